Background: an optimization exercise with open tools, aiming at small area. Do not read the settings as production practice.
Function was checked by simulation only, so behaviour that the tests miss may differ from the original.
The runs stand in the order in which they began. Some may have run side by side, so a run need not build on the results above it, and the first need not be the original design.
The series may have gaps, and a smaller design here may also do less where the tests do not look.
Power and IR drop assume default switching activity.

File: flow/config.mk
export PLATFORM = sky130hd
export DESIGN_NAME = rhythm_slot_regularity_tracker_unit
export DESIGN_NICKNAME = rhythm_slot_regularity_tracker_unit
export VERILOG_FILES = /design/flow/design.v
export SDC_FILE = /design/flow/constraint.sdc
export NUM_CORES = 4
export LEC_CHECK = 0
export CAP_MARGIN = 20
export CORE_MARGIN = 2
export CORE_UTILIZATION = 40
export SLEW_MARGIN = 20
File: flow/run.sh
#!/bin/bash
# synth_recipe.tcl (not shown) runs the flow's synth.tcl, then flattens the netlist and writes it again
# the make line also repeats each setting of config.mk as NAME=value (left out here)
make -C /OpenROAD-flow-scripts/flow DESIGN_CONFIG=/design/flow/config.mk WORK_HOME=/design/flow/orfs CLKGATE_MAP_FILE= SYNTH_SCRIPT=/design/flow/synth_recipe.tcl finish
File: flow/constraint.sdc
create_clock -name core_clock -period 10.0 [get_ports {aclk}]
set_input_delay 2.0000 -clock core_clock [delete_from_list [all_inputs] [get_ports {aclk}]]
set_output_delay 2.0000 -clock core_clock [all_outputs]
set_load 0.01 [all_outputs]
File: flow/design.v
`timescale 1ns / 1ps
`default_nettype none
package rsrt_pkg;
    localparam logic [1:0] REQ_ADD    = 2'd0;
    localparam logic [1:0] REQ_CLEAR  = 2'd1;
    localparam logic [1:0] REQ_SMOOTH = 2'd2;
    localparam logic [1:0] REQ_STEP   = 2'd3;
endpackage
`default_nettype wire
`timescale 1ns / 1ps
`default_nettype none
module rhythm_slot_regularity_tracker_unit (
    input  wire logic        aclk,
    input  wire logic        aresetn,
    input  wire logic        s_valid,
    output logic             s_ready,
    input  wire logic [13:0] s_data,
    output logic             m_valid,
    input  wire logic        m_ready,
    output logic [35:0]      m_data,
    input  wire logic        cfg_valid,
    output logic             cfg_ready,
    input  wire logic [0:0]  cfg_index,
    input  wire logic [15:0] cfg_data
);
    localparam logic [2:0] ST_INIT = 3'd0;
    localparam logic [2:0] ST_IDLE = 3'd1;
    localparam logic [2:0] ST_P0   = 3'd2;
    localparam logic [2:0] ST_P1   = 3'd3;
    localparam logic [2:0] ST_P2   = 3'd4;
    localparam logic [2:0] ST_P3   = 3'd5;
    localparam logic [2:0] ST_P4   = 3'd6;
    logic [7:0]  hist [16];
    logic [7:0]  refr [16];
    logic [3:0]  pos;
    logic [2:0]  st;
    logic        mv_q;
    logic [7:0]  mean_q;      
    logic [15:0] score_q;
    logic [7:0]  act_q;
    logic [7:0]  lim_q;       
    logic        limhi_q;     
    logic [12:0] r_q;         
    logic [4:0]  n_q;         
    logic [7:0]  raw_q;
    logic        dis_q;
    logic [1:0]  case_q;
    wire [1:0] typ  = s_data[13:12];
    wire [3:0] slot = s_data[11:8];
    wire [7:0] amt  = s_data[7:0];
    wire is_add    = (typ == 2'd0);
    wire is_clr    = (typ == 2'd1);
    wire is_smooth = (typ == 2'd2);
    wire is_step   = (typ == 2'd3);
    wire in_init = (st == ST_INIT);
    wire in_idle = (st == ST_IDLE);
    wire in_p0   = (st == ST_P0);
    wire in_p1   = (st == ST_P1);
    wire in_p2   = (st == ST_P2);
    wire in_p3   = (st == ST_P3);
    wire in_p4   = (st == ST_P4);
    wire       p15     = (pos == 4'hF);
    wire [3:0] pos_inc = pos + 4'd1;
    wire       lo_half = !pos[3];
    wire [7:0] h  = hist[0];
    wire [7:0] rr = refr[0];
    wire       nz = (h != 8'd0);
    wire low    = mean_q < act_q;
    wire active = mean_q > act_q;
    wire match = (is_step && !low) ? (pos_inc == slot) : (pos == slot);
    wire [8:0] add_sum = {1'b0, h} + {1'b0, amt};
    wire [7:0] add_val = add_sum[8] ? 8'hFF : add_sum[7:0];
    wire [9:0] h3      = {2'b00, h} + {1'b0, h, 1'b0};
    wire       kill_lo = in_p2 && nz && (h3 < {2'b00, mean_q});
    wire       h_gt_m  = h > mean_q;
    wire       kill_hi = in_p3 && nz && !limhi_q && h_gt_m;
    wire       kill    = kill_lo || kill_hi;
    wire       keep    = in_p3 && nz && !kill_hi;
    wire       hzero    = in_init || (in_p0 && is_clr) || kill;
    wire       hadd     = in_p0 && is_add && match;
    wire [7:0] hist_new = hzero ? 8'd0 : (hadd ? add_val : h);
    wire       step_hit = in_p0 && is_step && match;
    wire       refwr    = in_init || step_hit;
    wire [7:0] ref_new  = refwr ? hist_new : rr;
    wire       h_gt_r  = h > rr;
    wire       c_empty = !nz && (rr == 8'd0);
    wire       c_hit   = nz && h_gt_r;
    wire       c_miss  = nz && !h_gt_r;
    wire [1:0] case_val = c_empty ? 2'd1 : c_hit ? 2'd2 : c_miss ? 2'd3 : 2'd0;
    wire       step_do = step_hit && !low;
    wire [5:0] t     = r_q[12:7];
    wire       ge    = (n_q != 5'd0) && (t[5:1] >= n_q);
    wire [4:0] tdiff = t[5:1] - n_q;
    wire [4:0] trem  = ge ? {tdiff[3:0], t[0]} : t[4:0];
    wire [12:0] div_next = {trem, r_q[6:0], ge};
    wire       lbit   = lim_q[pos[2:0]];
    wire [8:0] addend = in_p2 ? {1'b0, lbit ? mean_q : 8'd0} : {h, in_p3};
    wire [13:0] sum   = {1'b0, r_q} + {5'd0, addend};
    wire go     = in_idle && !mv_q && s_valid && p15;
    wire commit = p15 && ((in_p0 && !is_smooth) || in_p4);
    assign s_ready   = commit;
    assign m_valid   = mv_q;
    assign cfg_ready = 1'b1;
    assign m_data    = {mean_q, raw_q, dis_q, active, score_q, case_q};
    always_ff @(posedge aclk) begin
        for (int i = 0; i < 15; i++) begin
            hist[i] <= hist[i + 1];
            refr[i] <= refr[i + 1];
        end
        hist[15] <= hist_new;
        refr[15] <= ref_new;
    end
    always_ff @(posedge aclk) begin
        if (!aresetn) begin
            pos     <= 4'd0;
            st      <= ST_INIT;
            mv_q    <= 1'b0;
            mean_q  <= 8'd0;
            score_q <= 16'd0;
            act_q   <= 8'd4;
            lim_q   <= 8'hFF;
            limhi_q <= 1'b1;
        end else begin
            pos <= pos_inc;
            if (cfg_valid) begin
                if (cfg_index == 1'b0) begin
                    act_q <= cfg_data[7:0];
                end else begin
                    lim_q   <= cfg_data[7:0];
                    limhi_q <= |cfg_data[15:8];
                end
            end
            unique case (st)
                ST_INIT: if (p15) st <= ST_IDLE;
                ST_IDLE: begin
                    if (mv_q) begin
                        if (m_ready) mv_q <= 1'b0;
                    end else if (go) begin
                        st <= ST_P0;
                    end
                end
                ST_P0: if (p15) st <= is_smooth ? ST_P1 : ST_IDLE;
                ST_P1: if (p15) st <= ST_P2;
                ST_P2: if (p15) st <= ST_P3;
                ST_P3: if (p15) st <= ST_P4;
                ST_P4: if (p15) st <= ST_IDLE;
                default: st <= ST_IDLE;
            endcase
            if (commit) mv_q <= 1'b1;
            if (go && is_smooth) mean_q <= 8'd0;
            else if (in_p0 && is_smooth && h_gt_m) mean_q <= h;
            else if ((in_p2 || in_p4) && p15) mean_q <= r_q[7:0];
            if (step_do) begin
                if (c_empty || c_hit) begin
                    if (score_q != 16'hFFFF) score_q <= score_q + 16'd1;
                end else if (c_miss) begin
                    if (score_q != 16'd0) score_q <= score_q - 16'd1;
                end
            end
        end
    end
    always_ff @(posedge aclk) begin
        if (in_idle) r_q <= 13'd0;
        else if (in_p0 && is_smooth) r_q <= sum[12:0];
        else if ((in_p1 || in_p4) && lo_half) r_q <= div_next;
        else if (in_p2 && lo_half) r_q <= sum[13:1];
        else if ((in_p1 || in_p2) && p15) r_q <= 13'd0;
        else if (keep) r_q <= sum[12:0];
        if (in_idle || (in_p2 && p15)) n_q <= 5'd0;
        else if ((in_p0 && is_smooth && nz) || keep) n_q <= n_q + 5'd1;
        if (go || (in_p1 && p15)) raw_q <= r_q[7:0];
        if (go) dis_q <= 1'b0;
        else if (kill) dis_q <= 1'b1;
        if (go) case_q <= 2'd0;
        else if (step_do) case_q <= case_val;
    end
endmodule
`default_nettype wire
==> impl_metrics.env, run 1 <==
export IMPL_status="finished clean"
export IMPL_worstPathRequired_ps=8000
export IMPL_p_leak_nw=5.73
export IMPL_synth_compound_area_share_pct=12.6
export IMPL_clk_latency_ps=560
export IMPL_drc=0
export IMPL_min_period_ps=5750
export IMPL_cts_tree="built"
export IMPL_antenna_found_initial=1
export IMPL_tightest_slew_ps=990
export IMPL_synth_xor_area_share_pct=3.37
export IMPL_fin_setup_tns_ps=0
export IMPL_synth_simple_area_share_pct=11.9
export IMPL_start_util_pct=40.5
export IMPL_critical_path_max_fanout=4
export IMPL_grt_first_pass_wirelength_mm=39.9
export IMPL_postRouteAntennaNets=0
export IMPL_post_route_cell_area_um2=14000
export IMPL_holdWs_ps=314
export IMPL_r2r_start="hist[0][1]"
export IMPL_port_buffers=73
export IMPL_hold_viol_final=0
export IMPL_ys_warn_count=3
export IMPL_endpoint_kind="output pin"
export IMPL_dr_total_vias=7905
export IMPL_synth_seq_area_share_pct=56.7
export IMPL_synth_async_reset_ratio_pct=0
export IMPL_synth_cells=1112
export IMPL_synth_mux_area_share_pct=2.84
export IMPL_fillers=2740
export IMPL_hp_class="flop to flop"
export IMPL_synthTopCellsByArea="dfxtp_1 55%, ha_1 8.7%, nand2_1 2.9%"
export IMPL_drive_above_1_share_pct=5.29
export IMPL_layoutNonFillerInstCount=1601
export IMPL_clock_skew_ps=18.9
export IMPL_fin_crit_sh_pct=57.5
export IMPL_ys_ff_latch=334
export IMPL_clk_path_buf_depth=3
export IMPL_start_kind="input port"
export IMPL_dieArea_um2=31200
export IMPL_ios=75
export IMPL_synth_fa_ha_area_share_pct=9.54
export IMPL_fp_row_count=63
export IMPL_netlist_area_leader_share_pct=54.7
export IMPL_cts_buffers=31
export IMPL_finalSetupViolCount=0
export IMPL_postSynthAreaPerCell_um2=10.7
export IMPL_h_tree_depth=1
export IMPL_wire_per_inst_um=15.1
export IMPL_nNetsFinal=1312
export IMPL_grt_pass1_vias=7812
export IMPL_post_cts_setup_buffer_count=0
export IMPL_maxSlewHeadroom_pct=33.9
export IMPL_synth_edff_count=8
export IMPL_power_density_nw_per_um2=185
export IMPL_gr_total_overflow=0
export IMPL_synthesis_nets=1236
export IMPL_hold_buffers=0
export IMPL_maxCapViolCount=0
export IMPL_netlist_area_um2=11900
export IMPL_gp_congestion=0.877
export IMPL_cts_sinks=334
export IMPL_grt_start_max_net_pins=30
export IMPL_die_x_um=177
export IMPL_cts_repair_resized=0
export IMPL_reg2reg_depth=15
export IMPL_cts_root_buf="clkbuf_16"
export IMPL_core_um2=29500
export IMPL_drt_iter0_drc=445
export IMPL_dp_hpwl_mm=17.5
export IMPL_synth_ff_type="dfxtp_1"
export IMPL_placed_cell_area_um2=13000
export IMPL_synth_area_leader_cell="dfxtp_1"
export IMPL_track_usage_pct=15.8
export IMPL_area_growth_pct=17.5
export IMPL_critical_path_class="input port to output pin"
export IMPL_die_h_um=177
export IMPL_synth_comb_area_leader="compound AO/OA/AOI/OAI gates"
export IMPL_cts_clk_slew_worst_paths_ps=60
export IMPL_drtPass1Iterations=5
export IMPL_fmax_ghz=0.174
export IMPL_drt_wl_total_mm=24.2
export IMPL_peakVddDrop_uv=170
export IMPL_arrival_ps=3750
export IMPL_rsz0062_at_grt="no"
export IMPL_min_from="hist[6][2]"
export IMPL_startpoint="s_data[12]"
export IMPL_dp_cells=1545
export IMPL_routed_via_density=4.94
export IMPL_synth_cell_types=75
export IMPL_hold_depth=0
export IMPL_drv_slew=0
[placed cells by master (no fill, tap or decap), drive strengths merged, types with 10 or more instances in the layout]
master         count
dfxtp            326
nand2             91
ha                83
nor2              77
clkdlybuf4s50     73
a21oi             65
inv               60
o21ai             49
clkbuf            45
xnor2             31
nand3             27
mux2i             26
a211oi            23
nor2b             16
a21o              16
xor2              15
nand4             14
nand2b            13
o21a              12
nor4              11
and2              10
[path summary, 6_finish.rpt]
path	endpoint	slack, ps
worst max-delay path	s_ready	4250
worst min-delay path	hist[5][2]	310
worst max register to register	score_q[15]	5160
worst min register to register	hist[5][2]	310
[registers in the layout, indices dropped and copies added (netlist names)]
| signal | cells |
|---|---|
| hist | 128 |
| refr | 128 |
| score_q | 16 |
| r_q | 13 |
| act_q | 8 |
| lim_q | 8 |
| mean_q | 8 |
| raw_q | 8 |
| n_q | 5 |
| pos | 4 |
| st | 3 |
| case_q | 2 |
| dis_q | 1 |
| limhi_q | 1 |
| mv_q | 1 |
[synth_stat cells (5+ instances only)]
cell	number
a21oi_1	65
a31oi_1	6
o21ai_0	41
nand3_1	27
dfxtp_1	326
fa_1	5
buf_2	5
nand4_1	14
o21bai_1	8
a22oi_1	5
xor2_1	15
and3_1	6
buf_4	5
edfxtp_1	8
mux2i_1	26
o21a_1	12
nor2b_1	16
o211ai_1	9
a211oi_1	22
nor2_1	76
ha_1	83
a21o_1	16
nor3_1	6
nor4_1	11
clkbuf_1	19
nand2b_1	13
o21ai_1	8
inv_1	58
and2_1	10
or3_1	7
nand2_1	91
xnor2_1	31
[layout make-up]
cell class / count / area [um2] / area share [%]
Antenna cell: 1 / 2.50 / 0.0178
Clock buffer: 45 / 880 / 6.27
Clock inverter: 10 / 126 / 0.901
Inverter: 58 / 218 / 1.55
Multi-Input combinational cell: 689 / 4810 / 34.3
Sequential cell: 334 / 6770 / 48.2
Tap cell: 390 / 488 / 3.48
Timing Repair Buffer: 74 / 738 / 5.26
[metal layers]
| layer | GRT usage, % | wire length, um |
|---|---|---|
| met1 | 21.6 | 11800 |
| met2 | 25.3 | 10600 |
| met3 | 3.24 | 1140 |
| met4 | 4.68 | 615 |
| met5 | 0 | 0 |
[worst max-delay path, stage by stage]
cell	delay, ps
clkdlybuf4s50_1	530
inv_1	80
nand2_1	90
nor2_1	60
nor4b_1	390
clkdlybuf4s50_1	610
[metrics by stage]
step           setup WS [ps]  power (W)  util (%)
2_1_floorplan           5280    0.00145         -
3_3_place_gp            4290    0.00148      44.2
3_5_place_dp            4260    0.00148      44.2
4_1_cts                 4250    0.00264      47.6
5_1_grt                 4030    0.00270      47.6
6_report                4250    0.00260      47.6
[power by group]
part	total, W	internal (W)	switching (W)
Combinational	0.0000863	0.0000443	0.0000420
Clock	0.00115	0.000664	0.000485
Sequential	0.00136	0.00135	0.0000160
Total	0.00260	0.00206	0.000543
[logic make-up (layout without fill, tap and decap cells)]
group	after synthesis	after routing
adders and majority gates	88	88
other	1	2
buffers and inverters	89	187
DFF	334	334
and+or+nand+nor	295	295
muxes	31	31
xor gates and xnor gates	46	46
AOI/OAI and AO/OA	228	228
==> inputs of run 2 (changes only) <==
==> flow/design.v (replaced) <==
`timescale 1ns / 1ps
`default_nettype none
package rsrt_pkg;
    localparam logic [1:0] REQ_ADD    = 2'd0;
    localparam logic [1:0] REQ_CLEAR  = 2'd1;
    localparam logic [1:0] REQ_SMOOTH = 2'd2;
    localparam logic [1:0] REQ_STEP   = 2'd3;
endpackage
`default_nettype wire
`timescale 1ns / 1ps
`default_nettype none
module rhythm_slot_regularity_tracker_unit (
    input  wire logic        aclk,
    input  wire logic        aresetn,
    input  wire logic        s_valid,
    output logic             s_ready,
    input  wire logic [13:0] s_data,
    output logic             m_valid,
    input  wire logic        m_ready,
    output logic [35:0]      m_data,
    input  wire logic        cfg_valid,
    output logic             cfg_ready,
    input  wire logic [0:0]  cfg_index,
    input  wire logic [15:0] cfg_data
);
    localparam logic [3:0] ST_INIT = 4'd8;
    localparam logic [3:0] ST_IDLE = 4'd9;
    logic [7:0]  hist [16];
    logic [7:0]  refr [16];
    logic [3:0]  pos;
    logic [3:0]  st;
    logic        mv_q;
    logic [7:0]  mean_q;      
    logic [15:0] score_q;     
    logic        c_q;         
    logic [7:0]  act_q;
    logic [7:0]  lim_q;       
    logic        limhi_q;     
    logic [12:0] r_q;         
    logic [4:0]  n_q;         
    logic [7:0]  raw_q;
    logic        dis_q;
    logic [1:0]  case_q;
    wire [1:0] typ  = s_data[13:12];
    wire [3:0] slot = s_data[11:8];
    wire [7:0] amt  = s_data[7:0];
    wire is_add    = (typ == 2'd0);
    wire is_clr    = (typ == 2'd1);
    wire is_smooth = (typ == 2'd2);
    wire is_step   = (typ == 2'd3);
    wire in_init = (st == ST_INIT);
    wire in_idle = (st == ST_IDLE);
    wire in_p0   = (st == 4'd0);
    wire in_p1   = (st == 4'd1);
    wire in_p2   = (st == 4'd2);
    wire in_p3   = (st == 4'd3);
    wire in_p4   = (st == 4'd4);
    wire in_p5   = (st == 4'd5);
    wire in_p6   = (st == 4'd6);
    wire in_p7   = (st == 4'd7);
    wire       p15     = (pos == 4'hF);
    wire [3:0] pos_inc = pos + 4'd1;
    wire       lo_half = !pos[3];
    wire [7:0] h  = hist[0];
    wire [7:0] rr = refr[0];
    wire       nz = (h != 8'd0);
    wire low    = mean_q < act_q;
    wire active = mean_q > act_q;
    wire match = (is_step && !low) ? (pos_inc == slot) : (pos == slot);
    wire [8:0] add_sum = {1'b0, h} + {1'b0, amt};
    wire [7:0] add_val = add_sum[8] ? 8'hFF : add_sum[7:0];
    wire       h_gt_m  = h > mean_q;
    wire       kill_lo = in_p3 && nz && !h_gt_m;
    wire       kill_hi = in_p6 && nz && !limhi_q && h_gt_m;
    wire       kill    = kill_lo || kill_hi;
    wire       keep    = in_p6 && nz && !kill_hi;
    wire       hzero    = in_init || (in_p0 && is_clr) || kill;
    wire       hadd     = in_p0 && is_add && match;
    wire [7:0] hist_new = hzero ? 8'd0 : (hadd ? add_val : h);
    wire       step_hit = in_p0 && is_step && match;
    wire       refwr    = in_init || step_hit;
    wire [7:0] ref_new  = refwr ? hist_new : rr;
    wire       h_gt_r  = h > rr;
    wire       c_empty = !nz && (rr == 8'd0);
    wire       c_hit   = nz && h_gt_r;
    wire       c_miss  = nz && !h_gt_r;
    wire [1:0] case_val = c_empty ? 2'd1 : c_hit ? 2'd2 : c_miss ? 2'd3 : 2'd0;
    wire       step_do = step_hit && !low;
    wire       upd   = case_q != 2'd0;
    wire       dec   = case_q == 2'd3;
    wire       sb    = score_q[0];
    wire       cn    = c_q && (sb ^ dec);
    wire       s_sh  = in_init || (is_step && (in_p1 || in_p2));
    wire       s_new = !in_init && (sb ^ (c_q && in_p2));
    wire [5:0] t     = r_q[12:7];
    wire [5:0] tsub  = {1'b0, t[5:1]} - {1'b0, n_q};
    wire       ge    = (n_q != 5'd0) && !tsub[5];
    wire [4:0] trem  = ge ? {tsub[3:0], t[0]} : t[4:0];
    wire [12:0] div_next = {trem, r_q[6:0], ge};
    wire       kbit   = in_p2 ? !pos[0] : lim_q[pos[2:0]];
    wire       mul    = in_p2 || in_p5;
    wire [8:0] addend = mul ? {1'b0, kbit ? mean_q : 8'd0} : {h, in_p6};
    wire [13:0] sum   = {1'b0, r_q} + {5'd0, addend};
    wire go     = in_idle && !mv_q && s_valid && p15;
    wire last   = in_p7 || (in_p0 && (is_add || is_clr)) || (in_p2 && is_step);
    wire commit = p15 && last;
    assign s_ready   = commit;
    assign m_valid   = mv_q;
    assign cfg_ready = 1'b1;
    assign m_data    = {mean_q, raw_q, dis_q, active, score_q, case_q};
    always_ff @(posedge aclk) begin
        for (int i = 0; i < 15; i++) begin
            hist[i] <= hist[i + 1];
            refr[i] <= refr[i + 1];
        end
        hist[15] <= hist_new;
        refr[15] <= ref_new;
        if (s_sh) score_q <= {s_new, score_q[15:1]};
    end
    always_ff @(posedge aclk) begin
        if (!aresetn) begin
            pos     <= 4'd0;
            st      <= ST_INIT;
            mv_q    <= 1'b0;
            mean_q  <= 8'd0;
            act_q   <= 8'd4;
            lim_q   <= 8'hFF;
            limhi_q <= 1'b1;
        end else begin
            pos <= pos_inc;
            if (cfg_valid) begin
                if (cfg_index == 1'b0) begin
                    act_q <= cfg_data[7:0];
                end else begin
                    lim_q   <= cfg_data[7:0];
                    limhi_q <= |cfg_data[15:8];
                end
            end
            if (in_init) begin
                if (p15) st <= ST_IDLE;
            end else if (in_idle) begin
                if (mv_q) begin
                    if (m_ready) mv_q <= 1'b0;
                end else if (go) begin
                    st <= 4'd0;
                end
            end else if (p15) begin
                st <= last ? ST_IDLE : st + 4'd1;
            end
            if (commit) mv_q <= 1'b1;
            if ((go || (p15 && (in_p2 || in_p3 || in_p5 || in_p7))) && is_smooth)
                mean_q <= r_q[7:0];
            else if ((in_p4 || (in_p0 && is_smooth)) && h_gt_m)
                mean_q <= h;
        end
    end
    always_ff @(posedge aclk) begin
        if (in_idle) r_q <= 13'd0;
        else if (in_p0 && is_smooth) r_q <= sum[12:0];
        else if ((in_p1 || in_p7) && lo_half) r_q <= div_next;
        else if (mul && lo_half) r_q <= sum[13:1];
        else if ((in_p1 || in_p2 || in_p5) && p15) r_q <= 13'd0;
        else if (keep) r_q <= sum[12:0];
        if (in_idle || (in_p5 && p15)) n_q <= 5'd0;
        else if ((in_p0 && is_smooth && nz) || keep) n_q <= n_q + 5'd1;
        if (in_p0 && p15) c_q <= 1'b1;
        else if (in_p1 && p15) c_q <= upd && !cn;
        else c_q <= cn;
        if (go || (in_p1 && p15)) raw_q <= r_q[7:0];
        if (go) dis_q <= 1'b0;
        else if (kill) dis_q <= 1'b1;
        if (go) case_q <= 2'd0;
        else if (step_do) case_q <= case_val;
    end
endmodule
`default_nettype wire
==> run 2 against run 1 <==
Net effect: core utilization rose by 1.4 points; final area is 5.8% lower; global-route usage down 0.82 points; flip-flop and latch count up 2; first-iteration DRC count down 11%; combinational power fell by 24%; die area shrank 8.1%; synthesized area shrank 8.2%; sequential power hardly changed; critical path depth stayed put; largest power group unchanged; count of clock-buffer cells in the layout is 1 higher.
==> impl_metrics.env, run 2 <==
export IMPL_cts_repair_resized=0
export IMPL_ys_warn_count=3
export IMPL_fillers=2393
export IMPL_nNetsFinal=1102
export IMPL_critPathTopFamily="buffers and inverters"
export IMPL_r2r_end="r_q[11]"
export IMPL_post_cts_setup_buffer_count=0
export IMPL_cts_sinks=336
export IMPL_h_tree_depth=2
export IMPL_hold_depth=0
export IMPL_hold_viol_final=0
export IMPL_holdWs_ps=322
export IMPL_dp_hpwl_mm=14.9
export IMPL_die_h_um=169
export IMPL_synth_seq_area_share_pct=63.6
export IMPL_endpoint_kind="output pin"
export IMPL_routed_via_density=4.97
export IMPL_cts_root_buf="clkbuf_16"
export IMPL_regToRegSetupSlack_ps=5690
export IMPL_gr_max_usage_layer="met2"
export IMPL_synth_edff_count=24
export IMPL_synth_async_reset_ratio_pct=0
export IMPL_ys_ff_latch=336
export IMPL_setup_ws_ps=4040
export IMPL_largestRegisters="hist x128, refr x128, score_q x16"
export IMPL_startpoint="s_data[12]"
export IMPL_grt_pass1_vias=6554
export IMPL_grt_start_max_net_pins=35
export IMPL_path_cells="clkdlybuf4s50_1 > and3_1 > o31ai_1 > or2_2 > nor2_1 > clkdlybuf4s50_1"
export IMPL_synth_ff_type="dfxtp_1"
export IMPL_start_kind="input port"
export IMPL_cts_clk_slew_worst_paths_ps=60
export IMPL_drt_wl_total_mm=21.1
export IMPL_fin_setup_tns_ps=0
export IMPL_postRouteAntennaNets=0
export IMPL_netlist_area_um2=11000
export IMPL_slowest_stage="clkdlybuf4s50_1"
export IMPL_min_period_ps=5960
export IMPL_netlist_area_leader_share_pct=57.0
export IMPL_postSynthAreaPerCell_um2=11.8
export IMPL_drc=0
export IMPL_fp_row_count=60
export IMPL_drive_above_1_share_pct=7.84
export IMPL_power_density_nw_per_um2=211
export IMPL_die_x_um=169
export IMPL_reg2reg_depth=16
export IMPL_synthTopCellsByArea="dfxtp_1 57%, edfxtp_1 6.6%, ha_1 6.2%"
export IMPL_p_leak_nw=5.44
export IMPL_cts_buffers=34
export IMPL_multiInputGateArea_um2=3680
export IMPL_diodes=0
export IMPL_start_util_pct=40.6
export IMPL_dieArea_um2=28700
export IMPL_synth_cells=925
export IMPL_clk_latency_ps=500
export IMPL_cp_slowest_stage_delay_ps=640
export IMPL_track_usage_pct=15.0
export IMPL_layout_common_cells="312 x dfxtp_1, 73 x nand2_1, 72 x clkdlybuf4s50_1"
export IMPL_drt_iter0_drc=397
export IMPL_register_area_um2=6970
export IMPL_drtPass1Iterations=6
export IMPL_fin_crit_sh_pct=59.6
export IMPL_arrival_ps=3960
export IMPL_place_ws_ps=4030
export IMPL_grt_first_pass_wirelength_mm=34.3
export IMPL_synthesis_nets=1018
export IMPL_wire_per_inst_um=15.4
export IMPL_fmax_ghz=0.168
export IMPL_maxSlewHeadroom_pct=34.1
export IMPL_met1_usage_pct=20.9
export IMPL_grtUsageMet2_pct=23.1
export IMPL_path_common_cell="clkdlybuf4s50_1"
export IMPL_hp_class="flop to flop"
export IMPL_cts_tree="built"
export IMPL_port_buffers=73
export IMPL_finalSetupViolCount=0
export IMPL_drv_slew=0
export IMPL_rsz0062_at_grt="no"
export IMPL_min_from="hist[1][5]"
export IMPL_clk_path_buf_depth=3
export IMPL_antenna_found_initial=0
export IMPL_critical_path_class="input port to output pin"
export IMPL_core_um2=27000
export IMPL_min_to="hist[0][5]"
export IMPL_gp_congestion=0.847
export IMPL_ys_top_cells_by_count="312 x dfxtp_1, 73 x nand2_1, 54 x ha_1"
export IMPL_r2r_start="pos[1]"
export IMPL_path_buf_inv=2
export IMPL_final_core_util_pct=49.0
export IMPL_clock_skew_ps=13.4
export IMPL_yosysMostFrequentCell="dfxtp_1"
export IMPL_area_growth_pct=20.6
export IMPL_status="finished clean"
export IMPL_synth_cell_types=72
export IMPL_peakVddDrop_uv=128
export IMPL_gr_total_overflow=0
export IMPL_dr_total_vias=6822
export IMPL_final_common_cell="dfxtp_1"
export IMPL_critical_path_max_fanout=7
export IMPL_ios=75
export IMPL_hold_buffers=0
export IMPL_tightest_slew_ps=982
export IMPL_maxCapViolCount=0
export IMPL_worstPathRequired_ps=8000
export IMPL_synth_area_leader_cell="dfxtp_1"
export IMPL_grt_util_met3_pct=2.94
[run 2: cell types whose count changed after synthesis, sizes merged, moves of 9 or more]
cell	delta
o21ai	-13
mux2i	-15
a211oi	-10
nand2	-18
a21oi	-21
nor2	-33
dfxtp	-14
ha	-29
edfxtp	+16
inv	-9
xnor2	-9
[run 2: cell type report]
| type | instances | area share, % |
|---|---|---|
| inverter | 49 | 1.39 |
| tap | 341 | 3.23 |
| multi-input combinational | 515 | 27.8 |
| clock inverter | 14 | 1.76 |
| sequential | 336 | 52.7 |
| clock buffer | 46 | 7.55 |
| timing repair buffer | 73 | 5.49 |
[run 2: kinds of logic (layout without fill, tap and decap cells)]
group	Yosys count	count (layout)	share of synthesized area, %
adder cells (fa/ha/maj)	57	57	6.72
XOR/XNOR	30	30	2.57
flip-flops	336	336	63.6
buffers and inverters	74	182	2.86
other	1	1	0.0342
AND/OR/NAND/NOR	221	221	10.1
multiplexers	22	22	2.65
AO/OA/AOI/OAI	184	184	11.4
[run 2: worst register-to-register path, stage by stage, from the launching register on]
cell	delay (ps)
dfxtp_1	460
mux4_1	610
a21oi_1	130
nor2_1	50
a31oi_1	230
nor2_1	190
nand2_1	110
o21ai_0	100
ha_1	250
fa_1	440
a211oi_1	230
o21bai_1	170
o221a_2	330
o21ai_0	390
xnor2_1	110
a22oi_1	190
o311ai_0	140
[run 2: per-stage QoR]
step | instances | total power (W) | instance area, um2
detailed placement | 1314 | 0.00146 | 12000
CTS | 1374 | 0.00282 | 13200
global placement | 1314 | 0.00146 | 12000
floorplan | 925 | 0.00144 | 11000
global route | 1374 | 0.00288 | 13200
finish | 1374 | 0.00278 | 13200
[run 2: worst max-delay path by stage]
stage               to  slack, ps  depth (start not counted)
3_3_place_gp   s_ready       4060                          6
3_5_place_dp   s_ready       4030                          6
2_1_floorplan  s_ready       4960                          5
4_1_cts        s_ready       4030                          6
6_report       s_ready       4040                          6
5_1_grt        s_ready       3950                          6
[run 2: report_power, final]
| group | switching [W] | leakage (nW) | total, W | internal (W) |
|---|---|---|---|---|
| Sequential | 0.00000784 | 2.79 | 0.00137 | 0.00136 |
| Clock | 0.000493 | 0.611 | 0.00135 | 0.000857 |
| Combinational | 0.0000318 | 2.04 | 0.0000659 | 0.0000341 |
[run 2: layer usage]
layer	vias up	share of wire (%)
met3	46	4.3
met4	0	3.1
met2	163	43
met1	3210	50
li1	3403	-
met5	-	0
==> inputs of run 3 (changes only) <==
--- a/flow/config.mk
+++ b/flow/config.mk
@@ -8,4 +8,6 @@
 export CAP_MARGIN = 20
 export CORE_MARGIN = 2
 export CORE_UTILIZATION = 40
+export CTS_BUF_LIST = sky130_fd_sc_hd__clkbuf_4
+export CTS_CLUSTER_SIZE = 20
 export SLEW_MARGIN = 20
==> run 3 against run 2 <==
Net effect: still clean; die area is the same; flip-flop and latch count stayed put; combinational power about the same; core utilization shrank 0.77 points; critical path depth is the same; final area decreased by 1.6%; power fell by 10%; worst hold slack got worse by 28 ps; critical endpoint unchanged; largest power group unchanged; highest routed layer unchanged.
==> impl_metrics.env, run 3 <==
export IMPL_status="finished clean"
export IMPL_synth_area_leader_cell="dfxtp_1"
export IMPL_largestRegisters="hist x128, refr x128, score_q x16"
export IMPL_ys_ff_latch=336
export IMPL_synth_async_reset_ratio_pct=0
export IMPL_post_cts_setup_buffer_count=0
export IMPL_dp_hpwl_mm=14.9
export IMPL_maxSlewHeadroom_pct=33.5
export IMPL_netlist_area_um2=11000
export IMPL_fmax_ghz=0.168
export IMPL_worstPathRequired_ps=8000
export IMPL_grt_first_pass_wirelength_mm=35.3
export IMPL_critical_path_max_fanout=7
export IMPL_cts_tree="built"
export IMPL_fillers=2456
export IMPL_gr_max_usage_layer="met2"
export IMPL_synth_ff_type="dfxtp_1"
export IMPL_antenna_found_initial=1
export IMPL_port_buffers=73
export IMPL_die_x_um=169
export IMPL_drtPass1Iterations=5
export IMPL_layout_common_cells="312 x dfxtp_1, 117 x clkbuf_4, 73 x nand2_1"
export IMPL_postSynthAreaPerCell_um2=11.8
export IMPL_yosysMostFrequentCell="dfxtp_1"
export IMPL_final_common_cell="dfxtp_1"
export IMPL_clk_path_buf_depth=3
export IMPL_final_core_util_pct=48.2
export IMPL_start_util_pct=40.6
export IMPL_netlist_area_leader_share_pct=57.0
export IMPL_synth_cell_types=72
export IMPL_clock_skew_ps=66.2
export IMPL_grt_util_met3_pct=4.03
export IMPL_endpoint_kind="output pin"
export IMPL_core_um2=27000
export IMPL_arrival_ps=3960
export IMPL_tightest_slew_ps=992
export IMPL_gr_total_overflow=0
export IMPL_dp_cells=1314
export IMPL_cts_repair_resized=0
export IMPL_cts_sinks=336
export IMPL_grt_pass1_vias=6989
export IMPL_synthTopCellsByArea="dfxtp_1 57%, edfxtp_1 6.6%, ha_1 6.2%"
export IMPL_maxCapViolCount=0
export IMPL_routed_via_density=4.87
export IMPL_fin_setup_tns_ps=0
export IMPL_drv_slew=0
export IMPL_hold_viol_final=0
export IMPL_drive_above_1_share_pct=13.3
export IMPL_wire_per_inst_um=14.7
export IMPL_met1_usage_pct=20.9
export IMPL_drc=0
export IMPL_track_usage_pct=15.5
export IMPL_area_growth_pct=18.7
export IMPL_fp_row_count=60
export IMPL_die_h_um=169
export IMPL_h_tree_depth=3
export IMPL_start_kind="input port"
export IMPL_ys_top_cells_by_count="312 x dfxtp_1, 73 x nand2_1, 54 x ha_1"
export IMPL_synthesis_nets=1018
export IMPL_synth_cells=925
export IMPL_postRouteAntennaNets=0
export IMPL_layoutNonFillerInstCount=1458
export IMPL_cts_buffers=82
export IMPL_nNetsFinal=1150
export IMPL_finalSetupViolCount=0
export IMPL_ios=75
export IMPL_cts_clk_slew_worst_paths_ps=60
export IMPL_dr_total_vias=7105
export IMPL_grtUsageMet2_pct=23.2
export IMPL_p_leak_nw=5.43
export IMPL_fin_crit_sh_pct=59.6
export IMPL_drt_wl_total_mm=21.5
export IMPL_hp_class="flop to flop"
export IMPL_power_density_nw_per_um2=192
export IMPL_hold_buffers=0
export IMPL_rsz0062_at_grt="no"
export IMPL_critical_path_class="input port to output pin"
export IMPL_total_power_w=0.00250
export IMPL_synth_seq_area_share_pct=63.6
export IMPL_min_period_ps=5960
export IMPL_drt_iter0_drc=361
export IMPL_cts_root_buf="clkbuf_4"
export IMPL_peakVddDrop_uv=121
export IMPL_clk_latency_ps=690
export IMPL_dieArea_um2=28700
export IMPL_synth_edff_count=24
export IMPL_grt_start_max_net_pins=35
export IMPL_gp_congestion=0.847
export IMPL_ys_warn_count=3
## run 3: cell counts after synthesis
No cell type changed its count.
## run 3: per-layer routing
layer	wire length, um	vias up	part of all wire [%]
met5	0	-	0
met4	658	0	3.1
met3	1020	49	4.7
met2	9320	176	43
met1	10500	3328	49
li1	-	3552	-
## run 3: critical path, stage by stage
cell and delay (ps):
clkdlybuf4s50_1 650, and3_1 200, o31ai_1 70, or2_2 340
nor2_1 150, clkdlybuf4s50_1 550
## run 3: stage by stage
stage | setup slack (ps) | hold WS [ps] | area (um2)
2_1_floorplan | 4960 | 310 | 11000
3_3_place_gp | 4060 | 310 | 12000
3_5_place_dp | 4030 | 312 | 12000
4_1_cts | 4030 | 282 | 13000
5_1_grt | 3950 | 263 | 13000
6_report | 4040 | 294 | 13000
## run 3: worst paths after layout
check                           cells past startpoint       start  slack [ps]          to
worst max-delay path                                6  s_data[12]        4040     s_ready
worst min-delay path                                0  refr[1][5]         290  refr[0][5]
worst max register to register                     16       st[0]        5700     r_q[11]
worst min register to register                      0  refr[1][5]         290  refr[0][5]
## run 3: report_power, final
part | internal (W) | switching (W)
Combinational | 0.0000341 | 0.0000319
Sequential | 0.00136 | 0.00000788
Clock | 0.000567 | 0.000502
## run 3: cell families (layout without fill, tap and decap cells)
| group | count (synthesis) | in the layout | share of synthesized area [%] |
|---|---|---|---|
| AOI/OAI and AO/OA | 184 | 184 | 11.4 |
| other | 1 | 4 | 0.0342 |
| muxes | 22 | 22 | 2.65 |
| buffers and inverters | 74 | 263 | 2.86 |
| DFF | 336 | 336 | 63.6 |
| xor gates and xnor gates | 30 | 30 | 2.57 |
| and+or+nand+nor | 221 | 221 | 10.1 |
| adders and majority gates | 57 | 57 | 6.72 |
## run 3: layout make-up
type / count / area [um2] / share of cell area (%)
flip-flops and latches: 336 / 6970 / 53.6
multi-input cells: 515 / 3680 / 28.3
clock buffers: 117 / 878 / 6.75
repair buffers: 73 / 726 / 5.58
well taps: 341 / 427 / 3.28
inverters: 49 / 184 / 1.41
clock inverters: 24 / 136 / 1.05
diodes: 3 / 7.51 / 0.0577
==> inputs of run 4 (changes only) <==
--- a/flow/config.mk
+++ b/flow/config.mk
@@ -7,7 +7,8 @@
 export LEC_CHECK = 0
 export CAP_MARGIN = 20
 export CORE_MARGIN = 2
-export CORE_UTILIZATION = 40
-export CTS_BUF_LIST = sky130_fd_sc_hd__clkbuf_4
-export CTS_CLUSTER_SIZE = 20
+export CORE_UTILIZATION = 60
+export CTS_BUF_LIST = sky130_fd_sc_hd__clkbuf_16
+export CTS_CLUSTER_DIAMETER = 150
+export CTS_CLUSTER_SIZE = 26
 export SLEW_MARGIN = 20
==> run 4 against run 3 <==
Net effect: worst hold slack better by 29 ps; still clean; cell count down 16%; largest cell class unchanged; worst setup slack worse by 82 ps; sequential power about the same; clock power down 35%; highest routed layer unchanged; largest power group unchanged; core utilization up 20 points; synthesized cell count unchanged.
==> impl_metrics.env, run 4 <==
export IMPL_p_leak_nw=5.07
export IMPL_clock_skew_ps=31.8
export IMPL_critPathCapture="s_ready"
export IMPL_drt_wl_total_mm=21.9
export IMPL_antenna_found_initial=1
export IMPL_regToRegSetupSlack_ps=5630
export IMPL_final_core_util_pct=68.4
export IMPL_startpoint="s_data[12]"
export IMPL_final_common_cell="dfxtp_1"
export IMPL_track_usage_pct=22.5
export IMPL_wl_met3_um=882
export IMPL_hp_class="flop to flop"
export IMPL_power_density_nw_per_um2=173
export IMPL_path_cells="clkdlybuf4s50_1 > and3_1 > o31ai_1 > or2_2 > nor2_1 > clkdlybuf4s50_1"
export IMPL_dieArea_um2=19400
export IMPL_synthTopCellsByArea="dfxtp_1 57%, edfxtp_1 6.6%, ha_1 6.2%"
export IMPL_area_growth_pct=12.2
export IMPL_grt_start_max_net_pins=35
export IMPL_ys_ff_latch=336
export IMPL_cts_sinks=336
export IMPL_synth_async_reset_ratio_pct=0
export IMPL_holdWs_ps=323
export IMPL_wire_per_inst_um=17.9
export IMPL_clk_latency_ps=510
export IMPL_min_period_ps=6040
export IMPL_maxCapViolCount=0
export IMPL_drive_above_1_share_pct=4.22
export IMPL_cp_slowest_stage_delay_ps=640
export IMPL_synth_area_leader_cell="dfxtp_1"
export IMPL_hold_viol_final=0
export IMPL_die_x_um=139
export IMPL_grt_pass1_vias=6789
export IMPL_dp_hpwl_mm=15.9
export IMPL_maxSlewHeadroom_pct=36.1
export IMPL_h_tree_depth=1
export IMPL_critical_path_max_fanout=7
export IMPL_cts_buffers=16
export IMPL_port_buffers=73
export IMPL_fp_row_count=49
export IMPL_fin_crit_sh_pct=60.4
export IMPL_drtPass1Iterations=7
export IMPL_routed_via_density=5.55
export IMPL_tightest_slew_ps=952
export IMPL_layout_common_cells="312 x dfxtp_1, 73 x nand2_1, 72 x clkdlybuf4s50_1"
export IMPL_diodes=0
export IMPL_route_met2_wl_mm=10.4
export IMPL_r2r_start="pos[1]"
export IMPL_ys_top_cells_by_count="312 x dfxtp_1, 73 x nand2_1, 54 x ha_1"
export IMPL_synth_edff_count=24
export IMPL_dr_total_vias=6799
export IMPL_post_route_cell_area_um2=12300
export IMPL_gr_total_overflow=0
export IMPL_cts_repair_resized=0
export IMPL_drc=0
export IMPL_start_util_pct=61.0
export IMPL_largestRegisters="hist x128, refr x128, score_q x16"
export IMPL_critPathTopFamily="buffers and inverters"
export IMPL_synth_cell_types=72
export IMPL_grt_first_pass_wirelength_mm=35.1
export IMPL_synth_seq_area_share_pct=63.6
export IMPL_post_cts_setup_buffer_count=0
export IMPL_postRouteAntennaNets=0
export IMPL_slowest_stage="clkdlybuf4s50_1"
export IMPL_worstPathRequired_ps=8000
export IMPL_endpoint_kind="output pin"
export IMPL_fin_setup_tns_ps=0
export IMPL_netlist_area_um2=11000
export IMPL_cts_clk_slew_worst_paths_ps=100
export IMPL_ys_warn_count=3
export IMPL_peakVddDrop_uv=240
export IMPL_netlist_area_leader_share_pct=57.0
export IMPL_cts_root_buf="clkbuf_16"
export IMPL_reg2reg_depth=16
export IMPL_status="finished clean"
export IMPL_ios=75
export IMPL_drt_iter0_drc=521
export IMPL_synth_ff_type="dfxtp_1"
export IMPL_postSynthAreaPerCell_um2=11.8
export IMPL_synthesis_nets=1018
export IMPL_nNetsFinal=1085
export IMPL_finalSetupViolCount=0
export IMPL_die_h_um=139
export IMPL_path_buf_inv=2
export IMPL_synth_cells=925
export IMPL_fmax_ghz=0.165
export IMPL_core_um2=18000
export IMPL_hold_buffers=0
export IMPL_start_kind="input port"
export IMPL_total_power_w=0.00213
export IMPL_path_common_cell="clkdlybuf4s50_1"
export IMPL_rsz0062_at_grt="no"
export IMPL_placed_cell_area_um2=11800
export IMPL_yosysMostFrequentCell="dfxtp_1"
export IMPL_gp_congestion=0.884
export IMPL_drv_slew=0
export IMPL_clk_path_buf_depth=3
export IMPL_r2r_end="r_q[11]"
export IMPL_worst_path_stages=6
export IMPL_highest_layer="met4"
export IMPL_critical_path_class="input port to output pin"
export IMPL_cts_tree="built"
export IMPL_arrival_ps=4040
export IMPL_route_layer_met1_wl_mm=10.0
run 4: cell types whose count changed in the layout (fill, tap and decap cells not counted), moves of 2 or more:
cell,before,now
inv_2,2,0
inv_1,49,53
clkinv_1,17,1
clkinv_4,2,0
diode_2,3,0
inv_6,2,0
clkbuf_4,117,0
clkbuf_16,0,17
run 4: stage by stage:
step | std cells | worst slack (ps)
after global placement | 1203 | 4060
after detailed placement | 1203 | 3970
final | 1225 | 3960
after CTS | 1225 | 3980
after global routing | 1225 | 3920
after floorplan | 925 | 4960
run 4: cell families (layout without fill, tap and decap cells):
group	after synthesis	in the layout	share of synthesized area [%]
flip-flops	336	336	63.6
AND/OR/NAND/NOR	221	221	10.1
AO/OA/AOI/OAI	184	184	11.4
buffers and inverters	74	145	2.86
adder cells (fa/ha/maj)	57	57	6.72
XOR/XNOR	30	30	2.57
multiplexers	22	22	2.65
other	1	1	0.0342
run 4: routing by layer:
| metal | global-route usage, % | vias up |
|---|---|---|
| met5 | 0 | - |
| met4 | 6.91 | 0 |
| met3 | 2.87 | 50 |
| met2 | 38.0 | 190 |
| met1 | 30.6 | 3220 |
| li1 | - | 3339 |
run 4: final cells by class:
cell class | instances | area (um2)
clock buffers | 17 | 425
clock inverters | 5 | 18.8
fillers | 1296 | 5670
inverters | 49 | 184
multi-input cells | 515 | 3680
flip-flops and latches | 336 | 6970
well taps | 229 | 287
repair buffers | 74 | 733
run 4: how the worst min path moves through the flow:
stage	from	end	slack [ps]	cells past startpoint
floorplan	hist[1][0]	hist[0][0]	310	0
global placement	hist[10][5]	hist[9][5]	310	0
detailed placement	hist[12][6]	hist[11][6]	310	0
CTS	hist[7][0]	hist[6][0]	320	0
global route	refr[11][1]	refr[10][1]	330	0
finish	hist[7][0]	hist[6][0]	320	0
run 4: worst register-to-register path, cell delays in order, from the launching register on:
cell and delay, ps:
dfxtp_1 480, mux4_1 590, a21oi_1 130, nor2_1 50, a31oi_1 240, nor2_1 200, nand2_1 110, o21ai_0 110
ha_1 280, fa_1 440, a211oi_1 270, o21bai_1 170, o221a_2 320, o21ai_0 400, xnor2_1 120, a22oi_1 190
o311ai_0 140
run 4: power by group:
group          internal [W]  switching, W
clock              0.000308      0.000388
sequential          0.00136    0.00000789
combinational     0.0000342     0.0000320
total               0.00170      0.000428
==> inputs of run 5 (changes only) <==
--- a/flow/design.v
+++ b/flow/design.v
@@ -41,6 +41,7 @@
     logic [7:0]  raw_q;
     logic        dis_q;
     logic [1:0]  case_q;
+    logic [7:0]  add_val;     
     wire [1:0] typ  = s_data[13:12];
     wire [3:0] slot = s_data[11:8];
     wire [7:0] amt  = s_data[7:0];
@@ -67,8 +68,6 @@
     wire low    = mean_q < act_q;
     wire active = mean_q > act_q;
     wire match = (is_step && !low) ? (pos_inc == slot) : (pos == slot);
-    wire [8:0] add_sum = {1'b0, h} + {1'b0, amt};
-    wire [7:0] add_val = add_sum[8] ? 8'hFF : add_sum[7:0];
     wire       h_gt_m  = h > mean_q;
     wire       kill_lo = in_p3 && nz && !h_gt_m;
     wire       kill_hi = in_p6 && nz && !limhi_q && h_gt_m;
@@ -101,6 +100,7 @@
     wire       mul    = in_p2 || in_p5;
     wire [8:0] addend = mul ? {1'b0, kbit ? mean_q : 8'd0} : {h, in_p6};
     wire [13:0] sum   = {1'b0, r_q} + {5'd0, addend};
+    assign add_val = sum[9] ? 8'hFF : sum[8:1];
     wire go     = in_idle && !mv_q && s_valid && p15;
     wire last   = in_p7 || (in_p0 && (is_add || is_clr)) || (in_p2 && is_step);
     wire commit = p15 && last;
@@ -155,7 +155,7 @@
         end
     end
     always_ff @(posedge aclk) begin
-        if (in_idle) r_q <= 13'd0;
+        if (in_idle) r_q <= {4'd0, amt & {8{is_add && s_valid}}, 1'b0};
         else if (in_p0 && is_smooth) r_q <= sum[12:0];
         else if ((in_p1 || in_p7) && lo_half) r_q <= div_next;
         else if (mul && lo_half) r_q <= sum[13:1];
@@ -166,7 +166,8 @@
         if (in_p0 && p15) c_q <= 1'b1;
         else if (in_p1 && p15) c_q <= upd && !cn;
         else c_q <= cn;
-        if (go || (in_p1 && p15)) raw_q <= r_q[7:0];
+        if (go) raw_q <= 8'd0;
+        else if (in_p1 && p15) raw_q <= r_q[7:0];
         if (go) dis_q <= 1'b0;
         else if (kill) dis_q <= 1'b1;
         if (go) case_q <= 2'd0;
==> flow/flow/run.sh (new file) <==
#!/bin/bash
# The standard layout, except that the port buffers are the smallest
# buffer cell (sky130_fd_sc_hd__buf_1) instead of the default pick.
# The whole make output is kept in std_flow.log; ORFS's per-step logs are
# under orfs/logs/.
set -euo pipefail
export BUFFER_PORTS_ARGS="-buffer_cell sky130_fd_sc_hd__buf_1"
bash standard.sh > std_flow.log 2>&1
==> flow/standard.sh (new file) <==
#!/bin/bash
# synth_recipe.tcl (not shown) runs the flow's synth.tcl, then flattens the netlist and writes it again
# the make line also repeats each setting of config.mk as NAME=value (left out here)
make -C /OpenROAD-flow-scripts/flow DESIGN_CONFIG=/design/flow/config.mk WORK_HOME=/design/flow/orfs CLKGATE_MAP_FILE= SYNTH_SCRIPT=/design/flow/synth_recipe.tcl "${@:-finish}"
removed: flow/run.sh
==> run 5 against run 4 <==
Net effect: still clean; worst setup slack better by 990 ps; power down 1.2%; register-to-register slack better by 40 ps; critical path depth unchanged; cell count down 1.5%; critical endpoint unchanged.
==> impl_metrics.env, run 5 <==
export IMPL_grt_first_pass_wirelength_mm=33.7
export IMPL_cp_slowest_stage_delay_ps=290
export IMPL_maxSlewHeadroom_pct=44.1
export IMPL_r2r_end="r_q[11]"
export IMPL_antenna_found_initial=0
export IMPL_path_buf_inv=2
export IMPL_path_cells="buf_1 > nand3_1 > a21oi_1 > a21oi_1 > nor3b_1 > buf_1"
export IMPL_hp_class="flop to flop"
export IMPL_hold_buffers=0
export IMPL_netlist_area_leader_share_pct=58.6
export IMPL_area_growth_pct=7.87
export IMPL_synth_ff_type="dfxtp_1"
export IMPL_drv_slew=0
export IMPL_postRouteAntennaNets=0
export IMPL_nNetsFinal=1063
export IMPL_synth_async_reset_ratio_pct=0
export IMPL_critical_path_class="input port to output pin"
export IMPL_ios=75
export IMPL_cts_repair_resized=0
export IMPL_cts_sinks=336
export IMPL_grt_start_max_net_pins=35
export IMPL_reg2reg_depth=17
export IMPL_synthesis_nets=1002
export IMPL_cts_clk_slew_worst_paths_ps=100
export IMPL_cts_root_buf="clkbuf_16"
export IMPL_core_um2=17400
export IMPL_endpoint_kind="output pin"
export IMPL_setup_ws_ps=4940
export IMPL_synthTopCellsByArea="dfxtp_1 59%, edfxtp_1 6.8%, ha_1 5.3%"
export IMPL_cts_buffers=16
export IMPL_cts_tree="built"
export IMPL_p_leak_nw=4.69
export IMPL_min_period_ps=5060
export IMPL_fmax_ghz=0.198
export IMPL_ys_ff_latch=336
export IMPL_clk_latency_ps=500
export IMPL_gr_total_overflow=0
export IMPL_track_usage_pct=23.0
export IMPL_die_h_um=137
export IMPL_dr_total_vias=6646
export IMPL_synth_cells=919
export IMPL_start_kind="input port"
export IMPL_drtPass1Iterations=5
export IMPL_postSynthAreaPerCell_um2=11.6
export IMPL_yosysMostFrequentCell="dfxtp_1"
export IMPL_synth_seq_area_share_pct=65.3
export IMPL_drive_above_1_share_pct=3.67
export IMPL_status="finished clean"
export IMPL_wire_per_inst_um=17.6
export IMPL_arrival_ps=3060
export IMPL_synth_cell_types=76
export IMPL_tightest_slew_ps=833
export IMPL_ys_warn_count=3
export IMPL_dp_hpwl_mm=14.9
export IMPL_r2r_start="st[0]"
export IMPL_critical_path_max_fanout=7
export IMPL_routed_via_density=5.51
export IMPL_largestRegisters="hist x128, refr x128, score_q x16"
export IMPL_min_to="hist[12][5]"
export IMPL_port_buffers=73
export IMPL_dieArea_um2=18900
export IMPL_fin_setup_tns_ps=0
export IMPL_drt_iter0_drc=540
export IMPL_clk_path_buf_depth=3
export IMPL_min_from="hist[13][5]"
export IMPL_drt_wl_total_mm=21.2
export IMPL_power_density_nw_per_um2=183
export IMPL_rsz0062_at_grt="no"
export IMPL_post_cts_setup_buffer_count=0
export IMPL_ys_top_cells_by_count="312 x dfxtp_1, 95 x nand2_1, 46 x nor2_1"
export IMPL_post_route_cell_area_um2=11500
export IMPL_peakVddDrop_uv=177
export IMPL_placed_cell_area_um2=11100
export IMPL_slowest_stage="nor3b_1"
export IMPL_diodes=0
export IMPL_layout_common_cells="312 x dfxtp_1, 95 x nand2_1, 72 x buf_1"
export IMPL_synth_edff_count=24
export IMPL_grt_pass1_vias=6594
export IMPL_regToRegSetupSlack_ps=5670
export IMPL_h_tree_depth=1
export IMPL_final_common_cell="dfxtp_1"
export IMPL_start_util_pct=61.4
export IMPL_finalSetupViolCount=0
export IMPL_hold_viol_final=0
export IMPL_place_ws_ps=4950
export IMPL_fin_crit_sh_pct=50.6
export IMPL_holdWs_ps=325
export IMPL_fp_row_count=48
export IMPL_worstPathRequired_ps=8000
export IMPL_gp_congestion=0.948
export IMPL_maxCapViolCount=0
export IMPL_synth_area_leader_cell="dfxtp_1"
export IMPL_netlist_area_um2=10700
export IMPL_die_x_um=137
export IMPL_critPathTopFamily="buffers and inverters"
export IMPL_clock_skew_ps=18.4
export IMPL_drc=0
export IMPL_hold_depth=0
-- run 5: cell count changes in the layout (fill, tap and decap cells not counted), sizes merged, moves of 10 or more --
cell	before	now
nand2	73	95
a211oi	13	3
buf	2	74
clkdlybuf4s50	72	0
inv	53	43
xnor2	22	10
-- run 5: metrics by stage --
stage / std cells / power (W) / utilization (%)
finish: 1207 / 0.00210 / 66.3
global placement: 1187 / 0.00144 / 63.7
detailed placement: 1187 / 0.00145 / 63.8
floorplan: 919 / 0.00143 / -
CTS: 1207 / 0.00212 / 66.3
global route: 1207 / 0.00217 / 66.3
-- run 5: where the power goes --
part	switching (W)	internal (W)	leakage [nW]	total (W)
Combinational	0.0000268	0.0000213	1.68	0.0000481
Sequential	0.00000877	0.00136	2.79	0.00137
Clock	0.000381	0.000307	0.222	0.000688
Total	0.000417	0.00169	4.69	0.00210
-- run 5: worst max-delay path by stage --
| stage | startpoint | to | depth (start not counted) |
|---|---|---|---|
| 2_1_floorplan | s_data[13] | s_ready | 4 |
| 3_3_place_gp | s_data[12] | s_ready | 6 |
| 3_5_place_dp | s_data[12] | s_ready | 6 |
| 4_1_cts | s_data[12] | s_ready | 6 |
| 5_1_grt | s_data[12] | s_ready | 6 |
| 6_report | s_data[12] | s_ready | 6 |
-- run 5: area by class of cell --
cell class / instances / area [um2]
Tap cell: 225 / 282
Multi-Input combinational cell: 511 / 3380
Clock inverter: 3 / 11.3
Clock buffer: 17 / 425
Fill cell: 1337 / 5850
Timing Repair Buffer: 74 / 283
Sequential cell: 336 / 6970
Inverter: 41 / 154
-- run 5: cells by family (layout without fill, tap and decap cells) --
family	after synthesis	after routing	synth area share (%)
buffers and inverters	72	135	3.00
XOR/XNOR	22	22	1.81
AO/OA/AOI/OAI	172	172	11.2
other	1	1	0.0352
adder cells (fa/ha/maj)	47	47	5.65
multiplexers	12	12	1.36
AND/OR/NAND/NOR	257	257	11.6
flip-flops	336	336	65.3
-- run 5: metal layers --
metal  wire length [um]  track usage (%)
met3               1130             3.42
met2              10000             38.8
met5                  0                0
met1               9680             30.9
met4                383             6.87
==> inputs of run 6 (changes only) <==
==> flow/run.sh (new file) <==
#!/bin/bash
# synth_recipe.tcl (not shown) runs the flow's synth.tcl, then flattens the netlist and writes it again
# the make line also repeats each setting of config.mk as NAME=value (left out here)
make -C /OpenROAD-flow-scripts/flow DESIGN_CONFIG=/design/flow/config.mk WORK_HOME=/design/flow/orfs CLKGATE_MAP_FILE= SYNTH_SCRIPT=/design/flow/synth_recipe.tcl finish
removed: flow/flow/run.sh
removed: flow/standard.sh
==> run 6 against run 5 <==
Net effect: still clean on timing, DRC and antenna; die area unchanged; fmax fell by 13%; synthesized cell count is the same; sequential share of layout area fell by 2.3 points; critical path depth unchanged; global-route usage is 1.2 points higher; critical endpoint unchanged; largest power group unchanged.
==> impl_metrics.env, run 6 <==
export IMPL_cts_repair_resized=0
export IMPL_die_x_um=137
export IMPL_endpoint_kind="output pin"
export IMPL_start_util_pct=61.4
export IMPL_power_density_nw_per_um2=177
export IMPL_core_um2=17400
export IMPL_clk_path_buf_depth=3
export IMPL_grt_start_max_net_pins=35
export IMPL_antenna_found_initial=0
export IMPL_port_buffers=73
export IMPL_drt_iter0_drc=502
export IMPL_fin_setup_tns_ps=0
export IMPL_diodes=0
export IMPL_peakVddDrop_uv=198
export IMPL_final_core_util_pct=68.9
export IMPL_area_growth_pct=12.1
export IMPL_setup_ws_ps=4190
export IMPL_status="finished clean"
export IMPL_ios=75
export IMPL_largestRegisters="hist x128, refr x128, score_q x16"
export IMPL_synth_area_leader_cell="dfxtp_1"
export IMPL_total_power_w=0.00212
export IMPL_dp_hpwl_mm=15.4
export IMPL_ys_ff_latch=336
export IMPL_drt_wl_total_mm=22.2
export IMPL_grt_first_pass_wirelength_mm=35.4
export IMPL_maxSlewHeadroom_pct=38.0
export IMPL_tightest_slew_ps=921
export IMPL_track_usage_pct=24.2
export IMPL_layout_common_cells="312 x dfxtp_1, 95 x nand2_1, 72 x clkdlybuf4s50_1"
export IMPL_synth_cells=919
export IMPL_ys_top_cells_by_count="312 x dfxtp_1, 95 x nand2_1, 46 x nor2_1"
export IMPL_h_tree_depth=1
export IMPL_dieArea_um2=18900
export IMPL_final_common_cell="dfxtp_1"
export IMPL_dr_total_vias=6770
export IMPL_synth_ff_type="dfxtp_1"
export IMPL_drive_above_1_share_pct=3.67
export IMPL_hold_buffers=0
export IMPL_cts_tree="built"
export IMPL_p_leak_nw=4.88
export IMPL_drv_slew=0
export IMPL_maxCapViolCount=0
export IMPL_postRouteAntennaNets=0
export IMPL_synth_cell_types=76
export IMPL_drtPass1Iterations=5
export IMPL_netlist_area_leader_share_pct=58.6
export IMPL_hold_viol_final=0
export IMPL_clk_latency_ps=510
export IMPL_wire_per_inst_um=18.4
export IMPL_worstPathRequired_ps=8000
export IMPL_holdWs_ps=321
export IMPL_ys_warn_count=3
export IMPL_yosysMostFrequentCell="dfxtp_1"
export IMPL_fp_row_count=48
export IMPL_nNetsFinal=1063
export IMPL_grt_pass1_vias=6826
export IMPL_routed_via_density=5.61
export IMPL_fmax_ghz=0.172
export IMPL_critical_path_max_fanout=7
export IMPL_gp_congestion=0.922
export IMPL_arrival_ps=3810
export IMPL_cts_clk_slew_worst_paths_ps=100
export IMPL_synth_edff_count=24
export IMPL_rsz0062_at_grt="no"
export IMPL_start_kind="input port"
export IMPL_netlist_area_um2=10700
export IMPL_gr_total_overflow=0
export IMPL_fin_crit_sh_pct=58.1
export IMPL_post_cts_setup_buffer_count=0
export IMPL_finalSetupViolCount=0
export IMPL_cts_sinks=336
export IMPL_hp_class="flop to flop"
export IMPL_synthTopCellsByArea="dfxtp_1 59%, edfxtp_1 6.8%, ha_1 5.3%"
export IMPL_min_period_ps=5810
export IMPL_place_ws_ps=4210
export IMPL_die_h_um=137
export IMPL_synth_async_reset_ratio_pct=0
export IMPL_clock_skew_ps=17.7
export IMPL_drc=0
export IMPL_cts_root_buf="clkbuf_16"
export IMPL_synthesis_nets=1002
export IMPL_cts_buffers=16
export IMPL_postSynthAreaPerCell_um2=11.6
export IMPL_synth_seq_area_share_pct=65.3
export IMPL_critical_path_class="input port to output pin"
run 6: path summary, 6_finish.rpt:
| check | to | slack, ps | cells after the start | from |
|---|---|---|---|---|
| setup reg to reg | refr[15][2] | 5550 | 15 | st[0] |
| setup / recovery | s_ready | 4190 | 6 | s_data[12] |
| hold / removal | hist[6][0] | 320 | 0 | hist[7][0] |
| hold reg to reg | hist[6][0] | 320 | 0 | hist[7][0] |
run 6: cells by family (layout without fill, tap and decap cells):
logic type               Yosys count  count (layout)  share of synthesized area [%]
XOR/XNOR                          22              22                           1.81
other                              1               1                         0.0352
multiplexers                      12              12                           1.36
AND/OR/NAND/NOR                  257             257                           11.6
flip-flops                       336             336                           65.3
buffers and inverters             72             135                           3.00
AO/OA/AOI/OAI                    172             172                           11.2
adder cells (fa/ha/maj)           47              47                           5.65
run 6: worst max-delay path: stages:
cell,delay [ps]
clkdlybuf4s50_1,580
nand3_1,110
a21oi_1,160
a21oi_1,80
nor3b_1,280
clkdlybuf4s50_1,590
run 6: per-stage QoR:
stage / instance area (um2) / instances
floorplan: 10700 / 919
global placement: 11500 / 1187
detailed placement: 11500 / 1187
CTS: 12000 / 1207
global route: 12000 / 1207
finish: 12000 / 1207
run 6: power by group:
part	leakage (nW)	switching (W)	internal [W]
clock network	0.222	0.000387	0.000307
logic	1.87	0.0000273	0.0000306
registers	2.79	0.00000895	0.00136
total	4.88	0.000423	0.00169
run 6: area by class of cell:
type / count / area, um2
clock buffers: 17 / 425
multi-input cells: 511 / 3380
inverters: 41 / 154
repair buffers: 74 / 733
well taps: 225 / 282
flip-flops and latches: 336 / 6970
clock inverters: 3 / 11.3
fillers: 1217 / 5400
run 6: per-layer routing:
metal,up-vias,part of all wire [%],track usage [%],routed length (um)
met4,0,2.7,7.33,600
met5,-,0,0,0
met2,214,48,41.8,10800
met3,44,5.5,3.53,1220
met1,3242,43,31.6,9630
li1,3270,-,-,-
==> inputs of run 7 (changes only) <==
==> flow/flow/run.sh (new file) <==
#!/bin/bash
# The standard layout with two changes:
#  - port buffers use the smallest buffer cell (sky130_fd_sc_hd__buf_1);
#  - clock tree: larger sink clusters on clkbuf_16, no dummy loads.
# The whole make output is kept in std_flow.log; ORFS's per-step logs are
# under orfs/logs/.
set -euo pipefail
export BUFFER_PORTS_ARGS="-buffer_cell sky130_fd_sc_hd__buf_1"
export CTS_ARGS="-sink_clustering_enable -repair_clock_nets -sink_clustering_size 28 -sink_clustering_max_diameter 150 -buf_list sky130_fd_sc_hd__clkbuf_16 -dont_use_dummy_load"
bash standard.sh > std_flow.log 2>&1
==> flow/standard.sh (new file) <==
#!/bin/bash
# synth_recipe.tcl (not shown) runs the flow's synth.tcl, then flattens the netlist and writes it again
# the make line also repeats each setting of config.mk as NAME=value (left out here)
make -C /OpenROAD-flow-scripts/flow DESIGN_CONFIG=/design/flow/config.mk WORK_HOME=/design/flow/orfs CLKGATE_MAP_FILE= SYNTH_SCRIPT=/design/flow/synth_recipe.tcl "${@:-finish}"
--- a/flow/config.mk
+++ b/flow/config.mk
@@ -7,8 +7,5 @@
 export LEC_CHECK = 0
 export CAP_MARGIN = 20
 export CORE_MARGIN = 2
-export CORE_UTILIZATION = 60
-export CTS_BUF_LIST = sky130_fd_sc_hd__clkbuf_16
-export CTS_CLUSTER_DIAMETER = 150
-export CTS_CLUSTER_SIZE = 26
+export CORE_UTILIZATION = 70
 export SLEW_MARGIN = 20
removed: flow/run.sh
==> run 7 against run 6 <==
Net effect: global-route usage grew 4.6 points; combinational power fell by 13%; worst setup slack improved by 750 ps; synthesized cell count unchanged; die area fell by 14%; core utilization up 6.9 points; sequential power hardly changed.
==> impl_metrics.env, run 7 <==
export IMPL_tightest_slew_ps=1000
export IMPL_peakVddDrop_uv=185
export IMPL_post_cts_setup_buffer_count=0
export IMPL_synth_cell_types=76
export IMPL_synth_edff_count=24
export IMPL_fin_setup_tns_ps=0
export IMPL_start_util_pct=70.9
export IMPL_fillers=936
export IMPL_dp_hpwl_mm=15.7
export IMPL_register_area_um2=6970
export IMPL_multiInputGateArea_um2=3380
export IMPL_diodes=0
export IMPL_wire_per_inst_um=19.8
export IMPL_clk_path_buf_depth=3
export IMPL_die_x_um=127
export IMPL_netlist_area_um2=10700
export IMPL_ys_ff_latch=336
export IMPL_cp_slowest_stage_delay_ps=300
export IMPL_grt_start_max_net_pins=35
export IMPL_slowest_stage="nor3b_1"
export IMPL_drt_iter0_drc=810
export IMPL_min_to="refr[1][2]"
export IMPL_cts_tree="built"
export IMPL_fp_row_count=45
export IMPL_drv_slew=0
export IMPL_cts_clk_slew_worst_paths_ps=100
export IMPL_final_common_cell="dfxtp_1"
export IMPL_routed_via_density=6.02
export IMPL_endpoint_kind="output pin"
export IMPL_final_core_util_pct=75.8
export IMPL_critical_path_max_fanout=7
export IMPL_min_from="refr[2][2]"
export IMPL_postRouteAntennaNets=0
export IMPL_clock_skew_ps=32.2
export IMPL_area_growth_pct=6.86
export IMPL_dieArea_um2=16200
export IMPL_r2r_start="st[0]"
export IMPL_synth_async_reset_ratio_pct=0
export IMPL_fmax_ghz=0.198
export IMPL_rsz0062_at_grt="no"
export IMPL_nNetsFinal=1062
export IMPL_cts_root_buf="clkbuf_16"
export IMPL_antenna_found_initial=0
export IMPL_maxSlewHeadroom_pct=32.8
export IMPL_hold_viol_final=0
export IMPL_r2r_end="refr[15][2]"
export IMPL_dr_total_vias=7017
export IMPL_port_buffers=73
export IMPL_ys_top_cells_by_count="312 x dfxtp_1, 95 x nand2_1, 46 x nor2_1"
export IMPL_cts_repair_resized=0
export IMPL_arrival_ps=3060
export IMPL_drt_wl_total_mm=23.1
export IMPL_drtPass1Iterations=7
export IMPL_clk_latency_ps=500
export IMPL_synthTopCellsByArea="dfxtp_1 59%, edfxtp_1 6.8%, ha_1 5.3%"
export IMPL_path_cells="buf_1 > nand3_1 > a21oi_1 > a21oi_1 > nor3b_1 > buf_1"
export IMPL_min_period_ps=5060
export IMPL_status="finished clean"
export IMPL_start_kind="input port"
export IMPL_largestRegisters="hist x128, refr x128, score_q x16"
export IMPL_gp_congestion=0.955
export IMPL_synth_area_leader_cell="dfxtp_1"
export IMPL_critical_path_class="input port to output pin"
export IMPL_grt_pass1_vias=6984
export IMPL_grt_first_pass_wirelength_mm=36.7
export IMPL_ys_warn_count=3
export IMPL_gr_total_overflow=0
export IMPL_die_h_um=127
export IMPL_synth_cells=919
export IMPL_worstPathRequired_ps=8000
export IMPL_netlist_area_leader_share_pct=58.6
export IMPL_post_route_cell_area_um2=11400
export IMPL_finalSetupViolCount=0
export IMPL_yosysMostFrequentCell="dfxtp_1"
export IMPL_maxCapViolCount=0
export IMPL_synthesis_nets=1002
export IMPL_h_tree_depth=1
export IMPL_track_usage_pct=28.8
export IMPL_synth_seq_area_share_pct=65.3
export IMPL_placed_cell_area_um2=11000
export IMPL_cts_buffers=15
export IMPL_power_density_nw_per_um2=181
export IMPL_layout_common_cells="312 x dfxtp_1, 95 x nand2_1, 72 x buf_1"
export IMPL_drive_above_1_share_pct=3.48
export IMPL_hold_buffers=0
export IMPL_postSynthAreaPerCell_um2=11.6
export IMPL_drc=0
export IMPL_regToRegSetupSlack_ps=5520
export IMPL_p_leak_nw=4.66
export IMPL_cts_sinks=336
export IMPL_ios=75
export IMPL_fin_crit_sh_pct=50.6
export IMPL_hp_class="flop to flop"
export IMPL_core_um2=15000
export IMPL_reg2reg_depth=14
export IMPL_synth_ff_type="dfxtp_1"
export IMPL_hold_depth=0
-- run 7: final cells by class --
class | count | area share (%)
flip-flops and latches | 336 | 61.1
multi-input cells | 511 | 29.7
clock buffers | 15 | 3.29
repair buffers | 74 | 2.48
well taps | 188 | 2.06
inverters | 41 | 1.35
-- run 7: cells by family after synthesis --
| kind of cell | synth area share (%) |
|---|---|
| compound gates | 11.2 |
| simple gates | 11.6 |
| other cells | 0.0352 |
| flops | 65.3 |
| xor+xnor | 1.81 |
| mux | 1.36 |
| buf+inv | 3.00 |
| fa+ha+maj | 5.65 |
-- run 7: worst max path at each step --
stage | from | end | slack [ps] | cells after the start
2_1_floorplan | s_data[13] | s_ready | 5320 | 4
3_3_place_gp | s_data[12] | s_ready | 4980 | 6
3_5_place_dp | s_data[12] | s_ready | 4950 | 6
4_1_cts | s_data[12] | s_ready | 4950 | 6
5_1_grt | s_data[12] | s_ready | 4820 | 6
6_report | s_data[12] | s_ready | 4940 | 6
-- run 7: metal layers --
| layer | GRT usage (%) | vias up | part of all wire [%] |
|---|---|---|---|
| met5 | 0 | - | 0 |
| met4 | 9.95 | 0 | 3.2 |
| met3 | 4.69 | 75 | 7.2 |
| met2 | 51.0 | 348 | 50 |
| met1 | 36.0 | 3320 | 40 |
| li1 | - | 3274 | - |
-- run 7: power by group --
part | switching, W | internal [W]
Clock | 0.000376 | 0.000272
Combinational | 0.0000291 | 0.0000215
Sequential | 0.00000926 | 0.00136
Total | 0.000414 | 0.00165
-- run 7: stage by stage --
step                      instances  worst slack, ps  hold WS (ps)  total power [W]
final                          1165             4940           309          0.00206
after floorplan                 919             5320           310          0.00143
after global placement         1150             4980           310          0.00144
after detailed placement       1150             4950           312          0.00145
after CTS                      1165             4950           302          0.00207
after global routing           1165             4820           307          0.00212
-- run 7: critical path, delay by kind of cell --
kind                   cells  cell delay, ps
AOI/OAI and AO/OA          2             240
and+or+nand+nor            2             410
buffers and inverters      2             400
==> inputs of run 8 (changes only) <==
==> flow/flow/run.sh (replaced) <==
#!/bin/bash
# The standard layout (standard.sh) with three changes:
#  - synthesis maps the logic with an area-oriented ABC script
#    (flow/abc_area.script) in place of ORFS's abc_speed.script; registers
#    are mapped exactly as in the standard synthesis (ABC does not touch them);
#  - port buffers use the smallest buffer cell (sky130_fd_sc_hd__buf_1);
#  - clock tree: larger sink clusters on clkbuf_16, no dummy loads.
# The whole make output is kept in std_flow.log; ORFS's per-step logs are
# under orfs/logs/.
set -euo pipefail
here=$(pwd)
rm -rf "$here/scripts"
cp -r "$FLOW_HOME/scripts" "$here/scripts"
cp "$here/flow/abc_area.script" "$here/scripts/abc_speed.script"
export SCRIPTS_DIR="$here/scripts"
export BUFFER_PORTS_ARGS="-buffer_cell sky130_fd_sc_hd__buf_1"
export CTS_ARGS="-sink_clustering_enable -repair_clock_nets -sink_clustering_size 28 -sink_clustering_max_diameter 150 -buf_list sky130_fd_sc_hd__clkbuf_16 -dont_use_dummy_load"
bash standard.sh > std_flow.log 2>&1
==> flow/flow/abc_area.script (new file) <==
strash
dch -f
amap
topo
dnsize -c
--- a/flow/config.mk
+++ b/flow/config.mk
@@ -7,5 +7,5 @@
 export LEC_CHECK = 0
 export CAP_MARGIN = 20
 export CORE_MARGIN = 2
-export CORE_UTILIZATION = 70
+export CORE_UTILIZATION = 40
 export SLEW_MARGIN = 20
==> run 8 against run 7 <==
Net effect: still clean on timing, DRC and antenna; global-route usage shrank 14 points; count of clock-buffer cells in the layout is the same; register-to-register slack lost 840 ps; largest cell class unchanged; highest routed layer unchanged.
==> impl_metrics.env, run 8 <==
export IMPL_status="finished clean"
export IMPL_netlist_area_leader_share_pct=61.4
export IMPL_critical_path_class="flop to flop"
export IMPL_clk_latency_ps=510
export IMPL_maxCapViolCount=0
export IMPL_slowest_stage="nor2_1"
export IMPL_grt_start_max_net_pins=29
export IMPL_synth_cell_types=41
export IMPL_dp_hpwl_mm=14.4
export IMPL_reg2reg_depth=20
export IMPL_regToRegSetupSlack_ps=4680
export IMPL_h_tree_depth=1
export IMPL_cts_sinks=336
export IMPL_start_kind="flop"
export IMPL_setup_ws_ps=4680
export IMPL_layout_common_cells="312 x dfxtp_1, 95 x nor2_1, 94 x clkinv_1"
export IMPL_r2r_end="refr[15][5]"
export IMPL_cp_slowest_stage_delay_ps=560
export IMPL_grt_pass1_vias=5898
export IMPL_arrival_ps=5760
export IMPL_clock_skew_ps=49.9
export IMPL_nNetsFinal=1052
export IMPL_synthTopCellsByArea="dfxtp_1 61%, edfxtp_1 7.1%, ha_1 5.5%"
export IMPL_gr_total_overflow=0
export IMPL_synth_edff_count=24
export IMPL_synth_ff_type="dfxtp_1"
export IMPL_hp_class="flop to flop"
export IMPL_dr_total_vias=6418
export IMPL_diodes=0
export IMPL_final_common_cell="dfxtp_1"
export IMPL_synthesis_nets=960
export IMPL_critPathTopFamily="compound AO/OA/AOI/OAI gates"
export IMPL_min_to="hist[12][3]"
export IMPL_power_density_nw_per_um2=184
export IMPL_maxSlewHeadroom_pct=38.2
export IMPL_critical_path_max_fanout=11
export IMPL_ios=75
export IMPL_netlist_area_um2=10200
export IMPL_ys_top_cells_by_count="312 x dfxtp_1, 95 x nor2_1, 94 x clkinv_1"
export IMPL_endpoint_kind="flop"
export IMPL_wire_per_inst_um=15.2
export IMPL_port_buffers=73
export IMPL_fin_setup_tns_ps=0
export IMPL_drive_above_1_share_pct=2.28
export IMPL_total_power_w=0.00208
export IMPL_peakVddDrop_uv=129
export IMPL_area_growth_pct=10.7
export IMPL_synth_cells=877
export IMPL_ys_ff_latch=336
export IMPL_finalSetupViolCount=0
export IMPL_tightest_slew_ps=923
export IMPL_drc=0
export IMPL_fin_crit_sh_pct=53.2
export IMPL_synth_seq_area_share_pct=68.5
export IMPL_rsz0062_at_grt="no"
export IMPL_hold_buffers=0
export IMPL_fmax_ghz=0.188
export IMPL_fp_row_count=58
export IMPL_postRouteAntennaNets=0
export IMPL_drt_wl_total_mm=19.8
export IMPL_routed_via_density=4.95
export IMPL_die_h_um=163
export IMPL_cts_clk_slew_worst_paths_ps=110
export IMPL_min_period_ps=5320
export IMPL_place_ws_ps=4560
export IMPL_dieArea_um2=26700
export IMPL_drt_iter0_drc=422
export IMPL_post_cts_setup_buffer_count=0
export IMPL_hold_viol_final=0
export IMPL_path_buf_inv=4
export IMPL_drv_slew=0
export IMPL_ys_warn_count=3
export IMPL_clk_path_buf_depth=3
export IMPL_core_um2=25100
export IMPL_antenna_found_initial=0
export IMPL_gp_congestion=0.911
export IMPL_cts_root_buf="clkbuf_16"
export IMPL_synth_async_reset_ratio_pct=0
export IMPL_worstPathRequired_ps=10430
export IMPL_cts_repair_resized=0
export IMPL_p_leak_nw=4.23
export IMPL_track_usage_pct=14.9
export IMPL_yosysMostFrequentCell="dfxtp_1"
export IMPL_largestRegisters="hist x128, refr x128, score_q x16"
export IMPL_start_util_pct=40.5
export IMPL_synth_area_leader_cell="dfxtp_1"
export IMPL_cts_buffers=15
export IMPL_hold_depth=0
export IMPL_cts_tree="built"
export IMPL_die_x_um=163
export IMPL_postSynthAreaPerCell_um2=11.6
export IMPL_path_cells="clkinv_1 > ha_1 > nand2_1 > clkinv_1 > nor2_1 > clkinv_1 > o32ai_1 > ha_1 > a21oi_1 > o21ai_0 > a221oi_1 > nor2_1 > o32ai_1 > o31ai_1 > nand2_1 > o21ai_0 > buf_4 > a311oi_1 > nor2_1 > a21oi_1"
export IMPL_min_from="hist[13][3]"
export IMPL_r2r_start="st[0]"
export IMPL_grt_first_pass_wirelength_mm=31.3
export IMPL_drtPass1Iterations=5
-- run 8: changes by cell type in the layout (fill, tap and decap cells not counted), moves of 13 or more --
cell / change
a21oi_1: +16
o221ai_1: +13
clkinv_1: +94
inv_1: -40
nand3_1: -22
nor2_1: +49
nand2_1: -51
-- run 8: area by class of cell --
type                       count  area, um2
timing repair buffer          79        319
fill                        2427      13900
tap                          330        413
clock buffer                  15        375
inverter                      94        353
multi-input combinational    443       2830
sequential                   336       6970
-- run 8: per-stage QoR --
step	instance area, um2	hold WS (ps)	util [%]	std cells
finish	11300	306	44.8	1297
global route	11300	314	44.8	1297
CTS	11300	305	44.8	1297
detailed placement	10900	312	43.3	1282
global placement	10900	310	43.3	1282
floorplan	10200	310	-	877
-- run 8: how the worst max path moves through the flow --
stage / startpoint / endpoint / slack, ps / cells past startpoint
after global placement: s_data[12] / refr[15][0] / 4690 / 11
after detailed placement: s_data[12] / refr[15][0] / 4560 / 11
after floorplan: s_data[12] / refr[15][0] / 4960 / 9
final: st[0] / refr[15][5] / 4680 / 20
after CTS: st[0] / refr[15][5] / 4740 / 20
after global routing: st[0] / refr[15][5] / 4080 / 20
-- run 8: cell families after synthesis --
group	after synthesis	share of synthesized area [%]
compound gates	211	14.1
xor+xnor	1	0.0861
fa+ha+maj	47	5.93
buf+inv	98	3.76
flops	336	68.5
other cells	1	0.0369
simple gates	183	7.59
-- run 8: per-layer routing --
| metal | GRT usage [%] | part of all wire (%) | routed length [um] |
|---|---|---|---|
| met1 | 22.9 | 51 | 10200 |
| met2 | 21.2 | 40 | 7970 |
| met3 | 2.31 | 5.4 | 1070 |
| met4 | 4.86 | 2.7 | 540 |
| met5 | 0 | 0 | 0 |
-- run 8: power by group --
group	switching, W	internal [W]	total (W)
registers	0.00000961	0.00136	0.00137
clock network	0.000372	0.000271	0.000643
logic	0.0000389	0.0000248	0.0000637
==> inputs of run 9 (changes only) <==
--- a/flow/design.v
+++ b/flow/design.v
@@ -101,9 +101,24 @@
     wire [8:0] addend = mul ? {1'b0, kbit ? mean_q : 8'd0} : {h, in_p6};
     wire [13:0] sum   = {1'b0, r_q} + {5'd0, addend};
     assign add_val = sum[9] ? 8'hFF : sum[8:1];
+    wire sel_idle = in_idle;
+    wire sel_acc  = (in_p0 && is_smooth) || keep;
+    wire sel_div  = (in_p1 || in_p7) && lo_half;
+    wire sel_shr  = mul && lo_half;
+    wire sel_clr  = (in_p1 || in_p2 || in_p5) && p15;
+    wire sel_hold = !(sel_idle || sel_acc || sel_div || sel_shr || sel_clr);
+    wire [12:0] r_next = ({13{sel_idle}} & {4'd0, amt & {8{is_add && s_valid}}, 1'b0})
+                       | ({13{sel_acc}}  & sum[12:0])
+                       | ({13{sel_div}}  & div_next)
+                       | ({13{sel_shr}}  & sum[13:1])
+                       | ({13{sel_hold}} & r_q);
     wire go     = in_idle && !mv_q && s_valid && p15;
     wire last   = in_p7 || (in_p0 && (is_add || is_clr)) || (in_p2 && is_step);
     wire commit = p15 && last;
+    wire m_ld = (go || (p15 && (in_p2 || in_p3 || in_p5 || in_p7))) && is_smooth;
+    wire m_mx = (in_p4 || (in_p0 && is_smooth)) && h_gt_m;
+    wire [7:0] m_next = ({8{m_ld}} & r_q[7:0]) | ({8{m_mx}} & h)
+                      | ({8{!(m_ld || m_mx)}} & mean_q);
     assign s_ready   = commit;
     assign m_valid   = mv_q;
     assign cfg_ready = 1'b1;
@@ -148,19 +163,11 @@
                 st <= last ? ST_IDLE : st + 4'd1;
             end
             if (commit) mv_q <= 1'b1;
-            if ((go || (p15 && (in_p2 || in_p3 || in_p5 || in_p7))) && is_smooth)
-                mean_q <= r_q[7:0];
-            else if ((in_p4 || (in_p0 && is_smooth)) && h_gt_m)
-                mean_q <= h;
+            mean_q <= m_next;
         end
     end
     always_ff @(posedge aclk) begin
-        if (in_idle) r_q <= {4'd0, amt & {8{is_add && s_valid}}, 1'b0};
-        else if (in_p0 && is_smooth) r_q <= sum[12:0];
-        else if ((in_p1 || in_p7) && lo_half) r_q <= div_next;
-        else if (mul && lo_half) r_q <= sum[13:1];
-        else if ((in_p1 || in_p2 || in_p5) && p15) r_q <= 13'd0;
-        else if (keep) r_q <= sum[12:0];
+        r_q <= r_next;
         if (in_idle || (in_p5 && p15)) n_q <= 5'd0;
         else if ((in_p0 && is_smooth && nz) || keep) n_q <= n_q + 5'd1;
         if (in_p0 && p15) c_q <= 1'b1;
--- a/flow/config.mk
+++ b/flow/config.mk
@@ -7,5 +7,5 @@
 export LEC_CHECK = 0
 export CAP_MARGIN = 20
 export CORE_MARGIN = 2
-export CORE_UTILIZATION = 40
+export CORE_UTILIZATION = 65
 export SLEW_MARGIN = 20
==> run 9 against run 8 <==
Net effect: still clean; global-route usage rose by 13 points; sequential share of layout area rose by 1.8 points; count of clock-buffer cells in the layout did not move; flip-flop and latch count did not move; clock power rose by 0.9%; largest cell class unchanged; largest power group unchanged.
==> impl_metrics.env, run 9 <==
export IMPL_routed_via_density=5.90
export IMPL_area_growth_pct=8.88
export IMPL_p_switching_w=0.000469
export IMPL_ys_ff_latch=336
export IMPL_h_tree_depth=1
export IMPL_port_buffers=73
export IMPL_hold_buffers=0
export IMPL_die_x_um=128
export IMPL_peakVddDrop_uv=188
export IMPL_min_to="refr[0][7]"
export IMPL_diodes=0
export IMPL_cts_sinks=336
export IMPL_multiInputGateArea_um2=2700
export IMPL_slowest_stage="o21ai_0"
export IMPL_gp_congestion=0.970
export IMPL_p_sw_share_pct=21.9
export IMPL_drc=0
export IMPL_cp_slowest_stage_delay_ps=610
export IMPL_clk_path_buf_depth=3
export IMPL_cts_root_buf="clkbuf_16"
export IMPL_p_seq_share_pct=64.7
export IMPL_start_util_pct=65.8
export IMPL_dp_hpwl_mm=15.3
export IMPL_r2r_end="refr[15][6]"
export IMPL_clk_latency_ps=500
export IMPL_synth_area_leader_cell="dfxtp_1"
export IMPL_core_um2=15100
export IMPL_postSynthAreaPerCell_um2=11.8
export IMPL_cts_tree="built"
export IMPL_p_leak_nw=4.11
export IMPL_power_density_nw_per_um2=198
export IMPL_power_frac_comb_pct=5.0
export IMPL_setup_ws_ps=4740
export IMPL_synthesis_nets=924
export IMPL_grt_start_max_net_pins=29
export IMPL_cts_buffers=15
export IMPL_finalSetupViolCount=0
export IMPL_nNetsFinal=1011
export IMPL_critical_path_max_fanout=15
export IMPL_die_h_um=128
export IMPL_dr_total_vias=6566
export IMPL_status="finished clean"
export IMPL_grt_pass1_vias=6628
export IMPL_drtPass1Iterations=5
export IMPL_fillers=1007
export IMPL_post_cts_setup_buffer_count=0
export IMPL_drt_wl_total_mm=22.3
export IMPL_path_common_cell="clkinv_1"
export IMPL_place_ws_ps=4800
export IMPL_clock_skew_ps=19.1
export IMPL_arrival_ps=5690
export IMPL_reg2reg_depth=20
export IMPL_synth_async_reset_ratio_pct=0
export IMPL_antenna_found_initial=0
export IMPL_worstPathRequired_ps=10430
export IMPL_cts_clk_slew_worst_paths_ps=100
export IMPL_hp_class="flop to flop"
export IMPL_p_int_w=0.00167
export IMPL_hold_depth=0
export IMPL_critical_path_class="flop to flop"
export IMPL_final_common_cell="dfxtp_1"
export IMPL_fp_row_count=45
export IMPL_fin_crit_sh_pct=52.6
export IMPL_wire_per_inst_um=20.0
export IMPL_clockPowerShare_pct=30.3
export IMPL_startpoint="st[0]"
export IMPL_netlist_area_um2=9930
export IMPL_fin_setup_tns_ps=0
export IMPL_maxCapViolCount=0
export IMPL_largestRegisters="hist x128, refr x128, score_q x16"
export IMPL_min_period_ps=5260
export IMPL_cts_repair_resized=0
export IMPL_regToRegSetupSlack_ps=4740
export IMPL_synth_cell_types=45
export IMPL_rsz0062_at_grt="no"
export IMPL_path_cells="ha_1 > clkinv_1 > o21ai_0 > clkinv_1 > o32ai_1 > ha_1 > a21oi_1 > o21ai_0 > nand2_1 > nand2_1 > o21ai_0 > o31ai_1 > clkinv_1 > o21ai_0 > clkinv_1 > o22ai_1 > clkinv_1 > a311oi_1 > nor2_1 > a21oi_1"
export IMPL_synth_seq_area_share_pct=69.3
export IMPL_track_usage_pct=27.6
export IMPL_start_kind="flop"
export IMPL_hold_viol_final=0
export IMPL_drv_slew=0
export IMPL_synth_edff_count=16
export IMPL_final_core_util_pct=71.7
export IMPL_synth_ff_type="dfxtp_1"
export IMPL_synth_cells=840
export IMPL_ys_warn_count=3
export IMPL_postRouteAntennaNets=0
export IMPL_register_area_um2=6890
export IMPL_layoutNonFillerInstCount=1113
export IMPL_synthTopCellsByArea="dfxtp_1 64%, ha_1 5.8%, edfxtp_1 4.8%"
export IMPL_layout_common_cells="320 x dfxtp_1, 90 x clkinv_1, 73 x buf_1"
export IMPL_r2r_start="st[0]"
export IMPL_tightest_slew_ps=1150
export IMPL_drive_above_1_share_pct=1.95
export IMPL_placed_cell_area_um2=10400
export IMPL_ios=75
export IMPL_min_from="refr[1][7]"
export IMPL_post_route_cell_area_um2=10800
export IMPL_dp_cells=1098
export IMPL_maxSlewHeadroom_pct=22.3
export IMPL_gr_total_overflow=0
export IMPL_drt_iter0_drc=707
export IMPL_dieArea_um2=16300
export IMPL_yosysMostFrequentCell="dfxtp_1"
export IMPL_fmax_ghz=0.190
export IMPL_ys_top_cells_by_count="320 x dfxtp_1, 90 x clkinv_1, 68 x nor2_1"
export IMPL_endpoint_kind="flop"
export IMPL_netlist_area_leader_share_pct=64.5
export IMPL_grt_first_pass_wirelength_mm=34.9
run 9: cell types whose count changed after synthesis, sizes merged, moves of 5 or more:
cell | previous run | this run
a21oi | 58 | 48
a222oi | 0 | 9
a31oi | 6 | 13
dfxtp | 312 | 320
edfxtp | 24 | 16
nand2 | 44 | 52
nor2 | 95 | 68
o21a | 9 | 2
o31ai | 3 | 8
o32ai | 13 | 5
run 9: worst max path at each step:
stage,endpoint,slack [ps],cells after the start
finish,refr[15][6],4740,20
detailed placement,s_ready,4800,6
CTS,s_ready,4780,6
global placement,s_ready,4900,6
global route,refr[15][2],4190,21
floorplan,refr[15][0],5270,10
run 9: cells by family after synthesis:
| family | after synthesis | share of synthesized area [%] |
|---|---|---|
| buf+inv | 94 | 3.70 |
| other cells | 1 | 0.0378 |
| fa+ha+maj | 48 | 6.20 |
| flops | 336 | 69.3 |
| compound gates | 199 | 13.7 |
| simple gates | 162 | 6.98 |
run 9: layer usage:
metal | global-route usage, % | wire length (um)
met5 | 0 | 0
met4 | 12.4 | 946
met3 | 4.27 | 1360
met2 | 47.3 | 10800
met1 | 34.7 | 9200
run 9: per-stage QoR:
step	total power (W)	hold WS, ps
final	0.00214	331
after global routing	0.00220	326
after CTS	0.00214	327
after detailed placement	0.00152	312
after global placement	0.00151	310
after floorplan	0.00148	310
run 9: cell type report:
cell class	count	area share [%]
clock buffer	15	3.47
inverter	90	3.12
multi-input combinational	410	24.9
sequential	336	63.7
tap	188	2.18
timing repair buffer	74	2.60
run 9: power by group through the flow:
stage	logic (W)	registers, W	clock network (W)
finish	0.000106	0.00139	0.000649
global route	0.000117	0.00139	0.000697
global placement	0.0000925	0.00142	0
detailed placement	0.000100	0.00142	0
floorplan	0.0000697	0.00141	0
CTS	0.000104	0.00139	0.000655
run 9: critical path: cells and delay by family (launching register included):
family	cells	cell delay, ps
flops	1	400
fa+ha+maj	2	430
simple gates	3	240
buf+inv	5	1250
compound gates	10	2860
==> inputs of run 10 (changes only) <==
--- a/flow/design.v
+++ b/flow/design.v
@@ -42,6 +42,10 @@
     logic        dis_q;
     logic [1:0]  case_q;
     logic [7:0]  add_val;     
+    function automatic logic gt8(input logic [7:0] a, input logic [7:0] b);
+        gt8 = 1'b0;
+        for (int i = 0; i < 8; i++) gt8 = (a[i] & ~b[i]) | (~(a[i] ^ b[i]) & gt8);
+    endfunction
     wire [1:0] typ  = s_data[13:12];
     wire [3:0] slot = s_data[11:8];
     wire [7:0] amt  = s_data[7:0];
@@ -65,10 +69,10 @@
     wire [7:0] h  = hist[0];
     wire [7:0] rr = refr[0];
     wire       nz = (h != 8'd0);
-    wire low    = mean_q < act_q;
-    wire active = mean_q > act_q;
+    wire low    = gt8(act_q, mean_q);
+    wire active = gt8(mean_q, act_q);
     wire match = (is_step && !low) ? (pos_inc == slot) : (pos == slot);
-    wire       h_gt_m  = h > mean_q;
+    wire       h_gt_m  = gt8(h, mean_q);
     wire       kill_lo = in_p3 && nz && !h_gt_m;
     wire       kill_hi = in_p6 && nz && !limhi_q && h_gt_m;
     wire       kill    = kill_lo || kill_hi;
@@ -79,7 +83,7 @@
     wire       step_hit = in_p0 && is_step && match;
     wire       refwr    = in_init || step_hit;
     wire [7:0] ref_new  = refwr ? hist_new : rr;
-    wire       h_gt_r  = h > rr;
+    wire       h_gt_r  = gt8(h, rr);
     wire       c_empty = !nz && (rr == 8'd0);
     wire       c_hit   = nz && h_gt_r;
     wire       c_miss  = nz && !h_gt_r;
==> flow/flow/run.sh (replaced) <==
#!/bin/bash
# The standard layout (standard.sh) with three changes:
#  - synthesis leaves adders to ABC (no extract_fa / half- and full-adder
#    cells: ADDER_MAP_FILE is empty) and maps the logic with an
#    area-oriented ABC script (flow/abc_area.script) in place of ORFS's
#    abc_speed.script; registers are mapped exactly as in the standard
#    synthesis (neither step touches them);
#  - port buffers use the smallest buffer cell (sky130_fd_sc_hd__buf_1);
#  - clock tree: larger sink clusters on clkbuf_16, no dummy loads.
# The whole make output is kept in std_flow.log; ORFS's per-step logs are
# under orfs/logs/.
set -euo pipefail
here=$(pwd)
rm -rf "$here/scripts"
cp -r "$FLOW_HOME/scripts" "$here/scripts"
cp "$here/flow/abc_area.script" "$here/scripts/abc_speed.script"
export SCRIPTS_DIR="$here/scripts"
export ADDER_MAP_FILE=""
export BUFFER_PORTS_ARGS="-buffer_cell sky130_fd_sc_hd__buf_1"
export CTS_ARGS="-sink_clustering_enable -repair_clock_nets -sink_clustering_size 28 -sink_clustering_max_diameter 150 -buf_list sky130_fd_sc_hd__clkbuf_16 -dont_use_dummy_load"
bash standard.sh > std_flow.log 2>&1
==> flow/flow/abc_area.script (replaced) <==
strash
dc2
dch -f
amap -F 4 -A 8
strash
dch -f
amap -F 4 -A 8
topo
dnsize -c
--- a/flow/config.mk
+++ b/flow/config.mk
@@ -7,5 +7,5 @@
 export LEC_CHECK = 0
 export CAP_MARGIN = 20
 export CORE_MARGIN = 2
-export CORE_UTILIZATION = 65
+export CORE_UTILIZATION = 78
 export SLEW_MARGIN = 20
==> run 10 against run 9 <==
Net effect: power about the same; highest routed layer unchanged; via count grew 11%; die area shrank 21%; register-to-register slack got worse by 1200 ps; cell count down 5.9%; sequential share of layout area is 3.6 points higher; critical path type unchanged; largest cell class unchanged; core utilization grew 15 points.
==> impl_metrics.env, run 10 <==
export IMPL_status="finished clean"
export IMPL_synth_async_reset_ratio_pct=0
export IMPL_track_usage_pct=42.6
export IMPL_hold_viol_final=0
export IMPL_nNetsFinal=936
export IMPL_min_period_ps=6420
export IMPL_cts_tree="built"
export IMPL_synth_seq_area_share_pct=73.5
export IMPL_register_area_um2=6890
export IMPL_clockPowerShare_pct=30.8
export IMPL_grt_pass1_vias=7044
export IMPL_cts_repair_resized=0
export IMPL_setup_ws_ps=3580
export IMPL_cts_buffers=15
export IMPL_p_switching_w=0.000479
export IMPL_power_frac_comb_pct=4.7
export IMPL_largestRegisters="hist x128, refr x128, score_q x16"
export IMPL_cts_root_buf="clkbuf_16"
export IMPL_layoutNonFillerInstCount=1047
export IMPL_ys_top_cells_by_count="320 x dfxtp_1, 91 x nor2_1, 81 x clkinv_1"
export IMPL_hp_class="flop to flop"
export IMPL_synth_cell_types=37
export IMPL_path_common_cell="nor2_1"
export IMPL_synth_cells=808
export IMPL_netlist_area_um2=9370
export IMPL_start_kind="flop"
export IMPL_fmax_ghz=0.156
export IMPL_p_int_w=0.00166
export IMPL_p_sw_share_pct=22.4
export IMPL_r2r_start="st[1]"
export IMPL_clk_path_buf_depth=3
export IMPL_wire_per_inst_um=26.4
export IMPL_area_growth_pct=9.22
export IMPL_holdWs_ps=325
export IMPL_path_cells="clkinv_1 > nor3_1 > a221oi_1 > o22ai_1 > nor2_1 > a21oi_1 > nor2_1 > a21o_1 > nor2_1 > nor2_1 > nor2_1 > nor2_1 > o22ai_1 > o22ai_1 > o21ai_0 > nor2_1 > nor2_1 > o22ai_1 > o22ai_1 > nand2_1 > o21ai_0 > nand2_1 > o221ai_1 > o22ai_1"
export IMPL_synth_area_leader_cell="dfxtp_1"
export IMPL_critical_path_class="flop to flop"
export IMPL_fin_crit_sh_pct=64.2
export IMPL_cts_sinks=336
export IMPL_hold_depth=0
export IMPL_worstPathRequired_ps=10300
export IMPL_path_buf_inv=1
export IMPL_drv_slew=0
export IMPL_drt_wl_total_mm=27.7
export IMPL_peakVddDrop_uv=230
export IMPL_ys_warn_count=3
export IMPL_dieArea_um2=12900
export IMPL_multiInputGateArea_um2=2160
export IMPL_netlist_area_leader_share_pct=68.4
export IMPL_critical_path_max_fanout=8
export IMPL_dr_total_vias=7314
export IMPL_drtPass1Iterations=11
export IMPL_core_um2=11900
export IMPL_ys_ff_latch=336
export IMPL_final_common_cell="dfxtp_1"
export IMPL_regToRegSetupSlack_ps=3580
export IMPL_die_h_um=114
export IMPL_h_tree_depth=1
export IMPL_gr_total_overflow=0
export IMPL_critPathTopFamily="compound AO/OA/AOI/OAI gates"
export IMPL_clock_skew_ps=39.5
export IMPL_finalSetupViolCount=0
export IMPL_endpoint_kind="flop"
export IMPL_tightest_slew_ps=1160
export IMPL_reg2reg_depth=24
export IMPL_ios=75
export IMPL_place_ws_ps=3980
export IMPL_cp_slowest_stage_delay_ps=610
export IMPL_post_cts_setup_buffer_count=0
export IMPL_antenna_found_initial=1
export IMPL_drive_above_1_share_pct=2.56
export IMPL_dp_hpwl_mm=16.9
export IMPL_total_power_w=0.00214
export IMPL_power_density_nw_per_um2=209
export IMPL_min_from="refr[13][4]"
export IMPL_maxCapViolCount=0
export IMPL_p_seq_share_pct=64.5
export IMPL_grt_start_max_net_pins=29
export IMPL_min_to="refr[12][4]"
export IMPL_r2r_end="refr[15][5]"
export IMPL_p_leak_nw=3.81
export IMPL_start_util_pct=79.0
export IMPL_routed_via_density=6.99
export IMPL_layout_common_cells="320 x dfxtp_1, 91 x nor2_1, 81 x clkinv_1"
export IMPL_synthTopCellsByArea="dfxtp_1 68%, edfxtp_1 5.1%, nor2_1 3.6%"
export IMPL_gp_congestion=0.960
export IMPL_yosysMostFrequentCell="dfxtp_1"
export IMPL_drc=0
export IMPL_synth_ff_type="dfxtp_1"
export IMPL_cts_clk_slew_worst_paths_ps=120
export IMPL_postSynthAreaPerCell_um2=11.6
export IMPL_fillers=509
export IMPL_fin_setup_tns_ps=0
export IMPL_rsz0062_at_grt="no"
export IMPL_hold_buffers=0
export IMPL_slowest_stage="nor3_1"
export IMPL_drt_iter0_drc=1407
export IMPL_postRouteAntennaNets=0
export IMPL_arrival_ps=6720
export IMPL_synth_edff_count=16
export IMPL_synthesis_nets=844
export IMPL_maxSlewHeadroom_pct=21.8
export IMPL_dp_cells=1028
export IMPL_port_buffers=73
export IMPL_grt_first_pass_wirelength_mm=41.0
export IMPL_clk_latency_ps=510
export IMPL_fp_row_count=40
export IMPL_die_x_um=114
==> run 10: cell count changes after synthesis, sizes merged, moves of 7 or more <==
cell,previous run,this run
a31oi,13,6
ha,46,0
clkinv,90,81
nor2,68,91
o22ai,21,50
o221ai,15,22
o31ai,8,0
a222oi,9,18
nand2,52,44
a211oi,8,1
o21ai,30,49
a21oi,48,37
==> run 10: stage by stage <==
stage	cell area (um2)	util, %
2_1_floorplan	9370	-
3_3_place_gp	9820	82.8
3_5_place_dp	9820	82.8
4_1_cts	10200	86.0
5_1_grt	10200	86.2
6_report	10200	86.2
==> run 10: layout make-up <==
| type | count | area share [%] |
|---|---|---|
| antenna | 2 | 0.0489 |
| tap | 147 | 1.80 |
| sequential | 336 | 67.3 |
| clock buffer | 15 | 3.67 |
| multi-input combinational | 387 | 21.1 |
| inverter | 81 | 2.97 |
| timing repair buffer | 79 | 3.12 |
==> run 10: worst max-delay path by stage <==
stage	start	to	slack [ps]	depth (start not counted)
global route	st[1]	refr[15][5]	3280	24
global placement	s_data[12]	refr[15][6]	4630	14
detailed placement	s_data[12]	refr[15][4]	3980	14
floorplan	s_data[12]	s_ready	5310	4
finish	st[1]	refr[15][5]	3580	24
CTS	st[1]	refr[15][5]	3950	24
==> run 10: worst register-to-register path, stage by stage, from the launching register on <==
cell      delay (ps)
dfxtp_1          480
clkinv_1         200
nor3_1           620
a221oi_1         100
o22ai_1          540
nor2_1            80
a21oi_1          240
nor2_1           120
a21o_1           190
nor2_1           130
nor2_1            90
nor2_1           190
nor2_1           140
o22ai_1          240
o22ai_1          170
o21ai_0          420
nor2_1            70
nor2_1           260
o22ai_1          210
o22ai_1          250
nand2_1          170
o21ai_0          250
nand2_1          390
o221ai_1         460
o22ai_1          210
==> run 10: metal layers <==
layer	vias up	global-route usage, %	wire, um	part of all wire [%]
li1	3024	-	-	-
met1	3314	49.5	9170	33
met2	733	70.0	12600	46
met3	243	11.0	3240	12
met4	0	28.7	2660	9.6
met5	-	0	0	0
==> run 10: cell families (layout without fill, tap and decap cells) <==
| family | Yosys count | in the layout | share of synthesized area [%] |
|---|---|---|---|
| and+or+nand+nor | 171 | 171 | 7.60 |
| DFF | 336 | 336 | 73.5 |
| other | 1 | 3 | 0.0400 |
| xor gates and xnor gates | 1 | 1 | 0.0935 |
| AOI/OAI and AO/OA | 214 | 214 | 15.2 |
| buffers and inverters | 85 | 175 | 3.57 |
==> run 10: power by group through the flow <==
stage	clock, W	sequential (W)	combinational [W]
floorplan	0	0.00140	0.0000534
global placement	0	0.00141	0.0000742
detailed placement	0	0.00141	0.0000827
CTS	0.000653	0.00138	0.0000911
global route	0.000694	0.00138	0.000101
finish	0.000659	0.00138	0.0000999
==> inputs of run 11 (changes only) <==
--- a/flow/config.mk
+++ b/flow/config.mk
@@ -7,5 +7,5 @@
 export LEC_CHECK = 0
 export CAP_MARGIN = 20
 export CORE_MARGIN = 2
-export CORE_UTILIZATION = 78
+export CORE_UTILIZATION = 65
 export SLEW_MARGIN = 20
==> run 11 against run 10 <==
Net effect: clock skew down 29 ps; synthesized area did not move; non-clock buffer count decreased by 2; wire length fell by 17%; combinational power decreased by 18%; critical path type unchanged; core utilization fell by 13 points; highest routed layer is now met5; fmax up 16%; worst hold slack gained 2.2 ps; final area up 0.32%.
==> impl_metrics.env, run 11 <==
export IMPL_status="finished clean"
export IMPL_nNetsFinal=934
export IMPL_grt_util_met3_pct=5.95
export IMPL_synthesis_nets=844
export IMPL_min_from="refr[4][5]"
export IMPL_hold_buffers=0
export IMPL_synth_edff_count=16
export IMPL_start_util_pct=67.0
export IMPL_final_core_util_pct=73.4
export IMPL_die_x_um=124
export IMPL_yosysMostFrequentCell="dfxtp_1"
export IMPL_synth_ff_type="dfxtp_1"
export IMPL_netlist_area_um2=9370
export IMPL_layout_common_cells="320 x dfxtp_1, 91 x nor2_1, 81 x clkinv_1"
export IMPL_synth_async_reset_ratio_pct=0
export IMPL_ys_warn_count=3
export IMPL_grtUsageMet2_pct=49.6
export IMPL_fp_row_count=43
export IMPL_r2r_end="refr[15][2]"
export IMPL_holdWs_ps=327
export IMPL_drv_slew=0
export IMPL_largestRegisters="hist x128, refr x128, score_q x16"
export IMPL_hold_depth=0
export IMPL_synth_cells=808
export IMPL_gr_total_overflow=0
export IMPL_drt_iter0_drc=756
export IMPL_grt_start_max_net_pins=29
export IMPL_maxCapViolCount=0
export IMPL_final_common_cell="dfxtp_1"
export IMPL_grt_first_pass_wirelength_mm=34.8
export IMPL_die_h_um=124
export IMPL_critical_path_class="flop to flop"
export IMPL_core_um2=14000
export IMPL_min_to="refr[3][5]"
export IMPL_critical_path_max_fanout=8
export IMPL_routed_via_density=6.03
export IMPL_peakVddDrop_uv=195
export IMPL_cts_clk_slew_worst_paths_ps=100
export IMPL_synth_seq_area_share_pct=73.5
export IMPL_start_kind="flop"
export IMPL_dr_total_vias=6503
export IMPL_met1_usage_pct=38.3
export IMPL_clock_skew_ps=10.6
export IMPL_rsz0062_at_grt="no"
export IMPL_clk_path_buf_depth=3
export IMPL_reg2reg_depth=24
export IMPL_fmax_ghz=0.180
export IMPL_maxSlewHeadroom_pct=32.5
export IMPL_synthTopCellsByArea="dfxtp_1 68%, edfxtp_1 5.1%, nor2_1 3.6%"
export IMPL_dieArea_um2=15400
export IMPL_finalSetupViolCount=0
export IMPL_wire_per_inst_um=21.3
export IMPL_cts_buffers=15
export IMPL_ys_top_cells_by_count="320 x dfxtp_1, 91 x nor2_1, 81 x clkinv_1"
export IMPL_fin_crit_sh_pct=55.5
export IMPL_synth_area_leader_cell="dfxtp_1"
export IMPL_r2r_start="st[1]"
export IMPL_post_cts_setup_buffer_count=0
export IMPL_gr_max_usage_layer="met2"
export IMPL_cts_repair_resized=0
export IMPL_regToRegSetupSlack_ps=4450
export IMPL_power_density_nw_per_um2=206
export IMPL_hp_class="flop to flop"
export IMPL_hold_viol_final=0
export IMPL_p_leak_nw=3.80
export IMPL_area_growth_pct=9.56
export IMPL_synth_cell_types=37
export IMPL_track_usage_pct=30.1
export IMPL_cts_sinks=336
export IMPL_cts_root_buf="clkbuf_16"
export IMPL_postRouteAntennaNets=0
export IMPL_min_period_ps=5550
export IMPL_dp_hpwl_mm=15.2
export IMPL_drive_above_1_share_pct=2.46
export IMPL_ys_ff_latch=336
export IMPL_grt_pass1_vias=6243
export IMPL_antenna_found_initial=4
export IMPL_drt_wl_total_mm=22.9
export IMPL_gp_congestion=0.929
export IMPL_h_tree_depth=1
export IMPL_worstPathRequired_ps=10350
export IMPL_postSynthAreaPerCell_um2=11.6
export IMPL_drtPass1Iterations=6
export IMPL_drc=0
export IMPL_ios=75
export IMPL_tightest_slew_ps=1010
export IMPL_port_buffers=73
export IMPL_netlist_area_leader_share_pct=68.4
export IMPL_fin_setup_tns_ps=0
export IMPL_cts_tree="built"
export IMPL_clk_latency_ps=490
export IMPL_endpoint_kind="flop"
export IMPL_arrival_ps=5890
run 11: cell counts after synthesis:
No cell type changed its count.
run 11: per-layer routing:
| layer | up-vias | share of wire [%] |
|---|---|---|
| met5 | - | 0.048 |
| met4 | 2 | 5.0 |
| met3 | 88 | 9.2 |
| met2 | 397 | 46 |
| met1 | 3001 | 40 |
| li1 | 3015 | - |
run 11: worst max-delay path, stage by stage, from the launching register on:
cell and delay, ps:
dfxtp_1 460, clkinv_1 190, nor3_1 530, a221oi_1 100, o22ai_1 540, nor2_1 90
a21oi_1 180, nor2_1 80, a21o_1 160, nor2_1 120, nor2_1 70, nor2_1 120
nor2_1 80, o22ai_1 220, o22ai_1 150, o21ai_0 320, nor2_1 70, nor2_1 190
o22ai_1 180, o22ai_1 210, nand2_1 130, o21ai_0 200, nand2_1 370, o221ai_1 480
o22ai_1 160
run 11: through the flow:
| stage | std cells | power (W) | instance area (um2) | setup slack [ps] |
|---|---|---|---|---|
| finish | 1078 | 0.00211 | 10300 | 4450 |
| global route | 1076 | 0.00217 | 10300 | 3970 |
| CTS | 1076 | 0.00211 | 10200 | 4160 |
| detailed placement | 1061 | 0.00148 | 9870 | 3850 |
| global placement | 1061 | 0.00148 | 9870 | 4470 |
| floorplan | 808 | 0.00145 | 9370 | 5310 |
run 11: worst max path at each step:
stage | startpoint | end | slack, ps | depth (start not counted)
2_1_floorplan | s_data[12] | s_ready | 5310 | 4
3_3_place_gp | s_data[12] | refr[15][6] | 4470 | 14
3_5_place_dp | s_data[12] | refr[15][4] | 3850 | 14
4_1_cts | s_data[12] | refr[15][4] | 4160 | 14
5_1_grt | st[1] | refr[15][2] | 3970 | 24
6_report | st[1] | refr[15][2] | 4450 | 24
run 11: layout make-up:
cell class / instances / area, um2
Multi-Input combinational cell: 387 / 2160
Inverter: 81 / 304
Antenna cell: 2 / 5.00
Sequential cell: 336 / 6890
Tap cell: 180 / 225
Timing Repair Buffer: 77 / 304
Clock buffer: 15 / 375
Fill cell: 891 / 3730
run 11: report_power, final:
part | internal [W] | total [W] | switching [W]
sequential | 0.00136 | 0.00138 | 0.0000197
combinational | 0.0000296 | 0.0000818 | 0.0000523
clock | 0.000272 | 0.000652 | 0.000380
run 11: cell families (layout without fill, tap and decap cells):
family	Yosys count	count (layout)	synth area share, %
flops	336	336	73.5
simple gates	171	171	7.60
other cells	1	3	0.0400
xor+xnor	1	1	0.0935
buf+inv	85	173	3.57
compound gates	214	214	15.2
==> inputs of run 12 (changes only) <==
--- a/flow/flow/run.sh
+++ b/flow/flow/run.sh
@@ -17,5 +17,5 @@
 export SCRIPTS_DIR="$here/scripts"
 export ADDER_MAP_FILE=""
 export BUFFER_PORTS_ARGS="-buffer_cell sky130_fd_sc_hd__buf_1"
-export CTS_ARGS="-sink_clustering_enable -repair_clock_nets -sink_clustering_size 28 -sink_clustering_max_diameter 150 -buf_list sky130_fd_sc_hd__clkbuf_16 -dont_use_dummy_load"
+export CTS_ARGS="-sink_clustering_enable -repair_clock_nets -sink_clustering_size 28 -sink_clustering_max_diameter 150 -buf_list sky130_fd_sc_hd__clkbuf_16 -root_buf sky130_fd_sc_hd__clkbuf_4 -tree_buf sky130_fd_sc_hd__clkbuf_4 -sink_clustering_buffer sky130_fd_sc_hd__clkbuf_16 -dont_use_dummy_load"
 bash standard.sh > std_flow.log 2>&1
--- a/flow/config.mk
+++ b/flow/config.mk
@@ -7,5 +7,5 @@
 export LEC_CHECK = 0
 export CAP_MARGIN = 20
 export CORE_MARGIN = 2
-export CORE_UTILIZATION = 65
+export CORE_UTILIZATION = 70
 export SLEW_MARGIN = 20
==> run 12 against run 11 <==
Net effect: die area down 6.9%; final area decreased by 0.60%; fmax shrank 2.5%; critical path depth did not move; wire length increased by 3.4%; non-clock buffer count up 1; synthesized area stayed put; largest cell class unchanged; largest power group unchanged; highest routed layer is now met4.
==> impl_metrics.env, run 12 <==
export IMPL_cts_root_buf="clkbuf_4"
export IMPL_final_core_util_pct=77.6
export IMPL_diodes=0
export IMPL_drc=0
export IMPL_status="finished clean"
export IMPL_synth_area_leader_cell="dfxtp_1"
export IMPL_drtPass1Iterations=9
export IMPL_area_growth_pct=8.91
export IMPL_startpoint="st[1]"
export IMPL_rsz0062_at_grt="no"
export IMPL_gr_max_usage_layer="met2"
export IMPL_synth_seq_area_share_pct=73.5
export IMPL_nNetsFinal=935
export IMPL_path_cells="clkinv_1 > nor3_1 > a221oi_1 > o22ai_1 > nor2_1 > a21oi_1 > nor2_1 > a21o_1 > nor2_1 > nor2_1 > nor2_1 > nor2_1 > o22ai_1 > o22ai_1 > o21ai_0 > nor2_1 > nor2_1 > o22ai_1 > o22ai_1 > nand2_1 > o21ai_0 > nand2_1 > o221ai_1 > o22ai_1"
export IMPL_fin_setup_tns_ps=0
export IMPL_die_h_um=120
export IMPL_netlist_area_um2=9370
export IMPL_maxCapViolCount=0
export IMPL_fmax_ghz=0.176
export IMPL_ys_ff_latch=336
export IMPL_synth_comb_area_leader="compound AO/OA/AOI/OAI gates"
export IMPL_cts_buffers=15
export IMPL_drv_slew=0
export IMPL_min_to="refr[1][4]"
export IMPL_dieArea_um2=14300
export IMPL_cts_clk_slew_worst_paths_ps=110
export IMPL_layoutNonFillerInstCount=1073
export IMPL_tightest_slew_ps=863
export IMPL_clock_skew_ps=81.8
export IMPL_hp_class="flop to flop"
export IMPL_synth_cell_types=37
export IMPL_ys_warn_count=3
export IMPL_start_kind="flop"
export IMPL_min_period_ps=5690
export IMPL_synth_simple_area_share_pct=7.60
export IMPL_ys_top_cells_by_count="320 x dfxtp_1, 91 x nor2_1, 81 x clkinv_1"
export IMPL_die_x_um=120
export IMPL_fp_row_count=42
export IMPL_grt_pass1_vias=6415
export IMPL_dr_total_vias=6750
export IMPL_regToRegSetupSlack_ps=4310
export IMPL_wire_per_inst_um=22.1
export IMPL_routed_via_density=6.29
export IMPL_drive_above_1_share_pct=2.45
export IMPL_postSynthAreaPerCell_um2=11.6
export IMPL_cts_tree="built"
export IMPL_clk_path_buf_depth=3
export IMPL_power_density_nw_per_um2=203
export IMPL_arrival_ps=6140
export IMPL_synth_ff_type="dfxtp_1"
export IMPL_grt_util_met3_pct=4.23
export IMPL_grt_start_max_net_pins=29
export IMPL_drt_iter0_drc=1181
export IMPL_path_common_cell="nor2_1"
export IMPL_path_buf_inv=1
export IMPL_port_buffers=73
export IMPL_critical_path_class="flop to flop"
export IMPL_synth_mux_area_share_pct=0
export IMPL_drt_wl_total_mm=23.7
export IMPL_reg2reg_depth=24
export IMPL_gp_congestion=0.905
export IMPL_met1_usage_pct=42.1
export IMPL_synthesis_nets=844
export IMPL_grt_first_pass_wirelength_mm=35.8
export IMPL_gr_total_overflow=0
export IMPL_largestRegisters="hist x128, refr x128, score_q x16"
export IMPL_synth_fa_ha_area_share_pct=0
export IMPL_antenna_found_initial=0
export IMPL_power_frac_comb_pct=4.1
export IMPL_worst_path_stages=24
export IMPL_track_usage_pct=32.7
export IMPL_maxSlewHeadroom_pct=42.1
export IMPL_p_seq_share_pct=66.6
export IMPL_synth_cells=808
export IMPL_synth_edff_count=16
export IMPL_hold_viol_final=0
export IMPL_slowest_stage="o22ai_1"
export IMPL_synth_xor_area_share_pct=0.0935
export IMPL_postRouteAntennaNets=0
export IMPL_synth_compound_area_share_pct=15.2
export IMPL_worstPathRequired_ps=10460
export IMPL_cts_sinks=336
export IMPL_fin_crit_sh_pct=56.9
export IMPL_core_um2=13100
export IMPL_p_int_w=0.00162
export IMPL_peakVddDrop_uv=215
export IMPL_hold_buffers=0
export IMPL_r2r_start="st[1]"
export IMPL_dp_hpwl_mm=16.2
export IMPL_p_sw_share_pct=22.0
export IMPL_ios=75
export IMPL_hold_depth=0
export IMPL_r2r_end="refr[15][4]"
export IMPL_endpoint_kind="flop"
export IMPL_clockPowerShare_pct=29.3
export IMPL_cp_slowest_stage_delay_ps=580
export IMPL_yosysMostFrequentCell="dfxtp_1"
export IMPL_critical_path_max_fanout=8
export IMPL_p_switching_w=0.000455
export IMPL_netlist_area_leader_share_pct=68.4
export IMPL_clk_latency_ps=690
export IMPL_min_from="refr[2][4]"
export IMPL_synth_async_reset_ratio_pct=0
export IMPL_post_cts_setup_buffer_count=0
export IMPL_start_util_pct=71.3
export IMPL_synthTopCellsByArea="dfxtp_1 68%, edfxtp_1 5.1%, nor2_1 3.6%"
export IMPL_dp_cells=1058
export IMPL_cts_repair_resized=0
export IMPL_multiInputGateArea_um2=2160
export IMPL_critPathTopFamily="compound AO/OA/AOI/OAI gates"
export IMPL_register_area_um2=6890
export IMPL_h_tree_depth=1
export IMPL_final_common_cell="dfxtp_1"
export IMPL_p_leak_nw=3.78
export IMPL_layout_common_cells="320 x dfxtp_1, 91 x nor2_1, 81 x clkinv_1"
export IMPL_total_power_w=0.00207
export IMPL_fillers=768
export IMPL_finalSetupViolCount=0
export IMPL_grtUsageMet2_pct=56.6
==> run 12: final cells by class <==
| cell class | count | share of cell area, % |
|---|---|---|
| clock buffers | 15 | 3.16 |
| inverters | 81 | 2.98 |
| multi-input cells | 387 | 21.1 |
| flip-flops and latches | 336 | 67.5 |
| well taps | 176 | 2.16 |
| repair buffers | 78 | 3.05 |
==> run 12: kinds of logic after synthesis <==
| kind of cell | after synthesis |
|---|---|
| buf+inv | 85 |
| compound gates | 214 |
| xor+xnor | 1 |
| other cells | 1 |
| flops | 336 |
| simple gates | 171 |
==> run 12: layer usage <==
| metal | part of all wire (%) | vias to the layer above |
|---|---|---|
| met4 | 4.9 | 0 |
| met1 | 37 | 3160 |
| met2 | 49 | 475 |
| met5 | 0 | - |
| met3 | 8.9 | 99 |
| li1 | - | 3016 |
==> run 12: stage by stage <==
step                      hold slack [ps]  setup slack, ps  cell area (um2)
after CTS                             283             4540            10200
after global routing                  270             3950            10200
final                                 292             4310            10200
after detailed placement              312             4190             9870
after floorplan                       310             5310             9370
after global placement                311             4500             9870
==> run 12: worst register-to-register path: stages, from the launching register on <==
cell and delay, ps:
dfxtp_1 460, clkinv_1 190, nor3_1 530, a221oi_1 120
o22ai_1 580, nor2_1 90, a21oi_1 180, nor2_1 80
a21o_1 170, nor2_1 120, nor2_1 70, nor2_1 140
nor2_1 90, o22ai_1 250, o22ai_1 160, o21ai_0 300
nor2_1 70, nor2_1 200, o22ai_1 150, o22ai_1 200
nand2_1 130, o21ai_0 230, nand2_1 370, o221ai_1 470
o22ai_1 190
==> run 12: how the worst max path moves through the flow <==
stage | endpoint | slack, ps
floorplan | s_ready | 5310
global placement | refr[15][6] | 4500
detailed placement | refr[15][4] | 4190
CTS | refr[15][4] | 4540
global route | refr[15][4] | 3950
finish | refr[15][4] | 4310
==> run 12: power by group through the flow <==
stage	logic (W)	clock network, W	registers [W]
after floorplan	0.0000534	0	0.00140
after global placement	0.0000745	0	0.00141
after detailed placement	0.0000796	0	0.00141
after CTS	0.0000817	0.000604	0.00138
after global routing	0.0000913	0.000649	0.00138
final	0.0000859	0.000606	0.00138
==> inputs of run 13 (changes only) <==
--- a/flow/config.mk
+++ b/flow/config.mk
@@ -7,5 +7,5 @@
 export LEC_CHECK = 0
 export CAP_MARGIN = 20
 export CORE_MARGIN = 2
-export CORE_UTILIZATION = 70
+export CORE_UTILIZATION = 65
 export SLEW_MARGIN = 20
==> run 13 against run 12 <==
Net effect: still clean; count of clock-buffer cells in the layout stayed put; sequential share of layout area shrank 0.11 points; core utilization fell by 4.6 points; via count down 4.2%; clock skew fell by 65 ps; global-route usage shrank 2.5 points.
==> impl_metrics.env, run 13 <==
export IMPL_grt_util_met3_pct=5.27
export IMPL_hp_class="flop to flop"
export IMPL_synth_cells=808
export IMPL_cts_clk_slew_worst_paths_ps=100
export IMPL_regToRegSetupSlack_ps=4240
export IMPL_nNetsFinal=935
export IMPL_critical_path_class="flop to flop"
export IMPL_synth_cell_types=37
export IMPL_routed_via_density=5.99
export IMPL_min_period_ps=5760
export IMPL_min_from="refr[4][1]"
export IMPL_maxCapViolCount=0
export IMPL_die_h_um=124
export IMPL_synth_ff_type="dfxtp_1"
export IMPL_synth_xor_area_share_pct=0.0935
export IMPL_postSynthAreaPerCell_um2=11.6
export IMPL_gp_congestion=0.929
export IMPL_die_x_um=124
export IMPL_p_switching_w=0.000446
export IMPL_critical_path_max_fanout=8
export IMPL_dieArea_um2=15400
export IMPL_arrival_ps=6240
export IMPL_yosysMostFrequentCell="dfxtp_1"
export IMPL_synth_compound_area_share_pct=15.2
export IMPL_core_um2=14000
export IMPL_synth_fa_ha_area_share_pct=0
export IMPL_placed_cell_area_um2=9870
export IMPL_clock_skew_ps=17.0
export IMPL_power_frac_comb_pct=3.9
export IMPL_ys_ff_latch=336
export IMPL_synth_simple_area_share_pct=7.60
export IMPL_drive_above_1_share_pct=2.56
export IMPL_drt_iter0_drc=761
export IMPL_gr_max_usage_layer="met2"
export IMPL_synth_seq_area_share_pct=73.5
export IMPL_dp_hpwl_mm=15.2
export IMPL_start_util_pct=67.0
export IMPL_antenna_found_initial=3
export IMPL_drt_wl_total_mm=23.0
export IMPL_hold_buffers=0
export IMPL_synthesis_nets=844
export IMPL_area_growth_pct=9.08
export IMPL_ys_warn_count=3
export IMPL_met1_usage_pct=38.7
export IMPL_fillers=899
export IMPL_p_seq_share_pct=66.9
export IMPL_ios=75
export IMPL_tightest_slew_ps=1010
export IMPL_grtUsageMet2_pct=51.2
export IMPL_synth_async_reset_ratio_pct=0
export IMPL_layoutNonFillerInstCount=1079
export IMPL_netlist_area_um2=9370
export IMPL_port_buffers=73
export IMPL_fp_row_count=43
export IMPL_synth_mux_area_share_pct=0
export IMPL_ys_top_cells_by_count="320 x dfxtp_1, 91 x nor2_1, 81 x clkinv_1"
export IMPL_clockPowerShare_pct=29.2
export IMPL_cts_root_buf="clkbuf_4"
export IMPL_p_leak_nw=3.78
export IMPL_cts_tree="built"
export IMPL_hold_viol_final=0
export IMPL_post_route_cell_area_um2=10200
export IMPL_synthTopCellsByArea="dfxtp_1 68%, edfxtp_1 5.1%, nor2_1 3.6%"
export IMPL_postRouteAntennaNets=0
export IMPL_dr_total_vias=6467
export IMPL_fin_crit_sh_pct=57.6
export IMPL_register_area_um2=6890
export IMPL_gr_total_overflow=0
export IMPL_grt_pass1_vias=6200
export IMPL_track_usage_pct=30.2
export IMPL_layout_common_cells="320 x dfxtp_1, 91 x nor2_1, 81 x clkinv_1"
export IMPL_endpoint_kind="flop"
export IMPL_maxSlewHeadroom_pct=32.0
export IMPL_clk_latency_ps=640
export IMPL_cts_repair_resized=0
export IMPL_largestRegisters="hist x128, refr x128, score_q x16"
export IMPL_grt_first_pass_wirelength_mm=34.9
export IMPL_r2r_start="st[1]"
export IMPL_peakVddDrop_uv=182
export IMPL_synth_area_leader_cell="dfxtp_1"
export IMPL_drc=0
export IMPL_finalSetupViolCount=0
export IMPL_fin_setup_tns_ps=0
export IMPL_final_common_cell="dfxtp_1"
export IMPL_status="finished clean"
export IMPL_cts_sinks=336
export IMPL_grt_start_max_net_pins=29
export IMPL_wire_per_inst_um=21.3
export IMPL_fmax_ghz=0.174
export IMPL_power_density_nw_per_um2=202
export IMPL_synth_edff_count=16
export IMPL_synth_comb_area_leader="compound AO/OA/AOI/OAI gates"
export IMPL_worstPathRequired_ps=10480
export IMPL_p_sw_share_pct=21.6
export IMPL_p_int_w=0.00162
export IMPL_post_cts_setup_buffer_count=0
export IMPL_multiInputGateArea_um2=2160
export IMPL_netlist_area_leader_share_pct=68.4
export IMPL_clk_path_buf_depth=3
export IMPL_dp_cells=1061
export IMPL_drv_slew=0
export IMPL_drtPass1Iterations=8
export IMPL_startpoint="st[1]"
export IMPL_start_kind="flop"
export IMPL_rsz0062_at_grt="no"
export IMPL_cts_buffers=15
export IMPL_h_tree_depth=1
-- run 13: path summary, 6_finish.rpt --
path,end,cells past startpoint
max,hist[15][7],24
min,refr[3][1],0
max reg2reg,hist[15][7],24
min reg2reg,refr[3][1],0
-- run 13: layout make-up --
type	count	share of cell area (%)
inverters	81	2.98
repair buffers	78	3.05
clock buffers	15	3.16
diodes	2	0.0490
multi-input cells	387	21.2
well taps	180	2.20
flip-flops and latches	336	67.4
-- run 13: critical path: stages (launching register included) --
cell and delay, ps:
dfxtp_1 470, clkinv_1 190, nor3_1 550, a221oi_1 100
o22ai_1 560, nor2_1 90, a21oi_1 180, nor2_1 80
a21o_1 160, nor2_1 120, nor2_1 70, nor2_1 120
nor2_1 80, o22ai_1 220, o22ai_1 150, o21ai_0 300
nor2_1 70, nor2_1 210, o22ai_1 180, o22ai_1 260
nand2_1 170, o21ai_0 220, nand2_1 350, o221ai_1 500
clkinv_1 200
-- run 13: metal layers --
layer | up-vias | wire length, um
li1 | 3026 | -
met1 | 2974 | 9100
met2 | 379 | 11000
met3 | 86 | 1890
met4 | 2 | 1040
met5 | - | 13
-- run 13: logic make-up (layout without fill, tap and decap cells) --
logic type	after synthesis	in the layout
flops	336	336
compound gates	214	214
simple gates	171	171
buf+inv	85	174
other cells	1	3
xor+xnor	1	1
-- run 13: power groups by stage --
stage / Combinational, W / Clock, W / Sequential [W]
5_1_grt: 0.0000880 / 0.000650 / 0.00138
4_1_cts: 0.0000778 / 0.000608 / 0.00138
6_report: 0.0000812 / 0.000602 / 0.00138
3_3_place_gp: 0.0000731 / 0 / 0.00141
2_1_floorplan: 0.0000534 / 0 / 0.00140
3_5_place_dp: 0.0000762 / 0 / 0.00141
-- run 13: metrics by stage --
| stage | hold WS, ps | power (W) | utilization [%] | setup slack (ps) |
|---|---|---|---|---|
| 6_report | 329 | 0.00206 | 73.0 | 4240 |
| 5_1_grt | 334 | 0.00212 | 73.0 | 3850 |
| 4_1_cts | 328 | 0.00206 | 72.9 | 4350 |
| 3_5_place_dp | 312 | 0.00148 | 70.6 | 3850 |
| 3_3_place_gp | 310 | 0.00148 | 70.6 | 4470 |
| 2_1_floorplan | 310 | 0.00145 | - | 5310 |
==> inputs of run 14 (changes only) <==
--- a/flow/flow/run.sh
+++ b/flow/flow/run.sh
@@ -17,5 +17,5 @@
 export SCRIPTS_DIR="$here/scripts"
 export ADDER_MAP_FILE=""
 export BUFFER_PORTS_ARGS="-buffer_cell sky130_fd_sc_hd__buf_1"
-export CTS_ARGS="-sink_clustering_enable -repair_clock_nets -sink_clustering_size 28 -sink_clustering_max_diameter 150 -buf_list sky130_fd_sc_hd__clkbuf_16 -root_buf sky130_fd_sc_hd__clkbuf_4 -tree_buf sky130_fd_sc_hd__clkbuf_4 -sink_clustering_buffer sky130_fd_sc_hd__clkbuf_16 -dont_use_dummy_load"
+export CTS_ARGS="-sink_clustering_enable -repair_clock_nets -sink_clustering_size 32 -sink_clustering_max_diameter 150 -buf_list sky130_fd_sc_hd__clkbuf_16 -root_buf sky130_fd_sc_hd__clkbuf_4 -tree_buf sky130_fd_sc_hd__clkbuf_4 -sink_clustering_buffer sky130_fd_sc_hd__clkbuf_16 -dont_use_dummy_load"
 bash standard.sh > std_flow.log 2>&1
==> run 14 against run 13 <==
Net effect: final area is 0.34% lower; synthesized cell count unchanged; cell count down 0.28%; sequential power is essentially flat; critical path type unchanged; count of clock-buffer cells in the layout decreased by 1; wire length is 0.54% lower; die area stayed put; flip-flop and latch count did not move; critical endpoint is now refr[15][4]; via count rose by 0.12%; clock power down 3%; power fell by 0.80%; critical path depth unchanged.
==> impl_metrics.env, run 14 <==
export IMPL_status="finished clean"
export IMPL_cts_root_buf="clkbuf_4"
export IMPL_r2r_end="refr[15][4]"
export IMPL_cts_sinks=336
export IMPL_drtPass1Iterations=6
export IMPL_critical_path_max_fanout=8
export IMPL_synth_ff_type="dfxtp_1"
export IMPL_dieArea_um2=15400
export IMPL_fillers=889
export IMPL_cts_tree="built"
export IMPL_ys_ff_latch=336
export IMPL_layout_common_cells="320 x dfxtp_1, 91 x nor2_1, 81 x clkinv_1"
export IMPL_synth_cells=808
export IMPL_min_period_ps=5470
export IMPL_synth_xor_area_share_pct=0.0935
export IMPL_drc=0
export IMPL_r2r_start="st[1]"
export IMPL_register_area_um2=6890
export IMPL_postRouteAntennaNets=0
export IMPL_critPathCapture="refr[15][4]"
export IMPL_largestRegisters="hist x128, refr x128, score_q x16"
export IMPL_dp_hpwl_mm=15.2
export IMPL_drt_wl_total_mm=22.9
export IMPL_tightest_slew_ps=1020
export IMPL_p_leak_nw=3.76
export IMPL_ys_warn_count=3
export IMPL_final_common_cell="dfxtp_1"
export IMPL_power_density_nw_per_um2=201
export IMPL_hold_viol_final=0
export IMPL_cts_buffers=14
export IMPL_routed_via_density=6.02
export IMPL_grt_first_pass_wirelength_mm=34.6
export IMPL_start_util_pct=67.0
export IMPL_ys_top_cells_by_count="320 x dfxtp_1, 91 x nor2_1, 81 x clkinv_1"
export IMPL_startpoint="st[1]"
export IMPL_slowest_stage="nor3_1"
export IMPL_fin_crit_sh_pct=54.7
export IMPL_netlist_area_um2=9370
export IMPL_grt_pass1_vias=6259
export IMPL_dr_total_vias=6475
export IMPL_wire_per_inst_um=21.3
export IMPL_ios=75
export IMPL_track_usage_pct=29.9
export IMPL_antenna_found_initial=0
export IMPL_synthesis_nets=844
export IMPL_synth_area_leader_cell="dfxtp_1"
export IMPL_gr_total_overflow=0
export IMPL_finalSetupViolCount=0
export IMPL_endpoint_kind="flop"
export IMPL_drv_slew=0
export IMPL_drt_iter0_drc=657
export IMPL_port_buffers=73
export IMPL_layoutNonFillerInstCount=1076
export IMPL_fmax_ghz=0.183
export IMPL_clk_latency_ps=640
export IMPL_multiInputGateArea_um2=2160
export IMPL_maxCapViolCount=0
export IMPL_path_common_cell="nor2_1"
export IMPL_gp_congestion=0.929
export IMPL_synth_cell_types=37
export IMPL_die_h_um=124
export IMPL_peakVddDrop_uv=176
export IMPL_synth_simple_area_share_pct=7.60
export IMPL_start_kind="flop"
export IMPL_hp_class="flop to flop"
export IMPL_rsz0062_at_grt="no"
export IMPL_clk_path_buf_depth=3
export IMPL_area_growth_pct=8.71
export IMPL_post_cts_setup_buffer_count=0
export IMPL_postSynthAreaPerCell_um2=11.6
export IMPL_regToRegSetupSlack_ps=4530
export IMPL_reg2reg_depth=24
export IMPL_maxSlewHeadroom_pct=31.2
export IMPL_fp_row_count=43
export IMPL_critical_path_class="flop to flop"
export IMPL_synthTopCellsByArea="dfxtp_1 68%, edfxtp_1 5.1%, nor2_1 3.6%"
export IMPL_clock_skew_ps=34.9
export IMPL_hold_buffers=0
export IMPL_h_tree_depth=1
export IMPL_synth_compound_area_share_pct=15.2
export IMPL_synth_async_reset_ratio_pct=0
export IMPL_cp_slowest_stage_delay_ps=540
export IMPL_yosysMostFrequentCell="dfxtp_1"
export IMPL_worstPathRequired_ps=10490
export IMPL_fin_setup_tns_ps=0
export IMPL_path_cells="clkinv_1 > nor3_1 > a221oi_1 > o22ai_1 > nor2_1 > a21oi_1 > nor2_1 > a21o_1 > nor2_1 > nor2_1 > nor2_1 > nor2_1 > o22ai_1 > o22ai_1 > o21ai_0 > nor2_1 > nor2_1 > o22ai_1 > o22ai_1 > nand2_1 > o21ai_0 > nand2_1 > o221ai_1 > o22ai_1"
export IMPL_dp_cells=1061
export IMPL_synth_comb_area_leader="compound AO/OA/AOI/OAI gates"
export IMPL_netlist_area_leader_share_pct=68.4
export IMPL_die_x_um=124
export IMPL_synth_edff_count=16
export IMPL_cts_repair_resized=0
export IMPL_synth_fa_ha_area_share_pct=0
export IMPL_synth_mux_area_share_pct=0
export IMPL_nNetsFinal=933
export IMPL_drive_above_1_share_pct=2.35
export IMPL_grt_start_max_net_pins=33
export IMPL_arrival_ps=5960
export IMPL_cts_clk_slew_worst_paths_ps=120
export IMPL_synth_seq_area_share_pct=73.5
export IMPL_core_um2=14000
[run 14: critical path, delay by kind of cell (launching register included)]
kind            cells  cell delay (ps)
compound gates     12             2850
simple gates       11             1810
buf+inv             1              190
flops               1              470
[run 14: routing by layer]
layer	global-route usage [%]	vias up	routed length [um]	share of wire [%]
met5	0	-	0	0
met2	50.2	359	10800	47
met3	5.08	84	1750	7.6
met4	12.7	0	1020	4.4
li1	-	3011	-	-
met1	38.4	3021	9370	41
[run 14: logic make-up (layout without fill, tap and decap cells)]
group	count (synthesis)	after routing
flops	336	336
compound gates	214	214
simple gates	171	171
buf+inv	85	172
other cells	1	2
xor+xnor	1	1
[run 14: how the worst min path moves through the flow]
stage,start,endpoint,slack [ps],cells past startpoint
2_1_floorplan,hist[1][0],hist[0][0],310,0
3_3_place_gp,hist[2][5],hist[1][5],310,0
3_5_place_dp,hist[12][0],hist[11][0],310,0
4_1_cts,refr[5][1],refr[4][1],300,0
5_1_grt,refr[5][1],refr[4][1],300,0
6_report,hist[12][1],hist[11][1],290,0
[run 14: cell type report]
type	count	area share (%)
flip-flops and latches	336	67.6
clock buffers	14	2.92
multi-input cells	387	21.2
well taps	180	2.21
repair buffers	77	2.99
diodes	1	0.0246
inverters	81	2.99
[run 14: report_power, final]
| group | switching (W) | internal, W |
|---|---|---|
| Sequential | 0.0000192 | 0.00136 |
| Combinational | 0.0000511 | 0.0000296 |
| Clock | 0.000375 | 0.000211 |
[run 14: per-stage QoR]
stage,hold WS [ps],total power [W],instance area [um2],utilization [%],worst slack (ps)
2_1_floorplan,310,0.00145,9370,-,5310
3_3_place_gp,310,0.00148,9870,70.6,4470
3_5_place_dp,312,0.00148,9870,70.6,3850
4_1_cts,301,0.00205,10200,72.7,4430
5_1_grt,297,0.00210,10200,72.8,4040
6_report,295,0.00205,10200,72.8,4530
==> inputs of run 15 (changes only) <==
--- a/flow/flow/run.sh
+++ b/flow/flow/run.sh
@@ -17,5 +17,5 @@
 export SCRIPTS_DIR="$here/scripts"
 export ADDER_MAP_FILE=""
 export BUFFER_PORTS_ARGS="-buffer_cell sky130_fd_sc_hd__buf_1"
-export CTS_ARGS="-sink_clustering_enable -repair_clock_nets -sink_clustering_size 32 -sink_clustering_max_diameter 150 -buf_list sky130_fd_sc_hd__clkbuf_16 -root_buf sky130_fd_sc_hd__clkbuf_4 -tree_buf sky130_fd_sc_hd__clkbuf_4 -sink_clustering_buffer sky130_fd_sc_hd__clkbuf_16 -dont_use_dummy_load"
+export CTS_ARGS="-sink_clustering_enable -repair_clock_nets -sink_clustering_size 28 -sink_clustering_max_diameter 150 -buf_list sky130_fd_sc_hd__clkbuf_16 -root_buf sky130_fd_sc_hd__clkbuf_4 -tree_buf sky130_fd_sc_hd__clkbuf_4 -sink_clustering_buffer sky130_fd_sc_hd__clkbuf_16 -dont_use_dummy_load"
 bash standard.sh > std_flow.log 2>&1
--- a/flow/config.mk
+++ b/flow/config.mk
@@ -6,6 +6,7 @@
 export NUM_CORES = 4
 export LEC_CHECK = 0
 export CAP_MARGIN = 20
+export CORE_ASPECT_RATIO = 0.5
 export CORE_MARGIN = 2
 export CORE_UTILIZATION = 65
 export SLEW_MARGIN = 20
==> run 15 against run 14 <==
Net effect: core utilization up 1.3 points; die area up 0.38%; wire length down 2.6%; register-to-register slack better by 160 ps; flip-flop and latch count unchanged; largest power group unchanged.
==> impl_metrics.env, run 15 <==
export IMPL_status="finished clean"
export IMPL_ys_ff_latch=336
export IMPL_layout_common_cells="320 x dfxtp_1, 91 x nor2_1, 81 x clkinv_1"
export IMPL_finalSetupViolCount=0
export IMPL_ios=75
export IMPL_hold_buffers=0
export IMPL_cts_clk_slew_worst_paths_ps=110
export IMPL_die_x_um=174
export IMPL_dieArea_um2=15400
export IMPL_routed_via_density=5.93
export IMPL_largestRegisters="hist x128, refr x128, score_q x16"
export IMPL_postRouteAntennaNets=0
export IMPL_synth_seq_area_share_pct=73.5
export IMPL_hp_class="flop to flop"
export IMPL_fin_crit_sh_pct=53.1
export IMPL_cts_repair_resized=0
export IMPL_synth_cells=808
export IMPL_critical_path_max_fanout=8
export IMPL_die_h_um=88.9
export IMPL_drc=0
export IMPL_start_kind="flop"
export IMPL_postSynthAreaPerCell_um2=11.6
export IMPL_clk_path_buf_depth=3
export IMPL_peakVddDrop_uv=146
export IMPL_synth_area_leader_cell="dfxtp_1"
export IMPL_netlist_area_leader_share_pct=68.4
export IMPL_post_cts_setup_buffer_count=0
export IMPL_worstPathRequired_ps=10510
export IMPL_hold_viol_final=0
export IMPL_rsz0062_at_grt="no"
export IMPL_endpoint_kind="flop"
export IMPL_synth_cell_types=37
export IMPL_antenna_found_initial=1
export IMPL_maxCapViolCount=0
export IMPL_clk_latency_ps=700
export IMPL_synthTopCellsByArea="dfxtp_1 68%, edfxtp_1 5.1%, nor2_1 3.6%"
export IMPL_placed_cell_area_um2=9910
export IMPL_yosysMostFrequentCell="dfxtp_1"
export IMPL_post_route_cell_area_um2=10200
export IMPL_cts_sinks=336
export IMPL_tightest_slew_ps=1170
export IMPL_h_tree_depth=1
export IMPL_track_usage_pct=28.9
export IMPL_dr_total_vias=6466
export IMPL_final_common_cell="dfxtp_1"
export IMPL_grt_first_pass_wirelength_mm=33.6
export IMPL_synth_ff_type="dfxtp_1"
export IMPL_drt_wl_total_mm=22.3
export IMPL_ys_top_cells_by_count="320 x dfxtp_1, 91 x nor2_1, 81 x clkinv_1"
export IMPL_drv_slew=0
export IMPL_fp_row_count=30
export IMPL_cts_tree="built"
export IMPL_gr_total_overflow=0
export IMPL_synth_edff_count=16
export IMPL_holdWs_ps=299
export IMPL_core_um2=13800
export IMPL_p_leak_nw=3.78
export IMPL_diodes=0
export IMPL_drtPass1Iterations=7
export IMPL_nNetsFinal=936
export IMPL_drive_above_1_share_pct=2.56
export IMPL_port_buffers=73
export IMPL_dp_hpwl_mm=14.3
export IMPL_cts_buffers=15
export IMPL_area_growth_pct=9.22
export IMPL_gp_congestion=0.970
export IMPL_clock_skew_ps=53.9
export IMPL_drt_iter0_drc=917
export IMPL_ys_warn_count=3
export IMPL_wire_per_inst_um=20.5
export IMPL_critical_path_class="flop to flop"
export IMPL_netlist_area_um2=9370
export IMPL_grt_start_max_net_pins=29
export IMPL_min_period_ps=5310
export IMPL_fmax_ghz=0.188
export IMPL_arrival_ps=5820
export IMPL_start_util_pct=67.8
export IMPL_power_density_nw_per_um2=202
export IMPL_maxSlewHeadroom_pct=21.6
export IMPL_synth_async_reset_ratio_pct=0
export IMPL_grt_pass1_vias=5918
export IMPL_synthesis_nets=844
export IMPL_fin_setup_tns_ps=0
export IMPL_cts_root_buf="clkbuf_4"
-- run 15: cell count changes in the layout (fill, tap and decap cells not counted), sizes merged --
cell,delta
buf,+2
clkbuf,+1
diode,-1
-- run 15: metal layers --
metal  up-vias  GRT usage, %  wire [um]
li1       3027             -          -
met1      2957          38.9       9620
met2       399          47.7       9960
met3        83          5.84       2000
met4         0          10.5        715
met5         -             0          0
-- run 15: kinds of logic after synthesis --
logic type / after synthesis / share of synthesized area, %
flops: 336 / 73.5
compound gates: 214 / 15.2
buf+inv: 85 / 3.57
xor+xnor: 1 / 0.0935
other cells: 1 / 0.0400
simple gates: 171 / 7.60
-- run 15: metrics by stage --
| stage | std cells | worst slack, ps | util (%) | total power [W] |
|---|---|---|---|---|
| CTS | 1090 | 4750 | 74.1 | 0.00207 |
| global placement | 1075 | 4670 | 71.7 | 0.00148 |
| global route | 1090 | 4140 | 74.1 | 0.00212 |
| finish | 1090 | 4690 | 74.1 | 0.00207 |
| detailed placement | 1075 | 4340 | 71.7 | 0.00148 |
| floorplan | 808 | 5310 | - | 0.00145 |
-- run 15: worst max-delay path, cell delays in order (launching register included) --
cell and delay [ps]:
dfxtp_1 470, clkinv_1 200, nor3_1 450, a221oi_1 100, o22ai_1 600, nor2_1 80, a21oi_1 170, nor2_1 70
a21o_1 160, nor2_1 120, nor2_1 70, nor2_1 120, nor2_1 80, o22ai_1 210, o22ai_1 150, o21ai_0 300
nor2_1 70, nor2_1 190, o22ai_1 150, o22ai_1 170, nand2_1 120, o21ai_0 170, nand2_1 340, o221ai_1 380
o21ai_0 190
-- run 15: cell type report --
class | count | area, um2
Timing Repair Buffer | 79 | 319
Fill cell | 873 | 3580
Sequential cell | 336 | 6890
Tap cell | 192 | 240
Inverter | 81 | 304
Clock buffer | 15 | 323
Multi-Input combinational cell | 387 | 2160
-- run 15: final timing paths --
check,from,end,slack (ps),cells after the start
worst max-delay path,st[1],refr[15][7],4690,24
worst min register to register,refr[1][4],refr[0][4],300,0
worst max register to register,st[1],refr[15][7],4690,24
worst min-delay path,refr[1][4],refr[0][4],300,0
-- run 15: power by group --
part,switching [W],internal [W]
Clock,0.000385,0.000228
Sequential,0.0000166,0.00136
Combinational,0.0000469,0.0000296
Total,0.000449,0.00162

what the ideal ports hide:
The flow's constraints put no driver on any port. The routed layouts listed below were extracted and timed again, unchanged, in two steps.
Step 1 (the two cells are an assumption about what drives the block):
set clk [get_ports {aclk}]
set_driving_cell -lib_cell sky130_fd_sc_hd__clkbuf_16 $clk
set_driving_cell -lib_cell sky130_fd_sc_hd__buf_2 [delete_from_list [all_inputs] $clk]
Step 2 also shifts input and output timing later by t, the mid clock arrival at the registers, as if the neighbouring blocks saw the same clock.
a / b / c = no drivers / after step 1 / after step 2; a / b = the first two.
run	t (ns)	slack for setup (ns)	clock arrival spread, ns
run 1	0.599	4.246 / 4.223 / 4.223	0.023 / 0.023
run 2	0.535	4.043 / 4.015 / 4.015	0.015 / 0.014
run 3	0.699	4.040 / 4.012 / 4.012	0.067 / 0.067
run 4	0.534	3.957 / 3.929 / 3.929	0.033 / 0.034
run 5	0.534	4.943 / 4.905 / 4.905	0.022 / 0.022
run 6	0.544	4.193 / 4.159 / 4.159	0.021 / 0.021
run 7	0.532	4.944 / 4.908 / 4.908	0.033 / 0.033
run 8	0.535	4.677 / 4.677 / 4.501	0.052 / 0.052
run 9	0.529	4.736 / 4.717 / 4.666	0.021 / 0.020
run 10	0.532	3.582 / 3.582 / 3.582	0.042 / 0.041
run 11	0.524	4.453 / 4.453 / 4.058	0.014 / 0.014
run 12	0.680	4.313 / 4.313 / 4.205	0.086 / 0.086
run 13	0.663	4.242 / 4.242 / 4.079	0.021 / 0.021
run 14	0.653	4.534 / 4.534 / 4.179	0.037 / 0.037
run 15	0.709	4.691 / 4.691 / 4.413	0.057 / 0.058
After both steps setup and hold are still met in every run listed. For run 11, which loses most, drivers alone change the setup slack by 0.000 ns; drivers and shift together by -0.395 ns.
